Background: an optimization exercise with open tools, aiming at small area, a short achievable clock period and few clock cycles per item. Do not read the settings as production practice. At most, simulation tests tie the RTL to the original design; equivalence was not proved. The runs stand in the order in which they began. Some may have run side by side, so a run need not build on the results above it, and the first need not be the original design. Not every run is shown, and edits may drop behaviour that the tests do not exercise. Function not checked in runs 3 and 6: the RTL went through the layout flow alone. Power is estimated from default activity; no workload was simulated.

**flow/config.mk**
```make
export PLATFORM = sky130hd
export DESIGN_NAME = calendar_clock_second_adder_top
export DESIGN_NICKNAME = calendar_clock_second_adder_top
export VERILOG_FILES = /design/flow/design.v
export SDC_FILE = /design/flow/constraint.sdc
export NUM_CORES = 4
export LEC_CHECK = 0
export CAP_MARGIN = 20
export CORE_MARGIN = 2
export CORE_UTILIZATION = 40
export SLEW_MARGIN = 20
```
**flow/constraint.sdc**
```tcl
create_clock -name core_clock -period 11.0 [get_ports {clock}]
set_input_delay 2.2000 -clock core_clock [delete_from_list [all_inputs] [get_ports {clock}]]
set_output_delay 2.2000 -clock core_clock [all_outputs]
set_load 0.01 [all_outputs]
```
**flow/design.v**
```verilog
`default_nettype none
package ccsa_pkg;
   localparam logic [1:0] FUNC_ADD  = 2'd0;
   localparam logic [1:0] FUNC_TIME = 2'd1;
   localparam logic [1:0] FUNC_DATE = 2'd2;
   localparam int REQ_DATA_W = 72;
   localparam int REQ_USER_W = 2;
   localparam int RSP_DATA_W = 40;
   localparam int DIV_W = 32;
   localparam int REM_W = 7;
   localparam logic [REM_W-1:0] SECS_PER_MIN   = 7'd60;
   localparam logic [REM_W-1:0] HOURS_PER_DAY  = 7'd24;
   localparam logic [REM_W-1:0] YEARS_PER_CENT = 7'd100;
   localparam logic [DIV_W-1:0] RECIP_MIN   = 32'h8888_8889;   
   localparam logic [DIV_W-1:0] RECIP_HOUR  = 32'hAAAA_AAAB;   
   localparam logic [DIV_W-1:0] RECIP_CENT  = 32'h51EB_851F;   
   localparam int               SHIFT_LONG  = 37;
   localparam int               SHIFT_SHORT = 36;
   localparam logic [3:0]  MONTHS_PER_YEAR = 4'd12;
   localparam logic [13:0] LAST_YEAR       = 14'd9999;
   localparam logic [6:0]  LAST_YEAR_REM   = 7'd99;
   typedef struct packed {
      logic load;       
      logic set_leap;   
      logic step;       
   } cal_ctl_type;
endpackage
`default_nettype wire
`default_nettype none
import ccsa_pkg::*;
module ccsa_div (
   input  logic                           clock,
   input  logic                           reset,
   input  logic                           start,
   input  logic [ccsa_pkg::DIV_W-1:0]     dividend,
   input  logic [ccsa_pkg::REM_W-1:0]     divisor,
   output logic                           done,
   output logic [ccsa_pkg::DIV_W-1:0]     quotient,
   output logic [ccsa_pkg::REM_W-1:0]     remainder
);
   logic                busy_mul_ff, busy_mul_in;   
   logic                busy_fin_ff, busy_fin_in;   
   logic                done_ff, done_in;
   logic                long_ff, long_in;           
   logic [DIV_W-1:0]    dvd_ff, dvd_in;
   logic [DIV_W-1:0]    recip_ff, recip_in;
   logic [REM_W-1:0]    dvs_ff, dvs_in;
   logic [2*DIV_W-1:0]  prod_ff, prod_in;
   logic [DIV_W-1:0]    quo_ff, quo_in;
   logic [REM_W-1:0]    rem_ff, rem_in;
   logic [DIV_W-1:0]    prod_quo;
   logic [2*REM_W-1:0]  back;
   assign prod_quo = long_ff ? DIV_W'(prod_ff >> SHIFT_LONG) : DIV_W'(prod_ff >> SHIFT_SHORT);
   assign back     = {{REM_W{1'b0}}, prod_quo[REM_W-1:0]} * {{REM_W{1'b0}}, dvs_ff};
   always_comb begin
      busy_mul_in = 1'b0;
      busy_fin_in = busy_mul_ff;
      done_in     = 1'b0;
      long_in     = long_ff;
      dvd_in      = dvd_ff;
      recip_in    = recip_ff;
      dvs_in      = dvs_ff;
      prod_in     = prod_ff;
      quo_in      = quo_ff;
      rem_in      = rem_ff;
      if (busy_mul_ff) begin
         prod_in = (2*DIV_W)'(dvd_ff) * (2*DIV_W)'(recip_ff);
      end
      if (busy_fin_ff) begin
         quo_in  = prod_quo;
         rem_in  = dvd_ff[REM_W-1:0] - back[REM_W-1:0];
         done_in = 1'b1;
      end
      if (start) begin
         if (dividend < {{(DIV_W-REM_W){1'b0}}, divisor}) begin
            quo_in  = '0;
            rem_in  = dividend[REM_W-1:0];
            done_in = 1'b1;
         end else begin
            dvd_in      = dividend;
            dvs_in      = divisor;
            busy_mul_in = 1'b1;
            case (divisor)
               HOURS_PER_DAY: begin
                  recip_in = RECIP_HOUR;
                  long_in  = 1'b0;
               end
               YEARS_PER_CENT: begin
                  recip_in = RECIP_CENT;
                  long_in  = 1'b1;
               end
               default: begin
                  recip_in = RECIP_MIN;
                  long_in  = 1'b1;
               end
            endcase
         end
      end
   end
   always_ff @(posedge clock) begin
      if (reset) begin
         busy_mul_ff <= 1'b0;
         busy_fin_ff <= 1'b0;
         done_ff     <= 1'b0;
      end else begin
         busy_mul_ff <= busy_mul_in;
         busy_fin_ff <= busy_fin_in;
         done_ff     <= done_in;
      end
      long_ff  <= long_in;
      dvd_ff   <= dvd_in;
      recip_ff <= recip_in;
      dvs_ff   <= dvs_in;
      prod_ff  <= prod_in;
      quo_ff   <= quo_in;
      rem_ff   <= rem_in;
   end
   assign done      = done_ff;
   assign quotient  = quo_ff;
   assign remainder = rem_ff;
endmodule
`default_nettype wire
`default_nettype none
import ccsa_pkg::*;
module ccsa_cal (
   input  logic                  clock,
   input  logic                  reset,
   input  ccsa_pkg::cal_ctl_type ctl,
   input  logic [13:0]           load_year,
   input  logic [3:0]            load_month,
   input  logic [4:0]            load_day,
   input  logic [6:0]            cent_rem,
   input  logic [1:0]            cent_quo,
   output logic [13:0]           year,
   output logic [3:0]            month,
   output logic [4:0]            day
);
   logic [13:0] year_ff, year_in;
   logic [3:0]  month_ff, month_in;
   logic [4:0]  day_ff, day_in;
   logic [6:0]  yrem_ff, yrem_in;     
   logic [1:0]  ycent_ff, ycent_in;   
   logic        leap;
   logic [4:0]  mlen;
   logic [5:0]  day_next;
   function automatic logic [4:0] month_days(input logic [3:0] m, input logic lp);
      logic [4:0] len;
      case (m)
         4'd2:                      len = lp ? 5'd29 : 5'd28;
         4'd4, 4'd6, 4'd9, 4'd11:   len = 5'd30;
         default:                   len = 5'd31;
      endcase
      month_days = len;
   endfunction
   assign leap     = (yrem_ff == 7'd0) ? (ycent_ff == 2'd0) : (yrem_ff[1:0] == 2'd0);
   assign mlen     = month_days(month_ff, leap);
   assign day_next = {1'b0, day_ff} + 6'd1;
   always_comb begin
      year_in  = year_ff;
      month_in = month_ff;
      day_in   = day_ff;
      yrem_in  = yrem_ff;
      ycent_in = ycent_ff;
      if (ctl.load) begin
         year_in  = load_year;
         month_in = load_month;
         day_in   = load_day;
      end else if (ctl.set_leap) begin
         yrem_in  = cent_rem;
         ycent_in = cent_quo;
      end else if (ctl.step) begin
         if (day_next > {1'b0, mlen}) begin
            day_in = 5'd1;
            if (month_ff >= MONTHS_PER_YEAR) begin
               month_in = 4'd1;
               if (year_ff >= LAST_YEAR) begin
                  year_in  = 14'd1;
                  yrem_in  = 7'd1;
                  ycent_in = 2'd0;
               end else begin
                  year_in = year_ff + 14'd1;
                  if (yrem_ff == LAST_YEAR_REM) begin
                     yrem_in  = 7'd0;
                     ycent_in = ycent_ff + 2'd1;
                  end else begin
                     yrem_in = yrem_ff + 7'd1;
                  end
               end
            end else begin
               month_in = month_ff + 4'd1;
            end
         end else begin
            day_in = day_next[4:0];
         end
      end
   end
   always_ff @(posedge clock) begin
      if (reset) begin
         year_ff  <= 14'd1;
         month_ff <= 4'd1;
         day_ff   <= 5'd1;
         yrem_ff  <= 7'd1;
         ycent_ff <= 2'd0;
      end else begin
         year_ff  <= year_in;
         month_ff <= month_in;
         day_ff   <= day_in;
         yrem_ff  <= yrem_in;
         ycent_ff <= ycent_in;
      end
   end
   assign year  = year_ff;
   assign month = month_ff;
   assign day   = day_ff;
endmodule
`default_nettype wire
`default_nettype none
import ccsa_pkg::*;
module calendar_clock_second_adder_top (
   input  logic                              clock,
   input  logic                              reset,
   input  logic                              req_tvalid,
   output logic                              req_tready,
   input  logic [ccsa_pkg::REQ_DATA_W-1:0]   req_tdata,
   input  logic [ccsa_pkg::REQ_USER_W-1:0]   req_tuser,
   output logic                              rsp_tvalid,
   input  logic                              rsp_tready,
   output logic [ccsa_pkg::RSP_DATA_W-1:0]   rsp_tdata
);
   localparam logic [2:0] S_IDLE = 3'd0;
   localparam logic [2:0] S_SEC  = 3'd1;
   localparam logic [2:0] S_MIN  = 3'd2;
   localparam logic [2:0] S_HOUR = 3'd3;
   localparam logic [2:0] S_DAYS = 3'd4;
   localparam logic [2:0] S_YEAR = 3'd5;
   localparam logic [2:0] S_OUT  = 3'd6;
   logic [30:0] in_secs;
   logic [4:0]  in_hour;
   logic [5:0]  in_minute;
   logic [5:0]  in_second;
   logic [13:0] in_year;
   logic [3:0]  in_month;
   logic [4:0]  in_day;
   logic [1:0]  in_func;
   logic [2:0]            state_ff, state_in;
   logic [5:0]            sec_ff, sec_in;
   logic [5:0]            min_ff, min_in;
   logic [4:0]            hour_ff, hour_in;
   logic [14:0]           days_ff, days_in;
   logic                  rsp_valid_ff, rsp_valid_in;
   logic [RSP_DATA_W-1:0] rsp_data_ff, rsp_data_in;
   logic                  req_fire;
   logic                  slot_free;
   logic                  div_start;
   logic [DIV_W-1:0]      div_dividend;
   logic [REM_W-1:0]      div_divisor;
   logic                  div_done;
   logic [DIV_W-1:0]      div_quo;
   logic [REM_W-1:0]      div_rem;
   ccsa_pkg::cal_ctl_type cal_ctl;
   logic [13:0]           cal_year;
   logic [3:0]            cal_month;
   logic [4:0]            cal_day;
   assign in_secs   = req_tdata[30:0];
   assign in_hour   = req_tdata[35:31];
   assign in_minute = req_tdata[41:36];
   assign in_second = req_tdata[47:42];
   assign in_year   = req_tdata[61:48];
   assign in_month  = req_tdata[65:62];
   assign in_day    = req_tdata[70:66];
   assign in_func   = req_tuser[1:0];
   assign req_tready = (state_ff == S_IDLE);
   assign req_fire   = req_tvalid && req_tready;
   assign slot_free  = !rsp_valid_ff || rsp_tready;
   always_comb begin
      state_in     = state_ff;
      sec_in       = sec_ff;
      min_in       = min_ff;
      hour_in      = hour_ff;
      days_in      = days_ff;
      div_start    = 1'b0;
      div_dividend = '0;
      div_divisor  = SECS_PER_MIN;
      cal_ctl      = '0;
      unique case (state_ff)
         S_IDLE: begin
            if (req_fire) begin
               unique case (in_func)
                  FUNC_ADD: begin
                     div_start    = 1'b1;
                     div_dividend = {26'd0, sec_ff} + {1'b0, in_secs};
                     div_divisor  = SECS_PER_MIN;
                     state_in     = S_SEC;
                  end
                  FUNC_TIME: begin
                     hour_in  = in_hour;
                     min_in   = in_minute;
                     sec_in   = in_second;
                     state_in = S_OUT;
                  end
                  FUNC_DATE: begin
                     cal_ctl.load = 1'b1;
                     div_start    = 1'b1;
                     div_dividend = {18'd0, in_year};
                     div_divisor  = YEARS_PER_CENT;
                     state_in     = S_YEAR;
                  end
                  default: state_in = S_OUT;
               endcase
            end
         end
         S_SEC: begin
            if (div_done) begin
               sec_in       = div_rem[5:0];
               div_start    = 1'b1;
               div_dividend = {26'd0, min_ff} + div_quo;
               div_divisor  = SECS_PER_MIN;
               state_in     = S_MIN;
            end
         end
         S_MIN: begin
            if (div_done) begin
               min_in       = div_rem[5:0];
               div_start    = 1'b1;
               div_dividend = {27'd0, hour_ff} + div_quo;
               div_divisor  = HOURS_PER_DAY;
               state_in     = S_HOUR;
            end
         end
         S_HOUR: begin
            if (div_done) begin
               hour_in  = div_rem[4:0];
               days_in  = div_quo[14:0];
               state_in = S_DAYS;
            end
         end
         S_DAYS: begin
            if (days_ff == 15'd0) begin
               state_in = S_OUT;
            end else begin
               cal_ctl.step = 1'b1;
               days_in      = days_ff - 15'd1;
            end
         end
         S_YEAR: begin
            if (div_done) begin
               cal_ctl.set_leap = 1'b1;
               state_in         = S_OUT;
            end
         end
         S_OUT: begin
            if (slot_free) begin
               state_in = S_IDLE;
            end
         end
         default: state_in = S_IDLE;
      endcase
   end
   always_comb begin
      rsp_valid_in = rsp_valid_ff && !rsp_tready;
      rsp_data_in  = rsp_data_ff;
      if ((state_ff == S_OUT) && slot_free) begin
         rsp_valid_in = 1'b1;
         rsp_data_in  = {sec_ff, min_ff, hour_ff, cal_day, cal_month, cal_year};
      end
   end
   always_ff @(posedge clock) begin
      if (reset) begin
         state_ff     <= S_IDLE;
         sec_ff       <= 6'd0;
         min_ff       <= 6'd0;
         hour_ff      <= 5'd0;
         days_ff      <= 15'd0;
         rsp_valid_ff <= 1'b0;
      end else begin
         state_ff     <= state_in;
         sec_ff       <= sec_in;
         min_ff       <= min_in;
         hour_ff      <= hour_in;
         days_ff      <= days_in;
         rsp_valid_ff <= rsp_valid_in;
      end
      rsp_data_ff <= rsp_data_in;
   end
   ccsa_div u_div (
      .clock     (clock),
      .reset     (reset),
      .start     (div_start),
      .dividend  (div_dividend),
      .divisor   (div_divisor),
      .done      (div_done),
      .quotient  (div_quo),
      .remainder (div_rem)
   );
   ccsa_cal u_cal (
      .clock      (clock),
      .reset      (reset),
      .ctl        (cal_ctl),
      .load_year  (in_year),
      .load_month (in_month),
      .load_day   (in_day),
      .cent_rem   (div_rem),
      .cent_quo   (div_quo[1:0]),
      .year       (cal_year),
      .month      (cal_month),
      .day        (cal_day)
   );
   assign rsp_tvalid = rsp_valid_ff;
   assign rsp_tdata  = rsp_data_ff;
endmodule
`default_nettype wire
```
**flow/run.sh**
```bash
#!/bin/bash
# synth_recipe.tcl (not shown) runs the flow's synth.tcl, then flattens the netlist and writes it again
# the make line also repeats each setting of config.mk as NAME=value (left out here)
make -C /OpenROAD-flow-scripts/flow DESIGN_CONFIG=/design/flow/config.mk WORK_HOME=/design/flow/orfs CLKGATE_MAP_FILE= SYNTH_SCRIPT=/design/flow/synth_recipe.tcl finish
```
==> results.toml, run 1 <==
[timing]
rsz0062_at_grt = "no"
relSlewSlack_pct = 19.8
max_freq_mhz = 103
setup_tns_ns = 0
hold_viol_final = 0
clock_skew_ns = 0.0283
slew_violations = 0
timing.final.ws_setup_ns = 1.32
worst_pin_slew_ns = 1.20
fin_crit_ns = 9.68
period_share_pct = 88.0
setup_viol = 0

[grt]
grt-ovfl-total = 0
grt_antenna_before_repair = 0
grt.total_usage_pct = 23.8
grt_pass1_wl_um = 177000
grt_max_degree = 72
grt_pass1_vias = 29210

[final_layout]
regArea_sq_um = 5450
multi_input_area_sq_um = 28600
syn_to_final_growth_pct = 9.29
diodes = 0
filler_cell_count = 9142
nets = 5137
drive_above_1_share_pct = 3.01
final_common_cell = "inv_1"
instances_no_fill = 5168
post-route-util_pct = 44.2
final_cell_mix = "864 x inv_1, 673 x fa_1, 491 x ha_1"

[placed_design]
gp_congestion = 0.985
placedCellCount = 5122
post-place-ws_ns = 1.45
port_buffers = 118
dpl.hpwl_um = 96900

[logic_synthesis]
syn_area_sq_um = 37700
yosys_most_used_dff = "dfxtp_1"
ys_types = 82
synth_warnings = 3
netlist_instances = 3809
synthesis.nets = 5051
syn_area_per_cell_sq_um = 9.90
synthSimpleGateAreaFrac_pct = 10.2
synth_fa_ha_area_share_pct = 52.1
yosys-mux-area-fraction_pct = 1.64
ys_async_sr_fraction_pct = 0
synth-seq-area-share_pct = 14.4
synth_compound_gate_area_share_pct = 8.75
synth_seq_cells = 218
synth_xor_area_share_pct = 3.18
synth_comb_area_leader = "adder cells"
synth-edff-count = 108

[critical_path]
timing.rr.end = "u_div.prod_ff[60]"
cp_cell_sequence = "buf_4 -> nand2_1 -> inv_1 -> fa_1 -> fa_1 -> fa_1 -> inv_1 -> fa_1 -> inv_1 -> fa_1 -> fa_1 -> fa_1 -> fa_1 -> ha_1 -> a21oi_1 -> o21ai_0 -> nor3_1 -> nand3_1 -> o21ai_0 -> buf_4 -> a21oi_1 -> o21bai_1 -> nor4_1 -> or4b_2"
critPathSlowestCell = "edfxtp_1"
path_buf_inv = 5
path_class = "reg -> reg"
crit_path_max_fanout = 20
crit_top_cell = "fa_1"
cp_data_required_time_ns = 11.25
critPathLaunch = "u_div.recip_ff[30]"
rr_worst_depth = 24
critPathMaxStageDelay_ns = 0.99
r2r_setup_slack_ns = 1.32
cp-end-kind = "flip-flop"
critical_path_arrival_ns = 9.93
cp.depth = 24
reg2reg_from = "u_div.recip_ff[30]"
start_kind = "flip-flop"
cp_top_family = "adder cells"
setup.worst_path.end = "u_div.prod_ff[60]"

[drt]
postRouteAntennaNets = 0
route.vias.total = 27472
wirelength_um = 113000
drcViolationCount = 0
viasPerCell = 5.32
drtIter0Drc = 2170
dr.pass1.iters = 6
routedWlPerCell_um = 21.9

[die]
die_area_sq_um = 96700
start_util_pct = 40.4
core_sq_um = 93300
die_x_um = 311
row_count = 112
die_y_um = 311
num_io_pins = 120

[worst_hold_path]
worstHoldStart = "u_cal.year_ff[13]"
hp-class = "reg -> reg"

[cts]
cts_resized = 0
cts_tree = "done"
clockBufferDepth = 3
cts_made_buffers = 25
cts-root-buf = "clkbuf_16"
cts_sinks = 218
clk_pin_slew_ns = 0.06
clk-insertion-delay-late_ns = 0.55
htree_levels = 1
post_cts_buffers = 0
cts_hold_buffers = 0

[run_status]
outcome = "finished clean"

[job]
cap_violations = 0
[kinds of logic after synthesis]
kind of cell,count (synthesis)
flip-flops,218
AND/OR/NAND/NOR,746
AO/OA/AOI/OAI,508
buffers and inverters,972
XOR/XNOR,137
multiplexers,61
adder cells (fa/ha/maj),1167
[state kept, by name, indices dropped and copies added, names as in the netlist, 2 cells and up]
register / count
u_cal.year_ff: 14
hour_ff: 5
days_ff: 15
u_div.dvd_ff: 32
rsp_data_ff: 40
u_cal.yrem_ff: 7
u_div.rem_ff: 7
u_cal.ycent_ff: 2
u_div.dvs_ff: 3
u_div.prod_ff: 28
state_ff: 3
u_div.recip_ff: 4
u_div.quo_ff: 32
sec_ff: 6
min_ff: 6
u_cal.month_ff: 4
u_cal.day_ff: 5
[area by class of cell]
cell class	instances	area share, %
inverter	870	7.92
clock buffer	33	1.62
clock inverter	13	0.222
timing repair buffer	161	3.70
multi-input combinational	2619	69.5
sequential	218	13.2
tap	1254	3.81
[per-layer routing]
layer | vias up | wire [um] | GRT usage, % | share of wire [%]
li1 | 12525 | - | - | -
met3 | 185 | 6960 | 2.83 | 6.1
met4 | 0 | 3330 | 6.13 | 2.9
met5 | - | 0 | 0 | 0
met1 | 13774 | 49300 | 33.0 | 44
met2 | 988 | 53500 | 39.6 | 47
[worst min path at each step]
stage / end / slack, ns / cells after the start
after floorplan: rsp_data_ff[16] / 0.41 / 0
after global placement: rsp_data_ff[37] / 0.46 / 0
after detailed placement: rsp_data_ff[13] / 0.46 / 0
after CTS: rsp_data_ff[13] / 0.47 / 0
after global routing: rsp_data_ff[13] / 0.50 / 0
final: rsp_data_ff[13] / 0.47 / 0
[synthesized netlist by cell type, types with 25 or more instances]
| cell type | count | area share [%] |
|---|---|---|
| inv_1 | 864 | 8.6 |
| fa_1 | 673 | 36 |
| ha_1 | 491 | 16 |
| nor2_1 | 181 | 1.8 |
| nand2_1 | 158 | 1.6 |
| a21oi_1 | 138 | 1.8 |
| dfxtp_1 | 110 | 5.8 |
| edfxtp_1 | 108 | 8.6 |
| xnor2_1 | 103 | 2.4 |
| and2_1 | 94 | 1.6 |
| o21ai_0 | 91 | 1.2 |
| clkbuf_1 | 88 | 0.88 |
| nand3_1 | 60 | 0.80 |
| a211oi_1 | 56 | 1.1 |
| mux2i_1 | 54 | 1.4 |
| nor3_1 | 45 | 0.60 |
| a21o_1 | 42 | 0.84 |
| and3_1 | 34 | 0.56 |
| xor2_1 | 34 | 0.79 |
| nor4_1 | 30 | 0.50 |
| o21bai_1 | 29 | 0.58 |
| nor2b_1 | 25 | 0.41 |
[through the flow]
step / cell area [sq um] / hold slack, ns
floorplan: 37700 / 0.406
global placement: 40400 / 0.464
detailed placement: 40400 / 0.461
CTS: 41200 / 0.475
global route: 41200 / 0.499
finish: 41200 / 0.470
[worst register-to-register path, cell delays in order, from the launching register on]
cell	delay (ns)
edfxtp_1	0.99
buf_4	0.36
nand2_1	0.22
inv_1	0.44
fa_1	0.52
fa_1	0.52
fa_1	0.50
inv_1	0.06
fa_1	0.62
inv_1	0.08
fa_1	0.48
fa_1	0.46
fa_1	0.54
fa_1	0.43
ha_1	0.33
a21oi_1	0.18
o21ai_0	0.15
nor3_1	0.46
nand3_1	0.17
o21ai_0	0.34
buf_4	0.25
a21oi_1	0.13
o21bai_1	0.34
nor4_1	0.08
or4b_2	0.72
Testbench counts, summed over its fixed seeds: cycles 88,841, items 2,400.
Power of run 1 is left out: the tool's default activity adds up to more than one toggle a clock period on the data nets, which glitch-free logic cannot reach.
==> inputs of run 2 (changes only) <==
==> flow/design.v (replaced) <==
`default_nettype none
package ccsa_pkg;
   localparam logic [1:0] FUNC_ADD  = 2'd0;
   localparam logic [1:0] FUNC_TIME = 2'd1;
   localparam logic [1:0] FUNC_DATE = 2'd2;
   localparam int REQ_DATA_W = 72;
   localparam int REQ_USER_W = 2;
   localparam int RSP_DATA_W = 40;
   localparam int GRP_W = 8;
   localparam int DAYS_W = 15;
endpackage
`default_nettype wire
`default_nettype none
import ccsa_pkg::*;
module ccsa_div (
   input  logic [ccsa_pkg::GRP_W-1:0]   bits,      
   input  logic [5:0]                   in_sec,    
   input  logic [5:0]                   in_min,
   input  logic [4:0]                   in_hour,
   input  logic [ccsa_pkg::DAYS_W-1:0]  in_days,
   output logic [5:0]                   out_sec,
   output logic [5:0]                   out_min,
   output logic [4:0]                   out_hour,
   output logic [ccsa_pkg::DAYS_W-1:0]  out_days
);
   always_comb begin
      logic [6:0] s2, m2;
      logic [5:0] h2;
      logic       cs, cm, ch;
      out_sec  = in_sec;
      out_min  = in_min;
      out_hour = in_hour;
      out_days = in_days;
      for (int i = GRP_W - 1; i >= 0; i--) begin
         s2 = {out_sec, bits[i]};
         cs = (s2 >= 7'd60);
         out_sec = cs ? 6'(s2 - 7'd60) : s2[5:0];
         m2 = {out_min, cs};
         cm = (m2 >= 7'd60);
         out_min = cm ? 6'(m2 - 7'd60) : m2[5:0];
         h2 = {out_hour, cm};
         ch = (h2 >= 6'd24);
         out_hour = ch ? 5'(h2 - 6'd24) : h2[4:0];
         out_days = {out_days[DAYS_W-2:0], ch};
      end
   end
endmodule
`default_nettype wire
`default_nettype none
import ccsa_pkg::*;
module ccsa_cal (
   input  logic [13:0]                  year,
   input  logic [3:0]                   month,
   input  logic [4:0]                   day,
   input  logic                         leap,
   input  logic [ccsa_pkg::DAYS_W-1:0]  days,
   output logic                         jump,      
   output logic [13:0]                  next_year,
   output logic [3:0]                   next_month,
   output logic [4:0]                   next_day,
   output logic [ccsa_pkg::DAYS_W-1:0]  next_days
);
   logic [4:0] mlen;
   logic [5:0] rest;    
   always_comb begin
      case (month)
         4'd2:                    mlen = leap ? 5'd29 : 5'd28;
         4'd4, 4'd6, 4'd9, 4'd11: mlen = 5'd30;
         default:                 mlen = 5'd31;
      endcase
      rest = (day <= mlen) ? (6'(mlen) - 6'(day) + 6'd1) : 6'd1;
      jump = (days >= DAYS_W'(rest));
      next_year  = year;
      next_month = month;
      next_day   = day + days[4:0];
      next_days  = days - DAYS_W'(rest);
      if (jump) begin
         next_day = 5'd1;
         if (month >= 4'd12) begin
            next_month = 4'd1;
            next_year  = (year >= 14'd9999) ? 14'd1 : year + 14'd1;
         end else begin
            next_month = month + 4'd1;
         end
      end
   end
endmodule
`default_nettype wire
`default_nettype none
import ccsa_pkg::*;
module calendar_clock_second_adder_top (
   input  logic                              clock,
   input  logic                              reset,
   input  logic                              req_tvalid,
   output logic                              req_tready,
   input  logic [ccsa_pkg::REQ_DATA_W-1:0]   req_tdata,
   input  logic [ccsa_pkg::REQ_USER_W-1:0]   req_tuser,
   output logic                              rsp_tvalid,
   input  logic                              rsp_tready,
   output logic [ccsa_pkg::RSP_DATA_W-1:0]   rsp_tdata
);
   localparam logic [1:0] P_IDLE = 2'd0;    
   localparam logic [1:0] P_CONV = 2'd1;    
   localparam logic [1:0] P_DATE = 2'd2;    
   localparam int NGRP  = (31 + GRP_W - 1) / GRP_W;
   localparam int IDX_W = (NGRP > 4) ? 3 : (NGRP > 2) ? 2 : 1;
   logic [30:0] in_secs;
   logic [4:0]  in_hour;
   logic [5:0]  in_minute;
   logic [5:0]  in_second;
   logic [13:0] in_year;
   logic [3:0]  in_month;
   logic [4:0]  in_day;
   logic [1:0]  in_func;
   assign in_secs   = req_tdata[30:0];
   assign in_hour   = req_tdata[35:31];
   assign in_minute = req_tdata[41:36];
   assign in_second = req_tdata[47:42];
   assign in_year   = req_tdata[61:48];
   assign in_month  = req_tdata[65:62];
   assign in_day    = req_tdata[70:66];
   assign in_func   = req_tuser[1:0];
   logic [13:0] year_ff;
   logic [3:0]  month_ff;
   logic [4:0]  day_ff;
   logic [4:0]  hour_ff;
   logic [5:0]  min_ff;
   logic [5:0]  sec_ff;
   logic        leap_ff;        
   logic [1:0]        ph_ff;
   logic [IDX_W-1:0]  idx_ff;   
   logic [5:0]        acc_sec_ff, acc_min_ff;
   logic [4:0]        acc_hour_ff;
   logic [DAYS_W-1:0] days_ff;
   logic              rsp_valid_ff;
   logic              slot_free, go, commit;
   assign slot_free = !rsp_valid_ff || rsp_tready;
   assign go        = req_tvalid && slot_free;
   logic [NGRP*GRP_W-1:0] secs_pad;
   logic [IDX_W-1:0]      idx_top, idx_sel;
   logic [GRP_W-1:0]      grp;
   logic [5:0]            cv_sec, cv_min;
   logic [4:0]            cv_hour;
   logic [DAYS_W-1:0]     cv_days;
   logic                  conv_last;
   assign secs_pad = (NGRP*GRP_W)'(in_secs);
   always_comb begin
      idx_top = '0;
      for (int g = 1; g < NGRP; g++)
         if (secs_pad[g*GRP_W +: GRP_W] != '0) idx_top = IDX_W'(g);
   end
   assign idx_sel   = (ph_ff == P_IDLE) ? idx_top : idx_ff;
   assign grp       = secs_pad[idx_sel*GRP_W +: GRP_W];
   assign conv_last = (idx_sel == '0);
   ccsa_div u_div (
      .bits     (grp),
      .in_sec   ((ph_ff == P_IDLE) ? 6'd0 : acc_sec_ff),
      .in_min   ((ph_ff == P_IDLE) ? 6'd0 : acc_min_ff),
      .in_hour  ((ph_ff == P_IDLE) ? 5'd0 : acc_hour_ff),
      .in_days  ((ph_ff == P_IDLE) ? DAYS_W'(0) : days_ff),
      .out_sec  (cv_sec),
      .out_min  (cv_min),
      .out_hour (cv_hour),
      .out_days (cv_days)
   );
   logic [6:0]        ts, tm;
   logic [5:0]        th;
   logic [1:0]        tcs, tcm, tch;
   logic [5:0]        t_sec, t_min;
   logic [4:0]        t_hour;
   logic [DAYS_W-1:0] t_days;
   always_comb begin
      ts  = 7'(sec_ff) + 7'(cv_sec);
      tcs = (ts >= 7'd120) ? 2'd2 : (ts >= 7'd60) ? 2'd1 : 2'd0;
      t_sec = 6'(ts - 7'(tcs) * 7'd60);
      tm  = 7'(min_ff) + 7'(cv_min) + 7'(tcs);
      tcm = (tm >= 7'd120) ? 2'd2 : (tm >= 7'd60) ? 2'd1 : 2'd0;
      t_min = 6'(tm - 7'(tcm) * 7'd60);
      th  = 6'(hour_ff) + 6'(cv_hour) + 6'(tcm);
      tch = (th >= 6'd48) ? 2'd2 : (th >= 6'd24) ? 2'd1 : 2'd0;
      t_hour = 5'(th - 6'(tch) * 6'd24);
      t_days = cv_days + DAYS_W'(tch);
   end
   logic              cal_jump;
   logic [13:0]       cal_year;
   logic [3:0]        cal_month;
   logic [4:0]        cal_day;
   logic [DAYS_W-1:0] cal_days;
   ccsa_cal u_cal (
      .year       (year_ff),
      .month      (month_ff),
      .day        (day_ff),
      .leap       (leap_ff),
      .days       (days_ff),
      .jump       (cal_jump),
      .next_year  (cal_year),
      .next_month (cal_month),
      .next_day   (cal_day),
      .next_days  (cal_days)
   );
   function automatic logic div25(input logic [13:0] y);
      logic [9:0] v;
      logic [7:0] w;
      v = 10'(y[4:0]) + 10'(y[9:5]) * 10'd7 + 10'(y[13:10]) * 10'd24;
      w = 8'(v[4:0]) + 8'(v[9:5]) * 8'd7;
      div25 = (w == 8'd0) || (w == 8'd25) || (w == 8'd50) || (w == 8'd75) ||
              (w == 8'd100) || (w == 8'd125) || (w == 8'd150);
   endfunction
   logic leap_now;
   assign leap_now = (year_ff[1:0] == 2'd0) && (!div25(year_ff) || (year_ff[3:2] == 2'd0));
   always_comb begin
      commit = 1'b0;
      if (go) begin
         case (ph_ff)
            P_IDLE:  commit = (in_func != FUNC_ADD);
            P_DATE:  commit = !cal_jump;
            default: commit = 1'b0;
         endcase
      end
   end
   assign req_tready = commit;
   always_ff @(posedge clock) begin
      if (reset) begin
         ph_ff        <= P_IDLE;
         rsp_valid_ff <= 1'b0;
         year_ff      <= 14'd1;
         month_ff     <= 4'd1;
         day_ff       <= 5'd1;
         hour_ff      <= 5'd0;
         min_ff       <= 6'd0;
         sec_ff       <= 6'd0;
         leap_ff      <= 1'b0;
      end else begin
         leap_ff <= leap_now;
         if (commit)
            rsp_valid_ff <= 1'b1;
         else if (rsp_tready)
            rsp_valid_ff <= 1'b0;
         if (go) begin
            case (ph_ff)
               P_IDLE: begin
                  case (in_func)
                     FUNC_TIME: begin
                        hour_ff <= in_hour;
                        min_ff  <= in_minute;
                        sec_ff  <= in_second;
                     end
                     FUNC_DATE: begin
                        year_ff  <= in_year;
                        month_ff <= in_month;
                        day_ff   <= in_day;
                     end
                     default: ;
                  endcase
                  if (in_func == FUNC_ADD) begin
                     if (conv_last) begin
                        sec_ff  <= t_sec;
                        min_ff  <= t_min;
                        hour_ff <= t_hour;
                        ph_ff   <= P_DATE;
                     end else begin
                        ph_ff   <= P_CONV;
                     end
                  end
               end
               P_CONV: begin
                  if (conv_last) begin
                     sec_ff  <= t_sec;
                     min_ff  <= t_min;
                     hour_ff <= t_hour;
                     ph_ff   <= P_DATE;
                  end
               end
               P_DATE: begin
                  year_ff  <= cal_year;
                  month_ff <= cal_month;
                  day_ff   <= cal_day;
                  if (!cal_jump) ph_ff <= P_IDLE;
               end
               default: ph_ff <= P_IDLE;
            endcase
         end
      end
   end
   always_ff @(posedge clock) begin
      if (go && (ph_ff == P_IDLE || ph_ff == P_CONV)) begin
         idx_ff      <= idx_sel - IDX_W'(1);
         acc_sec_ff  <= cv_sec;
         acc_min_ff  <= cv_min;
         acc_hour_ff <= cv_hour;
         days_ff     <= conv_last ? t_days : cv_days;
      end else if (go && ph_ff == P_DATE) begin
         days_ff     <= cal_days;
      end
   end
   assign rsp_tvalid = rsp_valid_ff;
   assign rsp_tdata  = {sec_ff, min_ff, hour_ff, day_ff, month_ff, year_ff};
endmodule
`default_nettype wire
==> results.toml, run 2 <==
[worst_hold_path]
hp-class = "reg -> reg"
worstHoldStart = "sec_ff[4]"

[drt]
viasPerCell = 5.52
wirelength_um = 35600
routedWlPerCell_um = 16.3
route.vias.total = 12076
dr.pass1.iters = 5
drcViolationCount = 0
drtIter0Drc = 772
postRouteAntennaNets = 0

[die]
die_x_um = 173
die_area_sq_um = 30000
num_io_pins = 120
die_y_um = 173
row_count = 61
start_util_pct = 40.9
core_sq_um = 28000

[critical_path]
crit_path_max_fanout = 7
reg2reg_from = "ph_ff[0]"
crit_top_cell = "inv_2"
critPathSlowestCell = "fa_1"
critPathLaunch = "req_tdata[16]"
cp-end-kind = "flip-flop"
path_buf_inv = 11
start_kind = "primary input"
cp_data_required_time_ns = 11.08
critPathMaxStageDelay_ns = 0.49
path_class = "in -> reg"
cp_top_family = "compound AO/OA/AOI/OAI gates"
critical_path_arrival_ns = 13.70

[timing]
fin_crit_ns = 13.62
rsz0062_at_grt = "yes"
period_share_pct = 124
relSlewSlack_pct = 31.4
timing.final.ws_setup_ns = -2.62
holdWs_ns = 0.533
max_freq_mhz = 73.4
clock_skew_ns = 0.0184
worst_pin_slew_ns = 1.03
slew_violations = 0
setup_viol = 24
hold_viol_final = 0

[logic_synthesis]
ys_async_sr_fraction_pct = 0
synth_area_leaders = "ha_1 13%, edfxtp_1 8.9%, dfxtp_1 7.7%, fa_1 5.6%, a21oi_1 4.2%"
netlist_instances = 1419
synth_xor_area_share_pct = 6.32
synth_comb_area_leader = "compound AO/OA/AOI/OAI gates"
synthesis.nets = 1644
syn_area_per_cell_sq_um = 8.07
synth_area_leader_cell = "ha_1"
ys_top_cells_by_count = "127 x nor2_1, 126 x nand2_1, 115 x ha_1, 109 x inv_1, 96 x a21oi_1"
synth.most_common_cell = "nor2_1"
synth_warnings = 3
synth-edff-count = 34
yosys_most_used_dff = "dfxtp_1"
syn_area_sq_um = 11400
ys_types = 124
synth_fa_ha_area_share_pct = 18.2
yosys-mux-area-fraction_pct = 4.46
synth-seq-area-share_pct = 16.6
synth_seq_cells = 78
synthSimpleGateAreaFrac_pct = 20.3
synth_top_area_share_pct = 12.6
synth_compound_gate_area_share_pct = 28.2

[job]
cap_violations = 0

[grt]
grt_max_degree = 46
grt_pass1_vias = 11758
grt.total_usage_pct = 23.2
grt_pass1_wl_um = 58500
grt-ovfl-total = 0
grt_antenna_before_repair = 0

[cts]
cts_tree = "done"
cts-root-buf = "clkbuf_16"
cts_made_buffers = 9
cts_hold_buffers = 0
clockBufferDepth = 2
clk_pin_slew_ns = 0.07
cts_sinks = 78
htree_levels = 3
clk-insertion-delay-late_ns = 0.35

[run_status]
outcome = "finished with violations"
so.violations = "negative setup slack"

[placed_design]
gp_congestion = 0.867
dpl.hpwl_um = 27600
port_buffers = 118

[pwr]
p_leak_nw = 7.05
p_total_w = 0.00236
power_density_nw_per_um2 = 146
ir_worst_vdd_v = 0.000107

[final_layout]
largest_reg_flops = 15
largest_register = "days_ff"
multi_input_area_sq_um = 9560
final_common_cell = "buf_4"
regArea_sq_um = 1900
filler_cell_count = 2492
diodes = 0
nets = 2029
syn_to_final_growth_pct = 40.9
reg_top3 = "days_ff x15, year_ff x14"
final_cell_mix = "294 x buf_4, 119 x nor2_1, 118 x nand2_1"
drive_above_1_share_pct = 29.7
==> run 2: cell types whose count changed in the layout (fill, tap and decap cells not counted), sizes merged, moves of 32 or more <==
cell	change
dfxtp	-66
nor2	-51
nand2	-32
a21oi	-40
and2	-74
fa	-641
buf	+269
inv	-749
xnor2	-54
ha	-376
edfxtp	-74
==> run 2: metal layers <==
metal | vias up | track usage, % | share of wire, %
met5 | - | 0 | 0
met4 | 0 | 5.16 | 1.7
met3 | 46 | 3.12 | 4.6
met2 | 286 | 38.0 | 46
met1 | 5756 | 32.3 | 47
li1 | 5988 | - | -
==> run 2: worst min-delay path: cells and delay by family (launching register included) <==
| kind | cells | cell delay (ns) |
|---|---|---|
| AO/OA/AOI/OAI | 1 | 0.05 |
| AND/OR/NAND/NOR | 1 | 0.10 |
| flip-flops | 1 | 0.33 |
==> run 2: through the flow <==
stage	instance area, sq um	util [%]	setup TNS (ns)	instances	setup slack [ns]
3_3_place_gp	15100	53.8	-59.28	2136	-3.22
4_1_cts	15800	56.4	-40.43	2171	-2.44
5_1_grt	16100	57.6	-55.57	2187	-3.21
2_1_floorplan	11600	-	-47.13	1419	-2.76
6_report	16100	57.6	-43.57	2187	-2.62
3_5_place_dp	15100	53.8	-65.25	2136	-3.49
==> run 2: layout make-up <==
class                           instances  area share [%]
Tap cell                              378            2.93
Clock buffer                            9            1.40
Timing Repair Buffer                  422            21.5
Clock inverter                          7           0.380
Sequential cell                        78            11.8
Multi-Input combinational cell       1180            59.3
Inverter                              113            2.68
==> run 2: cells by family (layout without fill, tap and decap cells) <==
family,count (synthesis),after routing
buffers and inverters,161,551
xor gates and xnor gates,80,80
muxes,46,46
AOI/OAI and AO/OA,434,434
adders and majority gates,147,147
and+or+nand+nor,473,473
DFF,78,78
==> run 2: report_power, final <==
part | switching [W] | internal (W)
Combinational | 0.000805 | 0.000842
Sequential | 0.0000535 | 0.000357
Clock | 0.000145 | 0.000158
==> run 2: timing repair <==
action                                  in CTS  in global routing
gates cloned                                 0                  0
gates resized for setup                    123                 56
pin swaps                                   82                 67
endpoints found under the setup margin      24                 24
endpoints found under the hold margin        0                  0
setup buffers                               21                 16
==> run 2: worst paths after layout <==
kind / endpoint / slack (ns) / cells past startpoint
max: days_ff[4] / -2.62 / 66
min: sec_ff[4] / 0.53 / 2
max reg2reg: days_ff[4] / -1.17 / 68
min reg2reg: sec_ff[4] / 0.53 / 2
Testbench counts for the RTL of run 2, summed over its fixed seeds: cycles 9,309, items 2,400.
==> inputs of run 3 (changes only) <==
--- a/flow/design.v
+++ b/flow/design.v
@@ -24,8 +24,31 @@
    output logic [ccsa_pkg::DAYS_W-1:0]  out_days
 );
+   function automatic logic [4:0] mod30(input logic [5:0] x);
+      logic [4:0] r;
+      case (x)
+         6'd30: r = 5'd0;   6'd31: r = 5'd1;   6'd32: r = 5'd2;   6'd33: r = 5'd3;
+         6'd34: r = 5'd4;   6'd35: r = 5'd5;   6'd36: r = 5'd6;   6'd37: r = 5'd7;
+         6'd38: r = 5'd8;   6'd39: r = 5'd9;   6'd40: r = 5'd10;  6'd41: r = 5'd11;
+         6'd42: r = 5'd12;  6'd43: r = 5'd13;  6'd44: r = 5'd14;  6'd45: r = 5'd15;
+         6'd46: r = 5'd16;  6'd47: r = 5'd17;  6'd48: r = 5'd18;  6'd49: r = 5'd19;
+         6'd50: r = 5'd20;  6'd51: r = 5'd21;  6'd52: r = 5'd22;  6'd53: r = 5'd23;
+         6'd54: r = 5'd24;  6'd55: r = 5'd25;  6'd56: r = 5'd26;  6'd57: r = 5'd27;
+         6'd58: r = 5'd28;  6'd59: r = 5'd29;
+         default: r = x[4:0];
+      endcase
+      mod30 = r;
+   endfunction
+   function automatic logic [3:0] mod12(input logic [4:0] x);
+      logic [3:0] r;
+      case (x)
+         5'd12: r = 4'd0;   5'd13: r = 4'd1;   5'd14: r = 4'd2;   5'd15: r = 4'd3;
+         5'd16: r = 4'd4;   5'd17: r = 4'd5;   5'd18: r = 4'd6;   5'd19: r = 4'd7;
+         5'd20: r = 4'd8;   5'd21: r = 4'd9;   5'd22: r = 4'd10;  5'd23: r = 4'd11;
+         default: r = x[3:0];
+      endcase
+      mod12 = r;
+   endfunction
    always_comb begin
-      logic [6:0] s2, m2;
-      logic [5:0] h2;
-      logic       cs, cm, ch;
+      logic cs, cm, ch;
       out_sec  = in_sec;
       out_min  = in_min;
@@ -33,13 +56,10 @@
       out_days = in_days;
       for (int i = GRP_W - 1; i >= 0; i--) begin
-         s2 = {out_sec, bits[i]};
-         cs = (s2 >= 7'd60);
-         out_sec = cs ? 6'(s2 - 7'd60) : s2[5:0];
-         m2 = {out_min, cs};
-         cm = (m2 >= 7'd60);
-         out_min = cm ? 6'(m2 - 7'd60) : m2[5:0];
-         h2 = {out_hour, cm};
-         ch = (h2 >= 6'd24);
-         out_hour = ch ? 5'(h2 - 6'd24) : h2[4:0];
+         cs = (out_sec  >= 6'd30);
+         cm = (out_min  >= 6'd30);
+         ch = (out_hour >= 5'd12);
+         out_sec  = {mod30(out_sec),  bits[i]};
+         out_min  = {mod30(out_min),  cs};
+         out_hour = {mod12(out_hour), cm};
          out_days = {out_days[DAYS_W-2:0], ch};
       end
@@ -100,7 +120,4 @@
    output logic [ccsa_pkg::RSP_DATA_W-1:0]   rsp_tdata
 );
-   localparam logic [1:0] P_IDLE = 2'd0;    
-   localparam logic [1:0] P_CONV = 2'd1;    
-   localparam logic [1:0] P_DATE = 2'd2;    
    localparam int NGRP  = (31 + GRP_W - 1) / GRP_W;
    localparam int IDX_W = (NGRP > 4) ? 3 : (NGRP > 2) ? 2 : 1;
@@ -128,13 +145,19 @@
    logic [5:0]  sec_ff;
    logic        leap_ff;        
-   logic [1:0]        ph_ff;
-   logic [IDX_W-1:0]  idx_ff;   
-   logic [5:0]        acc_sec_ff, acc_min_ff;
-   logic [4:0]        acc_hour_ff;
-   logic [DAYS_W-1:0] days_ff;
-   logic              rsp_valid_ff;
-   logic              slot_free, go, commit;
+   logic        rsp_valid_ff;
+   logic              s1_busy_ff;    
+   logic [IDX_W-1:0]  idx_ff;        
+   logic              hb_full_ff;    
+   logic [1:0]        hb_op_ff;
+   logic [DAYS_W-1:0] acc_d_ff;
+   logic [4:0]        acc_h_ff;
+   logic [5:0]        acc_m_ff;
+   logic [5:0]        acc_s_ff;
+   logic              s2_busy_ff;    
+   logic [DAYS_W-1:0] d2_ff;         
+   logic slot_free, s2_take, can_fill, accept, commit;
    assign slot_free = !rsp_valid_ff || rsp_tready;
-   assign go        = req_tvalid && slot_free;
+   assign s2_take   = hb_full_ff && !s2_busy_ff && slot_free;
+   assign can_fill  = !hb_full_ff || s2_take;
    logic [NGRP*GRP_W-1:0] secs_pad;
    logic [IDX_W-1:0]      idx_top, idx_sel;
@@ -150,13 +173,13 @@
          if (secs_pad[g*GRP_W +: GRP_W] != '0) idx_top = IDX_W'(g);
    end
-   assign idx_sel   = (ph_ff == P_IDLE) ? idx_top : idx_ff;
+   assign idx_sel   = s1_busy_ff ? idx_ff : idx_top;
    assign grp       = secs_pad[idx_sel*GRP_W +: GRP_W];
    assign conv_last = (idx_sel == '0);
    ccsa_div u_div (
       .bits     (grp),
-      .in_sec   ((ph_ff == P_IDLE) ? 6'd0 : acc_sec_ff),
-      .in_min   ((ph_ff == P_IDLE) ? 6'd0 : acc_min_ff),
-      .in_hour  ((ph_ff == P_IDLE) ? 5'd0 : acc_hour_ff),
-      .in_days  ((ph_ff == P_IDLE) ? DAYS_W'(0) : days_ff),
+      .in_sec   (s1_busy_ff ? acc_s_ff : 6'd0),
+      .in_min   (s1_busy_ff ? acc_m_ff : 6'd0),
+      .in_hour  (s1_busy_ff ? acc_h_ff : 5'd0),
+      .in_days  (s1_busy_ff ? acc_d_ff : DAYS_W'(0)),
       .out_sec  (cv_sec),
       .out_min  (cv_min),
@@ -164,4 +187,8 @@
       .out_days (cv_days)
    );
+   logic s1_step;    
+   assign s1_step = req_tvalid && (s1_busy_ff || can_fill);
+   assign accept  = s1_step && (in_func != FUNC_ADD || conv_last || s1_busy_ff && conv_last);
+   assign req_tready = accept;
    logic [6:0]        ts, tm;
    logic [5:0]        th;
@@ -171,14 +198,14 @@
    logic [DAYS_W-1:0] t_days;
    always_comb begin
-      ts  = 7'(sec_ff) + 7'(cv_sec);
+      ts  = 7'(sec_ff) + 7'(acc_s_ff);
       tcs = (ts >= 7'd120) ? 2'd2 : (ts >= 7'd60) ? 2'd1 : 2'd0;
       t_sec = 6'(ts - 7'(tcs) * 7'd60);
-      tm  = 7'(min_ff) + 7'(cv_min) + 7'(tcs);
+      tm  = 7'(min_ff) + 7'(acc_m_ff) + 7'(tcs);
       tcm = (tm >= 7'd120) ? 2'd2 : (tm >= 7'd60) ? 2'd1 : 2'd0;
       t_min = 6'(tm - 7'(tcm) * 7'd60);
-      th  = 6'(hour_ff) + 6'(cv_hour) + 6'(tcm);
+      th  = 6'(hour_ff) + 6'(acc_h_ff) + 6'(tcm);
       tch = (th >= 6'd48) ? 2'd2 : (th >= 6'd24) ? 2'd1 : 2'd0;
       t_hour = 5'(th - 6'(tch) * 6'd24);
-      t_days = cv_days + DAYS_W'(tch);
+      t_days = acc_d_ff + DAYS_W'(tch);
    end
    logic              cal_jump;
@@ -192,5 +219,5 @@
       .day        (day_ff),
       .leap       (leap_ff),
-      .days       (days_ff),
+      .days       (s2_busy_ff ? d2_ff : t_days),
       .jump       (cal_jump),
       .next_year  (cal_year),
@@ -207,20 +234,22 @@
               (w == 8'd100) || (w == 8'd125) || (w == 8'd150);
    endfunction
-   logic leap_now;
-   assign leap_now = (year_ff[1:0] == 2'd0) && (!div25(year_ff) || (year_ff[3:2] == 2'd0));
+   logic        load_date;
+   logic [13:0] leap_year;
+   logic        leap_next;
+   assign load_date = s2_take && (hb_op_ff == FUNC_DATE);
+   assign leap_year = load_date ? acc_d_ff[13:0] : year_ff;
+   assign leap_next = (leap_year[1:0] == 2'd0) && (!div25(leap_year) || (leap_year[3:2] == 2'd0));
    always_comb begin
       commit = 1'b0;
-      if (go) begin
-         case (ph_ff)
-            P_IDLE:  commit = (in_func != FUNC_ADD);
-            P_DATE:  commit = !cal_jump;
-            default: commit = 1'b0;
-         endcase
-      end
+      if (s2_busy_ff)
+         commit = !cal_jump;
+      else if (s2_take)
+         commit = (hb_op_ff != FUNC_ADD) || !cal_jump;
    end
-   assign req_tready = commit;
    always_ff @(posedge clock) begin
       if (reset) begin
-         ph_ff        <= P_IDLE;
+         s1_busy_ff   <= 1'b0;
+         hb_full_ff   <= 1'b0;
+         s2_busy_ff   <= 1'b0;
          rsp_valid_ff <= 1'b0;
          year_ff      <= 14'd1;
@@ -232,65 +261,65 @@
          leap_ff      <= 1'b0;
       end else begin
-         leap_ff <= leap_now;
+         leap_ff <= leap_next;
          if (commit)
             rsp_valid_ff <= 1'b1;
          else if (rsp_tready)
             rsp_valid_ff <= 1'b0;
-         if (go) begin
-            case (ph_ff)
-               P_IDLE: begin
-                  case (in_func)
-                     FUNC_TIME: begin
-                        hour_ff <= in_hour;
-                        min_ff  <= in_minute;
-                        sec_ff  <= in_second;
-                     end
-                     FUNC_DATE: begin
-                        year_ff  <= in_year;
-                        month_ff <= in_month;
-                        day_ff   <= in_day;
-                     end
-                     default: ;
-                  endcase
-                  if (in_func == FUNC_ADD) begin
-                     if (conv_last) begin
-                        sec_ff  <= t_sec;
-                        min_ff  <= t_min;
-                        hour_ff <= t_hour;
-                        ph_ff   <= P_DATE;
-                     end else begin
-                        ph_ff   <= P_CONV;
-                     end
-                  end
+         if (s1_step) begin
+            s1_busy_ff <= (in_func == FUNC_ADD || s1_busy_ff) && !conv_last;
+         end
+         if (accept)
+            hb_full_ff <= 1'b1;
+         else if (s2_take)
+            hb_full_ff <= 1'b0;
+         if (s2_take) begin
+            case (hb_op_ff)
+               FUNC_TIME: begin
+                  hour_ff <= acc_h_ff;
+                  min_ff  <= acc_m_ff;
+                  sec_ff  <= acc_s_ff;
                end
-               P_CONV: begin
-                  if (conv_last) begin
-                     sec_ff  <= t_sec;
-                     min_ff  <= t_min;
-                     hour_ff <= t_hour;
-                     ph_ff   <= P_DATE;
-                  end
+               FUNC_DATE: begin
+                  year_ff  <= acc_d_ff[13:0];
+                  month_ff <= acc_m_ff[3:0];
+                  day_ff   <= acc_h_ff;
                end
-               P_DATE: begin
+               FUNC_ADD: begin
+                  hour_ff  <= t_hour;
+                  min_ff   <= t_min;
+                  sec_ff   <= t_sec;
                   year_ff  <= cal_year;
                   month_ff <= cal_month;
                   day_ff   <= cal_day;
-                  if (!cal_jump) ph_ff <= P_IDLE;
+                  s2_busy_ff <= cal_jump;
                end
-               default: ph_ff <= P_IDLE;
+               default: ;
             endcase
+         end else if (s2_busy_ff) begin
+            year_ff    <= cal_year;
+            month_ff   <= cal_month;
+            day_ff     <= cal_day;
+            s2_busy_ff <= cal_jump;
          end
       end
    end
    always_ff @(posedge clock) begin
-      if (go && (ph_ff == P_IDLE || ph_ff == P_CONV)) begin
-         idx_ff      <= idx_sel - IDX_W'(1);
-         acc_sec_ff  <= cv_sec;
-         acc_min_ff  <= cv_min;
-         acc_hour_ff <= cv_hour;
-         days_ff     <= conv_last ? t_days : cv_days;
-      end else if (go && ph_ff == P_DATE) begin
-         days_ff     <= cal_days;
+      if (s1_step) begin
+         idx_ff <= idx_sel - IDX_W'(1);
+         if (!s1_busy_ff && in_func != FUNC_ADD) begin
+            hb_op_ff <= in_func;
+            acc_s_ff <= in_second;
+            acc_m_ff <= (in_func == FUNC_DATE) ? 6'(in_month) : in_minute;
+            acc_h_ff <= (in_func == FUNC_DATE) ? in_day : in_hour;
+            acc_d_ff <= DAYS_W'(in_year);
+         end else begin
+            hb_op_ff <= FUNC_ADD;
+            acc_s_ff <= cv_sec;
+            acc_m_ff <= cv_min;
+            acc_h_ff <= cv_hour;
+            acc_d_ff <= cv_days;
+         end
       end
+      d2_ff <= cal_days;
    end
    assign rsp_tvalid = rsp_valid_ff;
==> results.toml, run 3 <==
[die]
die_area_sq_um = 33500
core_sq_um = 31600
die_x_um = 183
die_y_um = 183
num_io_pins = 120
start_util_pct = 40.7
row_count = 65

[grt]
grt_util_met3_pct = 2.10
grt_pass1_wl_um = 62300
grt_antenna_before_repair = 0
grtUsageMet1_pct = 31.0
grt.total_usage_pct = 22.6
grt_max_degree = 46
grt-ovfl-total = 0
busiest_layer = "met2"
met2_usage_pct = 38.2
grt_pass1_vias = 12195

[placed_design]
gp_congestion = 0.926
port_buffers = 118
placedCellCount = 2134
dpl.hpwl_um = 29700

[logic_synthesis]
syn_area_per_cell_sq_um = 7.63
ys_async_sr_fraction_pct = 0
synth_seq_cells = 96
synth_area_leaders = "dfxtp_1 9.4%, ha_1 8.9%, edfxtp_1 8.4%, nand2_1 5.0%, fa_1 5.0%"
ys_types = 107
synth_area_leader_cell = "dfxtp_1"
syn_area_sq_um = 12800
synth_top_area_share_pct = 9.36
synth.most_common_cell = "nand2_1"
ys_top_cells_by_count = "172 x nand2_1, 135 x nor2_1, 127 x a21oi_1, 109 x inv_1, 98 x o21ai_0"
synth-seq-area-share_pct = 17.8
synth-edff-count = 36
yosys_most_used_dff = "dfxtp_1"
synthesis.nets = 1883
synth_warnings = 3
netlist_instances = 1682

[timing]
max_freq_mhz = 98.5
fin_crit_ns = 10.16
clock_skew_ns = 0.0162
setup_tns_ns = 0
rsz0062_at_grt = "no"
period_share_pct = 92.3
slew_violations = 0
hold_viol_final = 0
setup_viol = 0
relSlewSlack_pct = 30.2
worst_pin_slew_ns = 1.05

[drt]
dr.pass1.iters = 5
postRouteAntennaNets = 0
route.vias.total = 12992
wirelength_um = 38400
viasPerCell = 6.04
drcViolationCount = 0
drtIter0Drc = 1022
routedWlPerCell_um = 17.9

[final_layout]
final_cell_mix = "172 x nand2_1, 133 x nor2_1, 126 x a21oi_1"
diodes = 0
reg_top3 = "acc_d_ff x15, d2_ff x15, year_ff x14"
syn_to_final_growth_pct = 13.8
nets = 1944
instances_no_fill = 2150
drive_above_1_share_pct = 7.32
filler_cell_count = 3177
final_common_cell = "nand2_1"

[pwr]
p_leak_nw = 5.92
ir_worst_vdd_v = 0.0000696
power_density_nw_per_um2 = 116

[critical_path]
path_class = "reg -> reg"
cp_data_required_time_ns = 11.20
cp-end-kind = "flip-flop"
crit_path_max_fanout = 12
critical_path_arrival_ns = 10.35
start_kind = "flip-flop"
critPathSlowestCell = "or4_4"
critPathMaxStageDelay_ns = 0.64

[cts]
cts_sinks = 96
cts_hold_buffers = 0
cts-root-buf = "clkbuf_16"
htree_levels = 3
clk-insertion-delay-late_ns = 0.36
cts_tree = "done"
clk_pin_slew_ns = 0.07
clockBufferDepth = 2
cts_made_buffers = 9

[job]
cap_violations = 0

[worst_hold_path]
hp-class = "reg -> reg"

[run_status]
outcome = "finished clean"
## run 3: changes by cell type in the layout (fill, tap and decap cells not counted), moves of 15 or more
| cell | change |
|---|---|
| buf_4 | -271 |
| nand2_1 | +54 |
| a21oi_1 | +49 |
| o21ai_0 | +47 |
| clkdlybuf4s50_1 | +22 |
| o211ai_1 | +20 |
| a211oi_1 | +16 |
| a21oi_2 | -16 |
| a31oi_1 | +15 |
| dfxtp_1 | +15 |
| mux2_2 | +15 |
## run 3: path summary, 6_finish.rpt
check                            startpoint     endpoint  slack, ns  cells after the start
worst min register to register    sec_ff[0]    sec_ff[0]       0.52                      2
worst max-delay path            acc_s_ff[0]  year_ff[11]       0.84                     46
worst min-delay path              sec_ff[0]    sec_ff[0]       0.52                      2
worst max register to register  acc_s_ff[0]  year_ff[11]       0.84                     46
## run 3: per-stage QoR
stage / power (W) / setup slack (ns) / util, % / hold slack (ns) / area (sq um)
CTS: 0.00170 / 0.370 / 46.3 / 0.527 / 14600
global placement: 0.00136 / 0.523 / 45.4 / 0.509 / 14300
global route: 0.00184 / 0.0290 / 46.3 / 0.541 / 14600
detailed placement: 0.00138 / 0.430 / 45.4 / 0.517 / 14300
floorplan: 0.00114 / 1.22 / - / 0.496 / 12800
finish: 0.00169 / 0.844 / 46.3 / 0.524 / 14600
## run 3: cell families after synthesis
| group | synth area share, % |
|---|---|
| and+or+nand+nor | 21.0 |
| adders and majority gates | 14.0 |
| AOI/OAI and AO/OA | 30.4 |
| muxes | 5.11 |
| DFF | 17.8 |
| xor gates and xnor gates | 5.46 |
| buffers and inverters | 6.21 |
## run 3: report_power, final
part           switching, W  total [W]  internal (W)  leakage [nW]
clock              0.000157   0.000313      0.000156         0.126
combinational      0.000523   0.000896      0.000374          4.95
sequential        0.0000611   0.000485      0.000424         0.844
total              0.000741    0.00169      0.000954          5.92
## run 3: worst max-delay path, delay by kind of cell, from the launching register on
kind	cells	cell delay, ns
compound gates	12	2.06
xor+xnor	5	0.68
fa+ha+maj	11	3.81
buf+inv	6	0.34
flops	1	0.41
simple gates	12	2.70
## run 3: area by class of cell
cell class,instances,area (sq um),share of cell area (%)
tap,402,503,3.44
multi-input combinational,1384,9780,66.9
clock inverter,7,53.8,0.368
clock buffer,9,225,1.54
timing repair buffer,141,1350,9.23
sequential,96,2280,15.6
inverter,111,417,2.85
## run 3: repair_timing
action | CTS | global route
endpoints found under the setup margin | 0 | 24
setup buffers | 0 | 0
resized for setup | 0 | 4
## run 3: per-layer routing
metal | share of wire [%] | up-vias
li1 | - | 6343
met2 | 47 | 422
met1 | 46 | 6178
met3 | 5.2 | 49
met5 | 0 | -
met4 | 1.9 | 0
==> inputs of run 4 (changes only) <==
--- a/flow/design.v
+++ b/flow/design.v
@@ -24,28 +24,24 @@
    output logic [ccsa_pkg::DAYS_W-1:0]  out_days
 );
+   function automatic logic ge30(input logic [5:0] x);
+      ge30 = x[5] | (x[4] & x[3] & x[2] & x[1]);
+   endfunction
    function automatic logic [4:0] mod30(input logic [5:0] x);
-      logic [4:0] r;
-      case (x)
-         6'd30: r = 5'd0;   6'd31: r = 5'd1;   6'd32: r = 5'd2;   6'd33: r = 5'd3;
-         6'd34: r = 5'd4;   6'd35: r = 5'd5;   6'd36: r = 5'd6;   6'd37: r = 5'd7;
-         6'd38: r = 5'd8;   6'd39: r = 5'd9;   6'd40: r = 5'd10;  6'd41: r = 5'd11;
-         6'd42: r = 5'd12;  6'd43: r = 5'd13;  6'd44: r = 5'd14;  6'd45: r = 5'd15;
-         6'd46: r = 5'd16;  6'd47: r = 5'd17;  6'd48: r = 5'd18;  6'd49: r = 5'd19;
-         6'd50: r = 5'd20;  6'd51: r = 5'd21;  6'd52: r = 5'd22;  6'd53: r = 5'd23;
-         6'd54: r = 5'd24;  6'd55: r = 5'd25;  6'd56: r = 5'd26;  6'd57: r = 5'd27;
-         6'd58: r = 5'd28;  6'd59: r = 5'd29;
-         default: r = x[4:0];
-      endcase
-      mod30 = r;
+      logic [3:0] i;
+      i = x[4:1];
+      if (x[5])
+         mod30 = {i[3] ^ (i[2] & i[1] & i[0]), i[2] ^ (i[1] & i[0]), i[1] ^ i[0], ~i[0], x[0]};
+      else if (x[4] & x[3] & x[2] & x[1])
+         mod30 = {4'd0, x[0]};
+      else
+         mod30 = x[4:0];
    endfunction
    function automatic logic [3:0] mod12(input logic [4:0] x);
-      logic [3:0] r;
-      case (x)
-         5'd12: r = 4'd0;   5'd13: r = 4'd1;   5'd14: r = 4'd2;   5'd15: r = 4'd3;
-         5'd16: r = 4'd4;   5'd17: r = 4'd5;   5'd18: r = 4'd6;   5'd19: r = 4'd7;
-         5'd20: r = 4'd8;   5'd21: r = 4'd9;   5'd22: r = 4'd10;  5'd23: r = 4'd11;
-         default: r = x[3:0];
-      endcase
-      mod12 = r;
+      if (x[4])
+         mod12 = {x[2], ~x[2], x[1:0]};
+      else if (x[3] & x[2])
+         mod12 = {2'd0, x[1:0]};
+      else
+         mod12 = x[3:0];
    endfunction
    always_comb begin
@@ -56,7 +52,7 @@
       out_days = in_days;
       for (int i = GRP_W - 1; i >= 0; i--) begin
-         cs = (out_sec  >= 6'd30);
-         cm = (out_min  >= 6'd30);
-         ch = (out_hour >= 5'd12);
+         cs = ge30(out_sec);
+         cm = ge30(out_min);
+         ch = out_hour[4] | (out_hour[3] & out_hour[2]);
          out_sec  = {mod30(out_sec),  bits[i]};
          out_min  = {mod30(out_min),  cs};
@@ -73,7 +69,10 @@
    input  logic [3:0]                   month,
    input  logic [4:0]                   day,
-   input  logic                         leap,
+   input  logic                         leap,      
    input  logic [ccsa_pkg::DAYS_W-1:0]  days,
-   output logic                         jump,      
+   input  logic [1:0]                   carry,     
+   input  logic [1:0]                   carry_in,  
+   input  logic                         first,     
+   output logic                         fin,       
    output logic [13:0]                  next_year,
    output logic [3:0]                   next_month,
@@ -81,27 +80,71 @@
    output logic [ccsa_pkg::DAYS_W-1:0]  next_days
 );
-   logic [4:0] mlen;
-   logic [5:0] rest;    
-   always_comb begin
-      case (month)
-         4'd2:                    mlen = leap ? 5'd29 : 5'd28;
-         4'd4, 4'd6, 4'd9, 4'd11: mlen = 5'd30;
-         default:                 mlen = 5'd31;
+   function automatic logic [4:0] month_days(input logic [3:0] m, input logic lp);
+      case (m)
+         4'd2:                    month_days = lp ? 5'd29 : 5'd28;
+         4'd4, 4'd6, 4'd9, 4'd11: month_days = 5'd30;
+         default:                 month_days = 5'd31;
       endcase
-      rest = (day <= mlen) ? (6'(mlen) - 6'(day) + 6'd1) : 6'd1;
-      jump = (days >= DAYS_W'(rest));
+   endfunction
+   logic [3:0] month1, month2;    
+   logic [4:0] mlen1, mlen2;
+   logic [5:0] rest;              
+   logic [6:0] need1, need2;      
+   logic       lt1, lt2;          
+   logic       lt0;               
+   logic       year_inc;          
+   logic [13:0] year1;
+   always_comb begin
+      month1 = (month >= 4'd12) ? 4'd1 : month + 4'd1;
+      month2 = (month >= 4'd12) ? 4'd2 : (month == 4'd11) ? 4'd1 : month + 4'd2;
+      mlen1  = month_days(month, leap);
+      mlen2  = month_days(month1, leap);    
+      rest   = (day <= mlen1) ? (6'(mlen1) - 6'(day) + 6'd1) : 6'd1;
+      need1  = 7'(rest) - 7'(carry);
+      need2  = 7'(rest) + 7'(mlen2) - 7'(carry);
+      lt1    = !need1[6] && (days < DAYS_W'(need1[5:0]));
+      lt2    = (days < DAYS_W'(need2));
+      lt0    = (rest >= 6'd3) && (days < DAYS_W'(rest - 6'd2));
+      year1  = (year >= 14'd9999) ? 14'd1 : year + 14'd1;
+      fin        = first ? lt0 : (lt1 || lt2);
+      year_inc   = 1'b0;
       next_year  = year;
       next_month = month;
-      next_day   = day + days[4:0];
-      next_days  = days - DAYS_W'(rest);
-      if (jump) begin
-         next_day = 5'd1;
-         if (month >= 4'd12) begin
-            next_month = 4'd1;
-            next_year  = (year >= 14'd9999) ? 14'd1 : year + 14'd1;
+      next_day   = day;
+      next_days  = days - DAYS_W'(need2);
+      if (first ? lt0 : lt1) begin
+         next_day = day + days[4:0] + 5'(carry_in);
+      end else if (!first) begin
+         if (lt2) begin
+            next_day   = 5'(days[5:0] - need1[5:0] + 6'd1);
+            next_month = month1;
+            year_inc   = (month >= 4'd12);
          end else begin
-            next_month = month + 4'd1;
+            next_day   = 5'd1;
+            next_month = month2;
+            year_inc   = (month >= 4'd11);
          end
+         if (year_inc) next_year = year1;
+      end
+   end
+endmodule
+module ccsa_leap (
+   input  logic [13:0] year,
+   output logic        leap
+);
+   logic [5:0] qa, qb;
+   logic [4:0] ra, rb;
+   logic       cent;
+   always_comb begin
+      qa = year[13:8];
+      qb = year[7:2];
+      ra = '0;
+      rb = '0;
+      for (int i = 0; i < 64; i++) begin
+         if (qa == 6'(i)) ra = 5'((25 * 14 - ((14 * i) % 25)) % 25);
+         if (qb == 6'(i)) rb = 5'(i % 25);
       end
+      cent = (ra == rb);
+      leap = (year[1:0] == 2'd0) && (!cent || (year[3:2] == 2'd0));
    end
 endmodule
@@ -144,5 +187,4 @@
    logic [5:0]  min_ff;
    logic [5:0]  sec_ff;
-   logic        leap_ff;        
    logic        rsp_valid_ff;
    logic              s1_busy_ff;    
@@ -156,4 +198,5 @@
    logic              s2_busy_ff;    
    logic [DAYS_W-1:0] d2_ff;         
+   logic [1:0]        c2_ff;
    logic slot_free, s2_take, can_fill, accept, commit;
    assign slot_free = !rsp_valid_ff || rsp_tready;
@@ -191,34 +234,53 @@
    assign accept  = s1_step && (in_func != FUNC_ADD || conv_last || s1_busy_ff && conv_last);
    assign req_tready = accept;
-   logic [6:0]        ts, tm;
-   logic [5:0]        th;
-   logic [1:0]        tcs, tcm, tch;
+   function automatic logic [7:0] fold60(input logic [6:0] x);    
+      fold60 = (x >= 7'd120) ? {2'd2, 6'(x - 7'd120)} :
+               (x >= 7'd60)  ? {2'd1, 6'(x - 7'd60)}  : {2'd0, x[5:0]};
+   endfunction
+   function automatic logic [6:0] fold24(input logic [5:0] x);    
+      fold24 = (x >= 6'd48) ? {2'd2, 5'(x - 6'd48)} :
+               (x >= 6'd24) ? {2'd1, 5'(x - 6'd24)} : {2'd0, x[4:0]};
+   endfunction
+   logic [6:0]        ts, tm0;
+   logic [5:0]        th0;
+   logic [7:0]        fs, fm0, fm1, fm2, fm;
+   logic [6:0]        fh0, fh1, fh2, fh;
+   logic [1:0]        tch;
    logic [5:0]        t_sec, t_min;
    logic [4:0]        t_hour;
-   logic [DAYS_W-1:0] t_days;
    always_comb begin
       ts  = 7'(sec_ff) + 7'(acc_s_ff);
-      tcs = (ts >= 7'd120) ? 2'd2 : (ts >= 7'd60) ? 2'd1 : 2'd0;
-      t_sec = 6'(ts - 7'(tcs) * 7'd60);
-      tm  = 7'(min_ff) + 7'(acc_m_ff) + 7'(tcs);
-      tcm = (tm >= 7'd120) ? 2'd2 : (tm >= 7'd60) ? 2'd1 : 2'd0;
-      t_min = 6'(tm - 7'(tcm) * 7'd60);
-      th  = 6'(hour_ff) + 6'(acc_h_ff) + 6'(tcm);
-      tch = (th >= 6'd48) ? 2'd2 : (th >= 6'd24) ? 2'd1 : 2'd0;
-      t_hour = 5'(th - 6'(tch) * 6'd24);
-      t_days = acc_d_ff + DAYS_W'(tch);
+      tm0 = 7'(min_ff) + 7'(acc_m_ff);
+      th0 = 6'(hour_ff) + 6'(acc_h_ff);
+      fs  = fold60(ts);
+      fm0 = fold60(tm0);
+      fm1 = fold60(tm0 + 7'd1);
+      fm2 = fold60(tm0 + 7'd2);
+      fm  = (fs[7:6] == 2'd2) ? fm2 : (fs[7:6] == 2'd1) ? fm1 : fm0;
+      fh0 = fold24(th0);
+      fh1 = fold24(th0 + 6'd1);
+      fh2 = fold24(th0 + 6'd2);
+      fh  = (fm[7:6] == 2'd2) ? fh2 : (fm[7:6] == 2'd1) ? fh1 : fh0;
+      t_sec  = fs[5:0];
+      t_min  = fm[5:0];
+      t_hour = fh[4:0];
+      tch    = fh[6:5];
    end
-   logic              cal_jump;
+   logic              cal_fin, leap;
    logic [13:0]       cal_year;
    logic [3:0]        cal_month;
    logic [4:0]        cal_day;
    logic [DAYS_W-1:0] cal_days;
+   ccsa_leap u_leap (.year(year_ff), .leap(leap));
    ccsa_cal u_cal (
       .year       (year_ff),
       .month      (month_ff),
       .day        (day_ff),
-      .leap       (leap_ff),
-      .days       (s2_busy_ff ? d2_ff : t_days),
-      .jump       (cal_jump),
+      .leap       (leap),
+      .days       (s2_busy_ff ? d2_ff : acc_d_ff),
+      .carry      (s2_busy_ff ? c2_ff : 2'd0),
+      .carry_in   (s2_busy_ff ? c2_ff : tch),
+      .first      (!s2_busy_ff),
+      .fin        (cal_fin),
       .next_year  (cal_year),
       .next_month (cal_month),
@@ -226,24 +288,10 @@
       .next_days  (cal_days)
    );
-   function automatic logic div25(input logic [13:0] y);
-      logic [9:0] v;
-      logic [7:0] w;
-      v = 10'(y[4:0]) + 10'(y[9:5]) * 10'd7 + 10'(y[13:10]) * 10'd24;
-      w = 8'(v[4:0]) + 8'(v[9:5]) * 8'd7;
-      div25 = (w == 8'd0) || (w == 8'd25) || (w == 8'd50) || (w == 8'd75) ||
-              (w == 8'd100) || (w == 8'd125) || (w == 8'd150);
-   endfunction
-   logic        load_date;
-   logic [13:0] leap_year;
-   logic        leap_next;
-   assign load_date = s2_take && (hb_op_ff == FUNC_DATE);
-   assign leap_year = load_date ? acc_d_ff[13:0] : year_ff;
-   assign leap_next = (leap_year[1:0] == 2'd0) && (!div25(leap_year) || (leap_year[3:2] == 2'd0));
    always_comb begin
       commit = 1'b0;
       if (s2_busy_ff)
-         commit = !cal_jump;
+         commit = cal_fin;
       else if (s2_take)
-         commit = (hb_op_ff != FUNC_ADD) || !cal_jump;
+         commit = (hb_op_ff != FUNC_ADD) || cal_fin;    
    end
    always_ff @(posedge clock) begin
@@ -259,7 +307,5 @@
          min_ff       <= 6'd0;
          sec_ff       <= 6'd0;
-         leap_ff      <= 1'b0;
       end else begin
-         leap_ff <= leap_next;
          if (commit)
             rsp_valid_ff <= 1'b1;
@@ -286,11 +332,9 @@
                end
                FUNC_ADD: begin
-                  hour_ff  <= t_hour;
-                  min_ff   <= t_min;
-                  sec_ff   <= t_sec;
-                  year_ff  <= cal_year;
-                  month_ff <= cal_month;
-                  day_ff   <= cal_day;
-                  s2_busy_ff <= cal_jump;
+                  hour_ff    <= t_hour;
+                  min_ff     <= t_min;
+                  sec_ff     <= t_sec;
+                  day_ff     <= cal_day;
+                  s2_busy_ff <= !cal_fin;
                end
                default: ;
@@ -300,5 +344,5 @@
             month_ff   <= cal_month;
             day_ff     <= cal_day;
-            s2_busy_ff <= cal_jump;
+            s2_busy_ff <= !cal_fin;
          end
       end
@@ -321,5 +365,11 @@
          end
       end
-      d2_ff <= cal_days;
+      if (s2_busy_ff) begin
+         d2_ff <= cal_days;
+         c2_ff <= 2'd0;
+      end else begin
+         d2_ff <= acc_d_ff;
+         c2_ff <= tch;
+      end
    end
    assign rsp_tvalid = rsp_valid_ff;
--- a/flow/config.mk
+++ b/flow/config.mk
@@ -6,4 +6,5 @@
 export NUM_CORES = 4
 export LEC_CHECK = 0
+export ABC_AREA = 1
 export CAP_MARGIN = 20
 export CORE_MARGIN = 2
==> results.toml, run 4 <==
[run_status]
outcome = "finished clean"

[grt]
grt_antenna_before_repair = 0
grt_pass1_wl_um = 63800
grt.total_usage_pct = 23.3
grt-ovfl-total = 0
grt_pass1_vias = 12917
grt_max_degree = 50

[drt]
drtIter0Drc = 1048
wirelength_um = 38500
viasPerCell = 5.34
drcViolationCount = 0
dr.pass1.iters = 6
postRouteAntennaNets = 0
route.vias.total = 13521
routedWlPerCell_um = 15.2

[logic_synthesis]
synthesis.nets = 2227
synth_fa_ha_area_share_pct = 13.6
ys_top_cells_by_count = "445 x nand2_1, 306 x inv_1, 238 x nor2_1, 124 x o21ai_0"
synth_seq_cells = 97
netlist_instances = 2019
synth.most_common_cell = "nand2_1"
synth-seq-area-share_pct = 18.1
synthSimpleGateAreaFrac_pct = 32.8
synth_area_leader_cell = "nand2_1"
yosys_most_used_dff = "dfxtp_1"
synth_top_area_share_pct = 13.1
synth_xor_area_share_pct = 4.47
syn_area_sq_um = 12700
synth_comb_area_leader = "simple AND/OR/NAND/NOR gates"
synth_warnings = 4
synth_area_leaders = "nand2_1 13%, ha_1 12%, dfxtp_1 9.6%, inv_1 9.0%, edfxtp_1 8.5%"
synth-edff-count = 36
ys_async_sr_fraction_pct = 0
synth_compound_gate_area_share_pct = 19.8
syn_area_per_cell_sq_um = 6.30
yosys-mux-area-fraction_pct = 0.187
ys_types = 63

[pwr]
comb_power_share_pct = 68.1
p_int_w = 0.00127
p_leak_nw = 6.91
pwr-share-seq_pct = 19.9
switching_power_w = 0.00136
swShare_pct = 51.7
clock_power_share_pct = 12.0
ir_worst_vdd_v = 0.0000968
power_density_nw_per_um2 = 180

[critical_path]
rr_worst_depth = 45
path_buf_inv = 8
path_class = "reg -> reg"
crit_path_max_fanout = 20
critical_path_arrival_ns = 9.29
reg2reg_from = "year_ff[10]"
start_kind = "flip-flop"
critPathSlowestCell = "dfxtp_1"
cp_top_family = "simple AND/OR/NAND/NOR gates"
cp-end-kind = "flip-flop"
timing.rr.end = "year_ff[5]"
critPathMaxStageDelay_ns = 0.48
cp_data_required_time_ns = 11.26
crit_top_cell = "nand2_1"
r2r_setup_slack_ns = 1.96

[final_layout]
syn_to_final_growth_pct = 14.8
final_common_cell = "nand2_1"
drive_above_1_share_pct = 5.97
nets = 2331
reg_top3 = "acc_d_ff x15, d2_ff x15, year_ff x14"
final_cell_mix = "445 x nand2_1, 306 x inv_1, 238 x nor2_1"
diodes = 0

[cts]
clockBufferDepth = 2
clk-insertion-delay-late_ns = 0.35
cts_resized = 0
cts_hold_buffers = 0
htree_levels = 3
cts_tree = "done"
cts-root-buf = "clkbuf_16"
clk_pin_slew_ns = 0.08
post_cts_buffers = 0
cts_made_buffers = 9
cts_sinks = 97

[worst_hold_path]
worstHoldStart = "min_ff[4]"
holdPathEnd = "min_ff[4]"
hold_path_depth = 2
hp-class = "reg -> reg"

[timing]
hold_viol_final = 0
period_share_pct = 82.1
slew_violations = 0
setup_viol = 0
clock_skew_ns = 0.00935
rsz0062_at_grt = "no"
relSlewSlack_pct = 34.5
setup_tns_ns = 0
fin_crit_ns = 9.04
timing.final.ws_setup_ns = 1.96
worst_pin_slew_ns = 0.973
max_freq_mhz = 111

[placed_design]
post-place-ws_ns = 1.92
port_buffers = 118
dpl.hpwl_um = 31100
gp_congestion = 0.898

[die]
num_io_pins = 120
row_count = 65
die_area_sq_um = 33300
die_x_um = 182
start_util_pct = 40.4
die_y_um = 182
core_sq_um = 31500

[job]
cap_violations = 0
==> run 4: changes by cell type in the layout (fill, tap and decap cells not counted), moves of 27 or more <==
cell | previous run | this run
nor2_1 | 133 | 238
nand2_1 | 172 | 445
inv_1 | 109 | 306
a21o_1 | 27 | 0
nand3_1 | 37 | 117
mux2i_1 | 37 | 1
o21ai_0 | 96 | 124
xnor2_1 | 50 | 20
==> run 4: worst min-delay path, cell delays in order (launching register included) <==
cell     delay [ns]
dfxtp_1        0.33
nand2_1        0.06
a21oi_1        0.06
==> run 4: metal layers <==
metal | vias to the layer above | GRT usage [%] | share of wire, %
li1 | 6958 | - | -
met1 | 6145 | 30.3 | 46
met2 | 365 | 40.7 | 47
met3 | 53 | 2.83 | 4.4
met4 | 0 | 6.06 | 2.1
met5 | - | 0 | 0
==> run 4: layout make-up <==
class                   count  area, sq um
clock buffers               9          225
well taps                 402          503
fillers                  3234        16900
flip-flops and latches     97         2300
clock inverters             7         61.3
inverters                 332         1250
multi-input cells        1555         9010
repair buffers            128         1260
==> run 4: cells by family (layout without fill, tap and decap cells) <==
group	Yosys count	count (layout)
AND/OR/NAND/NOR	950	950
buffers and inverters	367	476
adder cells (fa/ha/maj)	130	130
XOR/XNOR	65	65
AO/OA/AOI/OAI	408	408
flip-flops	97	97
multiplexers	2	2
==> run 4: worst max path at each step <==
stage	slack (ns)	to	start	cells past startpoint
2_1_floorplan	3.90	year_ff[1]	year_ff[8]	43
3_3_place_gp	2.04	year_ff[5]	year_ff[10]	45
3_5_place_dp	1.92	year_ff[5]	year_ff[10]	45
4_1_cts	1.86	year_ff[5]	year_ff[10]	45
5_1_grt	0.90	year_ff[5]	year_ff[8]	45
6_report	1.96	year_ff[5]	year_ff[10]	45
==> run 4: power by group through the flow <==
stage               Combinational, W  Clock [W]  Sequential, W
floorplan                    0.00136          0       0.000501
global placement             0.00175          0       0.000531
detailed placement           0.00177          0       0.000531
CTS                          0.00179   0.000321       0.000523
global route                 0.00207   0.000336       0.000531
finish                       0.00179   0.000316       0.000523
==> run 4: stage by stage <==
stage               area [sq um]  total power, W  instances  hold WS (ns)  utilization, %
CTS                        14600         0.00263       2530         0.494            46.4
global placement           14300         0.00228       2514         0.484            45.5
finish                     14600         0.00263       2530         0.493            46.4
floorplan                  12700         0.00186       2019         0.455               -
detailed placement         14300         0.00231       2514         0.483            45.5
global route               14600         0.00293       2530         0.506            46.4
Testbench counts for the RTL of run 4, summed over its fixed seeds: cycles 6,225, items 2,400.
==> inputs of run 5 (changes only) <==
--- a/flow/design.v
+++ b/flow/design.v
@@ -71,8 +71,9 @@
    input  logic                         leap,      
    input  logic [ccsa_pkg::DAYS_W-1:0]  days,
-   input  logic [1:0]                   carry,     
    input  logic [1:0]                   carry_in,  
    input  logic                         first,     
    output logic                         fin,       
+   output logic                         year_inc,  
+   output logic [13:0]                  year1,     
    output logic [13:0]                  next_year,
    output logic [3:0]                   next_month,
@@ -90,9 +91,7 @@
    logic [4:0] mlen1, mlen2;
    logic [5:0] rest;              
-   logic [6:0] need1, need2;      
+   logic [5:0] need2;             
    logic       lt1, lt2;          
    logic       lt0;               
-   logic       year_inc;          
-   logic [13:0] year1;
    always_comb begin
       month1 = (month >= 4'd12) ? 4'd1 : month + 4'd1;
@@ -101,7 +100,6 @@
       mlen2  = month_days(month1, leap);    
       rest   = (day <= mlen1) ? (6'(mlen1) - 6'(day) + 6'd1) : 6'd1;
-      need1  = 7'(rest) - 7'(carry);
-      need2  = 7'(rest) + 7'(mlen2) - 7'(carry);
-      lt1    = !need1[6] && (days < DAYS_W'(need1[5:0]));
+      need2  = rest + 6'(mlen2);
+      lt1    = (days < DAYS_W'(rest));
       lt2    = (days < DAYS_W'(need2));
       lt0    = (rest >= 6'd3) && (days < DAYS_W'(rest - 6'd2));
@@ -117,5 +115,5 @@
       end else if (!first) begin
          if (lt2) begin
-            next_day   = 5'(days[5:0] - need1[5:0] + 6'd1);
+            next_day   = 5'(days[5:0] - rest + 6'd1);
             next_month = month1;
             year_inc   = (month >= 4'd12);
@@ -133,17 +131,10 @@
    output logic        leap
 );
-   logic [5:0] qa, qb;
-   logic [4:0] ra, rb;
+   logic [7:0] s;
    logic       cent;
    always_comb begin
-      qa = year[13:8];
-      qb = year[7:2];
-      ra = '0;
-      rb = '0;
-      for (int i = 0; i < 64; i++) begin
-         if (qa == 6'(i)) ra = 5'((25 * 14 - ((14 * i) % 25)) % 25);
-         if (qb == 6'(i)) rb = 5'(i % 25);
-      end
-      cent = (ra == rb);
+      s = 8'(year[13:9]) * 8'd3 + 8'(year[8:7]) * 8'd7 + 8'(year[6:2]);
+      cent = (s == 8'd0) || (s == 8'd25) || (s == 8'd50) || (s == 8'd75) ||
+             (s == 8'd100) || (s == 8'd125);
       leap = (year[1:0] == 2'd0) && (!cent || (year[3:2] == 2'd0));
    end
@@ -187,4 +178,5 @@
    logic [5:0]  min_ff;
    logic [5:0]  sec_ff;
+   logic        leap_ff;        
    logic        rsp_valid_ff;
    logic              s1_busy_ff;    
@@ -198,5 +190,4 @@
    logic              s2_busy_ff;    
    logic [DAYS_W-1:0] d2_ff;         
-   logic [1:0]        c2_ff;
    logic slot_free, s2_take, can_fill, accept, commit;
    assign slot_free = !rsp_valid_ff || rsp_tready;
@@ -267,20 +258,25 @@
       tch    = fh[6:5];
    end
-   logic              cal_fin, leap;
+   logic              cal_fin, cal_year_inc;
+   logic [13:0]       cal_year1;
    logic [13:0]       cal_year;
    logic [3:0]        cal_month;
    logic [4:0]        cal_day;
    logic [DAYS_W-1:0] cal_days;
-   ccsa_leap u_leap (.year(year_ff), .leap(leap));
+   logic load_date, leap_new;
+   assign load_date = s2_take && (hb_op_ff == FUNC_DATE);
+   ccsa_leap u_leap (.year((!s2_busy_ff && hb_op_ff == FUNC_DATE) ? acc_d_ff[13:0] : cal_year1),
+                     .leap(leap_new));
    ccsa_cal u_cal (
       .year       (year_ff),
       .month      (month_ff),
       .day        (day_ff),
-      .leap       (leap),
+      .leap       (leap_ff),
       .days       (s2_busy_ff ? d2_ff : acc_d_ff),
-      .carry      (s2_busy_ff ? c2_ff : 2'd0),
-      .carry_in   (s2_busy_ff ? c2_ff : tch),
+      .carry_in   (s2_busy_ff ? 2'd0 : tch),
       .first      (!s2_busy_ff),
       .fin        (cal_fin),
+      .year_inc   (cal_year_inc),
+      .year1      (cal_year1),
       .next_year  (cal_year),
       .next_month (cal_month),
@@ -307,5 +303,8 @@
          min_ff       <= 6'd0;
          sec_ff       <= 6'd0;
+         leap_ff      <= 1'b0;
       end else begin
+         if (load_date || (s2_busy_ff && cal_year_inc))
+            leap_ff <= leap_new;
          if (commit)
             rsp_valid_ff <= 1'b1;
@@ -365,11 +364,5 @@
          end
       end
-      if (s2_busy_ff) begin
-         d2_ff <= cal_days;
-         c2_ff <= 2'd0;
-      end else begin
-         d2_ff <= acc_d_ff;
-         c2_ff <= tch;
-      end
+      d2_ff <= s2_busy_ff ? cal_days : acc_d_ff + DAYS_W'(tch);
    end
    assign rsp_tvalid = rsp_valid_ff;
==> results.toml, run 5 <==
[logic_synthesis]
syn_area_sq_um = 12300
syn_area_per_cell_sq_um = 6.38
ys_top_cells_by_count = "434 x nand2_1, 302 x inv_1, 190 x nor2_1, 167 x o21ai_0, 129 x a21oi_1"
synth_area_leader_cell = "nand2_1"
synth.most_common_cell = "nand2_1"
synth_top_area_share_pct = 13.2
netlist_instances = 1930
synth-edff-count = 36
ys_types = 65
synth_area_leaders = "nand2_1 13%, ha_1 13%, dfxtp_1 9.8%, inv_1 9.2%, edfxtp_1 8.8%"
ys_async_sr_fraction_pct = 0
yosys_most_used_dff = "dfxtp_1"
synthesis.nets = 2153
synth_seq_cells = 96
synth-seq-area-share_pct = 18.5
synth_warnings = 4

[final_layout]
syn_to_final_growth_pct = 15.4
final_cell_mix = "434 x nand2_1, 302 x inv_1, 190 x nor2_1"
reg_top3 = "acc_d_ff x15, d2_ff x15, year_ff x14"
regArea_sq_um = 2280
instances_no_fill = 2434
drive_above_1_share_pct = 6.48
filler_cell_count = 3145
fin_area_sq_um = 14200
nets = 2256
multi_input_area_sq_um = 8650
final_common_cell = "nand2_1"
diodes = 0
post-route-util_pct = 46.7

[cts]
cts_sinks = 96
cts_tree = "done"
cts-root-buf = "clkbuf_16"
clockBufferDepth = 2
htree_levels = 3
post_cts_buffers = 0
clk-insertion-delay-late_ns = 0.37
cts_resized = 0
clk_pin_slew_ns = 0.07
cts_made_buffers = 9
cts_hold_buffers = 0

[run_status]
outcome = "finished clean"

[timing]
setup_viol = 0
hold_viol_final = 0
clock_skew_ns = 0.0114
slew_violations = 0
rsz0062_at_grt = "no"
setup_tns_ns = 0
relSlewSlack_pct = 35.0
period_share_pct = 63.2
fin_crit_ns = 6.95
max_freq_mhz = 144
worst_pin_slew_ns = 0.974

[grt]
grt_max_degree = 49
grt.total_usage_pct = 21.6
grt_antenna_before_repair = 1
grt-ovfl-total = 0
grt_pass1_wl_um = 57600
grt_pass1_vias = 11782

[pwr]
pwr-share-seq_pct = 20.7
swShare_pct = 49.8
power_density_nw_per_um2 = 173
clock_power_share_pct = 14.3
p_int_w = 0.00123
switching_power_w = 0.00122
p_leak_nw = 6.83
comb_power_share_pct = 65.0
ir_worst_vdd_v = 0.0000820

[drt]
drcViolationCount = 0
route.vias.total = 12746
postRouteAntennaNets = 0
viasPerCell = 5.24
drtIter0Drc = 804
routedWlPerCell_um = 14.6
dr.pass1.iters = 5
wirelength_um = 35500

[placed_design]
dpl-instance-area_sq_um = 13900
gp_congestion = 0.882
placedCellCount = 2418
dpl.hpwl_um = 28800
port_buffers = 118

[job]
cap_violations = 0

[critical_path]
crit_path_max_fanout = 37
cp_data_required_time_ns = 8.80
path_class = "in -> out"
cp-end-kind = "primary output"
critical_path_arrival_ns = 4.75
start_kind = "primary input"

[die]
start_util_pct = 40.5
die_y_um = 179
row_count = 64
die_x_um = 179
core_sq_um = 30400
num_io_pins = 120
die_area_sq_um = 32200

[worst_hold_path]
hp-class = "reg -> reg"
## run 5: cell count changes after synthesis, sizes merged, moves of 12 or more
cell / previous run / this run
a21oi: 106 / 130
nor2: 254 / 206
o21ai: 137 / 183
nand2: 467 / 455
nor3: 40 / 13
nand4: 27 / 13
a31oi: 28 / 16
## run 5: power by group through the flow
stage / clock network [W] / logic [W] / registers [W]
floorplan: 0 / 0.00121 / 0.000492
global placement: 0 / 0.00156 / 0.000516
detailed placement: 0 / 0.00159 / 0.000517
CTS: 0.000357 / 0.00160 / 0.000509
global route: 0.000370 / 0.00185 / 0.000516
finish: 0.000351 / 0.00160 / 0.000509
## run 5: path summary, 6_finish.rpt
check | from | endpoint | slack (ns) | cells after the start
worst max-delay path | rsp_tready | req_tready | 4.05 | 12
worst min-delay path | d2_ff[7] | d2_ff[7] | 0.46 | 1
worst max register to register | month_ff[0] | year_ff[2] | 4.30 | 33
worst min register to register | d2_ff[7] | d2_ff[7] | 0.46 | 1
## run 5: kinds of logic (layout without fill, tap and decap cells)
logic type | after synthesis | count (layout) | synth area share (%)
AO/OA/AOI/OAI | 421 | 421 | 19.9
AND/OR/NAND/NOR | 851 | 851 | 30.4
adder cells (fa/ha/maj) | 145 | 145 | 15.9
multiplexers | 3 | 3 | 0.264
buffers and inverters | 360 | 468 | 11.2
XOR/XNOR | 54 | 54 | 3.84
flip-flops | 96 | 96 | 18.5
## run 5: final cells by class
class | instances | area share [%]
clock inverters | 6 | 0.589
well taps | 396 | 3.48
clock buffers | 10 | 1.61
multi-input cells | 1474 | 60.9
inverters | 323 | 8.53
repair buffers | 129 | 8.89
flip-flops and latches | 96 | 16.0
## run 5: metal layers
layer,GRT usage [%],vias up,part of all wire [%]
li1,-,6572,-
met1,28.0,5794,46
met2,36.6,326,46
met3,2.94,52,4.9
met4,7.93,2,2.9
met5,0,-,0.037
## run 5: through the flow
stage | hold slack, ns | worst slack [ns] | power [W]
after floorplan | 0.423 | 5.04 | 0.00170
after global placement | 0.438 | 3.94 | 0.00208
after detailed placement | 0.446 | 3.87 | 0.00210
after CTS | 0.465 | 4.06 | 0.00246
after global routing | 0.486 | 3.69 | 0.00273
final | 0.464 | 4.05 | 0.00246
## run 5: worst max-delay path: stages
cell and delay (ns):
clkdlybuf4s50_1 0.45, inv_1 0.03, nand2_1 0.17, nand3_1 0.09
buf_4 0.21, nand3_1 0.08, nand2_1 0.09, inv_1 0.06
buf_4 0.42, o21ai_0 0.23, inv_1 0.15, clkdlybuf4s50_1 0.55
Testbench counts for the RTL of run 5, summed over its fixed seeds: cycles 6,225, items 2,400.
==> inputs of run 6 (changes only) <==
==> flow/design.v (replaced) <==
`default_nettype none
package ccsa_pkg;
   localparam logic [1:0] FUNC_ADD  = 2'd0;
   localparam logic [1:0] FUNC_TIME = 2'd1;
   localparam logic [1:0] FUNC_DATE = 2'd2;
   localparam int REQ_DATA_W = 72;
   localparam int REQ_USER_W = 2;
   localparam int RSP_DATA_W = 40;
   localparam int GRP_W = 12;
   localparam int DAYS_W = 15;
endpackage
`default_nettype wire
`default_nettype none
import ccsa_pkg::*;
module ccsa_div (
   input  logic [ccsa_pkg::GRP_W-1:0]   bits,      
   input  logic [5:0]                   in_sec,    
   input  logic [5:0]                   in_min,
   input  logic [4:0]                   in_hour,
   input  logic [ccsa_pkg::DAYS_W-1:0]  in_days,
   output logic [5:0]                   out_sec,
   output logic [5:0]                   out_min,
   output logic [4:0]                   out_hour,
   output logic [ccsa_pkg::DAYS_W-1:0]  out_days
);
   function automatic logic ge30(input logic [5:0] x);
      ge30 = x[5] | (x[4] & x[3] & x[2] & x[1]);
   endfunction
   function automatic logic [4:0] mod30(input logic [5:0] x);
      logic [3:0] i;
      i = x[4:1];
      if (x[5])
         mod30 = {i[3] ^ (i[2] & i[1] & i[0]), i[2] ^ (i[1] & i[0]), i[1] ^ i[0], ~i[0], x[0]};
      else if (x[4] & x[3] & x[2] & x[1])
         mod30 = {4'd0, x[0]};
      else
         mod30 = x[4:0];
   endfunction
   function automatic logic [3:0] mod12(input logic [4:0] x);
      if (x[4])
         mod12 = {x[2], ~x[2], x[1:0]};
      else if (x[3] & x[2])
         mod12 = {2'd0, x[1:0]};
      else
         mod12 = x[3:0];
   endfunction
   always_comb begin
      logic cs, cm, ch;
      out_sec  = in_sec;
      out_min  = in_min;
      out_hour = in_hour;
      out_days = in_days;
      for (int i = GRP_W - 1; i >= 0; i--) begin
         cs = ge30(out_sec);
         cm = ge30(out_min);
         ch = out_hour[4] | (out_hour[3] & out_hour[2]);
         out_sec  = {mod30(out_sec),  bits[i]};
         out_min  = {mod30(out_min),  cs};
         out_hour = {mod12(out_hour), cm};
         out_days = {out_days[DAYS_W-2:0], ch};
      end
   end
endmodule
`default_nettype wire
`default_nettype none
import ccsa_pkg::*;
module ccsa_cal (
   input  logic [13:0]                  year,
   input  logic [3:0]                   month,
   input  logic [4:0]                   day,
   input  logic                         leap,      
   input  logic [ccsa_pkg::DAYS_W-1:0]  days,
   input  logic [1:0]                   carry,     
   input  logic                         first,
   output logic                         fin,       
   output logic                         year_inc,  
   output logic [13:0]                  year1,     
   output logic [13:0]                  next_year,
   output logic [3:0]                   next_month,
   output logic [4:0]                   next_day,
   output logic [ccsa_pkg::DAYS_W-1:0]  next_days
);
   function automatic logic [4:0] month_days(input logic [3:0] m, input logic lp);
      case (m)
         4'd2:                    month_days = lp ? 5'd29 : 5'd28;
         4'd4, 4'd6, 4'd9, 4'd11: month_days = 5'd30;
         default:                 month_days = 5'd31;
      endcase
   endfunction
   logic [3:0]        month1, month2;    
   logic [4:0]        mlen1, mlen2;
   logic [5:0]        rest;              
   logic [5:0]        rest2;             
   logic [6:0]        days_m;            
   logic              big;               
   logic              in1, in2, ge1, ge2;
   logic [DAYS_W-1:0] base;
   always_comb begin
      month1 = (month >= 4'd12) ? 4'd1 : month + 4'd1;
      month2 = (month >= 4'd12) ? 4'd2 : (month == 4'd11) ? 4'd1 : month + 4'd2;
      mlen1  = month_days(month, leap);
      mlen2  = month_days(month1, leap);    
      rest   = (day <= mlen1) ? (6'(mlen1) - 6'(day) + 6'd1) : 6'd1;
      rest2  = rest + 6'(mlen2);
      year1  = (year >= 14'd9999) ? 14'd1 : year + 14'd1;
      big    = (days[DAYS_W-1:6] != '0);
      days_m = 7'(days[5:0]) + (first ? 7'd2 : 7'd0);
      in1    = !big && (days_m < 7'(rest));       
      in2    = !big && (days_m < 7'(rest2));      
      ge1    = big || (days[5:0] >= rest);        
      ge2    = big || (days[5:0] >= rest2);       
      fin        = in1 || (ge1 && in2);
      year_inc   = 1'b0;
      next_year  = year;
      next_month = month;
      next_day   = day;
      base       = days;
      if (in1) begin
         next_day = day + days[4:0] + 5'(carry);
      end else if (ge1 && in2) begin
         next_day   = 5'(days[5:0] - rest) + 5'd1 + 5'(carry);
         next_month = month1;
         year_inc   = (month >= 4'd12);
      end else if (ge2) begin
         next_day   = 5'd1;
         next_month = month2;
         year_inc   = (month >= 4'd11);
         base       = days - DAYS_W'(rest2);
      end
      if (year_inc) next_year = year1;
      next_days = base + DAYS_W'(carry);
   end
endmodule
module ccsa_leap (
   input  logic [13:0] year,
   output logic        leap
);
   logic [7:0] s;
   logic       cent;
   always_comb begin
      s = 8'(year[13:9]) * 8'd3 + 8'(year[8:7]) * 8'd7 + 8'(year[6:2]);
      cent = (s == 8'd0) || (s == 8'd25) || (s == 8'd50) || (s == 8'd75) ||
             (s == 8'd100) || (s == 8'd125);
      leap = (year[1:0] == 2'd0) && (!cent || (year[3:2] == 2'd0));
   end
endmodule
`default_nettype wire
`default_nettype none
import ccsa_pkg::*;
module calendar_clock_second_adder_top (
   input  logic                              clock,
   input  logic                              reset,
   input  logic                              req_tvalid,
   output logic                              req_tready,
   input  logic [ccsa_pkg::REQ_DATA_W-1:0]   req_tdata,
   input  logic [ccsa_pkg::REQ_USER_W-1:0]   req_tuser,
   output logic                              rsp_tvalid,
   input  logic                              rsp_tready,
   output logic [ccsa_pkg::RSP_DATA_W-1:0]   rsp_tdata
);
   localparam int NGRP  = (31 + GRP_W - 1) / GRP_W;
   localparam int IDX_W = (NGRP > 4) ? 3 : (NGRP > 2) ? 2 : 1;
   logic [13:0] year_ff;
   logic [3:0]  month_ff;
   logic [4:0]  day_ff;
   logic [4:0]  hour_ff;
   logic [5:0]  min_ff;
   logic [5:0]  sec_ff;
   logic        leap_ff;        
   logic        rsp_valid_ff;
   logic              rq_full_ff;
   logic              rq_first_ff;   
   logic [1:0]        rq_op_ff;
   logic [IDX_W-1:0]  rq_idx_ff;     
   logic [30:0]       rq_data_ff;
   logic              hb_full_ff;    
   logic [1:0]        hb_op_ff;
   logic [31:0]       acc_ff;
   logic              s2_busy_ff;    
   logic [DAYS_W-1:0] d2_ff;         
   logic slot_free, s2_take, can_fill, s1_go, s1_last, rq_free, accept, commit;
   assign slot_free = !rsp_valid_ff || rsp_tready;
   assign s2_take   = hb_full_ff && !s2_busy_ff && slot_free;
   assign can_fill  = !hb_full_ff || s2_take;
   logic [NGRP*GRP_W-1:0] in_pad;
   logic [IDX_W-1:0]      in_idx;
   logic [30:0]           in_data;
   assign in_pad = (NGRP*GRP_W)'(req_tdata[30:0]);
   always_comb begin
      in_idx = '0;
      for (int g = 1; g < NGRP; g++)
         if (in_pad[g*GRP_W +: GRP_W] != '0) in_idx = IDX_W'(g);
      case (req_tuser)
         FUNC_ADD:  in_data = req_tdata[30:0];
         FUNC_TIME: in_data = 31'({req_tdata[35:31], req_tdata[41:36], req_tdata[47:42]});
         default:   in_data = 31'(req_tdata[70:48]);
      endcase
   end
   logic [NGRP*GRP_W-1:0] rq_pad;
   logic [GRP_W-1:0]      grp;
   logic [31:0]           acc_in, cv;
   assign rq_pad = (NGRP*GRP_W)'(rq_data_ff);
   assign grp    = rq_pad[rq_idx_ff*GRP_W +: GRP_W];
   assign acc_in = rq_first_ff ? 32'd0 : acc_ff;
   ccsa_div u_div (
      .bits     (grp),
      .in_sec   (acc_in[5:0]),
      .in_min   (acc_in[11:6]),
      .in_hour  (acc_in[16:12]),
      .in_days  (acc_in[31:17]),
      .out_sec  (cv[5:0]),
      .out_min  (cv[11:6]),
      .out_hour (cv[16:12]),
      .out_days (cv[31:17])
   );
   assign s1_last = (rq_op_ff != FUNC_ADD) || (rq_idx_ff == '0);
   assign s1_go   = rq_full_ff && (can_fill || (!rq_first_ff && !s1_last));
   assign rq_free = s1_go && s1_last;
   assign req_tready = !rq_full_ff || rq_free;
   assign accept  = req_tvalid && req_tready;
   function automatic logic [7:0] fold60(input logic [6:0] x);    
      fold60 = (x >= 7'd120) ? {2'd2, 6'(x - 7'd120)} :
               (x >= 7'd60)  ? {2'd1, 6'(x - 7'd60)}  : {2'd0, x[5:0]};
   endfunction
   function automatic logic [6:0] fold24(input logic [5:0] x);    
      fold24 = (x >= 6'd48) ? {2'd2, 5'(x - 6'd48)} :
               (x >= 6'd24) ? {2'd1, 5'(x - 6'd24)} : {2'd0, x[4:0]};
   endfunction
   logic [6:0] ts, tm0;
   logic [5:0] th0;
   logic [7:0] fs, fm0, fm1, fm2, fm;
   logic [6:0] fh0, fh1, fh2, fh;
   logic [1:0] tch;
   always_comb begin
      ts  = 7'(sec_ff) + 7'(acc_ff[5:0]);
      tm0 = 7'(min_ff) + 7'(acc_ff[11:6]);
      th0 = 6'(hour_ff) + 6'(acc_ff[16:12]);
      fs  = fold60(ts);
      fm0 = fold60(tm0);
      fm1 = fold60(tm0 + 7'd1);
      fm2 = fold60(tm0 + 7'd2);
      fm  = (fs[7:6] == 2'd2) ? fm2 : (fs[7:6] == 2'd1) ? fm1 : fm0;
      fh0 = fold24(th0);
      fh1 = fold24(th0 + 6'd1);
      fh2 = fold24(th0 + 6'd2);
      fh  = (fm[7:6] == 2'd2) ? fh2 : (fm[7:6] == 2'd1) ? fh1 : fh0;
      tch = fh[6:5];
   end
   logic              cal_fin, cal_year_inc;
   logic [13:0]       cal_year1, cal_year;
   logic [3:0]        cal_month;
   logic [4:0]        cal_day;
   logic [DAYS_W-1:0] cal_days;
   ccsa_cal u_cal (
      .year       (year_ff),
      .month      (month_ff),
      .day        (day_ff),
      .leap       (leap_ff),
      .days       (s2_busy_ff ? d2_ff : acc_ff[31:17]),
      .carry      (s2_busy_ff ? 2'd0 : tch),
      .first      (!s2_busy_ff),
      .fin        (cal_fin),
      .year_inc   (cal_year_inc),
      .year1      (cal_year1),
      .next_year  (cal_year),
      .next_month (cal_month),
      .next_day   (cal_day),
      .next_days  (cal_days)
   );
   logic add_step, load_date, leap_new;
   assign add_step  = s2_busy_ff || (s2_take && hb_op_ff == FUNC_ADD);
   assign load_date = s2_take && (hb_op_ff == FUNC_DATE);
   ccsa_leap u_leap (.year((hb_op_ff == FUNC_DATE && !s2_busy_ff) ? acc_ff[13:0] : cal_year1),
                     .leap(leap_new));
   assign commit = s2_busy_ff ? cal_fin : (s2_take && (hb_op_ff != FUNC_ADD || cal_fin));
   always_ff @(posedge clock) begin
      if (reset) begin
         rq_full_ff   <= 1'b0;
         hb_full_ff   <= 1'b0;
         s2_busy_ff   <= 1'b0;
         rsp_valid_ff <= 1'b0;
         year_ff      <= 14'd1;
         month_ff     <= 4'd1;
         day_ff       <= 5'd1;
         hour_ff      <= 5'd0;
         min_ff       <= 6'd0;
         sec_ff       <= 6'd0;
         leap_ff      <= 1'b0;
      end else begin
         if (commit)
            rsp_valid_ff <= 1'b1;
         else if (rsp_tready)
            rsp_valid_ff <= 1'b0;
         if (accept)
            rq_full_ff <= 1'b1;
         else if (rq_free)
            rq_full_ff <= 1'b0;
         if (rq_free)
            hb_full_ff <= 1'b1;
         else if (s2_take)
            hb_full_ff <= 1'b0;
         if (load_date || (add_step && cal_year_inc))
            leap_ff <= leap_new;
         if (s2_take) begin
            case (hb_op_ff)
               FUNC_TIME: begin
                  hour_ff <= acc_ff[16:12];
                  min_ff  <= acc_ff[11:6];
                  sec_ff  <= acc_ff[5:0];
               end
               FUNC_DATE: begin
                  year_ff  <= acc_ff[13:0];
                  month_ff <= acc_ff[17:14];
                  day_ff   <= acc_ff[22:18];
               end
               FUNC_ADD: begin
                  hour_ff <= fh[4:0];
                  min_ff  <= fm[5:0];
                  sec_ff  <= fs[5:0];
               end
               default: ;
            endcase
         end
         if (add_step) begin
            year_ff    <= cal_year;
            month_ff   <= cal_month;
            day_ff     <= cal_day;
            s2_busy_ff <= !cal_fin;
         end
      end
   end
   always_ff @(posedge clock) begin
      if (accept) begin
         rq_op_ff    <= req_tuser;
         rq_data_ff  <= in_data;
         rq_idx_ff   <= in_idx;
         rq_first_ff <= 1'b1;
      end else if (s1_go) begin
         rq_idx_ff   <= rq_idx_ff - IDX_W'(1);
         rq_first_ff <= 1'b0;
      end
      if (s1_go) begin
         hb_op_ff <= rq_op_ff;
         acc_ff   <= (rq_op_ff == FUNC_ADD) ? cv : 32'(rq_data_ff);
      end
      d2_ff <= cal_days;
   end
   assign rsp_tvalid = rsp_valid_ff;
   assign rsp_tdata  = {sec_ff, min_ff, hour_ff, day_ff, month_ff, year_ff};
endmodule
`default_nettype wire
==> results.toml, run 6 <==
[logic_synthesis]
yosys_most_used_dff = "edfxtp_1"
synth_area_leader_cell = "edfxtp_1"
ys_types = 57
synth_area_leaders = "edfxtp_1 14%, nand2_1 12%, ha_1 11%, dfxtp_1 8.4%, inv_1 8.2%"
synth-seq-area-share_pct = 22.6
synthesis.nets = 2418
ys_async_sr_fraction_pct = 0
ys_top_cells_by_count = "485 x nand2_1, 318 x inv_1, 198 x nor2_1, 159 x nand3_1, 153 x o21ai_0"
synth.most_common_cell = "nand2_1"
synth-edff-count = 69
syn_area_per_cell_sq_um = 6.66
synth_seq_cells = 130
synth_warnings = 4
syn_area_sq_um = 14600
netlist_instances = 2191
synth_top_area_share_pct = 14.2

[cts]
cts_hold_buffers = 0
clockBufferDepth = 2
clk_pin_slew_ns = 0.07
htree_levels = 4
cts_made_buffers = 17
cts-root-buf = "clkbuf_16"
post_cts_buffers = 0
cts_tree = "done"
cts_sinks = 130
clk-insertion-delay-late_ns = 0.43
cts_resized = 0

[timing]
rsz0062_at_grt = "no"
relSlewSlack_pct = 25.4
period_share_pct = 69.2
worst_pin_slew_ns = 1.12
hold_viol_final = 0
timing.final.ws_setup_ns = 3.39
setup_tns_ns = 0
slew_violations = 0
holdWs_ns = 0.487
max_freq_mhz = 131
setup_viol = 0
fin_crit_ns = 7.61
clock_skew_ns = 0.0144

[die]
row_count = 69
die_y_um = 195
core_sq_um = 35700
start_util_pct = 40.8
die_area_sq_um = 38000
num_io_pins = 120
die_x_um = 195

[job]
cap_violations = 0

[final_layout]
nets = 2522
final_cell_mix = "485 x nand2_1, 318 x inv_1, 197 x nor2_1"
instances_no_fill = 2769
reg_top3 = "acc_ff x32, rq_data_ff x31, d2_ff x15"
post-route-util_pct = 47.0
largest_register = "acc_ff"
final_common_cell = "nand2_1"
diodes = 0
largest_reg_flops = 32
drive_above_1_share_pct = 8.32
syn_to_final_growth_pct = 15.3

[critical_path]
cp-end-kind = "flip-flop"
critPathMaxStageDelay_ns = 0.51
critical_path_arrival_ns = 7.96
start_kind = "flip-flop"
critPathSlowestCell = "dfxtp_1"
crit_path_max_fanout = 10
path_class = "reg -> reg"
rr_worst_depth = 35
cp_data_required_time_ns = 11.35

[placed_design]
placedCellCount = 2737
post-place-ws_ns = 3.39
port_buffers = 118
dpl.hpwl_um = 33000
gp_congestion = 0.944

[drt]
drtIter0Drc = 970
dr.pass1.iters = 8
routedWlPerCell_um = 15.0
route.vias.total = 14518
drcViolationCount = 0
postRouteAntennaNets = 0
viasPerCell = 5.24
wirelength_um = 41400

[pwr]
clock_power_share_pct = 13.8
p_leak_nw = 7.88
ir_worst_vdd_v = 0.000126
comb_power_share_pct = 69.6
pwr-share-seq_pct = 16.6
swShare_pct = 53.4
switching_power_w = 0.00223
p_int_w = 0.00195
power_density_nw_per_um2 = 249

[grt]
grt.total_usage_pct = 21.8
grt_antenna_before_repair = 0
grt-ovfl-total = 0
grt_pass1_wl_um = 67700
grt_pass1_vias = 13897
grt_max_degree = 39

[run_status]
outcome = "finished clean"

[worst_hold_path]
hold_path_depth = 2
hp-class = "reg -> reg"
==> run 6: cell count changes after synthesis, sizes merged, moves of 8 or more <==
cell,delta
nand4,+8
o221ai,-8
nand3,+51
nand2,+56
xor2,+26
a31oi,+17
a21oi,-22
inv,+25
edfxtp,+33
or2,+17
nor3,+13
nor2,+35
==> run 6: power by group through the flow <==
stage | combinational (W) | sequential, W | clock, W
after floorplan | 0.00229 | 0.000656 | 0
after global placement | 0.00281 | 0.000700 | 0
after detailed placement | 0.00287 | 0.000702 | 0
after CTS | 0.00289 | 0.000691 | 0.000586
after global routing | 0.00333 | 0.000700 | 0.000609
final | 0.00291 | 0.000693 | 0.000578
==> run 6: layout make-up <==
cell class | instances | area [sq um]
Multi-Input combinational cell | 1667 | 9800
Clock buffer | 18 | 439
Clock inverter | 14 | 141
Sequential cell | 130 | 3290
Inverter | 354 | 1330
Timing Repair Buffer | 125 | 1230
Fill cell | 3633 | 18900
Tap cell | 461 | 577
==> run 6: logic make-up after synthesis <==
| group | synth area share [%] |
|---|---|
| adder cells (fa/ha/maj) | 13.8 |
| AO/OA/AOI/OAI | 16.0 |
| AND/OR/NAND/NOR | 32.3 |
| flip-flops | 22.6 |
| multiplexers | 0.137 |
| XOR/XNOR | 4.98 |
| buffers and inverters | 10.2 |
==> run 6: per-stage QoR <==
stage | total power [W] | area, sq um
detailed placement | 0.00357 | 16200
floorplan | 0.00295 | 14600
CTS | 0.00417 | 16800
global route | 0.00464 | 16800
global placement | 0.00351 | 16200
finish | 0.00419 | 16800
==> run 6: worst max-delay path, delay by kind of cell, from the launching register on <==
family / cells / cell delay, ns
AO/OA/AOI/OAI: 6 / 1.47
XOR/XNOR: 2 / 0.24
adder cells (fa/ha/maj): 7 / 1.88
buffers and inverters: 5 / 0.79
flip-flops: 1 / 0.51
AND/OR/NAND/NOR: 15 / 2.63
==> run 6: metal layers <==
layer | part of all wire (%) | global-route usage [%] | vias up
met5 | 0 | 0 | -
met4 | 2.6 | 7.52 | 0
met3 | 5.6 | 3.45 | 57
met2 | 46 | 36.6 | 421
met1 | 46 | 28.5 | 6615
li1 | - | - | 7425
==> run 6: path summary, 6_finish.rpt <==
kind              slack (ns)         from         end
setup / recovery        3.39  month_ff[0]   d2_ff[14]
hold / removal          0.49   hour_ff[3]  hour_ff[3]
setup reg to reg        3.39  month_ff[0]   d2_ff[14]
hold reg to reg         0.49   hour_ff[3]  hour_ff[3]
==> inputs of run 7 (changes only) <==
--- a/flow/design.v
+++ b/flow/design.v
@@ -8,4 +8,5 @@
    localparam int RSP_DATA_W = 40;
    localparam int GRP_W = 12;
+   localparam int MONTHS_STEP = 4;
    localparam int DAYS_W = 15;
 endpackage
@@ -69,11 +70,14 @@
    input  logic [3:0]                   month,
    input  logic [4:0]                   day,
-   input  logic                         leap,      
+   input  logic                         leap,       
    input  logic [ccsa_pkg::DAYS_W-1:0]  days,
-   input  logic [1:0]                   carry,     
+   input  logic [1:0]                   carry_in,   
+   input  logic [1:0]                   carry,      
    input  logic                         first,
-   output logic                         fin,       
-   output logic                         year_inc,  
-   output logic [13:0]                  year1,     
+   input  logic                         day_gt,     
+   output logic                         fin,        
+   output logic                         moved,      
+   output logic                         year_inc,   
+   output logic [13:0]                  year1,      
    output logic [13:0]                  next_year,
    output logic [3:0]                   next_month,
@@ -81,53 +85,104 @@
    output logic [ccsa_pkg::DAYS_W-1:0]  next_days
 );
-   function automatic logic [4:0] month_days(input logic [3:0] m, input logic lp);
-      case (m)
-         4'd2:                    month_days = lp ? 5'd29 : 5'd28;
-         4'd4, 4'd6, 4'd9, 4'd11: month_days = 5'd30;
-         default:                 month_days = 5'd31;
-      endcase
+   localparam int K = MONTHS_STEP;
+   function automatic int mdays(input int m, input int lp);
+      if (m == 2) mdays = lp ? 29 : 28;
+      else if (m == 4 || m == 6 || m == 9 || m == 11) mdays = 30;
+      else mdays = 31;
+   endfunction
+   function automatic logic [6:0] span(input int m, input int lp, input int k);
+      int mm, tot, inc;
+      tot = 0;
+      inc = 0;
+      mm  = m;
+      for (int i = 0; i < k; i++) begin
+         if (mm == 2 && inc != 0) tot = -1000;
+         tot = tot + mdays(mm, lp);
+         if (mm >= 12) inc = 1;
+         mm = (mm >= 12) ? 1 : mm + 1;
+      end
+      span = (tot < 0) ? 7'd0 : 7'(tot);
    endfunction
-   logic [3:0]        month1, month2;    
-   logic [4:0]        mlen1, mlen2;
-   logic [5:0]        rest;              
-   logic [5:0]        rest2;             
-   logic [6:0]        days_m;            
+   logic [6:0]        sp [1:K];
+   logic [K:1]        ok;
+   logic [4:0]        addend;             
+   logic [8:0]        g_lo;              
    logic              big;               
-   logic              in1, in2, ge1, ge2;
-   logic [DAYS_W-1:0] base;
+   logic [9:0]        r [0:K];           
+   logic [K:1]        ge, gem;
+   logic [2:0]        j, jm, jmax;
+   logic [9:0]        rj;
+   logic [6:0]        hi, hi_m1, hi_p1;
+   logic [3:0]        m_j;
+   logic              inc_j;
+   function automatic logic [4:0] month_on(input logic [3:0] m, input logic [2:0] jj);
+      int mm, inc;
+      mm  = int'(m);
+      inc = 0;
+      for (int i = 0; i < 7; i++)
+         if (i < int'(jj)) begin
+            if (mm >= 12) inc = 1;
+            mm = (mm >= 12) ? 1 : mm + 1;
+         end
+      month_on = {inc[0], 4'(mm)};
+   endfunction
    always_comb begin
-      month1 = (month >= 4'd12) ? 4'd1 : month + 4'd1;
-      month2 = (month >= 4'd12) ? 4'd2 : (month == 4'd11) ? 4'd1 : month + 4'd2;
-      mlen1  = month_days(month, leap);
-      mlen2  = month_days(month1, leap);    
-      rest   = (day <= mlen1) ? (6'(mlen1) - 6'(day) + 6'd1) : 6'd1;
-      rest2  = rest + 6'(mlen2);
-      year1  = (year >= 14'd9999) ? 14'd1 : year + 14'd1;
-      big    = (days[DAYS_W-1:6] != '0);
-      days_m = 7'(days[5:0]) + (first ? 7'd2 : 7'd0);
-      in1    = !big && (days_m < 7'(rest));       
-      in2    = !big && (days_m < 7'(rest2));      
-      ge1    = big || (days[5:0] >= rest);        
-      ge2    = big || (days[5:0] >= rest2);       
-      fin        = in1 || (ge1 && in2);
-      year_inc   = 1'b0;
-      next_year  = year;
-      next_month = month;
-      next_day   = day;
-      base       = days;
-      if (in1) begin
-         next_day = day + days[4:0] + 5'(carry);
-      end else if (ge1 && in2) begin
-         next_day   = 5'(days[5:0] - rest) + 5'd1 + 5'(carry);
-         next_month = month1;
-         year_inc   = (month >= 4'd12);
-      end else if (ge2) begin
-         next_day   = 5'd1;
-         next_month = month2;
-         year_inc   = (month >= 4'd11);
-         base       = days - DAYS_W'(rest2);
+      for (int k = 1; k <= K; k++) begin
+         sp[k] = '0;
+         case ({leap, month})
+            5'd0:  sp[k] = span(0,  0, k);  5'd1:  sp[k] = span(1,  0, k);
+            5'd2:  sp[k] = span(2,  0, k);  5'd3:  sp[k] = span(3,  0, k);
+            5'd4:  sp[k] = span(4,  0, k);  5'd5:  sp[k] = span(5,  0, k);
+            5'd6:  sp[k] = span(6,  0, k);  5'd7:  sp[k] = span(7,  0, k);
+            5'd8:  sp[k] = span(8,  0, k);  5'd9:  sp[k] = span(9,  0, k);
+            5'd10: sp[k] = span(10, 0, k);  5'd11: sp[k] = span(11, 0, k);
+            5'd12: sp[k] = span(12, 0, k);  5'd13: sp[k] = span(13, 0, k);
+            5'd14: sp[k] = span(14, 0, k);  5'd15: sp[k] = span(15, 0, k);
+            5'd16: sp[k] = span(0,  1, k);  5'd17: sp[k] = span(1,  1, k);
+            5'd18: sp[k] = span(2,  1, k);  5'd19: sp[k] = span(3,  1, k);
+            5'd20: sp[k] = span(4,  1, k);  5'd21: sp[k] = span(5,  1, k);
+            5'd22: sp[k] = span(6,  1, k);  5'd23: sp[k] = span(7,  1, k);
+            5'd24: sp[k] = span(8,  1, k);  5'd25: sp[k] = span(9,  1, k);
+            5'd26: sp[k] = span(10, 1, k);  5'd27: sp[k] = span(11, 1, k);
+            5'd28: sp[k] = span(12, 1, k);  5'd29: sp[k] = span(13, 1, k);
+            5'd30: sp[k] = span(14, 1, k);  default: sp[k] = span(15, 1, k);
+         endcase
+         ok[k] = (sp[k] != '0);
       end
-      if (year_inc) next_year = year1;
-      next_days = base + DAYS_W'(carry);
+      addend = first ? (day_gt ? sp[1][4:0] : day) : 5'(carry_in);
+      g_lo  = 9'(days[7:0]) + 9'(addend);
+      big   = (days[DAYS_W-1:8] != '0) || g_lo[8];
+      r[0]  = 10'(g_lo);
+      for (int k = 1; k <= K; k++) begin
+         r[k]   = 10'(g_lo) - 10'(sp[k]);
+         ge[k]  = ok[k] && (big || (!r[k][9] && r[k] != 10'd0));
+         gem[k] = ok[k] && (big || (first ? (!r[k][9] || r[k] == 10'h3FF) : (!r[k][9] && r[k] != 10'd0)));
+      end
+      j = 3'd0; jm = 3'd0; jmax = 3'd0;
+      for (int k = 1; k <= K; k++) begin
+         if (ge[k])  j    = 3'(k);
+         if (gem[k]) jm   = 3'(k);
+         if (ok[k])  jmax = 3'(k);
+      end
+      rj  = r[0];
+      for (int k = 1; k <= K; k++)
+         if (j == 3'(k)) rj = r[k];
+      fin   = (j == jm) && (j < jmax);
+      moved = (j != 3'd0);
+      {inc_j, m_j} = month_on(month, j);
+      year1      = (year >= 14'd9999) ? 14'd1 : year + 14'd1;
+      year_inc   = inc_j;
+      next_year  = inc_j ? year1 : year;
+      next_month = m_j;
+      if (!fin)
+         next_day = (j == 3'd0) ? day : 5'd1;
+      else if (j == 3'd0 && day_gt)
+         next_day = day;
+      else
+         next_day = rj[4:0] + 5'(carry);
+      hi    = days[DAYS_W-1:8];
+      hi_m1 = hi - 7'd1;
+      hi_p1 = hi + 7'd1;
+      next_days = {rj[9] ? hi_m1 : rj[8] ? hi_p1 : hi, rj[7:0]};
    end
 endmodule
@@ -168,4 +223,5 @@
    logic [5:0]  sec_ff;
    logic        leap_ff;        
+   logic        day_gt_ff;      
    logic        rsp_valid_ff;
    logic              rq_full_ff;
@@ -179,4 +235,5 @@
    logic              s2_busy_ff;    
    logic [DAYS_W-1:0] d2_ff;         
+   logic [1:0]        c2_ff;
    logic slot_free, s2_take, can_fill, s1_go, s1_last, rq_free, accept, commit;
    assign slot_free = !rsp_valid_ff || rsp_tready;
@@ -217,35 +274,44 @@
    assign s1_go   = rq_full_ff && (can_fill || (!rq_first_ff && !s1_last));
    assign rq_free = s1_go && s1_last;
-   assign req_tready = !rq_full_ff || rq_free;
-   assign accept  = req_tvalid && req_tready;
-   function automatic logic [7:0] fold60(input logic [6:0] x);    
-      fold60 = (x >= 7'd120) ? {2'd2, 6'(x - 7'd120)} :
-               (x >= 7'd60)  ? {2'd1, 6'(x - 7'd60)}  : {2'd0, x[5:0]};
-   endfunction
-   function automatic logic [6:0] fold24(input logic [5:0] x);    
-      fold24 = (x >= 6'd48) ? {2'd2, 5'(x - 6'd48)} :
-               (x >= 6'd24) ? {2'd1, 5'(x - 6'd24)} : {2'd0, x[4:0]};
-   endfunction
+   logic rdy_a, rdy_b, rdy;
+   assign rdy_a = !rq_full_ff || (s1_last && (!hb_full_ff || (!s2_busy_ff && !rsp_valid_ff)));
+   assign rdy_b = s1_last && hb_full_ff && !s2_busy_ff;
+   assign rdy   = rdy_a || (rdy_b && rsp_tready);
+   assign req_tready = rdy;
+   assign accept = req_tvalid && rdy;
    logic [6:0] ts, tm0;
    logic [5:0] th0;
-   logic [7:0] fs, fm0, fm1, fm2, fm;
-   logic [6:0] fh0, fh1, fh2, fh;
-   logic [1:0] tch;
+   logic [1:0] qs, qm, qh, tcm, tch;
+   logic [5:0] rs, rm;
+   logic [4:0] rh;
+   logic [5:0] t_sec, t_min;
+   logic [4:0] t_hour;
    always_comb begin
       ts  = 7'(sec_ff) + 7'(acc_ff[5:0]);
       tm0 = 7'(min_ff) + 7'(acc_ff[11:6]);
       th0 = 6'(hour_ff) + 6'(acc_ff[16:12]);
-      fs  = fold60(ts);
-      fm0 = fold60(tm0);
-      fm1 = fold60(tm0 + 7'd1);
-      fm2 = fold60(tm0 + 7'd2);
-      fm  = (fs[7:6] == 2'd2) ? fm2 : (fs[7:6] == 2'd1) ? fm1 : fm0;
-      fh0 = fold24(th0);
-      fh1 = fold24(th0 + 6'd1);
-      fh2 = fold24(th0 + 6'd2);
-      fh  = (fm[7:6] == 2'd2) ? fh2 : (fm[7:6] == 2'd1) ? fh1 : fh0;
-      tch = fh[6:5];
+      qs  = (ts  >= 7'd120) ? 2'd2 : (ts  >= 7'd60) ? 2'd1 : 2'd0;
+      qm  = (tm0 >= 7'd120) ? 2'd2 : (tm0 >= 7'd60) ? 2'd1 : 2'd0;
+      qh  = (th0 >= 6'd48)  ? 2'd2 : (th0 >= 6'd24) ? 2'd1 : 2'd0;
+      rs  = 6'(ts  - 7'(qs) * 7'd60);
+      rm  = 6'(tm0 - 7'(qm) * 7'd60);
+      rh  = 5'(th0 - 6'(qh) * 6'd24);
+      t_sec = rs;
+      if ((qs == 2'd2 && rm >= 6'd58) || (qs == 2'd1 && rm == 6'd59)) begin
+         t_min = 6'(rm + 6'(qs) - 6'd60);
+         tcm   = qm + 2'd1;
+      end else begin
+         t_min = rm + 6'(qs);
+         tcm   = qm;
+      end
+      if ((tcm >= 2'd2 && rh >= 5'd22) || (tcm == 2'd1 && rh == 5'd23)) begin
+         t_hour = 5'(rh + 5'(tcm) - 5'd24);
+         tch    = qh + 2'd1;
+      end else begin
+         t_hour = rh + 5'(tcm);
+         tch    = qh;
+      end
    end
-   logic              cal_fin, cal_year_inc;
+   logic              cal_fin, cal_moved, cal_year_inc;
    logic [13:0]       cal_year1, cal_year;
    logic [3:0]        cal_month;
@@ -258,7 +324,10 @@
       .leap       (leap_ff),
       .days       (s2_busy_ff ? d2_ff : acc_ff[31:17]),
+      .carry_in   (c2_ff),
       .carry      (s2_busy_ff ? 2'd0 : tch),
       .first      (!s2_busy_ff),
+      .day_gt     (day_gt_ff),
       .fin        (cal_fin),
+      .moved      (cal_moved),
       .year_inc   (cal_year_inc),
       .year1      (cal_year1),
@@ -273,4 +342,12 @@
    ccsa_leap u_leap (.year((hb_op_ff == FUNC_DATE && !s2_busy_ff) ? acc_ff[13:0] : cal_year1),
                      .leap(leap_new));
+   logic [4:0] load_mlen;
+   always_comb begin
+      case (acc_ff[17:14])
+         4'd2:                    load_mlen = leap_new ? 5'd29 : 5'd28;
+         4'd4, 4'd6, 4'd9, 4'd11: load_mlen = 5'd30;
+         default:                 load_mlen = 5'd31;
+      endcase
+   end
    assign commit = s2_busy_ff ? cal_fin : (s2_take && (hb_op_ff != FUNC_ADD || cal_fin));
    always_ff @(posedge clock) begin
@@ -287,4 +364,5 @@
          sec_ff       <= 6'd0;
          leap_ff      <= 1'b0;
+         day_gt_ff    <= 1'b0;
       end else begin
          if (commit)
@@ -302,4 +380,8 @@
          if (load_date || (add_step && cal_year_inc))
             leap_ff <= leap_new;
+         if (load_date)
+            day_gt_ff <= (acc_ff[22:18] > load_mlen);
+         else if (add_step && cal_moved)
+            day_gt_ff <= 1'b0;
          if (s2_take) begin
             case (hb_op_ff)
@@ -315,7 +397,7 @@
                end
                FUNC_ADD: begin
-                  hour_ff <= fh[4:0];
-                  min_ff  <= fm[5:0];
-                  sec_ff  <= fs[5:0];
+                  hour_ff <= t_hour;
+                  min_ff  <= t_min;
+                  sec_ff  <= t_sec;
                end
                default: ;
@@ -331,5 +413,5 @@
    end
    always_ff @(posedge clock) begin
-      if (accept) begin
+      if (rdy) begin
          rq_op_ff    <= req_tuser;
          rq_data_ff  <= in_data;
@@ -345,4 +427,5 @@
       end
       d2_ff <= cal_days;
+      c2_ff <= s2_busy_ff ? 2'd0 : tch;
    end
    assign rsp_tvalid = rsp_valid_ff;
==> flow/flow/run.sh (new file) <==
#!/bin/bash
# Standard layout, with the port buffers made of buf_2 cells instead of the default
# delay buffers. Every tool's output goes to a log file in this folder.
set -e
cp standard.sh standard_copy.sh.txt
export BUFFER_PORTS_ARGS="-buffer_cell sky130_fd_sc_hd__buf_2"
bash standard.sh > standard.log 2>&1
==> flow/standard.sh (new file) <==
#!/bin/bash
# synth_recipe.tcl (not shown) runs the flow's synth.tcl, then flattens the netlist and writes it again
# the make line also repeats each setting of config.mk as NAME=value (left out here)
make -C /OpenROAD-flow-scripts/flow DESIGN_CONFIG=/design/flow/config.mk WORK_HOME=/design/flow/orfs CLKGATE_MAP_FILE= SYNTH_SCRIPT=/design/flow/synth_recipe.tcl "${@:-finish}"
--- a/flow/config.mk
+++ b/flow/config.mk
@@ -10,3 +10,4 @@
 export CORE_MARGIN = 2
 export CORE_UTILIZATION = 40
+export SETUP_SLACK_MARGIN = 3.5
 export SLEW_MARGIN = 20
removed: flow/run.sh
==> results.toml, run 7 <==
[grt]
grt_pass1_wl_um = 69800
grt.total_usage_pct = 22.2
grt_max_degree = 39
grt-ovfl-total = 0
grt_pass1_vias = 14118
grt_antenna_before_repair = 1

[pwr]
ir_worst_vdd_v = 0.000103
p_leak_nw = 8.19
power_density_nw_per_um2 = 149

[logic_synthesis]
synthesis.nets = 2449
netlist_instances = 2242
syn_area_per_cell_sq_um = 6.65
synth_top_area_share_pct = 13.9
ys_top_cells_by_count = "476 x nand2_1, 320 x inv_1, 232 x nor2_1, 143 x o21ai_0, 138 x nand3_1"
ys_async_sr_fraction_pct = 0
synth_seq_cells = 133
synth-seq-area-share_pct = 22.5
syn_area_sq_um = 14900
ys_types = 68
synth_warnings = 6
yosys_most_used_dff = "edfxtp_1"
synth-edff-count = 69
synth_area_leaders = "edfxtp_1 14%, nand2_1 12%, ha_1 9.1%, dfxtp_1 8.6%, inv_1 8.1%"
synth_area_leader_cell = "edfxtp_1"
synth.most_common_cell = "nand2_1"

[drt]
postRouteAntennaNets = 0
route.vias.total = 14778
wirelength_um = 42500
drcViolationCount = 0
dr.pass1.iters = 9
wl_met1_um = 19600
routedWlPerCell_um = 14.8
drtIter0Drc = 773
route.met3.wl_um = 1770
routed.top_layer = "met5"
viasPerCell = 5.17
dr_wl_met2_um = 20300

[final_layout]
nets = 2585
filler_cell_count = 3758
largest_register = "acc_ff"
drive_above_1_share_pct = 18.4
final_cell_mix = "470 x nand2_1, 314 x inv_1, 224 x nor2_1"
final_common_cell = "nand2_1"
syn_to_final_growth_pct = 14.8
instances_no_fill = 2859
reg_top3 = "acc_ff x32, rq_data_ff x31, d2_ff x15"
largest_reg_flops = 32
diodes = 0
fin_area_sq_um = 17100

[run_status]
outcome = "finished clean"

[timing]
rsz0062_at_grt = "no"
worst_pin_slew_ns = 1.01
timing.final.ws_setup_ns = 4.02
fin_crit_ns = 6.98
relSlewSlack_pct = 32.4
period_share_pct = 63.4
slew_violations = 0
setup_tns_ns = 0
max_freq_mhz = 143
setup_viol = 0
hold_viol_final = 0
clock_skew_ns = 0.0155

[placed_design]
port_buffers = 118
gp_congestion = 0.919
dpl.hpwl_um = 34000
placedCellCount = 2788
post-place-ws_ns = 2.36
dpl-instance-area_sq_um = 16000

[critical_path]
critPathSlowestCell = "edfxtp_1"
crit_path_max_fanout = 8
cp-end-kind = "flip-flop"
critPathMaxStageDelay_ns = 0.61
path_buf_inv = 6
path_class = "reg -> reg"
cp_data_required_time_ns = 11.18
start_kind = "flip-flop"
crit_top_cell = "nand3_1"
critical_path_arrival_ns = 7.16
cp_top_family = "simple AND/OR/NAND/NOR gates"

[die]
start_util_pct = 40.6
die_y_um = 197
row_count = 70
num_io_pins = 120
core_sq_um = 36700
die_x_um = 197
die_area_sq_um = 38900

[cts]
cts_hold_buffers = 0
clk-insertion-delay-late_ns = 0.44
cts_sinks = 133
htree_levels = 4
cts_tree = "done"
cts_made_buffers = 17
cts-root-buf = "clkbuf_16"
clockBufferDepth = 2
clk_pin_slew_ns = 0.07

[job]
cap_violations = 0

[worst_hold_path]
hp-class = "reg -> reg"
## run 7: cell types whose count changed after synthesis, sizes merged, moves of 6 or more
| cell | before | now |
|---|---|---|
| ha | 129 | 109 |
| nor3 | 26 | 36 |
| nor4 | 5 | 11 |
| nand3 | 177 | 167 |
| a31oi | 33 | 21 |
| a21oi | 108 | 125 |
| o211ai | 29 | 17 |
| or2 | 42 | 29 |
| inv | 345 | 361 |
| nor2 | 241 | 274 |
| nand2 | 511 | 524 |
## run 7: power by group
| group | leakage (nW) | switching (W) | internal [W] | total, W |
|---|---|---|---|---|
| Clock | 0.284 | 0.000234 | 0.000358 | 0.000592 |
| Sequential | 1.23 | 0.0000596 | 0.000594 | 0.000654 |
| Combinational | 6.68 | 0.000831 | 0.000469 | 0.00130 |
| Total | 8.19 | 0.00112 | 0.00142 | 0.00255 |
## run 7: final timing paths
| path | start | end | slack [ns] | depth (start not counted) |
|---|---|---|---|---|
| setup / recovery | acc_ff[2] | acc_ff[3] | 4.02 | 47 |
| hold / removal | sec_ff[2] | sec_ff[2] | 0.49 | 2 |
| setup reg to reg | acc_ff[2] | acc_ff[3] | 4.02 | 47 |
| hold reg to reg | sec_ff[2] | sec_ff[2] | 0.49 | 2 |
## run 7: per-stage QoR
step | utilization, % | power [W] | hold slack (ns)
2_1_floorplan | - | 0.00159 | 0.427
3_3_place_gp | 43.5 | 0.00186 | 0.474
3_5_place_dp | 43.5 | 0.00189 | 0.481
4_1_cts | 45.5 | 0.00251 | 0.491
5_1_grt | 46.7 | 0.00276 | 0.514
6_report | 46.7 | 0.00255 | 0.493
## run 7: final cells by class
class / count / area [sq um] / share of cell area, %
Clock inverter: 14 / 170 / 0.994
Sequential cell: 133 / 3370 / 19.7
Timing Repair Buffer: 161 / 930 / 5.43
Multi-Input combinational cell: 1693 / 10200 / 59.7
Clock buffer: 18 / 429 / 2.51
Inverter: 370 / 1410 / 8.24
Timing Repair inverter: 2 / 11.3 / 0.0658
Tap cell: 468 / 586 / 3.42
## run 7: cell families (layout without fill, tap and decap cells)
kind of cell / Yosys count / in the layout / share of synthesized area [%]
xor+xnor: 83 / 83 / 4.92
buf+inv: 416 / 565 / 10.6
mux: 4 / 4 / 0.268
compound gates: 404 / 404 / 15.8
fa+ha+maj: 129 / 129 / 11.8
flops: 133 / 133 / 22.5
simple gates: 1073 / 1073 / 34.1
## run 7: worst reg2reg max path, delay by kind of cell (launching register included)
family                     cells  cell delay, ns
and+or+nand+nor               35            4.40
adders and majority gates      5            1.00
DFF                            1            0.61
buffers and inverters          6            0.44
xor gates and xnor gates       1            0.26
## run 7: repair_timing
item	in CTS	in global routing
pin swaps	2	10
setup endpoints to repair	23	29
gates cloned	1	1
resized for setup	25	49
setup buffers	5	31
## run 7: metal layers
layer	vias up	GRT usage, %
met2	355	38.7
met1	6745	29.1
met3	41	2.39
li1	7635	-
met5	-	0
met4	2	6.07
Testbench counts for the RTL of run 7, summed over its fixed seeds: cycles 4,019, items 2,400.
==> inputs of run 8 (changes only) <==
--- a/flow/design.v
+++ b/flow/design.v
@@ -116,15 +116,6 @@
    logic [3:0]        m_j;
    logic              inc_j;
-   function automatic logic [4:0] month_on(input logic [3:0] m, input logic [2:0] jj);
-      int mm, inc;
-      mm  = int'(m);
-      inc = 0;
-      for (int i = 0; i < 7; i++)
-         if (i < int'(jj)) begin
-            if (mm >= 12) inc = 1;
-            mm = (mm >= 12) ? 1 : mm + 1;
-         end
-      month_on = {inc[0], 4'(mm)};
-   endfunction
+   logic [3:0]        mk [1:K];         
+   logic [K:1]        ik;                
    always_comb begin
       for (int k = 1; k <= K; k++) begin
@@ -170,5 +161,19 @@
       fin   = (j == jm) && (j < jmax);
       moved = (j != 3'd0);
-      {inc_j, m_j} = month_on(month, j);
+      for (int k = 1; k <= K; k++) begin
+         if (month >= 4'd12) begin
+            mk[k] = 4'(k);
+            ik[k] = 1'b1;
+         end else if (5'(month) + 5'(k) > 5'd12) begin
+            mk[k] = 4'(5'(month) + 5'(k) - 5'd12);
+            ik[k] = 1'b1;
+         end else begin
+            mk[k] = month + 4'(k);
+            ik[k] = 1'b0;
+         end
+      end
+      {inc_j, m_j} = {1'b0, month};
+      for (int k = 1; k <= K; k++)
+         if (j == 3'(k)) {inc_j, m_j} = {ik[k], mk[k]};
       year1      = (year >= 14'd9999) ? 14'd1 : year + 14'd1;
       year_inc   = inc_j;
--- a/flow/config.mk
+++ b/flow/config.mk
@@ -10,4 +10,5 @@
 export CORE_MARGIN = 2
 export CORE_UTILIZATION = 40
-export SETUP_SLACK_MARGIN = 3.5
+export CTS_BUF_LIST = sky130_fd_sc_hd__clkbuf_4 sky130_fd_sc_hd__clkbuf_8
+export SETUP_SLACK_MARGIN = 4
 export SLEW_MARGIN = 20
==> results.toml, run 8 <==
[critical_path]
crit_path_max_fanout = 19
reg2reg_from = "month_ff[0]"
rr_worst_depth = 41
critPathSlowestCell = "fa_2"
r2r_setup_slack_ns = 4.29
critPathMaxStageDelay_ns = 0.42
path_class = "reg -> reg"
cp-end-kind = "flip-flop"
timing.rr.end = "day_ff[4]"
critPathLaunch = "month_ff[0]"
critical_path_arrival_ns = 7.06
setup.worst_path.end = "day_ff[4]"
cp_data_required_time_ns = 11.36
start_kind = "flip-flop"
crit_top_cell = "inv_1"

[logic_synthesis]
synth-edff-count = 69
synth.most_common_cell = "nand2_1"
ys_top_cells_by_count = "457 x nand2_1, 320 x inv_1, 244 x nor2_1, 166 x o21ai_0, 133 x a21oi_1"
syn_area_per_cell_sq_um = 6.68
syn_area_sq_um = 15000
ys_async_sr_fraction_pct = 0
synth_area_leader_cell = "edfxtp_1"
synth_area_leaders = "edfxtp_1 14%, nand2_1 11%, ha_1 9.5%, dfxtp_1 8.6%, inv_1 8.0%"
synthesis.nets = 2451
netlist_instances = 2240
synth_warnings = 7
yosys_most_used_dff = "edfxtp_1"
synth_top_area_share_pct = 13.9
synth_seq_cells = 133
synth-seq-area-share_pct = 22.4
ys_types = 61

[drt]
route.vias.total = 14957
postRouteAntennaNets = 0
wirelength_um = 44100
dr.pass1.iters = 5
drcViolationCount = 0
drtIter0Drc = 1125
routedWlPerCell_um = 15.4
viasPerCell = 5.22

[grt]
grt.total_usage_pct = 22.3
grt_pass1_wl_um = 69800
grt_pass1_vias = 13764
grt_max_degree = 36
grt_antenna_before_repair = 0
grt-ovfl-total = 0

[final_layout]
largest_register = "acc_ff"
largest_reg_flops = 32
filler_cell_count = 3737
drive_above_1_share_pct = 19.7
instances_no_fill = 2866
diodes = 0
fin_area_sq_um = 17200
final_cell_mix = "448 x nand2_1, 309 x inv_1, 227 x nor2_1"
final_common_cell = "nand2_1"
syn_to_final_growth_pct = 15.1
nets = 2596
reg_top3 = "acc_ff x32, rq_data_ff x31, d2_ff x15"

[cts]
clockBufferDepth = 2
cts-root-buf = "clkbuf_8"
htree_levels = 4
clk_pin_slew_ns = 0.09
cts_sinks = 133
cts_hold_buffers = 0
cts_made_buffers = 17
cts_tree = "done"
clk-insertion-delay-late_ns = 0.45

[pwr]
ir_worst_vdd_v = 0.0000847
p_leak_nw = 8.10
power_density_nw_per_um2 = 137

[timing]
max_freq_mhz = 149
hold_viol_final = 0
clock_skew_ns = 0.0189
relSlewSlack_pct = 29.8
timing.final.ws_setup_ns = 4.29
period_share_pct = 61.0
setup_tns_ns = 0
rsz0062_at_grt = "yes"
fin_crit_ns = 6.71
setup_viol = 0
worst_pin_slew_ns = 1.05
slew_violations = 0

[run_status]
outcome = "finished clean"

[job]
cap_violations = 0

[die]
die_y_um = 197
num_io_pins = 120
start_util_pct = 40.8
core_sq_um = 36700
die_area_sq_um = 38900
row_count = 70
die_x_um = 197

[placed_design]
dpl.hpwl_um = 35600
port_buffers = 118
dpl-instance-area_sq_um = 16000
placedCellCount = 2788
gp_congestion = 0.900
post-place-ws_ns = 2.61

[worst_hold_path]
hp-class = "reg -> reg"
==> run 8: cell count changes in the layout (fill, tap and decap cells not counted), sizes merged, moves of 12 or more <==
cell / change
buf: +12
inv: -12
nand2: -35
nor2: +18
o21ai: +18
or2: +12
==> run 8: per-layer routing <==
metal	part of all wire, %	GRT usage (%)
met3	5.8	2.97
met4	2.2	5.49
met5	0	0
met2	46	37.8
met1	46	30.0
==> run 8: final cells by class <==
cell class	instances	area [sq um]	share of cell area [%]
Multi-Input combinational cell	1706	10400	60.5
Sequential cell	133	3370	19.6
Inverter	354	1370	7.95
Timing Repair Buffer	173	1020	5.95
Tap cell	468	586	3.40
Clock buffer	17	234	1.36
Clock inverter	15	204	1.19
==> run 8: cell families after synthesis <==
| family | synth area share (%) |
|---|---|
| and+or+nand+nor | 33.6 |
| AOI/OAI and AO/OA | 16.8 |
| buffers and inverters | 10.2 |
| adders and majority gates | 12.1 |
| DFF | 22.4 |
| xor gates and xnor gates | 4.63 |
| muxes | 0.268 |
==> run 8: critical path, delay by kind of cell (launching register included) <==
kind            cells  cell delay, ns
compound gates     10            1.89
flops               1            0.38
xor+xnor            1            0.13
fa+ha+maj           5            1.37
buf+inv             9            0.92
simple gates       16            1.93
==> run 8: worst min path at each step <==
stage	startpoint	endpoint	slack, ns	depth (start not counted)
after floorplan	rq_op_ff[1]	hb_op_ff[1]	0.43	0
after global placement	rq_op_ff[0]	hb_op_ff[0]	0.47	0
after detailed placement	min_ff[4]	min_ff[4]	0.49	2
after CTS	min_ff[5]	min_ff[5]	0.50	2
after global routing	rq_op_ff[1]	hb_op_ff[1]	0.52	0
final	day_ff[4]	day_ff[4]	0.50	2
==> run 8: stage by stage <==
stage	hold WS, ns	power [W]	util, %
floorplan	0.427	0.00153	-
global placement	0.471	0.00181	43.6
detailed placement	0.487	0.00183	43.6
CTS	0.503	0.00231	45.4
global route	0.520	0.00255	46.9
finish	0.501	0.00236	46.9
==> run 8: timing repair <==
| item | in CTS | in global routing |
|---|---|---|
| setup buffers | 7 | 38 |
| endpoints found under the setup margin | 39 | 37 |
| gates resized for setup | 41 | 67 |
| pin swaps | 5 | 18 |
==> run 8: where the power goes <==
part           switching [W]  total [W]  internal (W)  leakage (nW)
clock               0.000240   0.000457      0.000218         0.223
combinational       0.000814    0.00126      0.000446          6.65
sequential         0.0000514   0.000641      0.000590          1.23
total                0.00111    0.00236       0.00125          8.10
Testbench counts for the RTL of run 8, summed over its fixed seeds: cycles 4,019, items 2,400.
==> inputs of run 9 (changes only) <==
--- a/flow/design.v
+++ b/flow/design.v
@@ -8,5 +8,5 @@
    localparam int RSP_DATA_W = 40;
    localparam int GRP_W = 12;
-   localparam int MONTHS_STEP = 4;
+   localparam int MONTHS_STEP = 3;
    localparam int DAYS_W = 15;
 endpackage
==> results.toml, run 9 <==
[drt]
viasPerCell = 5.21
wirelength_um = 41100
drcViolationCount = 0
drtIter0Drc = 729
route.vias.total = 14363
postRouteAntennaNets = 0
dr.pass1.iters = 5
routedWlPerCell_um = 14.9

[timing]
clock_skew_ns = 0.0142
rsz0062_at_grt = "yes"
hold_viol_final = 0
slew_violations = 0
period_share_pct = 59.6
relSlewSlack_pct = 32.0
max_freq_mhz = 152
worst_pin_slew_ns = 1.02
fin_crit_ns = 6.56
setup_viol = 0
setup_tns_ns = 0

[pwr]
power_density_nw_per_um2 = 141
p_int_w = 0.00123
comb_power_share_pct = 52.2
pwr-share-seq_pct = 28.1
p_leak_nw = 7.84
clock_power_share_pct = 19.7
swShare_pct = 46.7
switching_power_w = 0.00108
p_total_w = 0.00231
ir_worst_vdd_v = 0.0000802

[die]
row_count = 69
num_io_pins = 120
die_area_sq_um = 37700
die_x_um = 194
start_util_pct = 40.7
core_sq_um = 35600
die_y_um = 194

[critical_path]
critical_path_arrival_ns = 6.97
cp-end-kind = "flip-flop"
timing.rr.end = "day_gt_ff"
path_class = "reg -> reg"
reg2reg_from = "hb_op_ff[0]"
crit_path_max_fanout = 15
rr_worst_depth = 27
r2r_setup_slack_ns = 4.44
start_kind = "flip-flop"
cp_data_required_time_ns = 11.41

[final_layout]
diodes = 0
nets = 2489
largest_reg_flops = 32
drive_above_1_share_pct = 19.4
final_cell_mix = "440 x nand2_1, 272 x inv_1, 220 x nor2_1"
syn_to_final_growth_pct = 13.6
reg_top3 = "acc_ff x32, rq_data_ff x31, d2_ff x15"
final_common_cell = "nand2_1"
largest_register = "acc_ff"

[cts]
cts_tree = "done"
clockBufferDepth = 2
cts_sinks = 133
clk-insertion-delay-late_ns = 0.48
cts_hold_buffers = 0
clk_pin_slew_ns = 0.09
cts_made_buffers = 17
htree_levels = 4
cts-root-buf = "clkbuf_8"

[logic_synthesis]
synth_compound_gate_area_share_pct = 16.1
synth_fa_ha_area_share_pct = 12.0
syn_area_per_cell_sq_um = 6.75
synthSimpleGateAreaFrac_pct = 33.9
ys_async_sr_fraction_pct = 0
synth_warnings = 7
synth-edff-count = 69
synth.most_common_cell = "nand2_1"
ys_top_cells_by_count = "445 x nand2_1, 282 x inv_1, 234 x nor2_1, 150 x nand3_1, 146 x o21ai_0"
synth_xor_area_share_pct = 4.41
yosys_most_used_dff = "edfxtp_1"
ys_types = 66
synth_seq_cells = 133
netlist_instances = 2144
synth_area_leader_cell = "edfxtp_1"
synth_comb_area_leader = "simple AND/OR/NAND/NOR gates"
yosys-mux-area-fraction_pct = 0.493
syn_area_sq_um = 14500
synth_area_leaders = "edfxtp_1 14%, nand2_1 12%, ha_1 9.3%, dfxtp_1 8.9%, inv_1 7.3%"
synthesis.nets = 2349
synth-seq-area-share_pct = 23.2
synth_top_area_share_pct = 14.3

[grt]
grt_pass1_wl_um = 64900
grt-ovfl-total = 0
grt.total_usage_pct = 21.2
grt_max_degree = 40
grt_pass1_vias = 13182
grt_antenna_before_repair = 0

[placed_design]
port_buffers = 118
dpl.hpwl_um = 32900
gp_congestion = 0.916

[run_status]
outcome = "finished clean"

[worst_hold_path]
holdPathEnd = "sec_ff[5]"
worstHoldStart = "sec_ff[5]"
hp-class = "reg -> reg"
hold_path_depth = 2

[job]
cap_violations = 0
## run 9: worst max path at each step
stage           startpoint     endpoint  slack, ns
6_report       hb_op_ff[0]    day_gt_ff       4.44
5_1_grt        month_ff[0]    day_ff[4]       3.92
4_1_cts        month_ff[0]    day_ff[4]       3.99
3_5_place_dp    s2_busy_ff    day_ff[4]       2.96
3_3_place_gp    s2_busy_ff  year_ff[13]       2.77
2_1_floorplan  month_ff[0]    day_ff[4]       4.73
## run 9: metrics by stage
step	area [sq um]	hold WS (ns)	cells	setup WS (ns)	util, %
after floorplan	14500	0.427	2144	4.73	-
after global placement	15500	0.478	2680	2.77	43.5
after detailed placement	15500	0.482	2681	2.96	43.5
after CTS	15900	0.498	2716	3.99	44.8
after global routing	16400	0.516	2758	3.92	46.2
final	16400	0.497	2758	4.44	46.2
## run 9: power groups by stage
stage | sequential, W | clock [W] | combinational, W
after floorplan | 0.000633 | 0 | 0.000896
after global placement | 0.000665 | 0 | 0.00112
after detailed placement | 0.000665 | 0 | 0.00115
after CTS | 0.000653 | 0.000461 | 0.00116
after global routing | 0.000656 | 0.000482 | 0.00136
final | 0.000650 | 0.000455 | 0.00121
## run 9: timing repair
item,4_1_cts,5_1_grt
setup endpoints to repair,32,40
cloned,0,0
gates resized for setup,13,60
pin swaps,0,21
setup buffers,3,42
## run 9: final cells by class
cell class,count,area [sq um]
fillers,3635,19100
clock inverters,15,178
repair buffers,170,981
clock buffers,17,234
multi-input cells,1641,9870
flip-flops and latches,133,3370
inverters,321,1220
well taps,461,577
## run 9: worst max-delay path, cell delays in order (launching register included)
cell,delay (ns)
edfxtp_1,0.56
nor2_1,0.16
inv_1,0.08
nor2_2,0.41
inv_1,0.35
o21ai_0,0.49
inv_1,0.16
ha_1,0.36
nand2_1,0.09
nand2_1,0.06
a31oi_2,0.19
xor2_1,0.12
fa_1,0.54
inv_1,0.04
ha_1,0.30
inv_1,0.07
o31ai_2,0.28
xor2_1,0.31
buf_4,0.17
nor2_1,0.04
a221o_1,0.31
nand4_1,0.15
o21ai_2,0.13
a221oi_1,0.29
ha_1,0.29
a211oi_1,0.30
nand2_1,0.09
a21oi_1,0.14
## run 9: cell families (layout without fill, tap and decap cells)
kind of cell | count (synthesis) | after routing
and+or+nand+nor | 1039 | 1039
AOI/OAI and AO/OA | 396 | 396
buffers and inverters | 370 | 523
DFF | 133 | 133
adders and majority gates | 127 | 127
xor gates and xnor gates | 72 | 72
muxes | 7 | 7
## run 9: layer usage
| layer | share of wire (%) | vias up | track usage [%] | routed length (um) |
|---|---|---|---|---|
| met3 | 5.0 | 53 | 2.56 | 2050 |
| met2 | 48 | 384 | 37.5 | 19800 |
| met1 | 45 | 6560 | 27.4 | 18600 |
| li1 | - | 7366 | - | - |
| met5 | 0 | - | 0 | 0 |
| met4 | 1.6 | 0 | 4.80 | 672 |
Testbench counts for the RTL of run 9, summed over its fixed seeds: cycles 4,143, items 2,400.
==> inputs of run 10 (changes only) <==
--- a/flow/config.mk
+++ b/flow/config.mk
@@ -11,4 +11,4 @@
 export CORE_UTILIZATION = 40
 export CTS_BUF_LIST = sky130_fd_sc_hd__clkbuf_4 sky130_fd_sc_hd__clkbuf_8
-export SETUP_SLACK_MARGIN = 4
+export SETUP_SLACK_MARGIN = 4.3
 export SLEW_MARGIN = 20
==> results.toml, run 10 <==
[placed_design]
port_buffers = 118
dpl.hpwl_um = 32900
post-place-ws_ns = 2.96
gp_congestion = 0.916

[critical_path]
cp_data_required_time_ns = 11.23
cp-end-kind = "flip-flop"
start_kind = "flip-flop"
path_class = "reg -> reg"
critPathSlowestCell = "edfxtp_1"
crit_top_cell = "nor2_4"
crit_path_max_fanout = 6
critical_path_arrival_ns = 6.59
critPathMaxStageDelay_ns = 0.50
rr_worst_depth = 42

[pwr]
p_leak_nw = 7.96
switching_power_w = 0.00111
power_density_nw_per_um2 = 140
ir_worst_vdd_v = 0.0000799
clock_power_share_pct = 19.3
comb_power_share_pct = 53.4
pwr-share-seq_pct = 27.3
p_int_w = 0.00126
swShare_pct = 46.8

[timing]
hold_viol_final = 0
slew_violations = 0
worst_pin_slew_ns = 1.02
relSlewSlack_pct = 31.6
setup_tns_ns = 0
timing.final.ws_setup_ns = 4.64
max_freq_mhz = 157
clock_skew_ns = 0.0156
period_share_pct = 57.8
rsz0062_at_grt = "yes"
fin_crit_ns = 6.36
setup_viol = 0

[cts]
clk_pin_slew_ns = 0.09
cts-root-buf = "clkbuf_8"
cts_sinks = 133
cts_tree = "done"
htree_levels = 4
cts_made_buffers = 17
cts_hold_buffers = 0
clockBufferDepth = 2
clk-insertion-delay-late_ns = 0.48

[drt]
drtIter0Drc = 721
drcViolationCount = 0
route.vias.total = 14496
viasPerCell = 5.22
postRouteAntennaNets = 0
wirelength_um = 41900
dr.pass1.iters = 6
routedWlPerCell_um = 15.1

[logic_synthesis]
ys_types = 66
ys_async_sr_fraction_pct = 0
synth-edff-count = 69
synth_warnings = 7
synth_top_area_share_pct = 14.3
synth_area_leader_cell = "edfxtp_1"
netlist_instances = 2144
syn_area_sq_um = 14500
synthesis.nets = 2349
synth-seq-area-share_pct = 23.2
synth.most_common_cell = "nand2_1"
synth_seq_cells = 133
ys_top_cells_by_count = "445 x nand2_1, 282 x inv_1, 234 x nor2_1, 150 x nand3_1, 146 x o21ai_0"
syn_area_per_cell_sq_um = 6.75
synth_area_leaders = "edfxtp_1 14%, nand2_1 12%, ha_1 9.3%, dfxtp_1 8.9%, inv_1 7.3%"
yosys_most_used_dff = "edfxtp_1"

[final_layout]
final_cell_mix = "433 x nand2_1, 270 x inv_1, 215 x nor2_1"
nets = 2508
syn_to_final_growth_pct = 16.6
largest_register = "acc_ff"
largest_reg_flops = 32
drive_above_1_share_pct = 22.2
multi_input_area_sq_um = 10100
final_common_cell = "nand2_1"
regArea_sq_um = 3370
diodes = 0
reg_top3 = "acc_ff x32, rq_data_ff x31, d2_ff x15"
filler_cell_count = 3609

[grt]
grt.total_usage_pct = 21.3
grt-ovfl-total = 0
grt_antenna_before_repair = 0
grt_max_degree = 40
grt_pass1_wl_um = 65300
grt_pass1_vias = 13253

[die]
die_x_um = 194
start_util_pct = 40.7
row_count = 69
core_sq_um = 35600
die_y_um = 194
num_io_pins = 120
die_area_sq_um = 37700

[run_status]
outcome = "finished clean"

[worst_hold_path]
hp-class = "reg -> reg"
hold_path_depth = 2

[job]
cap_violations = 0
[run 10: area by class of cell]
type | count | area share [%]
clock buffer | 17 | 1.39
tap | 461 | 3.42
multi-input combinational | 1641 | 60.1
sequential | 133 | 20.0
clock inverter | 15 | 1.05
inverter | 321 | 7.30
timing repair buffer | 189 | 6.74
[run 10: layer usage]
metal | up-vias | track usage, % | share of wire [%]
li1 | 7419 | - | -
met1 | 6617 | 27.2 | 44
met2 | 406 | 37.9 | 49
met3 | 54 | 2.75 | 5.5
met4 | 0 | 4.99 | 1.9
met5 | - | 0 | 0
[run 10: logic make-up after synthesis]
kind of cell,share of synthesized area [%]
simple gates,33.9
compound gates,16.1
buf+inv,9.88
flops,23.2
fa+ha+maj,12.0
xor+xnor,4.41
mux,0.493
[run 10: what timing repair did]
action,4_1_cts,5_1_grt
endpoints found under the setup margin,49,40
resized for setup,27,113
pin swaps,3,58
setup buffers,19,45
gates cloned,0,0
[run 10: worst max-delay path, delay by kind of cell, from the launching register on]
kind | cells | cell delay (ns)
AOI/OAI and AO/OA | 1 | 0.10
adders and majority gates | 6 | 1.41
buffers and inverters | 5 | 0.48
DFF | 1 | 0.50
and+or+nand+nor | 30 | 3.63
[run 10: final timing paths]
check,from,to,slack (ns)
worst max-delay path,acc_ff[2],acc_ff[4],4.64
worst min-delay path,sec_ff[5],sec_ff[5],0.49
worst max register to register,acc_ff[2],acc_ff[4],4.64
worst min register to register,sec_ff[5],sec_ff[5],0.49
[run 10: power by group through the flow]
stage          combinational (W)  sequential, W  clock (W)
2_1_floorplan           0.000896       0.000633          0
3_3_place_gp             0.00112       0.000665          0
3_5_place_dp             0.00115       0.000665          0
4_1_cts                  0.00118       0.000647   0.000461
5_1_grt                  0.00142       0.000651   0.000482
6_report                 0.00126       0.000646   0.000455
[run 10: metrics by stage]
stage	instances	utilization (%)	hold slack [ns]	area, sq um	total power [W]
floorplan	2144	-	0.427	14500	0.00153
global placement	2680	43.5	0.478	15500	0.00179
detailed placement	2681	43.5	0.482	15500	0.00182
CTS	2732	45.3	0.498	16100	0.00229
global route	2777	47.4	0.516	16900	0.00255
finish	2777	47.4	0.494	16900	0.00236

-- re-timing with driven ports --
In the flow no input, the clock included, has a driving cell. The finished layouts below were timed again as built, in two steps.
Step 1: set_driving_cell puts a clkbuf_16 on clock and a buf_2 on each other input, an assumption about the parent block.
Step 2 also shifts input and output timing later by t, the mid clock arrival at the registers, as if the neighbouring blocks saw the same clock.
Slacks: no drivers / after step 1 / after step 2; pairs: no drivers / after step 1.
run	t, ns	slack for setup (ns)	worst setup path after step 2	worst register clock-pin slew, ns	pins driven straight from the clock port
run 1	0.586	1.317 / 1.317 / 1.317	register to register	0.06 / 0.06	1
run 2	0.391	-2.618 / -2.605 / -2.995	input to register	0.08 / 0.08	1
run 3	0.402	0.844 / 0.844 / 0.502	input to register	0.08 / 0.08	1
run 4	0.389	1.964 / 1.964 / 1.964	register to register	0.08 / 0.08	1
run 5	0.408	4.052 / 4.025 / 3.834	input to register	0.08 / 0.08	1
run 6	0.476	3.393 / 3.393 / 3.393	register to register	0.07 / 0.07	1
run 7	0.490	4.022 / 4.022 / 4.022	register to register	0.07 / 0.07	1
run 8	0.485	4.294 / 4.294 / 4.294	register to register	0.10 / 0.10	1
run 9	0.516	4.441 / 4.441 / 4.441	register to register	0.10 / 0.10	1
run 10	0.514	4.641 / 4.641 / 4.641	register to register	0.10 / 0.10	1
The setup slack of run 2, which loses most, moves by +0.013 ns with the drivers and by -0.377 ns with both steps.
